This design comes from an exercise in tuning for small area on the open sky130 flow, not from production work.
In this exercise RTL edits were held to simulation tests only and were not proved equivalent to the original.
Order is by start time. A run may have started before the one above it ended, and the first run may already hold edits.
Not every run is shown, and edits may drop behaviour that the tests do not exercise.
No activity file was given, so power comes from the tool's default toggle rates.

File: config.mk
export PLATFORM = sky130hd
export DESIGN_NAME = pwm_audio_top
export DESIGN_NICKNAME = pwm_audio_top
export VERILOG_FILES = /design/flow/design.v
export SDC_FILE = /design/flow/constraint.sdc
export NUM_CORES = 4
export LEC_CHECK = 0
export CAP_MARGIN = 20
export CORE_MARGIN = 2
export CORE_UTILIZATION = 30
export SLEW_MARGIN = 20
File: constraint.sdc
create_clock -name core_clock -period 10.0 [get_ports {PWM_ADC_CLOCK_100M}]
set_input_delay 2.0000 -clock core_clock [delete_from_list [all_inputs] [get_ports {PWM_ADC_CLOCK_100M}]]
set_output_delay 2.0000 -clock core_clock [all_outputs]
set_load 0.01 [all_outputs]
File: design.v
`default_nettype none
package pwm_audio_pkg;
  localparam int SAMPLE_PERIOD = 1000;               
  localparam int SAMPLE_W      = 10;                 
  localparam int SAMPLE_CNT_W  = $clog2(SAMPLE_PERIOD);
  localparam logic [SAMPLE_CNT_W-1:0] SAMPLE_LAST = SAMPLE_CNT_W'(SAMPLE_PERIOD - 1);
  localparam int ACC_W = 11;
  localparam logic [ACC_W-1:0] DELTA = ACC_W'(1000);
  localparam int FIFO_W       = 32;
  localparam int DELAY_DEPTH  = 1024;                
  localparam int DELAY_W      = 10;                  
  localparam int NUM_CHANNELS = 8;                   
  localparam int CHAN_W       = 3;
  localparam logic [FIFO_W-1:0] FRAME_MARKER = FIFO_W'(233333);
  typedef struct packed {
    logic              avail;                        
    logic [FIFO_W-1:0] data;
  } fifo_in_t;
  typedef struct packed {
    logic               en;
    logic [CHAN_W-1:0]  chan;                        
    logic [DELAY_W-1:0] delay;                       
  } delay_wr_t;
endpackage : pwm_audio_pkg
`default_nettype wire
`timescale 1ns/1ps
`default_nettype none
module sample_fetch (
  input  wire logic                               PWM_ADC_CLOCK_100M,
  input  wire logic                               arst_n,
  input  wire pwm_audio_pkg::fifo_in_t            audio_fifo,    
  output logic                                    audio_read,    
  output logic [pwm_audio_pkg::SAMPLE_W-1:0]      sample         
);
  logic [pwm_audio_pkg::SAMPLE_CNT_W-1:0] period_cnt;
  logic                                   period_wrap;
  assign period_wrap = (period_cnt == pwm_audio_pkg::SAMPLE_LAST);
  always_ff @(posedge PWM_ADC_CLOCK_100M or negedge arst_n) begin
    if (!arst_n) begin
      period_cnt <= '0;
    end else if (period_wrap) begin
      period_cnt <= '0;                        
    end else begin
      period_cnt <= period_cnt + 1'b1;
    end
  end
  assign audio_read = period_wrap && audio_fifo.avail;
  always_ff @(posedge PWM_ADC_CLOCK_100M or negedge arst_n) begin
    if (!arst_n) begin
      sample <= '0;                            
    end else if (audio_read) begin
      sample <= audio_fifo.data[pwm_audio_pkg::SAMPLE_W-1:0];   
    end
  end
endmodule
`default_nettype wire
`timescale 1ns/1ps
`default_nettype none
module pwm_modulator (
  input  wire logic                               PWM_ADC_CLOCK_100M,
  input  wire logic                               arst_n,
  input  wire logic [pwm_audio_pkg::SAMPLE_W-1:0] sample,
  output logic                                    pwm_out       
);
  logic [pwm_audio_pkg::ACC_W-1:0] acc;
  logic [pwm_audio_pkg::ACC_W-1:0] acc_base;      
  logic [pwm_audio_pkg::ACC_W-1:0] sample_ext;
  logic                            over_th;
  assign sample_ext = {{(pwm_audio_pkg::ACC_W - pwm_audio_pkg::SAMPLE_W){1'b0}}, sample};
  assign over_th  = (acc >= pwm_audio_pkg::DELTA);
  assign acc_base = over_th ? (acc - pwm_audio_pkg::DELTA) : acc;
  always_ff @(posedge PWM_ADC_CLOCK_100M or negedge arst_n) begin
    if (!arst_n) begin
      acc     <= '0;
      pwm_out <= 1'b0;
    end else begin
      acc     <= acc_base + sample_ext;      
      pwm_out <= over_th;                    
    end
  end
endmodule
`default_nettype wire
`timescale 1ns/1ps
`default_nettype none
module delay_line (
  input  wire logic                                  PWM_ADC_CLOCK_100M,
  input  wire logic                                  arst_n,
  input  wire logic                                  pwm_out,
  output logic [pwm_audio_pkg::DELAY_DEPTH-1:0]      history     
);
  always_ff @(posedge PWM_ADC_CLOCK_100M or negedge arst_n) begin
    if (!arst_n) begin
      history <= '0;
    end else begin
      history <= {history[pwm_audio_pkg::DELAY_DEPTH-2:0], pwm_out};   
    end
  end
endmodule
`default_nettype wire
`timescale 1ns/1ps
`default_nettype none
module delay_table_loader (
  input  wire logic                     PWM_ADC_CLOCK_100M,
  input  wire logic                     arst_n,
  input  wire pwm_audio_pkg::fifo_in_t  delay_fifo,    
  output logic                          delay_read,    
  output pwm_audio_pkg::delay_wr_t      delay_wr       
);
  typedef enum logic {
    ST_IDLE    = 1'b0,                     
    ST_LOADING = 1'b1                      
  } state_t;
  state_t                        state;
  logic [pwm_audio_pkg::CHAN_W:0] idx;      
  logic                          is_marker;
  logic                          idx_ok;
  assign delay_read = arst_n && delay_fifo.avail;    
  assign is_marker = (delay_fifo.data == pwm_audio_pkg::FRAME_MARKER);
  assign idx_ok    = (idx < pwm_audio_pkg::NUM_CHANNELS);
  always_ff @(posedge PWM_ADC_CLOCK_100M or negedge arst_n) begin
    if (!arst_n) begin
      state    <= ST_IDLE;
      idx      <= '0;
      delay_wr <= '0;
    end else begin
      delay_wr.en <= 1'b0;                 
      if (delay_fifo.avail) begin
        case (state)
          ST_IDLE: begin
            if (is_marker) begin
              state <= ST_LOADING;         
              idx   <= '0;
            end
          end
          ST_LOADING: begin
            if (is_marker) begin
              state <= ST_IDLE;            
            end else if (idx_ok) begin
              delay_wr.en    <= 1'b1;
              delay_wr.chan  <= idx[pwm_audio_pkg::CHAN_W-1:0];
              delay_wr.delay <= delay_fifo.data[pwm_audio_pkg::DELAY_W-1:0];
              idx            <= idx + 1'b1;
            end
          end
          default: begin
            state <= ST_IDLE;
          end
        endcase
      end
    end
  end
endmodule
`default_nettype wire
`timescale 1ns/1ps
`default_nettype none
module speaker_tap #(
  parameter int CHANNEL = 0                        
) (
  input  wire logic                                  PWM_ADC_CLOCK_100M,
  input  wire logic                                  arst_n,
  input  wire pwm_audio_pkg::delay_wr_t              delay_wr,
  input  wire logic [pwm_audio_pkg::DELAY_DEPTH-1:0] history,
  output logic                                       speaker
);
  logic [pwm_audio_pkg::DELAY_W-1:0] delay;        
  logic                              wr_hit;
  assign wr_hit = delay_wr.en &&
                  (delay_wr.chan == pwm_audio_pkg::CHAN_W'(CHANNEL));
  always_ff @(posedge PWM_ADC_CLOCK_100M or negedge arst_n) begin
    if (!arst_n) begin
      delay   <= '0;                  
      speaker <= 1'b0;
    end else begin
      if (wr_hit) begin
        delay <= delay_wr.delay;      
      end
      speaker <= history[delay];      
    end
  end
endmodule
`default_nettype wire
`timescale 1ns/1ps
`default_nettype none
module pwm_audio_top (
  input  wire logic                                   PWM_ADC_CLOCK_100M,
  input  wire logic                                   arst_n,
  input  wire logic [pwm_audio_pkg::FIFO_W:0]         audio_fifo,    
  output logic                                        audio_read,
  input  wire logic [pwm_audio_pkg::FIFO_W:0]         delay_fifo,    
  output logic                                        delay_read,
  output logic                                        pwm_out,
  output logic [pwm_audio_pkg::NUM_CHANNELS-1:0]      speakers
);
  logic [pwm_audio_pkg::SAMPLE_W-1:0]    sample;     
  logic [pwm_audio_pkg::DELAY_DEPTH-1:0] history;    
  pwm_audio_pkg::delay_wr_t              delay_wr;   
  sample_fetch u_sample_fetch (
    .PWM_ADC_CLOCK_100M (PWM_ADC_CLOCK_100M),
    .arst_n             (arst_n),
    .audio_fifo         (audio_fifo),
    .audio_read         (audio_read),
    .sample             (sample)
  );
  pwm_modulator u_pwm_modulator (
    .PWM_ADC_CLOCK_100M (PWM_ADC_CLOCK_100M),
    .arst_n             (arst_n),
    .sample             (sample),
    .pwm_out            (pwm_out)
  );
  delay_line u_delay_line (
    .PWM_ADC_CLOCK_100M (PWM_ADC_CLOCK_100M),
    .arst_n             (arst_n),
    .pwm_out            (pwm_out),
    .history            (history)
  );
  delay_table_loader u_delay_table_loader (
    .PWM_ADC_CLOCK_100M (PWM_ADC_CLOCK_100M),
    .arst_n             (arst_n),
    .delay_fifo         (delay_fifo),
    .delay_read         (delay_read),
    .delay_wr           (delay_wr)
  );
  for (genvar k = 0; k < pwm_audio_pkg::NUM_CHANNELS; k++) begin : g_tap
    speaker_tap #(
      .CHANNEL (k)
    ) u_speaker_tap (
      .PWM_ADC_CLOCK_100M (PWM_ADC_CLOCK_100M),
      .arst_n             (arst_n),
      .delay_wr           (delay_wr),
      .history            (history),
      .speaker            (speakers[k])
    );
  end
endmodule
`default_nettype wire
File: run.sh
#!/bin/bash
# synth_recipe.tcl (not shown) runs the flow's synth.tcl, then flattens the netlist and writes it again
# the make line also repeats each setting of config.mk as NAME=value (left out here)
make -C /OpenROAD-flow-scripts/flow DESIGN_CONFIG=/design/flow/config.mk WORK_HOME=/design/flow/orfs CLKGATE_MAP_FILE= SYNTH_SCRIPT=/design/flow/synth_recipe.tcl finish
==> flow_metrics.py, run 1 <==
metrics = {
    "sta": {
        "fmax_mhz": 148.7,
        "maxSlewHeadroom_pct": 6.123,
        "fin_crit_ns": 6.726,
        "period_share_pct": 67.26,
        "hold_viol_final": 0,
        "setup_viol": 0,
        "rsz0062_at_grt": "no",
        "slew_violations": 0,
        "worst_slew_pin_slew_ns": 1.408,
        "fin_skew_ns": 0.06786,
        "setup_tns_ns": 0,
    },
    "clock_network": {
        "clk-insertion-delay-late_ns": 0.90,
        "clk_pin_slew_ns": 0.06,
        "cts_hold_buf": 0,
        "htree_levels": 4,
        "post-cts-setup-buffers": 0,
        "root_buffer": "clkbuf_16",
        "cts_tree": "done",
        "cts_resized": 0,
        "cts_buffers": 151,
        "cts.sinks": 1163,
        "cts_max_path_buffers": 4,
    },
    "floorplan": {
        "top_level_ports": 79,
        "coreArea_sq_um": 326900,
        "die_area_sq_um": 332800,
        "dieWidth_um": 576.9,
        "die_h_um": 576.9,
        "num_rows": 210,
        "floorplan.initialDensity_pct": 30.12,
    },
    "final_layout": {
        "mostFrequentLayoutCells": "mux4_2 (1755), dfrtp_1 (1123), mux2i_1 (554)",
        "regArea_sq_um": 29200,
        "final_layout_size_suffix_gt1_share_pct": 37.81,
        "nNetsFinal": 6780,
        "layout_commonest_cell": "mux4_2",
        "fillers": 31750,
        "area_delta_synth_final_pct": 9.756,
        "multi_input_area_sq_um": 64970,
    },
    "synth": {
        "synthArstFlopShare_pct": 100.0,
        "yosys.area.top_type": "mux4_2",
        "yosys-top-cells-area": "mux4_2 (40%), dfrtp_1 (30%), mux2i_1 (5.6%)",
        "synth_fp_nets": 7028,
        "yosys_warnings": 12,
        "synth_edf_count": 0,
        "synth.top_cell.area_share_pct": 40.14,
        "ys_ff_latch": 1163,
        "synthCells": 6944,
        "seq_area_frac_synth_pct": 29.56,
        "synth_top_flop_cell": "dfrtp_1",
        "synth.avg_cell_area_sq_um": 14.18,
        "syn_area_sq_um": 98460,
        "ys_types": 87,
    },
    "global_route": {
        "grt_max_degree": 160,
        "grt_pass1_wl_mm": 725.6,
        "grt_pass1_vias": 81520,
        "antenna_found_initial": 70,
        "use_met1_pct": 36.74,
        "track_usage_pct": 31.54,
        "met3_usage_pct": 17.88,
        "top_usage_layer": "met2",
        "gr-total-overflow": 0,
        "grt_use_met2_pct": 43.11,
    },
    "routing": {
        "via_per_inst": 7.649,
        "firstDrtPassIters": 7,
        "ant_nets": 0,
        "drt-initial-drc-count": 16340,
        "vias": 85730,
        "drc": 0,
        "wl_per_cell_um": 47.84,
        "wirelength_mm": 536.2,
    },
    "place": {
        "dpl.hpwl_mm": 350.4,
        "port_buffers": 56,
        "gp_congestion": 1.096,
    },
    "power": {
        "power_frac_seq_pct": 28.1,
        "p_per_area_nw_per_um2": 182.0,
        "clkPwrFrac_pct": 28.9,
        "ir_drop_mv": 0.2673,
        "sw_frac_of_total_pct": 47.20,
        "switchingPower_uw": 9280,
        "leakage_uw": 0.03657,
        "p_int_uw": 10380,
        "power_frac_comb_pct": 43.0,
        "power_uw": 19660,
    },
    "run": {
        "cap_violations": 0,
    },
    "hold_path": {
        "hold_class": "reg -> reg",
        "min_path_cells": 0,
        "hold_path_startpoint": "u_pwm_modulator.pwm_out",
        "min_to": "u_delay_line.history[0]",
    },
    "setup_path": {
        "r2r_setup_slack_ns": 3.27,
        "start_kind": "register",
        "crit_required_ns": 10.72,
        "r2r_cells": 11,
        "path_max_fanout": 31,
        "worstReg2RegStart": "g_tap[3].u_speaker_tap.delay[4]",
        "critPathKind": "reg -> reg",
        "crit_arrival_ns": 7.45,
        "crit_path_end_kind": "register",
        "r2r_end": "g_tap[3].u_speaker_tap.speaker",
    },
    "run_status": {
        "status": "timing/DRC/antenna clean",
    },
}
registers in the layout (all words and copies together), names as in the netlist:
name                           count
g_tap.u_speaker_tap.delay         80
g_tap.u_speaker_tap.speaker        8
u_delay_line.history            1024
u_delay_table_loader.delay_wr     14
u_delay_table_loader.idx           4
u_delay_table_loader.state         1
u_pwm_modulator.acc               11
u_pwm_modulator.pwm_out            1
u_sample_fetch.period_cnt         10
u_sample_fetch.sample             10
power groups by stage:
stage	clock (uW)	combinational [uW]	sequential, uW
5_1_grt	5870	8180	5480
3_3_place_gp	0	7800	5550
4_1_cts	5700	7840	5470
2_1_floorplan	0	4610	4970
6_report	5680	8460	5520
3_5_place_dp	0	7840	5550
worst max-delay path, stage by stage (launching register included):
cell	delay, ns
dfrtp_2	0.94
buf_12	0.41
or3b_2	0.80
buf_4	0.33
o22ai_1	0.18
a211oi_1	0.14
a22oi_1	0.98
buf_4	0.30
o2111ai_1	0.22
nor4_1	1.21
a32oi_1	0.53
o211ai_1	0.49
worst max path at each step:
stage                                                from  cells past startpoint                        endpoint  slack, ns
after global routing      g_tap[3].u_speaker_tap.delay[4]                     11  g_tap[3].u_speaker_tap.speaker       3.82
after global placement    g_tap[3].u_speaker_tap.delay[4]                     11  g_tap[3].u_speaker_tap.speaker       3.98
after floorplan                            audio_fifo[32]                      2                      audio_read       5.61
final                     g_tap[3].u_speaker_tap.delay[4]                     11  g_tap[3].u_speaker_tap.speaker       3.27
after CTS                 g_tap[3].u_speaker_tap.delay[4]                     11  g_tap[3].u_speaker_tap.speaker       4.04
after detailed placement  g_tap[3].u_speaker_tap.delay[4]                     11  g_tap[3].u_speaker_tap.speaker       4.01
cells by family after synthesis:
kind of cell	Yosys count	share of synthesized area, %
xor+xnor	19	0.1690
compound gates	1381	9.765
simple gates	1030	5.293
fa+ha+maj	16	0.2110
buf+inv	806	4.923
mux	2529	50.08
flops	1163	29.56
per-stage QoR:
step / area, sq um / util, % / std cells / setup slack, ns / hold slack, ns
final: 108100 / 33.06 / 11210 / 3.274 / 0.4165
after global routing: 107900 / 33.02 / 11160 / 3.823 / 0.4558
after CTS: 107800 / 32.99 / 11150 / 4.041 / 0.4422
after detailed placement: 103000 / 31.50 / 10890 / 4.009 / 0.4171
after global placement: 103000 / 31.50 / 10890 / 3.984 / 0.4066
after floorplan: 98460 / - / 6944 / 5.613 / 0.3519
layout make-up:
class                      instances  share of cell area [%]
sequential                      1163                   27.02
antenna                           57                  0.1320
multi-input combinational       4975                   60.12
clock inverter                    54                  0.5419
clock buffer                     208                   3.964
timing repair buffer             376                   3.094
tap                             4346                   5.032
inverter                          29                  0.1007
synthesized netlist by cell type (38+ instances only):
master and count:
dfrtp_1 1163, clkbuf_1 233, buf_2 247, a22o_1 45, nand3_1 125, mux4_1 109
nor4_1 40, o22ai_1 156, a22oi_1 494, mux2i_1 554, nand4_1 45, nor2b_1 71
o221ai_1 41, buf_6 96, nand2b_1 43, buf_4 128, nor2_1 155, mux4_2 1755
buf_1 43, nand2_1 307, o21ai_0 162, a211oi_1 161, a21oi_1 155, mux2_2 102
o211ai_1 38, nor3_1 85
metal layers:
metal | share of wire, % | wire (um)
met1 | 33 | 174500
met4 | 9.4 | 50310
met5 | 0.14 | 766
met3 | 17 | 93090
met2 | 41 | 217500
==> inputs of run 2 (changes only) <==
--- a/design.v
+++ b/design.v
@@ -8,2 +8,3 @@
   localparam logic [ACC_W-1:0] DELTA = ACC_W'(1000);
+  localparam int RES_W = 10;
   localparam int FIFO_W       = 32;
@@ -32,5 +33,7 @@
   output logic                                    audio_read,    
-  output logic [pwm_audio_pkg::SAMPLE_W-1:0]      sample         
-);
-  logic [pwm_audio_pkg::SAMPLE_CNT_W-1:0] period_cnt;
+  output logic [pwm_audio_pkg::SAMPLE_CNT_W-1:0]  period_cnt,    
+  output logic [pwm_audio_pkg::SAMPLE_W-1:0]      sample,        
+  output logic [pwm_audio_pkg::SAMPLE_W-1:0]      sample_d1,     
+  output logic [pwm_audio_pkg::SAMPLE_W-1:0]      sample_d2      
+);
   logic                                   period_wrap;
@@ -49,5 +52,11 @@
     if (!arst_n) begin
-      sample <= '0;                            
-    end else if (audio_read) begin
-      sample <= audio_fifo.data[pwm_audio_pkg::SAMPLE_W-1:0];   
+      sample    <= '0;
+      sample_d1 <= '0;
+      sample_d2 <= '0;
+    end else if (period_wrap) begin
+      sample_d2 <= sample_d1;
+      sample_d1 <= sample;
+      if (audio_fifo.avail) begin
+        sample <= audio_fifo.data[pwm_audio_pkg::SAMPLE_W-1:0];   
+      end
     end
@@ -85,14 +94,34 @@
 module delay_line (
-  input  wire logic                                  PWM_ADC_CLOCK_100M,
-  input  wire logic                                  arst_n,
-  input  wire logic                                  pwm_out,
-  output logic [pwm_audio_pkg::DELAY_DEPTH-1:0]      history     
-);
-  always_ff @(posedge PWM_ADC_CLOCK_100M or negedge arst_n) begin
-    if (!arst_n) begin
-      history <= '0;
-    end else begin
-      history <= {history[pwm_audio_pkg::DELAY_DEPTH-2:0], pwm_out};   
-    end
-  end
+  input  wire logic [pwm_audio_pkg::SAMPLE_CNT_W-1:0] period_cnt,   
+  input  wire logic [pwm_audio_pkg::SAMPLE_W-1:0]     sample,       
+  input  wire logic [pwm_audio_pkg::SAMPLE_W-1:0]     sample_d1,    
+  input  wire logic [pwm_audio_pkg::SAMPLE_W-1:0]     sample_d2,    
+  input  wire logic [pwm_audio_pkg::DELAY_W-1:0]      delay,
+  output logic      [pwm_audio_pkg::RES_W-1:0]        res           
+);
+  logic        [11:0] x;                  
+  logic        [11:0] x1;
+  logic        [9:0]  n;                  
+  logic        [9:0]  s;                  
+  logic        [19:0] p;
+  logic        [14:0] q;
+  logic        [10:0] r;
+  assign x  = {2'b00, period_cnt} - {2'b00, delay} - 12'd2;    
+  assign x1 = x + 12'd1000;
+  always_comb begin
+    if (!x[11]) begin
+      n = x[9:0];
+      s = sample;
+    end else if (!x1[11]) begin
+      n = x1[9:0];
+      s = sample_d1;
+    end else begin
+      n = 10'(x1 + 12'd1000);
+      s = sample_d2;
+    end
+  end
+  assign p   = {10'd0, n} * {10'd0, s};
+  assign q   = {5'd0, p[19:10]} * 15'd24 + {5'd0, p[9:0]};
+  assign r   = {6'd0, q[14:10]} * 11'd24 + {1'b0, q[9:0]};
+  assign res = (r >= 11'd1000) ? 10'(r - 11'd1000) : r[9:0];
 endmodule
@@ -158,12 +187,31 @@
 ) (
-  input  wire logic                                  PWM_ADC_CLOCK_100M,
-  input  wire logic                                  arst_n,
-  input  wire pwm_audio_pkg::delay_wr_t              delay_wr,
-  input  wire logic [pwm_audio_pkg::DELAY_DEPTH-1:0] history,
-  output logic                                       speaker
+  input  wire logic                                   PWM_ADC_CLOCK_100M,
+  input  wire logic                                   arst_n,
+  input  wire pwm_audio_pkg::delay_wr_t               delay_wr,
+  input  wire logic [pwm_audio_pkg::RES_W-1:0]        wr_res,       
+  input  wire logic [pwm_audio_pkg::SAMPLE_CNT_W-1:0] period_cnt,
+  input  wire logic [pwm_audio_pkg::SAMPLE_W-1:0]     sample,
+  input  wire logic [pwm_audio_pkg::SAMPLE_W-1:0]     sample_d1,
+  input  wire logic [pwm_audio_pkg::SAMPLE_W-1:0]     sample_d2,
+  output logic                                        speaker
 );
   logic [pwm_audio_pkg::DELAY_W-1:0] delay;        
+  logic [pwm_audio_pkg::RES_W-1:0]   res;          
   logic                              wr_hit;
+  logic [11:0]                       y;
+  logic [11:0]                       y1;
+  logic [pwm_audio_pkg::SAMPLE_W-1:0] s;
+  logic [10:0]                       sum;
+  logic                              carry;
   assign wr_hit = delay_wr.en &&
                   (delay_wr.chan == pwm_audio_pkg::CHAN_W'(CHANNEL));
+  assign y  = {2'b00, period_cnt} - {2'b00, delay} - 12'd3;    
+  assign y1 = y + 12'd1000;
+  always_comb begin
+    if (!y[11])                s = sample;
+    else if (!y1[11])          s = sample_d1;
+    else                       s = sample_d2;
+  end
+  assign sum   = {1'b0, res} + {1'b0, s};
+  assign carry = (sum >= 11'(pwm_audio_pkg::DELTA));
   always_ff @(posedge PWM_ADC_CLOCK_100M or negedge arst_n) begin
@@ -171,2 +219,3 @@
       delay   <= '0;                  
+      res     <= '0;
       speaker <= 1'b0;
@@ -175,4 +224,7 @@
         delay <= delay_wr.delay;      
+        res   <= wr_res;
+      end else begin
+        res   <= carry ? 10'(sum - 11'(pwm_audio_pkg::DELTA)) : sum[9:0];
       end
-      speaker <= history[delay];      
+      speaker <= carry;               
     end
@@ -193,4 +245,7 @@
 );
+  logic [pwm_audio_pkg::SAMPLE_CNT_W-1:0] period_cnt;
   logic [pwm_audio_pkg::SAMPLE_W-1:0]    sample;     
-  logic [pwm_audio_pkg::DELAY_DEPTH-1:0] history;    
+  logic [pwm_audio_pkg::SAMPLE_W-1:0]    sample_d1;
+  logic [pwm_audio_pkg::SAMPLE_W-1:0]    sample_d2;
+  logic [pwm_audio_pkg::RES_W-1:0]       wr_res;     
   pwm_audio_pkg::delay_wr_t              delay_wr;   
@@ -201,3 +256,6 @@
     .audio_read         (audio_read),
-    .sample             (sample)
+    .period_cnt         (period_cnt),
+    .sample             (sample),
+    .sample_d1          (sample_d1),
+    .sample_d2          (sample_d2)
   );
@@ -208,8 +266,2 @@
     .pwm_out            (pwm_out)
-  );
-  delay_line u_delay_line (
-    .PWM_ADC_CLOCK_100M (PWM_ADC_CLOCK_100M),
-    .arst_n             (arst_n),
-    .pwm_out            (pwm_out),
-    .history            (history)
   );
@@ -221,2 +273,10 @@
     .delay_wr           (delay_wr)
+  );
+  delay_line u_delay_line (
+    .period_cnt         (period_cnt),
+    .sample             (sample),
+    .sample_d1          (sample_d1),
+    .sample_d2          (sample_d2),
+    .delay              (delay_wr.delay),
+    .res                (wr_res)
   );
@@ -229,3 +289,7 @@
       .delay_wr           (delay_wr),
-      .history            (history),
+      .wr_res             (wr_res),
+      .period_cnt         (period_cnt),
+      .sample             (sample),
+      .sample_d1          (sample_d1),
+      .sample_d2          (sample_d2),
       .speaker            (speakers[k])
==> flow_metrics.py, run 2 <==
metrics = {
    "run_status": {
        "status": "complete, but fails checks",
        "so_faults": "negative setup slack",
    },
    "routing": {
        "route.met3.wl_mm": 3.841,
        "wl_met1_mm": 34.97,
        "drc": 0,
        "vias": 22110,
        "wl_met2_mm": 34.82,
        "firstDrtPassIters": 5,
        "wirelength_mm": 76.58,
        "drt-initial-drc-count": 1199,
        "topRoutingLayerUsed": "met4",
        "wl_per_cell_um": 17.30,
        "via_per_inst": 4.995,
        "ant_nets": 0,
    },
    "synth": {
        "synthAdderAreaFrac_pct": 21.15,
        "synthCells": 2967,
        "synth.avg_cell_area_sq_um": 8.289,
        "synth_common_cells": "nand2_1 (334), inv_1 (318), ha_1 (283)",
        "seq_area_frac_synth_pct": 24.32,
        "yosys_warnings": 12,
        "syn_area_sq_um": 24590,
        "ys_ff_latch": 239,
        "synth_comb_area_leader": "adder cells",
        "synthXorXnorAreaFrac_pct": 7.087,
        "muxShareOfSynthArea_pct": 4.787,
        "synthArstFlopShare_pct": 100.0,
        "synth-simple-area-share_pct": 15.80,
        "synth.top_cell.area_share_pct": 24.32,
        "yosys.area.top_type": "dfrtp_1",
        "synth_fp_nets": 3401,
        "synth_compound_area_share_pct": 20.23,
        "ys_types": 91,
        "synth_top_flop_cell": "dfrtp_1",
        "synth_edf_count": 0,
        "yosys-top-cells-area": "dfrtp_1 (24%), ha_1 (14%), fa_1 (6.8%)",
        "synth_most_common_cell": "nand2_1",
    },
    "setup_path": {
        "crit_arrival_ns": 13.15,
        "worstReg2RegStart": "u_delay_table_loader.delay_wr[0]",
        "r2r_setup_slack_ns": -2.75,
        "crit_path_end_kind": "register",
        "path_max_fanout": 4,
        "r2r_cells": 62,
        "crit_required_ns": 10.40,
        "startpoint": "u_delay_table_loader.delay_wr[0]",
        "cp_slowest_cell": "fa_1",
        "r2r_end": "g_tap[3].u_speaker_tap.res[4]",
        "worst_path_most_repeated_cell": "buf_4",
        "critPathKind": "reg -> reg",
        "start_kind": "register",
        "crit_path_end": "g_tap[3].u_speaker_tap.res[4]",
        "cp_slowest_stage_delay_ns": 0.54,
    },
    "clock_network": {
        "clk_pin_slew_ns": 0.06,
        "cts_buffers": 34,
        "root_buffer": "clkbuf_16",
        "clk-insertion-delay-late_ns": 0.55,
        "htree_levels": 2,
        "cts_max_path_buffers": 3,
        "cts_tree": "done",
        "cts.sinks": 239,
    },
    "global_route": {
        "grt_pass1_vias": 21500,
        "grt_max_degree": 73,
        "antenna_found_initial": 1,
        "track_usage_pct": 17.92,
        "gr-total-overflow": 0,
        "grt_pass1_wl_mm": 120.3,
    },
    "floorplan": {
        "coreArea_sq_um": 81580,
        "die_h_um": 290.3,
        "num_rows": 105,
        "die_area_sq_um": 84290,
        "floorplan.initialDensity_pct": 30.14,
        "top_level_ports": 79,
        "dieWidth_um": 290.3,
    },
    "sta": {
        "hold_viol_final": 0,
        "fmax_mhz": 78.42,
        "setup_slack_ns": -2.751,
        "maxSlewHeadroom_pct": 31.84,
        "slew_violations": 0,
        "setup_tns_ns": -149.52,
        "rsz0062_at_grt": "yes",
        "fin_skew_ns": 0.01835,
        "setup_viol": 56,
        "worst_slew_pin_slew_ns": 1.015,
        "fin_crit_ns": 12.75,
        "period_share_pct": 127.5,
    },
    "final_layout": {
        "fillers": 8152,
        "top_regs": "g_tap.u_speaker_tap.delay: 80 flops, g_tap.u_speaker_tap.res: 80 flops, u_delay_table_loader.delay_wr: 14 flops",
        "mostFrequentLayoutCells": "buf_4 (357), nand2_1 (329), inv_1 (304)",
        "nNetsFinal": 3765,
        "layout_commonest_cell": "buf_4",
        "area_delta_synth_final_pct": 26.66,
        "final_layout_size_suffix_gt1_share_pct": 19.49,
    },
    "place": {
        "port_buffers": 56,
        "dpl.hpwl_mm": 56.82,
        "dp_slack_ns": -2.884,
        "gp_congestion": 0.9083,
    },
    "run": {
        "cap_violations": 0,
    },
    "hold_path": {
        "min_path_cells": 2,
        "hold_class": "reg -> reg",
    },
}
==> run 2: cell types whose count changed in the layout (fill, tap and decap cells not counted), moves of 117 or more <==
cell / delta
inv_1: +280
ha_1: +248
a22oi_1: -493
mux4_2: -1755
dfrtp_1: -886
a211oi_1: -152
xnor2_1: +124
mux2i_1: -471
clkbuf_16: -117
o22ai_1: -152
==> run 2: worst min path at each step <==
| stage | startpoint | slack [ns] | to |
|---|---|---|---|
| CTS | g_tap[7].u_speaker_tap.delay[8] | 0.48 | g_tap[7].u_speaker_tap.delay[8] |
| floorplan | g_tap[3].u_speaker_tap.delay[1] | 0.45 | g_tap[3].u_speaker_tap.delay[1] |
| global route | g_tap[6].u_speaker_tap.delay[8] | 0.51 | g_tap[6].u_speaker_tap.delay[8] |
| global placement | g_tap[3].u_speaker_tap.delay[5] | 0.46 | g_tap[3].u_speaker_tap.delay[5] |
| finish | g_tap[5].u_speaker_tap.delay[4] | 0.48 | g_tap[5].u_speaker_tap.delay[4] |
| detailed placement | g_tap[4].u_speaker_tap.delay[0] | 0.47 | g_tap[4].u_speaker_tap.delay[0] |
==> run 2: repair_timing <==
item,in CTS,in global routing
hold buffers,0,0
endpoints found under the setup margin,56,56
cloned,1,0
pin swaps,86,74
setup buffers,50,18
gates resized for setup,83,71
==> run 2: logic make-up after synthesis <==
logic type,Yosys count
XOR/XNOR,199
adder cells (fa/ha/maj),366
buffers and inverters,423
AND/OR/NAND/NOR,841
AO/OA/AOI/OAI,785
flip-flops,239
multiplexers,114
==> run 2: layer usage <==
layer	global-route usage (%)	vias up
li1	-	10950
met1	24.49	10460
met2	29.14	544
met3	2.118	154
met4	6.402	0
met5	0	-
==> run 2: final cells by class <==
| class | instances | area (sq um) | share of cell area, % |
|---|---|---|---|
| tap | 1070 | 1339 | 4.298 |
| sequential | 239 | 5986 | 19.22 |
| timing repair buffer | 432 | 3523 | 11.31 |
| multi-input combinational | 2305 | 17910 | 57.50 |
| antenna | 1 | 2.502 | 0.008033 |
| clock inverter | 11 | 171.4 | 0.5503 |
| clock buffer | 49 | 1018 | 3.269 |
| inverter | 319 | 1200 | 3.852 |
==> run 2: worst max-delay path, delay by kind of cell (launching register included) <==
kind	cells	cell delay [ns]
AOI/OAI and AO/OA	18	3.17
adders and majority gates	12	4.24
xor gates and xnor gates	5	0.81
DFF	1	0.41
and+or+nand+nor	12	2.18
buffers and inverters	15	1.78
==> run 2: stage by stage <==
stage                     utilization, %  std cells  cell area [sq um]  hold slack [ns]
after floorplan                        -       2967              24860           0.4498
after global routing               38.18       4425              31150           0.5061
final                              38.18       4426              31150           0.4806
after CTS                          37.55       4407              30630           0.4832
after global placement             35.19       4297              28710           0.4620
after detailed placement           35.19       4297              28710           0.4703
Power of run 2 is not shown: default switching activity piles up to over one toggle a cycle in this logic, so the estimate is an artifact.
==> inputs of run 3 (changes only) <==
--- a/design.v
+++ b/design.v
@@ -9,2 +9,4 @@
   localparam int RES_W = 10;
+  localparam int M125_W = 7;
+  localparam int M8_W   = 3;
   localparam int FIFO_W       = 32;
@@ -22,4 +24,16 @@
     logic [CHAN_W-1:0]  chan;                        
+    logic               far;                         
     logic [DELAY_W-1:0] delay;                       
+    logic [M125_W-1:0]  n125;                        
+    logic [M8_W-1:0]    n8;                          
+    logic [M125_W-1:0]  s125;                        
+    logic [M8_W-1:0]    s8;
   } delay_wr_t;
+  function automatic logic [M125_W-1:0] mod125(input logic [9:0] x);
+    logic [7:0] y;
+    logic [7:0] z;
+    y = {5'd0, x[9:7]} + {5'd0, x[9:7], 1'b0} + {1'b0, x[6:0]};    
+    z = y + 8'd3;
+    mod125 = z[7] ? z[6:0] : y[6:0];
+  endfunction
 endpackage : pwm_audio_pkg
@@ -94,34 +108,27 @@
 module delay_line (
-  input  wire logic [pwm_audio_pkg::SAMPLE_CNT_W-1:0] period_cnt,   
-  input  wire logic [pwm_audio_pkg::SAMPLE_W-1:0]     sample,       
-  input  wire logic [pwm_audio_pkg::SAMPLE_W-1:0]     sample_d1,    
-  input  wire logic [pwm_audio_pkg::SAMPLE_W-1:0]     sample_d2,    
-  input  wire logic [pwm_audio_pkg::DELAY_W-1:0]      delay,
-  output logic      [pwm_audio_pkg::RES_W-1:0]        res           
+  input  wire logic [pwm_audio_pkg::M125_W-1:0] n125,
+  input  wire logic [pwm_audio_pkg::M8_W-1:0]   n8,
+  input  wire logic [pwm_audio_pkg::M125_W-1:0] s125,
+  input  wire logic [pwm_audio_pkg::M8_W-1:0]   s8,
+  output logic      [pwm_audio_pkg::RES_W-1:0]  res
 );
-  logic        [11:0] x;                  
-  logic        [11:0] x1;
-  logic        [9:0]  n;                  
-  logic        [9:0]  s;                  
-  logic        [19:0] p;
-  logic        [14:0] q;
-  logic        [10:0] r;
-  assign x  = {2'b00, period_cnt} - {2'b00, delay} - 12'd2;    
-  assign x1 = x + 12'd1000;
-  always_comb begin
-    if (!x[11]) begin
-      n = x[9:0];
-      s = sample;
-    end else if (!x1[11]) begin
-      n = x1[9:0];
-      s = sample_d1;
-    end else begin
-      n = 10'(x1 + 12'd1000);
-      s = sample_d2;
-    end
-  end
-  assign p   = {10'd0, n} * {10'd0, s};
-  assign q   = {5'd0, p[19:10]} * 15'd24 + {5'd0, p[9:0]};
-  assign r   = {6'd0, q[14:10]} * 11'd24 + {1'b0, q[9:0]};
-  assign res = (r >= 11'd1000) ? 10'(r - 11'd1000) : r[9:0];
+  logic [13:0] p;
+  logic [8:0]  x1;
+  logic [7:0]  x2;
+  logic [7:0]  x3;
+  logic [6:0]  a;                         
+  logic [5:0]  pb;
+  logic [2:0]  b;                         
+  logic [2:0]  dd;
+  logic [2:0]  t;
+  assign p  = {7'd0, n125} * {7'd0, s125};                          
+  assign x1 = {2'd0, p[13:7]} + {1'd0, p[13:7], 1'b0} + {2'd0, p[6:0]};    
+  assign x2 = {6'd0, x1[8:7]} + {5'd0, x1[8:7], 1'b0} + {1'b0, x1[6:0]};  
+  assign x3 = x2 + 8'd3;
+  assign a  = x3[7] ? x3[6:0] : x2[6:0];
+  assign pb = {3'd0, n8} * {3'd0, s8};
+  assign b  = pb[2:0];
+  assign dd  = b - a[2:0];
+  assign t   = {dd[2] ^ dd[0], dd[1], dd[0]};
+  assign res = {3'd0, a} + {t, 7'd0} - {5'd0, t, 1'b0} - {7'd0, t};
 endmodule
@@ -134,2 +141,6 @@
   input  wire pwm_audio_pkg::fifo_in_t  delay_fifo,    
+  input  wire logic [pwm_audio_pkg::SAMPLE_CNT_W-1:0] period_cnt,
+  input  wire logic [pwm_audio_pkg::SAMPLE_W-1:0]     sample,
+  input  wire logic [pwm_audio_pkg::SAMPLE_W-1:0]     sample_d1,
+  input  wire logic [pwm_audio_pkg::SAMPLE_W-1:0]     sample_d2,
   output logic                          delay_read,    
@@ -145,12 +156,37 @@
   logic                          idx_ok;
+  logic                          wr;
+  logic [pwm_audio_pkg::DELAY_W-1:0] d;
+  logic                          far2;      
+  logic [9:0]                    lag2;      
+  logic                          far1;      
+  logic [9:0]                    lag1;      
+  logic                          back1;     
+  logic [9:0]                    n;
+  logic [pwm_audio_pkg::SAMPLE_W-1:0] s;
   assign delay_read = arst_n && delay_fifo.avail;    
   assign is_marker = (delay_fifo.data == pwm_audio_pkg::FRAME_MARKER);
-  assign idx_ok    = (idx < pwm_audio_pkg::NUM_CHANNELS);
+  assign idx_ok    = !idx[pwm_audio_pkg::CHAN_W];
+  assign wr        = delay_fifo.avail && (state == ST_LOADING) && !is_marker && idx_ok;
+  assign d    = delay_fifo.data[pwm_audio_pkg::DELAY_W-1:0];
+  assign far2 = (d >= 10'd998);
+  assign lag2 = far2 ? 10'(d + 10'd26) : 10'(d + 10'd2);      
+  assign far1 = (d >= 10'd999);
+  assign lag1 = far1 ? 10'(d + 10'd25) : 10'(d + 10'd1);
+  assign back1 = (period_cnt < lag1);
+  assign n     = back1 ? 10'(period_cnt - lag1 - 10'd24)       
+                       : 10'(period_cnt - lag1);
+  always_comb begin
+    case ({far1, back1})
+      2'b00:   s = sample;
+      2'b11:   s = sample_d2;
+      default: s = sample_d1;
+    endcase
+  end
   always_ff @(posedge PWM_ADC_CLOCK_100M or negedge arst_n) begin
     if (!arst_n) begin
-      state    <= ST_IDLE;
-      idx      <= '0;
-      delay_wr <= '0;
+      state       <= ST_IDLE;
+      idx         <= '0;
+      delay_wr.en <= 1'b0;
     end else begin
-      delay_wr.en <= 1'b0;                 
+      delay_wr.en <= wr;
       if (delay_fifo.avail) begin
@@ -167,6 +203,3 @@
             end else if (idx_ok) begin
-              delay_wr.en    <= 1'b1;
-              delay_wr.chan  <= idx[pwm_audio_pkg::CHAN_W-1:0];
-              delay_wr.delay <= delay_fifo.data[pwm_audio_pkg::DELAY_W-1:0];
-              idx            <= idx + 1'b1;
+              idx   <= idx + 1'b1;
             end
@@ -180,2 +213,13 @@
   end
+  always_ff @(posedge PWM_ADC_CLOCK_100M) begin
+    if (wr) begin
+      delay_wr.chan  <= idx[pwm_audio_pkg::CHAN_W-1:0];
+      delay_wr.far   <= far2;
+      delay_wr.delay <= lag2;
+      delay_wr.n125  <= pwm_audio_pkg::mod125(n);
+      delay_wr.n8    <= n[2:0];
+      delay_wr.s125  <= pwm_audio_pkg::mod125(s);
+      delay_wr.s8    <= s[2:0];
+    end
+  end
 endmodule
@@ -197,7 +241,7 @@
 );
-  logic [pwm_audio_pkg::DELAY_W-1:0] delay;        
+  logic                              far;
+  logic [pwm_audio_pkg::DELAY_W-1:0] lag_mod;
   logic [pwm_audio_pkg::RES_W-1:0]   res;          
   logic                              wr_hit;
-  logic [11:0]                       y;
-  logic [11:0]                       y1;
+  logic                              back;
   logic [pwm_audio_pkg::SAMPLE_W-1:0] s;
@@ -207,14 +251,33 @@
                   (delay_wr.chan == pwm_audio_pkg::CHAN_W'(CHANNEL));
-  assign y  = {2'b00, period_cnt} - {2'b00, delay} - 12'd3;    
-  assign y1 = y + 12'd1000;
+  assign back = (period_cnt <= lag_mod);
   always_comb begin
-    if (!y[11])                s = sample;
-    else if (!y1[11])          s = sample_d1;
-    else                       s = sample_d2;
+    case ({far, back})
+      2'b00:   s = sample;
+      2'b11:   s = sample_d2;
+      default: s = sample_d1;
+    endcase
+  end
+  logic [10:0] c;
+  assign c[0] = 1'b0;
+  for (genvar i = 0; i < 10; i++) begin : g_add
+    assign sum[i]   = res[i] ^ s[i] ^ c[i];
+    assign c[i+1]   = (res[i] & s[i]) | (res[i] & c[i]) | (s[i] & c[i]);
+  end
+  assign sum[10] = c[10];
+  assign carry = sum[10] | (&sum[9:5] & (sum[4] | sum[3]));
+  logic [9:0] sw;
+  logic [10:3] k;
+  assign sw[2:0] = sum[2:0];
+  assign sw[3]   = ~sum[3];
+  assign k[4]    = sum[3];
+  assign sw[4]   = ~(sum[4] ^ k[4]);
+  assign k[5]    = sum[4] | k[4];
+  for (genvar i = 5; i < 10; i++) begin : g_inc
+    assign sw[i]  = sum[i] ^ k[i];
+    assign k[i+1] = sum[i] & k[i];
   end
-  assign sum   = {1'b0, res} + {1'b0, s};
-  assign carry = (sum >= 11'(pwm_audio_pkg::DELTA));
   always_ff @(posedge PWM_ADC_CLOCK_100M or negedge arst_n) begin
     if (!arst_n) begin
-      delay   <= '0;                  
+      far     <= 1'b0;                
+      lag_mod <= 10'd2;
       res     <= '0;
@@ -223,6 +286,7 @@
       if (wr_hit) begin
-        delay <= delay_wr.delay;      
-        res   <= wr_res;
+        far     <= delay_wr.far;      
+        lag_mod <= delay_wr.delay;
+        res     <= wr_res;
       end else begin
-        res   <= carry ? 10'(sum - 11'(pwm_audio_pkg::DELTA)) : sum[9:0];
+        res     <= carry ? sw : sum[9:0];    
       end
@@ -247,4 +311,4 @@
   logic [pwm_audio_pkg::SAMPLE_W-1:0]    sample;     
-  logic [pwm_audio_pkg::SAMPLE_W-1:0]    sample_d1;
-  logic [pwm_audio_pkg::SAMPLE_W-1:0]    sample_d2;
+  logic [pwm_audio_pkg::SAMPLE_W-1:0]    sample_d1;  
+  logic [pwm_audio_pkg::SAMPLE_W-1:0]    sample_d2;  
   logic [pwm_audio_pkg::RES_W-1:0]       wr_res;     
@@ -271,6 +335,2 @@
     .delay_fifo         (delay_fifo),
-    .delay_read         (delay_read),
-    .delay_wr           (delay_wr)
-  );
-  delay_line u_delay_line (
     .period_cnt         (period_cnt),
@@ -279,3 +339,10 @@
     .sample_d2          (sample_d2),
-    .delay              (delay_wr.delay),
+    .delay_read         (delay_read),
+    .delay_wr           (delay_wr)
+  );
+  delay_line u_delay_line (
+    .n125               (delay_wr.n125),
+    .n8                 (delay_wr.n8),
+    .s125               (delay_wr.s125),
+    .s8                 (delay_wr.s8),
     .res                (wr_res)
==> flow_metrics.py, run 3 <==
metrics = {
    "synth": {
        "synth.avg_cell_area_sq_um": 9.283,
        "synth_fp_nets": 2808,
        "yosys.area.top_type": "dfrtp_1",
        "synth_most_common_cell": "inv_1",
        "yosys_warnings": 11,
        "seq_area_frac_synth_pct": 31.24,
        "ys_types": 79,
        "synth_edf_count": 34,
        "synth_top_flop_cell": "dfrtp_1",
        "synthCells": 2375,
        "yosys-top-cells-area": "dfrtp_1 (26%), ha_1 (14%), fa_1 (10%)",
        "synth_common_cells": "inv_1 (352), ha_1 (254), dfrtp_1 (226)",
        "syn_area_sq_um": 22050,
        "synth.top_cell.area_share_pct": 25.65,
        "synthArstFlopShare_pct": 87.31,
        "ys_ff_latch": 268,
    },
    "sta": {
        "worst_slew_pin_slew_ns": 1.006,
        "setup_slack_ns": -1.759,
        "slew_violations": 0,
        "maxSlewHeadroom_pct": 32.97,
        "fin_skew_ns": 0.02525,
        "hold_viol_final": 0,
        "fin_crit_ns": 11.76,
        "setup_viol": 64,
        "period_share_pct": 117.6,
        "fmax_mhz": 85.04,
        "rsz0062_at_grt": "yes",
    },
    "global_route": {
        "grt_pass1_vias": 16630,
        "track_usage_pct": 15.03,
        "antenna_found_initial": 0,
        "grt_pass1_wl_mm": 90.30,
        "grt_max_degree": 124,
        "gr-total-overflow": 0,
    },
    "final_layout": {
        "layout_commonest_cell": "inv_1",
        "top_regs": "g_tap.u_speaker_tap.lag_mod: 80 flops, g_tap.u_speaker_tap.res: 80 flops, u_delay_table_loader.delay_wr: 35 flops",
        "regArea_sq_um": 6887,
        "instances_no_fill": 3485,
        "area_delta_synth_final_pct": 18.37,
        "nNetsFinal": 2935,
        "fillers": 7406,
        "fin_area_sq_um": 26100,
        "num_antenna_cells": 0,
        "final_util_pct": 35.83,
        "multi_input_area_sq_um": 13830,
        "final_layout_size_suffix_gt1_share_pct": 15.84,
        "mostFrequentLayoutCells": "inv_1 (344), ha_1 (243), dfrtp_1 (226)",
    },
    "clock_network": {
        "clk-insertion-delay-late_ns": 0.59,
        "htree_levels": 1,
        "clk_pin_slew_ns": 0.07,
        "root_buffer": "clkbuf_16",
        "cts_hold_buf": 0,
        "cts_max_path_buffers": 3,
        "cts.sinks": 268,
        "cts_buffers": 30,
        "cts_tree": "done",
    },
    "setup_path": {
        "crit_path_end_kind": "register",
        "worstReg2RegStart": "u_delay_table_loader.delay_wr[6]",
        "path_max_fanout": 8,
        "cp_slowest_cell": "fa_1",
        "critPathKind": "reg -> reg",
        "r2r_cells": 58,
        "start_kind": "register",
        "r2r_setup_slack_ns": -1.76,
        "crit_required_ns": 10.45,
        "cp_slowest_stage_delay_ns": 0.55,
        "crit_arrival_ns": 12.21,
        "r2r_end": "g_tap[4].u_speaker_tap.res[9]",
    },
    "run_status": {
        "so_faults": "negative setup slack",
        "status": "complete, but fails checks",
    },
    "routing": {
        "drt-initial-drc-count": 1062,
        "firstDrtPassIters": 6,
        "drc": 0,
        "via_per_inst": 4.788,
        "vias": 16690,
        "wirelength_mm": 55.88,
        "ant_nets": 0,
        "wl_per_cell_um": 16.04,
    },
    "place": {
        "port_buffers": 56,
        "placed_area_sq_um": 24560,
        "dp_slack_ns": -1.842,
        "gp_congestion": 0.8245,
        "placedCellCount": 3405,
        "dpl.hpwl_mm": 39.31,
    },
    "floorplan": {
        "num_rows": 99,
        "floorplan.initialDensity_pct": 30.27,
        "dieWidth_um": 275.1,
        "top_level_ports": 79,
        "coreArea_sq_um": 72830,
        "die_h_um": 275.1,
        "die_area_sq_um": 75670,
    },
    "hold_path": {
        "hold_path_startpoint": "u_sample_fetch.period_cnt[0]",
        "min_to": "u_sample_fetch.period_cnt[0]",
        "min_path_cells": 1,
        "hold_class": "reg -> reg",
    },
    "run": {
        "cap_violations": 0,
    },
}
run 3: critical path: cells and delay by family (launching register included):
family | cells | cell delay [ns]
simple gates | 7 | 1.13
flops | 1 | 0.44
xor+xnor | 10 | 1.67
compound gates | 10 | 1.54
buf+inv | 14 | 0.98
fa+ha+maj | 15 | 5.39
mux | 2 | 0.50
run 3: what timing repair did:
item / 4_1_cts / 5_1_grt
endpoints found under the hold margin: 0 / 0
endpoints found under the setup margin: 64 / 72
gates resized for setup: 43 / 30
setup buffers: 17 / 7
pin swaps: 19 / 31
run 3: layout make-up:
cell class                      instances  area share (%)
Clock buffer                           41           3.347
Clock inverter                         15          0.7384
Inverter                              352           5.063
Multi-Input combinational cell       1645           53.01
Sequential cell                       268           26.39
Tap cell                              959           4.598
Timing Repair Buffer                  205           6.852
run 3: through the flow:
stage	hold WS (ns)	setup TNS, ns
finish	0.4935	-89.80
global route	0.5094	-126.03
CTS	0.4938	-81.70
detailed placement	0.4822	-93.10
global placement	0.4771	-81.21
floorplan	0.4501	-67.36
run 3: worst max-delay path by stage:
stage,startpoint,to,depth (start not counted)
4_1_cts,u_delay_table_loader.delay_wr[16],g_tap[4].u_speaker_tap.res[9],56
6_report,u_delay_table_loader.delay_wr[6],g_tap[4].u_speaker_tap.res[9],58
3_3_place_gp,u_delay_table_loader.delay_wr[16],g_tap[4].u_speaker_tap.res[9],56
3_5_place_dp,u_delay_table_loader.delay_wr[16],g_tap[1].u_speaker_tap.res[9],56
2_1_floorplan,u_delay_table_loader.delay_wr[16],g_tap[0].u_speaker_tap.res[9],55
5_1_grt,u_delay_table_loader.delay_wr[5],g_tap[4].u_speaker_tap.res[9],57
run 3: layer usage:
| metal | up-vias | wire length, um | global-route usage [%] |
|---|---|---|---|
| met5 | - | 0 | 0 |
| met4 | 0 | 1126 | 3.414 |
| met3 | 71 | 2932 | 2.767 |
| met2 | 362 | 25550 | 24.59 |
| met1 | 7995 | 26280 | 20.56 |
| li1 | 8257 | - | - |
run 3: cells by family after synthesis:
kind of cell | after synthesis | share of synthesized area (%)
flops | 268 | 31.24
fa+ha+maj | 366 | 24.54
buf+inv | 462 | 8.014
mux | 97 | 4.881
xor+xnor | 118 | 4.955
compound gates | 537 | 15.22
simple gates | 527 | 11.16
Power of run 3 is left out for the same reason.
==> inputs of run 4 (changes only) <==
--- a/design.v
+++ b/design.v
@@ -8,3 +8,3 @@
   localparam logic [ACC_W-1:0] DELTA = ACC_W'(1000);
-  localparam int RES_W = 10;
+  localparam int RES_W  = 10;
   localparam int M125_W = 7;
@@ -31,2 +31,8 @@
   } delay_wr_t;
+  typedef struct packed {
+    logic               en;
+    logic [CHAN_W-1:0]  chan;
+    logic [M125_W-1:0]  r125;
+    logic [M8_W-1:0]    r8;
+  } res_wr_t;
   function automatic logic [M125_W-1:0] mod125(input logic [9:0] x);
@@ -34,3 +40,3 @@
     logic [7:0] z;
-    y = {5'd0, x[9:7]} + {5'd0, x[9:7], 1'b0} + {1'b0, x[6:0]};    
+    y = {1'b0, x[6:0]} + {5'd0, x[9:7]} + {4'd0, x[9:7], 1'b0};    
     z = y + 8'd3;
@@ -108,7 +114,7 @@
 module delay_line (
-  input  wire logic [pwm_audio_pkg::M125_W-1:0] n125,
-  input  wire logic [pwm_audio_pkg::M8_W-1:0]   n8,
-  input  wire logic [pwm_audio_pkg::M125_W-1:0] s125,
-  input  wire logic [pwm_audio_pkg::M8_W-1:0]   s8,
-  output logic      [pwm_audio_pkg::RES_W-1:0]  res
+  input  wire logic                            PWM_ADC_CLOCK_100M,
+  input  wire logic                            arst_n,
+  input  wire pwm_audio_pkg::delay_wr_t        delay_wr,
+  output pwm_audio_pkg::res_wr_t               res_wr,      
+  output logic      [pwm_audio_pkg::RES_W-1:0] res          
 );
@@ -118,17 +124,36 @@
   logic [7:0]  x3;
-  logic [6:0]  a;                         
-  logic [5:0]  pb;
-  logic [2:0]  b;                         
   logic [2:0]  dd;
   logic [2:0]  t;
-  assign p  = {7'd0, n125} * {7'd0, s125};                          
-  assign x1 = {2'd0, p[13:7]} + {1'd0, p[13:7], 1'b0} + {2'd0, p[6:0]};    
-  assign x2 = {6'd0, x1[8:7]} + {5'd0, x1[8:7], 1'b0} + {1'b0, x1[6:0]};  
+  logic [9:0]  t125;
+  assign p  = {7'd0, delay_wr.n125} * {7'd0, delay_wr.s125};            
+  assign x1 = {2'd0, p[6:0]} + {2'd0, p[13:7]} + {1'd0, p[13:7], 1'b0};   
+  assign x2 = {1'd0, x1[6:0]} + {6'd0, x1[8:7]} + {5'd0, x1[8:7], 1'b0};  
   assign x3 = x2 + 8'd3;
-  assign a  = x3[7] ? x3[6:0] : x2[6:0];
-  assign pb = {3'd0, n8} * {3'd0, s8};
-  assign b  = pb[2:0];
-  assign dd  = b - a[2:0];
-  assign t   = {dd[2] ^ dd[0], dd[1], dd[0]};
-  assign res = {3'd0, a} + {t, 7'd0} - {5'd0, t, 1'b0} - {7'd0, t};
+  always_ff @(posedge PWM_ADC_CLOCK_100M or negedge arst_n) begin
+    if (!arst_n) begin
+      res_wr.en <= 1'b0;
+    end else begin
+      res_wr.en <= delay_wr.en;
+    end
+  end
+  always_ff @(posedge PWM_ADC_CLOCK_100M) begin
+    res_wr.chan <= delay_wr.chan;
+    res_wr.r125 <= x3[7] ? x3[6:0] : x2[6:0];
+    res_wr.r8   <= 3'(delay_wr.n8 * delay_wr.s8);
+  end
+  assign dd = res_wr.r8 - res_wr.r125[2:0];
+  assign t  = {dd[2] ^ dd[0], dd[1], dd[0]};
+  always_comb begin
+    case (t)
+      3'd0:    t125 = 10'd0;
+      3'd1:    t125 = 10'd125;
+      3'd2:    t125 = 10'd250;
+      3'd3:    t125 = 10'd375;
+      3'd4:    t125 = 10'd500;
+      3'd5:    t125 = 10'd625;
+      3'd6:    t125 = 10'd750;
+      default: t125 = 10'd875;
+    endcase
+  end
+  assign res = {3'd0, res_wr.r125} + t125;
 endmodule
@@ -158,8 +183,10 @@
   logic [pwm_audio_pkg::DELAY_W-1:0] d;
-  logic                          far2;      
-  logic [9:0]                    lag2;      
-  logic                          far1;      
-  logic [9:0]                    lag1;      
-  logic                          back1;     
-  logic [9:0]                    n;
+  logic                          far;       
+  logic [9:0]                    lag;       
+  logic [10:0]                   e;         
+  logic                          neg;
+  logic [7:0]                    y;
+  logic [7:0]                    z;
+  logic                          older;     
+  logic                          oldest;    
   logic [pwm_audio_pkg::SAMPLE_W-1:0] s;
@@ -169,16 +196,15 @@
   assign wr        = delay_fifo.avail && (state == ST_LOADING) && !is_marker && idx_ok;
-  assign d    = delay_fifo.data[pwm_audio_pkg::DELAY_W-1:0];
-  assign far2 = (d >= 10'd998);
-  assign lag2 = far2 ? 10'(d + 10'd26) : 10'(d + 10'd2);      
-  assign far1 = (d >= 10'd999);
-  assign lag1 = far1 ? 10'(d + 10'd25) : 10'(d + 10'd1);
-  assign back1 = (period_cnt < lag1);
-  assign n     = back1 ? 10'(period_cnt - lag1 - 10'd24)       
-                       : 10'(period_cnt - lag1);
+  assign d   = delay_fifo.data[pwm_audio_pkg::DELAY_W-1:0];
+  assign far = (d >= 10'd998);
+  assign lag = far ? 10'(d + 10'd26) : 10'(d + 10'd2);        
+  assign e   = {1'b0, period_cnt} + {1'b0, ~d};
+  assign neg = !e[10];
+  assign y   = {1'b0, e[6:0]} + {5'd0, e[9:7]} + {4'd0, e[9:7], 1'b0} + (neg ? 8'd101 : 8'd0);
+  assign z   = y + 8'd3;
+  assign older  = neg || (e[9:0] == 10'd0);
+  assign oldest = neg && (e[9:0] <= 10'd24);
   always_comb begin
-    case ({far1, back1})
-      2'b00:   s = sample;
-      2'b11:   s = sample_d2;
-      default: s = sample_d1;
-    endcase
+    if (oldest)     s = sample_d2;
+    else if (older) s = sample_d1;
+    else            s = sample;
   end
@@ -214,11 +240,9 @@
   always_ff @(posedge PWM_ADC_CLOCK_100M) begin
-    if (wr) begin
-      delay_wr.chan  <= idx[pwm_audio_pkg::CHAN_W-1:0];
-      delay_wr.far   <= far2;
-      delay_wr.delay <= lag2;
-      delay_wr.n125  <= pwm_audio_pkg::mod125(n);
-      delay_wr.n8    <= n[2:0];
-      delay_wr.s125  <= pwm_audio_pkg::mod125(s);
-      delay_wr.s8    <= s[2:0];
-    end
+    delay_wr.chan  <= idx[pwm_audio_pkg::CHAN_W-1:0];
+    delay_wr.far   <= far;
+    delay_wr.delay <= lag;
+    delay_wr.n125  <= z[7] ? z[6:0] : y[6:0];
+    delay_wr.n8    <= e[2:0];
+    delay_wr.s125  <= pwm_audio_pkg::mod125(s);
+    delay_wr.s8    <= s[2:0];
   end
@@ -234,2 +258,3 @@
   input  wire pwm_audio_pkg::delay_wr_t               delay_wr,
+  input  wire pwm_audio_pkg::res_wr_t                 res_wr,
   input  wire logic [pwm_audio_pkg::RES_W-1:0]        wr_res,       
@@ -244,10 +269,22 @@
   logic [pwm_audio_pkg::RES_W-1:0]   res;          
+  logic [pwm_audio_pkg::RES_W-1:0]   cur;
   logic                              wr_hit;
+  logic                              res_hit;
   logic                              back;
+  logic [10:0]                       gt;
   logic [pwm_audio_pkg::SAMPLE_W-1:0] s;
+  logic [10:0]                       c;
   logic [10:0]                       sum;
   logic                              carry;
-  assign wr_hit = delay_wr.en &&
-                  (delay_wr.chan == pwm_audio_pkg::CHAN_W'(CHANNEL));
-  assign back = (period_cnt <= lag_mod);
+  logic [9:0]                        sw;
+  logic [10:3]                       k;
+  assign wr_hit  = delay_wr.en &&
+                   (delay_wr.chan == pwm_audio_pkg::CHAN_W'(CHANNEL));
+  assign res_hit = res_wr.en &&
+                   (res_wr.chan == pwm_audio_pkg::CHAN_W'(CHANNEL));
+  assign gt[0] = 1'b0;
+  for (genvar i = 0; i < 10; i++) begin : g_cmp
+    assign gt[i+1] = (period_cnt[i] & ~lag_mod[i]) | (period_cnt[i] & gt[i]) | (~lag_mod[i] & gt[i]);
+  end
+  assign back = ~gt[10];
   always_comb begin
@@ -259,7 +296,7 @@
   end
-  logic [10:0] c;
+  assign cur  = res_hit ? wr_res : res;
   assign c[0] = 1'b0;
   for (genvar i = 0; i < 10; i++) begin : g_add
-    assign sum[i]   = res[i] ^ s[i] ^ c[i];
-    assign c[i+1]   = (res[i] & s[i]) | (res[i] & c[i]) | (s[i] & c[i]);
+    assign sum[i]   = cur[i] ^ s[i] ^ c[i];
+    assign c[i+1]   = (cur[i] & s[i]) | (cur[i] & c[i]) | (s[i] & c[i]);
   end
@@ -267,4 +304,2 @@
   assign carry = sum[10] | (&sum[9:5] & (sum[4] | sum[3]));
-  logic [9:0] sw;
-  logic [10:3] k;
   assign sw[2:0] = sum[2:0];
@@ -288,6 +323,4 @@
         lag_mod <= delay_wr.delay;
-        res     <= wr_res;
-      end else begin
-        res     <= carry ? sw : sum[9:0];    
       end
+      res     <= carry ? sw : sum[9:0];
       speaker <= carry;               
@@ -315,2 +348,3 @@
   pwm_audio_pkg::delay_wr_t              delay_wr;   
+  pwm_audio_pkg::res_wr_t                res_wr;     
   sample_fetch u_sample_fetch (
@@ -343,6 +377,6 @@
   delay_line u_delay_line (
-    .n125               (delay_wr.n125),
-    .n8                 (delay_wr.n8),
-    .s125               (delay_wr.s125),
-    .s8                 (delay_wr.s8),
+    .PWM_ADC_CLOCK_100M (PWM_ADC_CLOCK_100M),
+    .arst_n             (arst_n),
+    .delay_wr           (delay_wr),
+    .res_wr             (res_wr),
     .res                (wr_res)
@@ -356,2 +390,3 @@
       .delay_wr           (delay_wr),
+      .res_wr             (res_wr),
       .wr_res             (wr_res),
==> flow_metrics.py, run 4 <==
metrics = {
    "floorplan": {
        "die_area_sq_um": 71450,
        "top_level_ports": 79,
        "die_h_um": 267.3,
        "num_rows": 96,
        "coreArea_sq_um": 68590,
        "dieWidth_um": 267.3,
        "floorplan.initialDensity_pct": 30.33,
    },
    "synth": {
        "yosys_warnings": 12,
        "synth_most_common_cell": "inv_1",
        "syn_area_sq_um": 20800,
        "synth_common_cells": "inv_1 (239), dfrtp_1 (227), nand2_1 (224)",
        "synth.top_cell.area_share_pct": 27.31,
        "seq_area_frac_synth_pct": 32.85,
        "synthCells": 2252,
        "synth.avg_cell_area_sq_um": 9.236,
        "synth_edf_count": 0,
        "synth_fp_nets": 2603,
        "yosys-top-cells-area": "dfrtp_1 (27%), fa_1 (11%), ha_1 (10%)",
        "ys_ff_latch": 282,
        "ys_types": 77,
        "yosys.area.top_type": "dfrtp_1",
        "synthArstFlopShare_pct": 83.33,
        "synth_top_flop_cell": "dfrtp_1",
    },
    "global_route": {
        "grt_pass1_vias": 16240,
        "grt_pass1_wl_mm": 86.35,
        "gr-total-overflow": 0,
        "track_usage_pct": 15.06,
        "grt_max_degree": 99,
        "antenna_found_initial": 0,
    },
    "clock_network": {
        "cts.sinks": 282,
        "post-cts-setup-buffers": 0,
        "root_buffer": "clkbuf_16",
        "cts_resized": 0,
        "cts_max_path_buffers": 3,
        "clk_pin_slew_ns": 0.06,
        "clk-insertion-delay-late_ns": 0.55,
        "cts_tree": "done",
        "cts_hold_buf": 0,
        "cts_buffers": 35,
        "htree_levels": 2,
    },
    "routing": {
        "ant_nets": 0,
        "wl_per_cell_um": 16.32,
        "drt-initial-drc-count": 1160,
        "vias": 15940,
        "firstDrtPassIters": 7,
        "drc": 0,
        "via_per_inst": 4.965,
        "wirelength_mm": 52.41,
    },
    "setup_path": {
        "cp_num_buf_inv": 5,
        "path_max_fanout": 7,
        "cp_slowest_cell": "fa_1",
        "crit_arrival_ns": 8.98,
        "crit_family": "adder cells",
        "crit_required_ns": 10.42,
        "crit_path_end_kind": "register",
        "crit_cells": 35,
        "cp_slowest_stage_delay_ns": 0.56,
        "start_kind": "register",
        "r2r_cells": 35,
        "critPathKind": "reg -> reg",
    },
    "run_status": {
        "status": "timing/DRC/antenna clean",
    },
    "sta": {
        "maxSlewHeadroom_pct": 35.42,
        "fin_skew_ns": 0.01973,
        "fmax_mhz": 116.9,
        "slew_violations": 0,
        "setup_tns_ns": 0,
        "setup_viol": 0,
        "fin_crit_ns": 8.556,
        "period_share_pct": 85.56,
        "rsz0062_at_grt": "no",
        "worst_slew_pin_slew_ns": 0.9645,
        "hold_viol_final": 0,
    },
    "hold_path": {
        "min_path_cells": 0,
        "hold_class": "reg -> reg",
    },
    "power": {
        "p_per_area_nw_per_um2": 235.1,
        "p_int_uw": 3260,
        "power_frac_comb_pct": 46.0,
        "switchingPower_uw": 2251,
        "clkPwrFrac_pct": 23.9,
        "ir_drop_mv": 0.1816,
        "leakage_uw": 0.01086,
        "power_frac_seq_pct": 30.1,
        "sw_frac_of_total_pct": 40.85,
    },
    "final_layout": {
        "top_regs": "g_tap.u_speaker_tap.lag_mod: 80 flops, g_tap.u_speaker_tap.res: 80 flops, u_delay_table_loader.delay_wr: 35 flops",
        "nNetsFinal": 2604,
        "layout_commonest_cell": "inv_1",
        "area_delta_synth_final_pct": 12.74,
        "mostFrequentLayoutCells": "inv_1 (239), dfrtp_1 (227), nand2_1 (224)",
        "final_util_pct": 34.19,
        "final_layout_size_suffix_gt1_share_pct": 8.596,
        "fin_area_sq_um": 23450,
        "num_antenna_cells": 0,
        "fillers": 6881,
    },
    "place": {
        "placed_area_sq_um": 22260,
        "port_buffers": 56,
        "gp_congestion": 0.8316,
        "dpl.hpwl_mm": 38.25,
    },
    "run": {
        "cap_violations": 0,
    },
}
## run 4: cell types whose count changed after synthesis, moves of 12 or more
cell      previous run  this run
nand2_1            190       224
edfxtp_1            34         0
xor2_1              44        32
mux2i_1             13        35
maj3_1               1        21
inv_1              352       239
a22oi_1             97        80
o21ai_0            151       132
ha_1               254       170
dfxtp_1              0        47
nor2_1             153       181
a21oi_1            153       165
## run 4: kinds of logic after synthesis
kind of cell	Yosys count	synth area share (%)
AND/OR/NAND/NOR	579	12.54
AO/OA/AOI/OAI	505	15.06
buffers and inverters	357	6.623
adder cells (fa/ha/maj)	306	22.22
flip-flops	282	32.85
multiplexers	124	6.539
XOR/XNOR	99	4.169
## run 4: per-layer routing
layer  routed length, um  global-route usage (%)  share of wire, %
met1               23930                   20.03                46
met2               24220                   24.75                46
met3                2822                   2.685               5.4
met4                1436                   4.844               2.7
met5                   0                       0                 0
## run 4: layout make-up
cell class	count	area, sq um	area share [%]
inverter	242	908.4	3.874
sequential	282	6832	29.13
clock buffer	53	1044	4.450
tap	931	1165	4.968
timing repair buffer	79	738.2	3.148
clock inverter	11	142.6	0.6083
multi-input combinational	1613	12620	53.82
## run 4: final timing paths
kind / start / to / slack, ns
hold / removal: u_delay_table_loader.idx[2] / u_delay_table_loader.delay_wr[33] / 0.44
setup / recovery: u_delay_table_loader.delay_wr[16] / u_delay_line.res_wr[9] / 1.44
max in group asynchronous: arst_n / u_sample_fetch.sample[0] / 6.23
min in group asynchronous: arst_n / g_tap[2].u_speaker_tap.lag_mod[2] / 1.49
setup reg to reg: u_delay_table_loader.delay_wr[16] / u_delay_line.res_wr[9] / 1.44
hold reg to reg: u_delay_table_loader.idx[2] / u_delay_table_loader.delay_wr[33] / 0.44
## run 4: stage by stage
| stage | power, uW | instances | worst slack [ns] | hold slack [ns] |
|---|---|---|---|---|
| floorplan | 3377 | 2252 | 2.271 | 0.3904 |
| global placement | 4096 | 3147 | 1.576 | 0.4279 |
| detailed placement | 4207 | 3147 | 1.471 | 0.4359 |
| CTS | 5550 | 3211 | 1.422 | 0.4487 |
| global route | 5968 | 3211 | 0.7230 | 0.4784 |
| finish | 5512 | 3211 | 1.444 | 0.4429 |
## run 4: power by group through the flow
stage | Combinational [uW] | Sequential (uW) | Clock (uW)
global route | 2870 | 1700 | 1400
floorplan | 1770 | 1610 | 0
global placement | 2440 | 1660 | 0
detailed placement | 2530 | 1680 | 0
finish | 2540 | 1660 | 1310
CTS | 2550 | 1660 | 1350
==> inputs of run 5 (changes only) <==
--- a/config.mk
+++ b/config.mk
@@ -9,3 +9,4 @@
 export CORE_MARGIN = 2
-export CORE_UTILIZATION = 30
+export CORE_UTILIZATION = 60
+export CTS_BUF_LIST = sky130_fd_sc_hd__clkbuf_4
 export SLEW_MARGIN = 20
==> flow_metrics.py, run 5 <==
metrics = {
    "power": {
        "power_uw": 5312,
        "leakage_uw": 0.01090,
        "p_per_area_nw_per_um2": 233.8,
        "ir_drop_mv": 0.2439,
    },
    "synth": {
        "synth_top_flop_cell": "dfrtp_1",
        "seq_area_frac_synth_pct": 32.85,
        "synth_most_common_cell": "inv_1",
        "synth_common_cells": "inv_1 (239), dfrtp_1 (227), nand2_1 (224)",
        "yosys.area.top_type": "dfrtp_1",
        "synthCells": 2252,
        "yosys-top-cells-area": "dfrtp_1 (27%), fa_1 (11%), ha_1 (10%)",
        "synth_fp_nets": 2603,
        "synth.top_cell.area_share_pct": 27.31,
        "synth.avg_cell_area_sq_um": 9.236,
        "ys_types": 77,
        "synthArstFlopShare_pct": 83.33,
        "ys_ff_latch": 282,
        "syn_area_sq_um": 20800,
        "synth_edf_count": 0,
        "yosys_warnings": 12,
    },
    "floorplan": {
        "dieWidth_um": 190.2,
        "floorplan.initialDensity_pct": 60.51,
        "num_rows": 68,
        "top_level_ports": 79,
        "die_h_um": 190.2,
        "die_area_sq_um": 36170,
        "coreArea_sq_um": 34370,
    },
    "global_route": {
        "antenna_found_initial": 2,
        "track_usage_pct": 29.47,
        "grt_max_degree": 115,
        "grt_pass1_vias": 16430,
        "gr-total-overflow": 0,
        "grt_pass1_wl_mm": 83.80,
    },
    "setup_path": {
        "start_kind": "register",
        "path_max_fanout": 7,
        "crit_arrival_ns": 9.27,
        "cp_slowest_stage_delay_ns": 0.56,
        "cp_slowest_cell": "fa_1",
        "crit_path_end_kind": "register",
        "crit_family": "adder cells",
        "worst_path_most_repeated_cell": "inv_1",
        "critPathKind": "reg -> reg",
        "cp_num_buf_inv": 6,
        "crit_required_ns": 10.63,
    },
    "sta": {
        "setup_viol": 0,
        "fin_skew_ns": 0.07572,
        "slew_violations": 0,
        "worst_slew_pin_slew_ns": 1.077,
        "setup_tns_ns": 0,
        "fmax_mhz": 115.7,
        "rsz0062_at_grt": "no",
        "hold_viol_final": 0,
        "fin_crit_ns": 8.645,
        "maxSlewHeadroom_pct": 27.86,
        "setup_slack_ns": 1.355,
        "period_share_pct": 86.45,
    },
    "routing": {
        "vias": 16140,
        "via_per_inst": 5.737,
        "wirelength_mm": 50.84,
        "wl_per_cell_um": 18.07,
        "drc": 0,
        "firstDrtPassIters": 5,
        "ant_nets": 0,
        "drt-initial-drc-count": 969,
    },
    "clock_network": {
        "root_buffer": "clkbuf_4",
        "cts_max_path_buffers": 3,
        "cts_resized": 0,
        "cts_hold_buf": 0,
        "cts_buffers": 81,
        "htree_levels": 3,
        "clk-insertion-delay-late_ns": 0.81,
        "post-cts-setup-buffers": 0,
        "clk_pin_slew_ns": 0.07,
        "cts.sinks": 282,
        "cts_tree": "done",
    },
    "place": {
        "gp_congestion": 0.8403,
        "dp_slack_ns": 1.376,
        "port_buffers": 56,
        "dpl.hpwl_mm": 36.36,
    },
    "run": {
        "cap_violations": 0,
    },
    "final_layout": {
        "fillers": 2919,
        "nNetsFinal": 2650,
        "multi_input_area_sq_um": 12610,
        "area_delta_synth_final_pct": 9.258,
        "final_layout_size_suffix_gt1_share_pct": 11.50,
        "regArea_sq_um": 6832,
        "mostFrequentLayoutCells": "inv_1 (239), dfrtp_1 (227), nand2_1 (224)",
        "top_regs": "g_tap.u_speaker_tap.lag_mod: 80 flops, g_tap.u_speaker_tap.res: 80 flops, u_delay_table_loader.delay_wr: 35 flops",
        "final_util_pct": 66.11,
        "layout_commonest_cell": "inv_1",
    },
    "hold_path": {
        "hold_class": "reg -> reg",
    },
    "run_status": {
        "status": "timing/DRC/antenna clean",
    },
}
run 5: cell counts after synthesis:
Identical to the previous run, type by type.
run 5: stage by stage:
step	hold WS [ns]	std cells	area (sq um)
after floorplan	0.3904	2252	20800
after detailed placement	0.4594	2671	21660
after global routing	0.5125	2814	22720
after CTS	0.4989	2812	22720
final	0.4963	2814	22720
after global placement	0.4582	2671	21660
run 5: final timing paths:
| kind | start | depth (start not counted) | end | slack (ns) |
|---|---|---|---|---|
| max | u_delay_table_loader.delay_wr[15] | 37 | u_delay_line.res_wr[9] | 1.35 |
| min | g_tap[3].u_speaker_tap.lag_mod[0] | 1 | g_tap[3].u_speaker_tap.lag_mod[0] | 0.50 |
| max reg2reg | u_delay_table_loader.delay_wr[15] | 37 | u_delay_line.res_wr[9] | 1.35 |
| min reg2reg | g_tap[3].u_speaker_tap.lag_mod[0] | 1 | g_tap[3].u_speaker_tap.lag_mod[0] | 0.50 |
| max in group asynchronous | arst_n | 2 | u_sample_fetch.sample[6] | 7.23 |
| min in group asynchronous | arst_n | 1 | u_delay_table_loader.idx[2] | 1.28 |
run 5: final cells by class:
class / instances / area share [%]
multi-input cells: 1613 / 55.51
flip-flops and latches: 282 / 30.06
clock buffers: 122 / 4.030
inverters: 242 / 3.997
repair buffers: 79 / 3.249
well taps: 455 / 2.505
clock inverters: 19 / 0.6277
diodes: 2 / 0.02202
run 5: cells by family (layout without fill, tap and decap cells):
logic type                 after synthesis  in the layout  share of synthesized area, %
and+or+nand+nor                        579            579                         12.54
DFF                                    282            282                         32.85
buffers and inverters                  357            462                         6.623
adders and majority gates              306            306                         22.22
other                                    0              2                             0
muxes                                  124            124                         6.539
AOI/OAI and AO/OA                      505            505                         15.06
xor gates and xnor gates                99             99                         4.169
run 5: power breakdown:
part | total [uW] | internal (uW) | switching [uW]
Sequential | 1660 | 1470 | 187
Combinational | 2540 | 990 | 1550
Clock | 1120 | 607 | 513
run 5: per-layer routing:
layer | vias up | GRT usage [%] | share of wire (%)
li1 | 7778 | - | -
met1 | 7845 | 38.88 | 44
met2 | 407 | 48.96 | 47
met3 | 114 | 4.981 | 5.7
met4 | 0 | 10.94 | 2.9
met5 | - | 0 | 0
==> inputs of run 6 (changes only) <==
--- a/design.v
+++ b/design.v
@@ -93,16 +93,34 @@
 );
-  logic [pwm_audio_pkg::ACC_W-1:0] acc;
-  logic [pwm_audio_pkg::ACC_W-1:0] acc_base;      
-  logic [pwm_audio_pkg::ACC_W-1:0] sample_ext;
-  logic                            over_th;
-  assign sample_ext = {{(pwm_audio_pkg::ACC_W - pwm_audio_pkg::SAMPLE_W){1'b0}}, sample};
-  assign over_th  = (acc >= pwm_audio_pkg::DELTA);
-  assign acc_base = over_th ? (acc - pwm_audio_pkg::DELTA) : acc;
+  logic [pwm_audio_pkg::RES_W-1:0] res;
+  logic                            over;          
+  logic [10:0]                     c;
+  logic [10:0]                     sum;
+  logic                            carry;
+  logic [9:0]                      sw;
+  logic [10:3]                     k;
+  assign c[0] = 1'b0;
+  for (genvar i = 0; i < 10; i++) begin : g_add
+    assign sum[i] = res[i] ^ sample[i] ^ c[i];
+    assign c[i+1] = (res[i] & sample[i]) | (res[i] & c[i]) | (sample[i] & c[i]);
+  end
+  assign sum[10] = c[10];
+  assign carry   = sum[10] | (&sum[9:5] & (sum[4] | sum[3]));
+  assign sw[2:0] = sum[2:0];
+  assign sw[3]   = ~sum[3];
+  assign k[4]    = sum[3];
+  assign sw[4]   = ~(sum[4] ^ k[4]);
+  assign k[5]    = sum[4] | k[4];
+  for (genvar i = 5; i < 10; i++) begin : g_inc
+    assign sw[i]  = sum[i] ^ k[i];
+    assign k[i+1] = sum[i] & k[i];
+  end
   always_ff @(posedge PWM_ADC_CLOCK_100M or negedge arst_n) begin
     if (!arst_n) begin
-      acc     <= '0;
+      res     <= '0;
+      over    <= 1'b0;
       pwm_out <= 1'b0;
     end else begin
-      acc     <= acc_base + sample_ext;      
-      pwm_out <= over_th;                    
+      res     <= carry ? sw : sum[9:0];
+      over    <= carry;                      
+      pwm_out <= over;                       
     end
@@ -171,3 +189,5 @@
   output logic                          delay_read,    
-  output pwm_audio_pkg::delay_wr_t      delay_wr       
+  output pwm_audio_pkg::delay_wr_t      delay_wr,      
+  output logic                          tap_far,       
+  output logic [pwm_audio_pkg::DELAY_W-1:0] tap_delay  
 );
@@ -198,3 +218,3 @@
   assign far = (d >= 10'd998);
-  assign lag = far ? 10'(d + 10'd26) : 10'(d + 10'd2);        
+  assign lag = d + {5'd0, far, far, 3'b010};                  
   assign e   = {1'b0, period_cnt} + {1'b0, ~d};
@@ -239,2 +259,4 @@
   end
+  assign tap_far   = delay_wr.far && arst_n;
+  assign tap_delay = arst_n ? delay_wr.delay : 10'd2;
   always_ff @(posedge PWM_ADC_CLOCK_100M) begin
@@ -259,2 +281,4 @@
   input  wire pwm_audio_pkg::res_wr_t                 res_wr,
+  input  wire logic                                   tap_far,      
+  input  wire logic [pwm_audio_pkg::DELAY_W-1:0]      tap_delay,    
   input  wire logic [pwm_audio_pkg::RES_W-1:0]        wr_res,       
@@ -313,6 +337,10 @@
   end
+  always_ff @(posedge PWM_ADC_CLOCK_100M) begin
+    if (wr_hit || !arst_n) begin
+      far     <= tap_far;             
+      lag_mod <= tap_delay;
+    end
+  end
   always_ff @(posedge PWM_ADC_CLOCK_100M or negedge arst_n) begin
     if (!arst_n) begin
-      far     <= 1'b0;                
-      lag_mod <= 10'd2;
       res     <= '0;
@@ -320,6 +348,2 @@
     end else begin
-      if (wr_hit) begin
-        far     <= delay_wr.far;      
-        lag_mod <= delay_wr.delay;
-      end
       res     <= carry ? sw : sum[9:0];
@@ -349,2 +373,4 @@
   pwm_audio_pkg::res_wr_t                res_wr;     
+  logic                                  tap_far;
+  logic [pwm_audio_pkg::DELAY_W-1:0]     tap_delay;
   sample_fetch u_sample_fetch (
@@ -374,3 +400,5 @@
     .delay_read         (delay_read),
-    .delay_wr           (delay_wr)
+    .delay_wr           (delay_wr),
+    .tap_far            (tap_far),
+    .tap_delay          (tap_delay)
   );
@@ -391,2 +419,4 @@
       .res_wr             (res_wr),
+      .tap_far            (tap_far),
+      .tap_delay          (tap_delay),
       .wr_res             (wr_res),
--- a/config.mk
+++ b/config.mk
@@ -10,3 +10,5 @@
 export CORE_UTILIZATION = 60
-export CTS_BUF_LIST = sky130_fd_sc_hd__clkbuf_4
+export CTS_BUF_LIST = sky130_fd_sc_hd__clkbuf_16
+export CTS_CLUSTER_DIAMETER = 80
+export CTS_CLUSTER_SIZE = 40
 export SLEW_MARGIN = 20
==> flow_metrics.py, run 6 <==
metrics = {
    "synth": {
        "synth_fp_nets": 2404,
        "ys_types": 66,
        "seq_area_frac_synth_pct": 36.20,
        "yosys-top-cells-area": "dfrtp_1 (18%), edfxtp_1 (13%), fa_1 (12%)",
        "synth_top_flop_cell": "dfrtp_1",
        "synth.avg_cell_area_sq_um": 9.787,
        "synthCells": 2050,
        "ys_ff_latch": 282,
        "yosys_warnings": 12,
        "syn_area_sq_um": 20060,
        "synth_common_cells": "inv_1 (237), ha_1 (165), a21oi_1 (163), nor2_1 (163), nand2_1 (148)",
        "synth_edf_count": 88,
        "synth_most_common_cell": "inv_1",
        "synth.top_cell.area_share_pct": 18.33,
        "synthArstFlopShare_pct": 52.13,
        "yosys.area.top_type": "dfrtp_1",
    },
    "hold_path": {
        "min_to": "u_pwm_modulator.pwm_out",
        "hold_path_startpoint": "u_pwm_modulator.over",
        "hold_class": "reg -> reg",
        "min_path_cells": 0,
    },
    "floorplan": {
        "die_area_sq_um": 34920,
        "floorplan.initialDensity_pct": 61.35,
        "top_level_ports": 79,
        "dieWidth_um": 186.9,
        "die_h_um": 186.9,
        "num_rows": 66,
        "coreArea_sq_um": 32700,
    },
    "clock_network": {
        "clk_pin_slew_ns": 0.08,
        "cts_max_path_buffers": 3,
        "cts.sinks": 282,
        "htree_levels": 1,
        "clk-insertion-delay-late_ns": 0.55,
        "cts_tree": "done",
        "cts_buffers": 18,
        "cts_resized": 0,
        "root_buffer": "clkbuf_16",
        "cts_hold_buf": 0,
        "post-cts-setup-buffers": 0,
    },
    "final_layout": {
        "layout_commonest_cell": "inv_1",
        "mostFrequentLayoutCells": "inv_1 (237), ha_1 (165), nor2_1 (163), a21oi_1 (163), nand2_1 (148)",
        "nNetsFinal": 2404,
        "fin_area_sq_um": 21600,
        "top_regs": "g_tap.u_speaker_tap.lag_mod: 80 flops, g_tap.u_speaker_tap.res: 80 flops, u_delay_table_loader.delay_wr: 35 flops",
        "final_layout_size_suffix_gt1_share_pct": 7.129,
        "num_antenna_cells": 0,
        "area_delta_synth_final_pct": 7.639,
    },
    "routing": {
        "wl_per_cell_um": 18.85,
        "wl_met2_mm": 22.07,
        "ant_nets": 0,
        "drc": 0,
        "wl_met1_mm": 20.48,
        "via_per_inst": 5.855,
        "wirelength_mm": 47.20,
        "route.met3.wl_mm": 2.984,
        "firstDrtPassIters": 8,
        "vias": 14660,
        "topRoutingLayerUsed": "met4",
        "drt-initial-drc-count": 996,
    },
    "run": {
        "cap_violations": 0,
    },
    "place": {
        "placed_area_sq_um": 20960,
        "dpl.hpwl_mm": 34.77,
        "port_buffers": 56,
        "gp_congestion": 0.8682,
    },
    "setup_path": {
        "start_kind": "register",
        "r2r_end": "u_delay_line.res_wr[9]",
        "r2r_setup_slack_ns": 0.77,
        "critPathKind": "reg -> reg",
        "cp_slowest_stage_delay_ns": 0.56,
        "r2r_cells": 40,
        "crit_arrival_ns": 9.61,
        "worstReg2RegStart": "u_delay_table_loader.delay_wr[15]",
        "cp_slowest_cell": "fa_1",
        "cp_num_buf_inv": 7,
        "crit_family": "adder cells",
        "crit_path_end_kind": "register",
        "worst_path_most_repeated_cell": "inv_1",
        "path_max_fanout": 8,
        "crit_required_ns": 10.39,
    },
    "global_route": {
        "antenna_found_initial": 2,
        "grt_pass1_vias": 14800,
        "grt_pass1_wl_mm": 77.29,
        "grt_max_degree": 66,
        "track_usage_pct": 27.76,
        "gr-total-overflow": 0,
    },
    "sta": {
        "period_share_pct": 92.25,
        "fin_skew_ns": 0.05831,
        "setup_viol": 0,
        "worst_slew_pin_slew_ns": 1.020,
        "maxSlewHeadroom_pct": 31.61,
        "fmax_mhz": 108.4,
        "setup_tns_ns": 0,
        "slew_violations": 0,
        "hold_viol_final": 0,
        "fin_crit_ns": 9.225,
        "rsz0062_at_grt": "no",
    },
    "power": {
        "leakage_uw": 0.009688,
        "p_per_area_nw_per_um2": 200.6,
        "ir_drop_mv": 0.2622,
    },
    "run_status": {
        "status": "timing/DRC/antenna clean",
    },
}
==> run 6: cell count changes in the layout (fill, tap and decap cells not counted), moves of 53 or more <==
cell	previous run	this run
mux2_2	87	21
maj3_2	2	55
dfrtp_1	227	147
clkbuf_4	122	0
nand2_1	224	148
edfxtp_1	0	88
==> run 6: logic make-up (layout without fill, tap and decap cells) <==
family / after synthesis / in the layout / synth area share [%]
buf+inv: 347 / 359 / 6.679
mux: 52 / 52 / 2.725
simple gates: 473 / 473 / 10.76
fa+ha+maj: 342 / 342 / 25.50
compound gates: 465 / 465 / 14.25
flops: 282 / 282 / 36.20
xor+xnor: 89 / 89 / 3.885
==> run 6: where the power goes <==
part           internal, uW  switching, uW  leakage [uW]  total, uW
clock                   380            457      0.000316        838
sequential             1420            112       0.00313       1530
combinational           737           1230       0.00624       1960
==> run 6: metal layers <==
layer  GRT usage (%)  vias to the layer above
li1                -                     6974
met1           38.08                     7109
met2           45.90                      454
met3           3.734                      125
met4           9.249                        0
met5               0                        -
==> run 6: worst max path at each step <==
stage          slack [ns]                endpoint  cells after the start                         startpoint
2_1_floorplan        1.88  u_delay_line.res_wr[9]                     38   u_delay_table_loader.delay_wr[6]
3_3_place_gp         1.22  u_delay_line.res_wr[9]                     38   u_delay_table_loader.delay_wr[6]
3_5_place_dp         0.90  u_delay_line.res_wr[9]                     40  u_delay_table_loader.delay_wr[15]
4_1_cts              0.82  u_delay_line.res_wr[9]                     40  u_delay_table_loader.delay_wr[15]
5_1_grt              0.07  u_delay_line.res_wr[9]                     40  u_delay_table_loader.delay_wr[15]
6_report             0.77  u_delay_line.res_wr[9]                     40  u_delay_table_loader.delay_wr[15]
==> run 6: cell type report <==
| cell class | count | area (sq um) |
|---|---|---|
| tap | 442 | 553.0 |
| timing repair buffer | 81 | 749.5 |
| multi-input combinational | 1421 | 11470 |
| inverter | 246 | 923.4 |
| clock inverter | 13 | 161.4 |
| clock buffer | 19 | 475.5 |
| sequential | 282 | 7262 |
| fill | 2701 | 11110 |
==> run 6: per-stage QoR <==
step                      instances  hold WS (ns)  total power [uW]  worst slack, ns  utilization (%)
after floorplan                2050        0.3312              2791            1.878                -
after global placement         2472        0.3372              3443            1.224            64.09
after detailed placement       2472        0.3381              3512           0.9006            64.09
after CTS                      2504        0.3566              4355           0.8224            66.04
after global routing           2504        0.3748              4668          0.07167            66.04
final                          2504        0.3550              4332           0.7749            66.04
==> inputs of run 7 (changes only) <==
--- a/config.mk
+++ b/config.mk
@@ -10,5 +10,5 @@
 export CORE_UTILIZATION = 60
-export CTS_BUF_LIST = sky130_fd_sc_hd__clkbuf_16
-export CTS_CLUSTER_DIAMETER = 80
-export CTS_CLUSTER_SIZE = 40
+export CTS_BUF_LIST = sky130_fd_sc_hd__clkbuf_8 sky130_fd_sc_hd__clkbuf_16
+export CTS_CLUSTER_DIAMETER = 60
+export CTS_CLUSTER_SIZE = 25
 export SLEW_MARGIN = 20
==> flow_metrics.py, run 7 <==
metrics = {
    "run_status": {
        "status": "timing/DRC/antenna clean",
    },
    "routing": {
        "firstDrtPassIters": 6,
        "via_per_inst": 5.842,
        "wl_per_cell_um": 18.90,
        "vias": 14740,
        "drc": 0,
        "wirelength_mm": 47.70,
        "drt-initial-drc-count": 1179,
        "ant_nets": 0,
    },
    "sta": {
        "maxSlewHeadroom_pct": 31.21,
        "fin_crit_ns": 9.185,
        "fmax_mhz": 108.9,
        "worst_slew_pin_slew_ns": 1.026,
        "setup_slack_ns": 0.8154,
        "whs_ns": 0.3539,
        "rsz0062_at_grt": "no",
        "period_share_pct": 91.85,
        "hold_viol_final": 0,
        "slew_violations": 0,
        "setup_tns_ns": 0,
        "setup_viol": 0,
        "fin_skew_ns": 0.03542,
    },
    "floorplan": {
        "die_area_sq_um": 34920,
        "die_h_um": 186.9,
        "num_rows": 66,
        "floorplan.initialDensity_pct": 61.35,
        "coreArea_sq_um": 32700,
        "dieWidth_um": 186.9,
        "top_level_ports": 79,
    },
    "setup_path": {
        "cp_slowest_stage_delay_ns": 0.56,
        "crit_required_ns": 10.45,
        "crit_arrival_ns": 9.63,
        "cp_slowest_cell": "fa_1",
        "crit_path_end_kind": "register",
        "path_max_fanout": 8,
        "critPathKind": "reg -> reg",
        "start_kind": "register",
        "worst_path_most_repeated_cell": "inv_1",
    },
    "synth": {
        "synthArstFlopShare_pct": 52.13,
        "synth_most_common_cell": "inv_1",
        "synth_top_flop_cell": "dfrtp_1",
        "yosys_warnings": 12,
        "synthCells": 2050,
        "seq_area_frac_synth_pct": 36.20,
        "synth_common_cells": "inv_1 (237), ha_1 (165), a21oi_1 (163), nor2_1 (163), nand2_1 (148)",
        "syn_area_sq_um": 20060,
        "yosys.area.top_type": "dfrtp_1",
        "synth_edf_count": 88,
        "ys_ff_latch": 282,
        "ys_types": 66,
        "yosys-top-cells-area": "dfrtp_1 (18%), edfxtp_1 (13%), fa_1 (12%)",
        "synth.avg_cell_area_sq_um": 9.787,
        "synth_fp_nets": 2404,
        "synth.top_cell.area_share_pct": 18.33,
    },
    "global_route": {
        "grt_pass1_wl_mm": 78.42,
        "track_usage_pct": 28.16,
        "gr-total-overflow": 0,
        "antenna_found_initial": 1,
        "grt_max_degree": 66,
        "grt_pass1_vias": 14950,
    },
    "final_layout": {
        "nNetsFinal": 2414,
        "num_antenna_cells": 0,
        "instances_no_fill": 2524,
        "layout_commonest_cell": "inv_1",
        "mostFrequentLayoutCells": "inv_1 (238), ha_1 (165), nor2_1 (163), a21oi_1 (163), nand2_1 (148)",
        "area_delta_synth_final_pct": 9.467,
        "final_layout_size_suffix_gt1_share_pct": 7.973,
        "top_regs": "g_tap.u_speaker_tap.lag_mod: 80 flops, g_tap.u_speaker_tap.res: 80 flops, u_delay_table_loader.delay_wr: 35 flops",
    },
    "power": {
        "leakage_uw": 0.009869,
        "power_uw": 4631,
        "p_per_area_nw_per_um2": 210.8,
        "ir_drop_mv": 0.2400,
    },
    "clock_network": {
        "cts_buffers": 28,
        "clk-insertion-delay-late_ns": 0.58,
        "post-cts-setup-buffers": 0,
        "cts_resized": 0,
        "cts.sinks": 282,
        "cts_max_path_buffers": 3,
        "cts_tree": "done",
        "cts_hold_buf": 0,
        "htree_levels": 1,
        "root_buffer": "clkbuf_16",
        "clk_pin_slew_ns": 0.06,
    },
    "place": {
        "dp_slack_ns": 0.9006,
        "placedCellCount": 2472,
        "dpl.hpwl_mm": 34.77,
        "gp_congestion": 0.8682,
        "port_buffers": 56,
    },
    "hold_path": {
        "hold_class": "reg -> reg",
    },
    "run": {
        "cap_violations": 0,
    },
}
==> run 7: layout make-up <==
| cell class | instances | area, sq um |
|---|---|---|
| inverter | 246 | 923.4 |
| tap | 442 | 553.0 |
| timing repair buffer | 81 | 749.5 |
| clock inverter | 21 | 227.7 |
| sequential | 282 | 7262 |
| clock buffer | 31 | 775.7 |
| multi-input combinational | 1421 | 11470 |
| fill | 2669 | 10740 |
==> run 7: power breakdown <==
part / total, uW / switching [uW] / internal [uW]
Combinational: 1970 / 1230 / 739
Clock: 1130 / 534 / 594
Sequential: 1530 / 112 / 1420
==> run 7: kinds of logic after synthesis <==
family / Yosys count / synth area share (%)
and+or+nand+nor: 473 / 10.76
xor gates and xnor gates: 89 / 3.885
muxes: 52 / 2.725
DFF: 282 / 36.20
AOI/OAI and AO/OA: 465 / 14.25
buffers and inverters: 347 / 6.679
adders and majority gates: 342 / 25.50
==> run 7: path summary, 6_finish.rpt <==
check	start	endpoint	slack [ns]	depth (start not counted)
setup / recovery	u_delay_table_loader.delay_wr[15]	u_delay_line.res_wr[9]	0.82	40
hold / removal	u_pwm_modulator.over	u_pwm_modulator.pwm_out	0.35	0
setup reg to reg	u_delay_table_loader.delay_wr[15]	u_delay_line.res_wr[9]	0.82	40
hold reg to reg	u_pwm_modulator.over	u_pwm_modulator.pwm_out	0.35	0
max in group asynchronous	arst_n	u_pwm_modulator.over	7.28	2
min in group asynchronous	arst_n	u_sample_fetch.period_cnt[2]	1.37	1
==> run 7: through the flow <==
| stage | utilization [%] | instance area, sq um |
|---|---|---|
| after floorplan | - | 20060 |
| after global placement | 64.09 | 20960 |
| after detailed placement | 64.09 | 20960 |
| after CTS | 67.16 | 21960 |
| after global routing | 67.16 | 21960 |
| final | 67.16 | 21960 |
==> run 7: worst max-delay path: cells and delay by family (launching register included) <==
| kind | cells | cell delay [ns] |
|---|---|---|
| AOI/OAI and AO/OA | 12 | 2.49 |
| buffers and inverters | 7 | 0.44 |
| and+or+nand+nor | 8 | 1.21 |
| adders and majority gates | 10 | 3.86 |
| xor gates and xnor gates | 3 | 0.59 |
| DFF | 1 | 0.48 |
==> run 7: per-layer routing <==
metal,share of wire (%),vias up,global-route usage [%]
li1,-,7005,-
met1,43,7170,38.28
met2,47,457,46.81
met3,6.5,112,4.146
met4,3.1,0,9.096
met5,0,-,0
==> inputs of run 8 (changes only) <==
--- a/config.mk
+++ b/config.mk
@@ -10,5 +10,5 @@
 export CORE_UTILIZATION = 60
-export CTS_BUF_LIST = sky130_fd_sc_hd__clkbuf_8 sky130_fd_sc_hd__clkbuf_16
-export CTS_CLUSTER_DIAMETER = 60
-export CTS_CLUSTER_SIZE = 25
+export CTS_BUF_LIST = sky130_fd_sc_hd__clkbuf_16
+export CTS_CLUSTER_DIAMETER = 80
+export CTS_CLUSTER_SIZE = 30
 export SLEW_MARGIN = 20
==> flow_metrics.py, run 8 <==
metrics = {
    "routing": {
        "wirelength_mm": 47.29,
        "via_per_inst": 5.851,
        "drc": 0,
        "drt-initial-drc-count": 1072,
        "wl_per_cell_um": 18.87,
        "vias": 14660,
        "ant_nets": 0,
        "firstDrtPassIters": 6,
    },
    "run_status": {
        "status": "timing/DRC/antenna clean",
    },
    "final_layout": {
        "nNetsFinal": 2405,
        "fin_area_sq_um": 21630,
        "mostFrequentLayoutCells": "inv_1 (237), ha_1 (165), nor2_1 (163), a21oi_1 (163), nand2_1 (148)",
        "area_delta_synth_final_pct": 7.833,
        "fillers": 2706,
        "layout_commonest_cell": "inv_1",
        "regArea_sq_um": 7262,
        "multi_input_area_sq_um": 11470,
        "num_antenna_cells": 0,
        "top_regs": "g_tap.u_speaker_tap.lag_mod: 80 flops, g_tap.u_speaker_tap.res: 80 flops, u_delay_table_loader.delay_wr: 35 flops",
        "final_layout_size_suffix_gt1_share_pct": 7.219,
        "final_util_pct": 66.16,
    },
    "sta": {
        "setup_viol": 0,
        "period_share_pct": 92.25,
        "fin_skew_ns": 0.05263,
        "slew_violations": 0,
        "maxSlewHeadroom_pct": 31.66,
        "hold_viol_final": 0,
        "setup_slack_ns": 0.7753,
        "fmax_mhz": 108.4,
        "worst_slew_pin_slew_ns": 1.019,
        "setup_tns_ns": 0,
        "fin_crit_ns": 9.225,
        "rsz0062_at_grt": "no",
        "whs_ns": 0.3551,
    },
    "synth": {
        "yosys_warnings": 12,
        "ys_ff_latch": 282,
        "synth.top_cell.area_share_pct": 18.33,
        "synthCells": 2050,
        "syn_area_sq_um": 20060,
        "synth_fp_nets": 2404,
        "synth_top_flop_cell": "dfrtp_1",
        "seq_area_frac_synth_pct": 36.20,
        "yosys.area.top_type": "dfrtp_1",
        "synth_most_common_cell": "inv_1",
        "synth.avg_cell_area_sq_um": 9.787,
        "yosys-top-cells-area": "dfrtp_1 (18%), edfxtp_1 (13%), fa_1 (12%)",
        "ys_types": 66,
        "synth_edf_count": 88,
        "synth_common_cells": "inv_1 (237), ha_1 (165), a21oi_1 (163), nor2_1 (163), nand2_1 (148)",
        "synthArstFlopShare_pct": 52.13,
    },
    "floorplan": {
        "top_level_ports": 79,
        "die_h_um": 186.9,
        "num_rows": 66,
        "floorplan.initialDensity_pct": 61.35,
        "coreArea_sq_um": 32700,
        "die_area_sq_um": 34920,
        "dieWidth_um": 186.9,
    },
    "clock_network": {
        "post-cts-setup-buffers": 0,
        "cts_buffers": 19,
        "cts_hold_buf": 0,
        "cts.sinks": 282,
        "clk_pin_slew_ns": 0.08,
        "root_buffer": "clkbuf_16",
        "cts_resized": 0,
        "cts_tree": "done",
        "clk-insertion-delay-late_ns": 0.55,
        "cts_max_path_buffers": 3,
        "htree_levels": 1,
    },
    "global_route": {
        "met3_usage_pct": 4.559,
        "gr-total-overflow": 0,
        "track_usage_pct": 27.87,
        "grt_pass1_wl_mm": 77.51,
        "antenna_found_initial": 1,
        "grt_pass1_vias": 14850,
        "use_met1_pct": 37.64,
        "top_usage_layer": "met2",
        "grt_use_met2_pct": 45.84,
        "grt_max_degree": 66,
    },
    "setup_path": {
        "cp_slowest_cell": "fa_1",
        "worstReg2RegStart": "u_delay_table_loader.delay_wr[15]",
        "crit_arrival_ns": 9.62,
        "startpoint": "u_delay_table_loader.delay_wr[15]",
        "r2r_cells": 40,
        "r2r_setup_slack_ns": 0.78,
        "crit_path_end": "u_delay_line.res_wr[9]",
        "start_kind": "register",
        "critPathKind": "reg -> reg",
        "cp_slowest_stage_delay_ns": 0.56,
        "crit_path_end_kind": "register",
        "r2r_end": "u_delay_line.res_wr[9]",
        "worst_path_most_repeated_cell": "inv_1",
        "crit_required_ns": 10.40,
        "path_max_fanout": 8,
    },
    "place": {
        "placed_area_sq_um": 20960,
        "gp_congestion": 0.8682,
        "dp_slack_ns": 0.9006,
        "dpl.hpwl_mm": 34.77,
        "port_buffers": 56,
    },
    "hold_path": {
        "hold_class": "reg -> reg",
    },
    "run": {
        "cap_violations": 0,
    },
    "power": {
        "ir_drop_mv": 0.2563,
        "leakage_uw": 0.009699,
        "p_per_area_nw_per_um2": 201.7,
    },
}
run 8: cell counts after synthesis:
No cell type changed its count.
run 8: worst min-delay path by stage:
stage	start	end	cells past startpoint
2_1_floorplan	u_pwm_modulator.over	u_pwm_modulator.pwm_out	0
3_3_place_gp	u_pwm_modulator.over	u_pwm_modulator.pwm_out	0
3_5_place_dp	u_pwm_modulator.over	u_pwm_modulator.pwm_out	0
4_1_cts	u_pwm_modulator.over	u_pwm_modulator.pwm_out	0
5_1_grt	u_pwm_modulator.over	u_pwm_modulator.pwm_out	0
6_report	u_pwm_modulator.over	u_pwm_modulator.pwm_out	0
run 8: area by class of cell:
type                       instances  share of cell area, %
clock buffer                      19                  2.198
multi-input combinational       1421                  53.02
sequential                       282                  33.57
timing repair buffer              81                  3.464
clock inverter                    15                 0.9253
tap                              442                  2.556
inverter                         246                  4.268
run 8: worst max-delay path: cells and delay by family (launching register included):
kind                       cells  cell delay [ns]
buffers and inverters          7             0.44
xor gates and xnor gates       3             0.59
AOI/OAI and AO/OA             12             2.52
and+or+nand+nor                8             1.21
adders and majority gates     10             3.87
DFF                            1             0.48
run 8: power breakdown:
part | switching (uW) | total (uW) | internal, uW
Combinational | 1220 | 1960 | 738
Sequential | 113 | 1530 | 1420
Clock | 463 | 870 | 408
run 8: logic make-up (layout without fill, tap and decap cells):
family	Yosys count	after routing	synth area share, %
flip-flops	282	282	36.20
AND/OR/NAND/NOR	473	473	10.76
multiplexers	52	52	2.725
AO/OA/AOI/OAI	465	465	14.25
adder cells (fa/ha/maj)	342	342	25.50
XOR/XNOR	89	89	3.885
buffers and inverters	347	361	6.679
run 8: metal layers:
layer,vias up,wire length (um)
met4,0,1732
met3,120,2937
met1,7133,20700
met2,430,21920
li1,6979,-
met5,-,0
run 8: per-stage QoR:
stage | power, uW | cells
3_3_place_gp | 3443 | 2472
6_report | 4363 | 2506
5_1_grt | 4704 | 2506
2_1_floorplan | 2791 | 2050
4_1_cts | 4390 | 2506
3_5_place_dp | 3512 | 2472
==> inputs of run 9 (changes only) <==
==> flow/run.sh (new file) <==
#!/bin/bash
# Standard layout, with the smallest buffer on the ports and a clock tree
# without dummy loads. Each tool's output goes to a log file here.
set -euo pipefail
export BUFFER_PORTS_ARGS="-buffer_cell sky130_fd_sc_hd__buf_1"
export CTS_ARGS="-sink_clustering_enable -repair_clock_nets -sink_clustering_size 30 -sink_clustering_max_diameter 80 -buf_list sky130_fd_sc_hd__clkbuf_16 -dont_use_dummy_load"
bash standard.sh > standard.log 2>&1
==> standard.sh (new file) <==
#!/bin/bash
# synth_recipe.tcl (not shown) runs the flow's synth.tcl, then flattens the netlist and writes it again
# the make line also repeats each setting of config.mk as NAME=value (left out here)
make -C /OpenROAD-flow-scripts/flow DESIGN_CONFIG=/design/flow/config.mk WORK_HOME=/design/flow/orfs CLKGATE_MAP_FILE= SYNTH_SCRIPT=/design/flow/synth_recipe.tcl "${@:-finish}"
removed: run.sh
==> flow_metrics.py, run 9 <==
metrics = {
    "routing": {
        "wl_met1_mm": 21.02,
        "wl_per_cell_um": 18.74,
        "ant_nets": 0,
        "wirelength_mm": 46.65,
        "via_per_inst": 5.775,
        "route.met3.wl_mm": 2.884,
        "drt-initial-drc-count": 1057,
        "wl_met2_mm": 21.29,
        "vias": 14370,
        "topRoutingLayerUsed": "met4",
        "firstDrtPassIters": 5,
        "drc": 0,
    },
    "place": {
        "gp_congestion": 0.8949,
        "dp_slack_ns": 1.029,
        "port_buffers": 56,
        "dpl.hpwl_mm": 34.09,
        "placed_area_sq_um": 20590,
    },
    "power": {
        "ir_drop_mv": 0.2163,
        "leakage_uw": 0.009454,
        "power_frac_seq_pct": 36.4,
        "p_per_area_nw_per_um2": 199.2,
        "clkPwrFrac_pct": 17.6,
        "power_frac_comb_pct": 46.0,
        "p_int_uw": 2500,
        "sw_frac_of_total_pct": 40.50,
        "switchingPower_uw": 1701,
    },
    "synth": {
        "syn_area_sq_um": 20060,
        "seq_area_frac_synth_pct": 36.20,
        "yosys-top-cells-area": "dfrtp_1 (18%), edfxtp_1 (13%), fa_1 (12%)",
        "yosys_warnings": 12,
        "synth_fp_nets": 2404,
        "ys_types": 66,
        "synthCells": 2050,
        "synthArstFlopShare_pct": 52.13,
        "synth_most_common_cell": "inv_1",
        "synth_edf_count": 88,
        "yosys.area.top_type": "dfrtp_1",
        "synth.avg_cell_area_sq_um": 9.787,
        "synth.top_cell.area_share_pct": 18.33,
        "synth_common_cells": "inv_1 (237), ha_1 (165), a21oi_1 (163), nor2_1 (163), nand2_1 (148)",
        "ys_ff_latch": 282,
        "synth_top_flop_cell": "dfrtp_1",
    },
    "sta": {
        "setup_viol": 0,
        "rsz0062_at_grt": "no",
        "fin_crit_ns": 9.130,
        "slew_violations": 0,
        "setup_slack_ns": 0.8698,
        "maxSlewHeadroom_pct": 30.54,
        "fmax_mhz": 109.5,
        "hold_viol_final": 0,
        "setup_tns_ns": 0,
        "period_share_pct": 91.30,
        "fin_skew_ns": 0.07668,
        "worst_slew_pin_slew_ns": 1.036,
    },
    "setup_path": {
        "crit_required_ns": 10.36,
        "crit_arrival_ns": 9.49,
        "cp_slowest_stage_delay_ns": 0.55,
        "crit_path_end_kind": "register",
        "path_max_fanout": 8,
        "critPathKind": "reg -> reg",
        "worst_path_most_repeated_cell": "inv_1",
        "start_kind": "register",
        "cp_slowest_cell": "fa_1",
    },
    "floorplan": {
        "coreArea_sq_um": 32700,
        "floorplan.initialDensity_pct": 61.35,
        "die_h_um": 186.9,
        "num_rows": 66,
        "dieWidth_um": 186.9,
        "die_area_sq_um": 34920,
        "top_level_ports": 79,
    },
    "run": {
        "cap_violations": 0,
    },
    "final_layout": {
        "final_layout_size_suffix_gt1_share_pct": 6.500,
        "mostFrequentLayoutCells": "inv_1 (237), ha_1 (165), nor2_1 (163), a21oi_1 (163), nand2_1 (148)",
        "area_delta_synth_final_pct": 5.126,
        "layout_commonest_cell": "inv_1",
        "fillers": 2765,
        "nNetsFinal": 2402,
        "regArea_sq_um": 7262,
        "top_regs": "g_tap.u_speaker_tap.lag_mod: 80 flops, g_tap.u_speaker_tap.res: 80 flops, u_delay_table_loader.delay_wr: 35 flops",
        "fin_area_sq_um": 21090,
        "multi_input_area_sq_um": 11480,
    },
    "clock_network": {
        "htree_levels": 1,
        "cts_tree": "done",
        "cts_resized": 0,
        "cts_hold_buf": 0,
        "post-cts-setup-buffers": 0,
        "clk_pin_slew_ns": 0.10,
        "clk-insertion-delay-late_ns": 0.54,
        "cts_buffers": 20,
        "cts_max_path_buffers": 3,
        "root_buffer": "clkbuf_16",
        "cts.sinks": 282,
    },
    "global_route": {
        "grt_pass1_vias": 14400,
        "grt_pass1_wl_mm": 75.35,
        "grt_max_degree": 67,
        "track_usage_pct": 27.27,
        "antenna_found_initial": 1,
        "gr-total-overflow": 0,
    },
    "run_status": {
        "status": "timing/DRC/antenna clean",
    },
    "hold_path": {
        "hold_class": "reg -> reg",
    },
}
[run 9: cell counts after synthesis]
Identical to the previous run, type by type.
[run 9: final timing paths]
kind / startpoint / end / slack [ns] / cells after the start
worst max-delay path: u_delay_table_loader.delay_wr[5] / u_delay_line.res_wr[9] / 0.87 / 40
worst min-delay path: u_delay_table_loader.delay_wr[31] / u_delay_line.res_wr[10] / 0.40 / 0
worst max register to register: u_delay_table_loader.delay_wr[5] / u_delay_line.res_wr[9] / 0.87 / 40
worst min register to register: u_delay_table_loader.delay_wr[31] / u_delay_line.res_wr[10] / 0.40 / 0
max in group asynchronous: arst_n / u_pwm_modulator.res[6] / 7.13 / 2
min in group asynchronous: arst_n / u_delay_table_loader.state / 1.52 / 1
[run 9: per-stage QoR]
step / instances / hold slack (ns) / util [%] / total power (uW)
floorplan: 2050 / 0.3312 / - / 2791
global placement: 2468 / 0.3353 / 62.95 / 3421
detailed placement: 2468 / 0.3458 / 62.96 / 3477
CTS: 2488 / 0.4098 / 64.49 / 4231
global route: 2488 / 0.4203 / 64.49 / 4551
finish: 2489 / 0.4036 / 64.50 / 4201
[run 9: power groups by stage]
stage                     sequential, uW  combinational (uW)  clock [uW]
final                               1530                1930         741
after global routing                1550                2200         801
after CTS                           1530                1940         759
after detailed placement            1550                1920           0
after global placement              1550                1880           0
after floorplan                     1510                1280           0
[run 9: final cells by class]
type / count / share of cell area (%)
antenna: 1 / 0.01186
multi-input combinational: 1421 / 54.42
inverter: 246 / 4.378
tap: 442 / 2.622
sequential: 282 / 34.43
clock buffer: 20 / 2.373
timing repair buffer: 77 / 1.762
[run 9: metal layers]
metal | track usage, % | vias to the layer above
li1 | - | 6940
met1 | 37.49 | 6950
met2 | 44.14 | 381
met3 | 5.141 | 102
met4 | 8.364 | 0
met5 | 0 | -
[run 9: cells by family (layout without fill, tap and decap cells)]
logic type	count (synthesis)	after routing	synth area share [%]
buffers and inverters	347	343	6.679
flip-flops	282	282	36.20
AND/OR/NAND/NOR	473	473	10.76
AO/OA/AOI/OAI	465	465	14.25
other	0	1	0
XOR/XNOR	89	89	3.885
adder cells (fa/ha/maj)	342	342	25.50
multiplexers	52	52	2.725
[run 9: critical path, delay by kind of cell (launching register included)]
family / cells / cell delay, ns
flops: 1 / 0.48
simple gates: 8 / 1.17
compound gates: 12 / 2.48
buf+inv: 7 / 0.46
xor+xnor: 3 / 0.57
fa+ha+maj: 10 / 3.84
==> inputs of run 10 (changes only) <==
--- a/design.v
+++ b/design.v
@@ -99,3 +99,2 @@
   logic [9:0]                      sw;
-  logic [10:3]                     k;
   assign c[0] = 1'b0;
@@ -107,11 +106,3 @@
   assign carry   = sum[10] | (&sum[9:5] & (sum[4] | sum[3]));
-  assign sw[2:0] = sum[2:0];
-  assign sw[3]   = ~sum[3];
-  assign k[4]    = sum[3];
-  assign sw[4]   = ~(sum[4] ^ k[4]);
-  assign k[5]    = sum[4] | k[4];
-  for (genvar i = 5; i < 10; i++) begin : g_inc
-    assign sw[i]  = sum[i] ^ k[i];
-    assign k[i+1] = sum[i] & k[i];
-  end
+  assign sw = sum[9:0] + 10'd24;
   always_ff @(posedge PWM_ADC_CLOCK_100M or negedge arst_n) begin
@@ -303,3 +294,2 @@
   logic [9:0]                        sw;
-  logic [10:3]                       k;
   assign wr_hit  = delay_wr.en &&
@@ -313,9 +303,7 @@
   assign back = ~gt[10];
-  always_comb begin
-    case ({far, back})
-      2'b00:   s = sample;
-      2'b11:   s = sample_d2;
-      default: s = sample_d1;
-    endcase
-  end
+  logic sel0, sel1, sel2;
+  assign sel0 = ~far & ~back;
+  assign sel1 = far ^ back;
+  assign sel2 = far & back;
+  assign s = ({10{sel0}} & sample) | ({10{sel1}} & sample_d1) | ({10{sel2}} & sample_d2);
   assign cur  = res_hit ? wr_res : res;
@@ -328,11 +316,3 @@
   assign carry = sum[10] | (&sum[9:5] & (sum[4] | sum[3]));
-  assign sw[2:0] = sum[2:0];
-  assign sw[3]   = ~sum[3];
-  assign k[4]    = sum[3];
-  assign sw[4]   = ~(sum[4] ^ k[4]);
-  assign k[5]    = sum[4] | k[4];
-  for (genvar i = 5; i < 10; i++) begin : g_inc
-    assign sw[i]  = sum[i] ^ k[i];
-    assign k[i+1] = sum[i] & k[i];
-  end
+  assign sw = sum[9:0] + 10'd24;
   always_ff @(posedge PWM_ADC_CLOCK_100M) begin
==> flow_metrics.py, run 10 <==
metrics = {
    "synth": {
        "synthCells": 1922,
        "syn_area_sq_um": 19340,
        "yosys.area.top_type": "dfrtp_1",
        "ys_ff_latch": 282,
        "yosys-top-cells-area": "dfrtp_1 (19%), edfxtp_1 (14%), fa_1 (13%)",
        "synth_top_flop_cell": "dfrtp_1",
        "synthArstFlopShare_pct": 52.13,
        "synth_common_cells": "inv_1 (242), dfrtp_1 (147), nand2_1 (136)",
        "synth_fp_nets": 2240,
        "synth.avg_cell_area_sq_um": 10.06,
        "ys_types": 74,
        "yosys_warnings": 12,
        "synth_most_common_cell": "inv_1",
        "synth_comb_area_leader": "adder cells",
        "synthXorXnorAreaFrac_pct": 5.207,
        "muxShareOfSynthArea_pct": 2.471,
        "synth_edf_count": 88,
        "synth.top_cell.area_share_pct": 19.02,
        "synth-simple-area-share_pct": 10.86,
        "seq_area_frac_synth_pct": 37.54,
        "synth_compound_area_share_pct": 15.28,
        "synthAdderAreaFrac_pct": 21.80,
    },
    "setup_path": {
        "cp_slowest_stage_delay_ns": 0.55,
        "r2r_end": "u_delay_line.res_wr[9]",
        "start_kind": "register",
        "crit_arrival_ns": 9.45,
        "r2r_setup_slack_ns": 0.96,
        "worstReg2RegStart": "u_delay_table_loader.delay_wr[7]",
        "crit_path_end_kind": "register",
        "r2r_cells": 35,
        "cp_slowest_cell": "fa_1",
        "critPathKind": "reg -> reg",
        "path_max_fanout": 8,
        "worst_path_most_repeated_cell": "fa_1",
        "crit_required_ns": 10.41,
    },
    "clock_network": {
        "clk_pin_slew_ns": 0.11,
        "cts_hold_buf": 0,
        "post-cts-setup-buffers": 0,
        "cts_buffers": 18,
        "cts_resized": 0,
        "htree_levels": 1,
        "cts.sinks": 282,
        "root_buffer": "clkbuf_16",
        "cts_max_path_buffers": 3,
        "cts_tree": "done",
        "clk-insertion-delay-late_ns": 0.54,
    },
    "sta": {
        "setup_viol": 0,
        "fin_skew_ns": 0.05811,
        "period_share_pct": 90.39,
        "maxSlewHeadroom_pct": 43.36,
        "fmax_mhz": 110.6,
        "worst_slew_pin_slew_ns": 0.8496,
        "rsz0062_at_grt": "no",
        "hold_viol_final": 0,
        "setup_tns_ns": 0,
        "fin_crit_ns": 9.039,
        "slew_violations": 0,
    },
    "final_layout": {
        "area_delta_synth_final_pct": 4.722,
        "layout_commonest_cell": "inv_1",
        "nNetsFinal": 2234,
        "top_regs": "g_tap.u_speaker_tap.lag_mod: 80 flops, g_tap.u_speaker_tap.res: 80 flops, u_delay_table_loader.delay_wr: 35 flops",
        "final_layout_size_suffix_gt1_share_pct": 3.866,
        "num_antenna_cells": 0,
        "mostFrequentLayoutCells": "inv_1 (242), dfrtp_1 (147), nand2_1 (136)",
        "fin_area_sq_um": 20260,
        "instances_no_fill": 2316,
    },
    "global_route": {
        "track_usage_pct": 27.33,
        "grt_max_degree": 144,
        "grt_pass1_wl_mm": 72.41,
        "gr-total-overflow": 0,
        "grt_pass1_vias": 13870,
        "antenna_found_initial": 0,
    },
    "routing": {
        "drt-initial-drc-count": 1417,
        "firstDrtPassIters": 11,
        "wirelength_mm": 44.59,
        "ant_nets": 0,
        "topRoutingLayerUsed": "met4",
        "via_per_inst": 6.041,
        "wl_met2_mm": 20.92,
        "drc": 0,
        "wl_per_cell_um": 19.25,
        "route.met3.wl_mm": 2.696,
        "wl_met1_mm": 19.32,
        "vias": 13990,
    },
    "hold_path": {
        "hold_path_startpoint": "u_pwm_modulator.over",
        "min_to": "u_pwm_modulator.pwm_out",
        "hold_class": "reg -> reg",
        "min_path_cells": 0,
    },
    "floorplan": {
        "floorplan.initialDensity_pct": 61.14,
        "coreArea_sq_um": 31640,
        "dieWidth_um": 183.6,
        "num_rows": 65,
        "top_level_ports": 79,
        "die_area_sq_um": 33690,
        "die_h_um": 183.6,
    },
    "place": {
        "placed_area_sq_um": 19800,
        "placedCellCount": 2298,
        "gp_congestion": 0.8589,
        "port_buffers": 56,
        "dpl.hpwl_mm": 32.88,
    },
    "power": {
        "p_per_area_nw_per_um2": 231.3,
        "leakage_uw": 0.009340,
        "ir_drop_mv": 0.2654,
    },
    "run": {
        "cap_violations": 0,
    },
    "run_status": {
        "status": "timing/DRC/antenna clean",
    },
}
[run 10: cell types whose count changed after synthesis, moves of 12 or more]
cell | before | now
a21oi_1 | 163 | 94
a222oi_1 | 0 | 80
a22oi_1 | 80 | 0
ha_1 | 165 | 129
maj3_1 | 1 | 18
maj3_2 | 55 | 0
nand2_1 | 148 | 136
nor2_1 | 163 | 118
nor3_1 | 13 | 33
xnor2_1 | 58 | 85
[run 10: per-stage QoR]
stage	hold slack [ns]	power [uW]	setup slack, ns	util (%)
2_1_floorplan	0.3312	3185	1.910	-
3_3_place_gp	0.3574	3921	1.190	62.57
3_5_place_dp	0.3590	3997	1.028	62.59
4_1_cts	0.4089	4703	0.9662	64.02
5_1_grt	0.4228	5053	0.1487	64.03
6_report	0.4047	4686	0.9610	64.03
[run 10: report_power, final]
part / switching [uW] / internal [uW]
combinational: 1500 / 913
sequential: 124 / 1440
clock: 378 / 321
total: 2010 / 2680
[run 10: worst max-delay path by stage]
stage	to	cells after the start	startpoint	slack, ns
after floorplan	u_delay_line.res_wr[9]	32	u_delay_table_loader.delay_wr[6]	1.91
after global placement	u_delay_line.res_wr[9]	34	u_delay_table_loader.delay_wr[6]	1.19
after detailed placement	u_delay_line.res_wr[9]	34	u_delay_table_loader.delay_wr[6]	1.03
after CTS	u_delay_line.res_wr[9]	33	u_delay_table_loader.delay_wr[7]	0.97
after global routing	u_delay_line.res_wr[9]	39	u_delay_table_loader.delay_wr[6]	0.15
final	u_delay_line.res_wr[9]	35	u_delay_table_loader.delay_wr[7]	0.96
[run 10: worst max-delay path, delay by kind of cell (launching register included)]
kind,cells,cell delay [ns]
adders and majority gates,9,3.73
and+or+nand+nor,5,1.10
AOI/OAI and AO/OA,15,2.98
xor gates and xnor gates,2,0.36
DFF,1,0.50
buffers and inverters,4,0.23
[run 10: cell type report]
type                    count  area [sq um]
well taps                 402         503.0
clock buffers              18         450.4
multi-input cells        1298         10780
flip-flops and latches    282          7262
repair buffers             72         346.6
inverters                 244         915.9
fillers                  2680         11380
[run 10: per-layer routing]
metal / GRT usage, % / vias to the layer above
met5: 0 / -
met4: 8.256 / 0
met3: 3.645 / 109
met2: 46.35 / 448
met1: 36.74 / 6764
li1: - / 6671
[run 10: kinds of logic after synthesis]
family | after synthesis
AOI/OAI and AO/OA | 428
xor gates and xnor gates | 115
and+or+nand+nor | 442
DFF | 282
muxes | 45
adders and majority gates | 268
buffers and inverters | 342
==> inputs of run 11 (changes only) <==
--- a/design.v
+++ b/design.v
@@ -27,5 +27,4 @@
     logic [M125_W-1:0]  n125;                        
-    logic [M8_W-1:0]    n8;                          
     logic [M125_W-1:0]  s125;                        
-    logic [M8_W-1:0]    s8;
+    logic [M8_W-1:0]    r8;                          
   } delay_wr_t;
@@ -34,3 +33,3 @@
     logic [CHAN_W-1:0]  chan;
-    logic [M125_W-1:0]  r125;
+    logic [M125_W:0]    r125;                        
     logic [M8_W-1:0]    r8;
@@ -133,2 +132,3 @@
   logic [7:0]  x3;
+  logic [6:0]  a;
   logic [2:0]  dd;
@@ -136,6 +136,20 @@
   logic [9:0]  t125;
-  assign p  = {7'd0, delay_wr.n125} * {7'd0, delay_wr.s125};            
+  logic [13:0] ps, pc, pp, ns, nc;
+  always_comb begin
+    ps = {7'd0, delay_wr.n125 & {7{delay_wr.s125[0]}}};
+    pc = '0;
+    for (int j = 1; j < 7; j++) begin
+      pp = {7'd0, delay_wr.n125 & {7{delay_wr.s125[j]}}} << j;
+      nc = '0;
+      for (int k = 0; k < 14; k++) begin
+        ns[k] = ps[k] ^ pp[k] ^ pc[k];
+        if (k < 13) nc[k+1] = (ps[k] & pp[k]) | (ps[k] & pc[k]) | (pp[k] & pc[k]);
+      end
+      ps = ns;
+      pc = nc;
+    end
+  end
+  assign p  = ps + pc;                                                   
   assign x1 = {2'd0, p[6:0]} + {2'd0, p[13:7]} + {1'd0, p[13:7], 1'b0};   
   assign x2 = {1'd0, x1[6:0]} + {6'd0, x1[8:7]} + {5'd0, x1[8:7], 1'b0};  
-  assign x3 = x2 + 8'd3;
   always_ff @(posedge PWM_ADC_CLOCK_100M or negedge arst_n) begin
@@ -149,6 +163,8 @@
     res_wr.chan <= delay_wr.chan;
-    res_wr.r125 <= x3[7] ? x3[6:0] : x2[6:0];
-    res_wr.r8   <= 3'(delay_wr.n8 * delay_wr.s8);
+    res_wr.r125 <= x2;
+    res_wr.r8   <= delay_wr.r8;
   end
-  assign dd = res_wr.r8 - res_wr.r125[2:0];
+  assign x3 = res_wr.r125 + 8'd3;
+  assign a  = x3[7] ? x3[6:0] : res_wr.r125[6:0];
+  assign dd = res_wr.r8 - a[2:0];
   assign t  = {dd[2] ^ dd[0], dd[1], dd[0]};
@@ -166,3 +182,3 @@
   end
-  assign res = {3'd0, res_wr.r125} + t125;
+  assign res = {3'd0, a} + t125;
 endmodule
@@ -257,5 +273,4 @@
     delay_wr.n125  <= z[7] ? z[6:0] : y[6:0];
-    delay_wr.n8    <= e[2:0];
     delay_wr.s125  <= pwm_audio_pkg::mod125(s);
-    delay_wr.s8    <= s[2:0];
+    delay_wr.r8    <= 3'(e[2:0] * s[2:0]);
   end
==> flow/run.sh (replaced) <==
#!/bin/bash
# The standard layout with three changes:
#  - synthesis maps the logic with flow/abc.script, an area-oriented ABC
#    script, in place of ORFS's abc_speed.script (a copy of ORFS's scripts
#    folder with that one file replaced, used for the synth step only);
#  - the ports get the smallest buffer, sky130_fd_sc_hd__buf_1;
#  - the clock tree uses larger sink clusters and no dummy loads.
# Each step's output goes to a log file of its own in this folder.
set -euo pipefail
rm -rf scripts_synth
cp -r "$FLOW_HOME/scripts" scripts_synth
cp flow/abc.script scripts_synth/abc_speed.script
SCRIPTS_DIR="$PWD/scripts_synth" bash standard.sh synth > synth.log 2>&1
export BUFFER_PORTS_ARGS="-buffer_cell sky130_fd_sc_hd__buf_1"
export CTS_ARGS="-sink_clustering_enable -repair_clock_nets -sink_clustering_size 30 -sink_clustering_max_diameter 80 -buf_list sky130_fd_sc_hd__clkbuf_16 -dont_use_dummy_load"
bash standard.sh > layout.log 2>&1
==> flow/abc.script (new file) <==
&get -n
&st
&dc2
&dch -f
&nf -a -R 1000
&put
==> flow_metrics.py, run 11 <==
metrics = {
    "synth": {
        "synthAdderAreaFrac_pct": 22.29,
        "ys_types": 49,
        "yosys.area.top_type": "dfrtp_1",
        "synth_fp_nets": 2033,
        "synth-simple-area-share_pct": 9.841,
        "synthArstFlopShare_pct": 52.50,
        "ys_ff_latch": 280,
        "synth_edf_count": 88,
        "seq_area_frac_synth_pct": 39.83,
        "synth.top_cell.area_share_pct": 20.29,
        "synth_most_common_cell": "clkinv_1",
        "muxShareOfSynthArea_pct": 1.898,
        "synth_compound_area_share_pct": 15.26,
        "synth.avg_cell_area_sq_um": 10.49,
        "synth_top_flop_cell": "dfrtp_1",
        "yosys-top-cells-area": "dfrtp_1 (20%), fa_1 (15%), edfxtp_1 (15%)",
        "synthCells": 1729,
        "synthXorXnorAreaFrac_pct": 5.120,
        "syn_area_sq_um": 18130,
        "synth_comb_area_leader": "adder cells",
        "yosys_warnings": 12,
        "synth_common_cells": "clkinv_1 (262), dfrtp_1 (147), fa_1 (133)",
    },
    "hold_path": {
        "min_path_cells": 0,
        "hold_class": "reg -> reg",
    },
    "clock_network": {
        "cts_tree": "done",
        "htree_levels": 1,
        "clk-insertion-delay-late_ns": 0.52,
        "clk_pin_slew_ns": 0.11,
        "cts_buffers": 17,
        "cts_resized": 0,
        "cts_max_path_buffers": 3,
        "cts_hold_buf": 0,
        "cts.sinks": 280,
        "post-cts-setup-buffers": 0,
        "root_buffer": "clkbuf_16",
    },
    "setup_path": {
        "cp_slowest_cell": "o21ai_0",
        "r2r_cells": 31,
        "cp_slowest_stage_delay_ns": 0.51,
        "cp_num_buf_inv": 5,
        "path_max_fanout": 10,
        "crit_cells": 31,
        "crit_required_ns": 10.38,
        "crit_family": "adder cells",
        "crit_arrival_ns": 8.91,
        "worst_path_most_repeated_cell": "fa_1",
        "crit_path_end_kind": "register",
        "start_kind": "register",
        "critPathKind": "reg -> reg",
    },
    "sta": {
        "setup_viol": 0,
        "hold_viol_final": 0,
        "rsz0062_at_grt": "no",
        "period_share_pct": 85.24,
        "fin_skew_ns": 0.04916,
        "maxSlewHeadroom_pct": 37.18,
        "fin_crit_ns": 8.524,
        "setup_tns_ns": 0,
        "fmax_mhz": 117.3,
        "slew_violations": 0,
        "worst_slew_pin_slew_ns": 0.9339,
    },
    "floorplan": {
        "floorplan.initialDensity_pct": 61.01,
        "coreArea_sq_um": 29720,
        "die_h_um": 177.8,
        "top_level_ports": 79,
        "num_rows": 63,
        "die_area_sq_um": 31630,
        "dieWidth_um": 177.8,
    },
    "global_route": {
        "gr-total-overflow": 0,
        "track_usage_pct": 28.21,
        "grt_pass1_wl_mm": 69.23,
        "antenna_found_initial": 0,
        "grt_max_degree": 68,
        "grt_pass1_vias": 13140,
    },
    "routing": {
        "firstDrtPassIters": 13,
        "wirelength_mm": 42.52,
        "drc": 0,
        "ant_nets": 0,
        "wl_per_cell_um": 19.28,
        "drt-initial-drc-count": 1448,
        "vias": 13270,
        "via_per_inst": 6.018,
    },
    "final_layout": {
        "nNetsFinal": 2121,
        "top_regs": "g_tap.u_speaker_tap.lag_mod: 80 flops, g_tap.u_speaker_tap.res: 80 flops, u_delay_table_loader.delay_wr: 32 flops",
        "fillers": 2435,
        "num_antenna_cells": 0,
        "instances_no_fill": 2205,
        "final_layout_size_suffix_gt1_share_pct": 2.479,
        "layout_commonest_cell": "clkinv_1",
        "mostFrequentLayoutCells": "clkinv_1 (262), dfrtp_1 (147), fa_1 (133)",
        "area_delta_synth_final_pct": 6.963,
    },
    "place": {
        "gp_congestion": 0.8840,
        "placedCellCount": 2188,
        "port_buffers": 56,
        "dpl.hpwl_mm": 30.94,
    },
    "run": {
        "cap_violations": 0,
    },
    "power": {
        "p_per_area_nw_per_um2": 223.2,
        "leakage_uw": 0.007805,
        "ir_drop_mv": 0.2961,
    },
    "run_status": {
        "status": "timing/DRC/antenna clean",
    },
}
## run 11: cell types whose count changed in the layout (fill, tap and decap cells not counted), moves of 24 or more
cell / previous run / this run
nor3_1: 33 / 9
nand2_1: 136 / 99
clkinv_1: 1 / 262
inv_1: 242 / 0
and2_0: 0 / 49
and2_1: 37 / 0
a21oi_1: 94 / 130
ha_1: 129 / 103
## run 11: final timing paths
kind	startpoint	end	slack, ns
worst max-delay path	u_sample_fetch.period_cnt[1]	g_tap[2].u_speaker_tap.res[8]	1.48
worst min-delay path	u_delay_table_loader.delay_wr[0]	u_delay_line.res_wr[0]	0.33
worst max register to register	u_sample_fetch.period_cnt[1]	g_tap[2].u_speaker_tap.res[8]	1.48
worst min register to register	u_delay_table_loader.delay_wr[0]	u_delay_line.res_wr[0]	0.33
max in group asynchronous	arst_n	u_sample_fetch.sample[1]	7.19
min in group asynchronous	arst_n	u_pwm_modulator.res[9]	1.49
## run 11: logic make-up (layout without fill, tap and decap cells)
family	Yosys count	after routing
compound gates	415	415
fa+ha+maj	245	245
buf+inv	270	356
xor+xnor	106	106
simple gates	381	381
flops	280	280
mux	32	32
## run 11: where the power goes
| group | internal (uW) | switching [uW] |
|---|---|---|
| combinational | 786 | 1340 |
| clock | 304 | 364 |
| sequential | 1420 | 116 |
## run 11: per-stage QoR
step / hold WS (ns) / area [sq um] / util [%] / power [uW] / setup WS (ns)
floorplan: 0.3096 / 18130 / - / 2932 / 2.208
global placement: 0.3122 / 18960 / 63.81 / 3612 / 1.702
detailed placement: 0.3121 / 18960 / 63.81 / 3659 / 1.542
CTS: 0.3322 / 19390 / 65.24 / 4341 / 1.477
global route: 0.3509 / 19390 / 65.26 / 4660 / 0.8453
finish: 0.3308 / 19390 / 65.26 / 4328 / 1.476
## run 11: metal layers
metal	global-route usage, %	vias to the layer above	share of wire [%]
met5	0	-	0
met4	8.163	0	3.2
met3	3.770	100	7.3
met2	45.64	448	46
met1	40.03	6511	43
li1	-	6210	-
## run 11: final cells by class
cell class	instances	area [sq um]	area share [%]
clock buffer	17	425.4	2.194
inverter	262	983.4	5.071
timing repair buffer	77	371.6	1.916
sequential	280	7222	37.24
tap	390	488.0	2.516
multi-input combinational	1179	9903	51.06
==> inputs of run 12 (changes only) <==
--- a/flow/run.sh
+++ b/flow/run.sh
@@ -14,3 +14,3 @@
 export BUFFER_PORTS_ARGS="-buffer_cell sky130_fd_sc_hd__buf_1"
-export CTS_ARGS="-sink_clustering_enable -repair_clock_nets -sink_clustering_size 30 -sink_clustering_max_diameter 80 -buf_list sky130_fd_sc_hd__clkbuf_16 -dont_use_dummy_load"
+export CTS_ARGS="-sink_clustering_enable -repair_clock_nets -sink_clustering_size 20 -sink_clustering_max_diameter 60 -buf_list sky130_fd_sc_hd__clkbuf_8 -dont_use_dummy_load"
 bash standard.sh > layout.log 2>&1
--- a/config.mk
+++ b/config.mk
@@ -9,6 +9,3 @@
 export CORE_MARGIN = 2
-export CORE_UTILIZATION = 60
-export CTS_BUF_LIST = sky130_fd_sc_hd__clkbuf_16
-export CTS_CLUSTER_DIAMETER = 80
-export CTS_CLUSTER_SIZE = 30
+export CORE_UTILIZATION = 50
 export SLEW_MARGIN = 20
==> flow_metrics.py, run 12 <==
metrics = {
    "synth": {
        "synth.avg_cell_area_sq_um": 10.49,
        "synth_common_cells": "clkinv_1 (262), dfrtp_1 (147), fa_1 (133)",
        "synth_compound_area_share_pct": 15.26,
        "synthAdderAreaFrac_pct": 22.29,
        "yosys-top-cells-area": "dfrtp_1 (20%), fa_1 (15%), edfxtp_1 (15%)",
        "synth_comb_area_leader": "adder cells",
        "synth_fp_nets": 2033,
        "syn_area_sq_um": 18130,
        "yosys_warnings": 12,
        "ys_ff_latch": 280,
        "synth_edf_count": 88,
        "ys_types": 49,
        "synthCells": 1729,
        "muxShareOfSynthArea_pct": 1.898,
        "synthXorXnorAreaFrac_pct": 5.120,
        "synth-simple-area-share_pct": 9.841,
        "seq_area_frac_synth_pct": 39.83,
        "synthArstFlopShare_pct": 52.50,
        "synth.top_cell.area_share_pct": 20.29,
        "synth_top_flop_cell": "dfrtp_1",
        "yosys.area.top_type": "dfrtp_1",
        "synth_most_common_cell": "clkinv_1",
    },
    "final_layout": {
        "mostFrequentLayoutCells": "clkinv_1 (262), dfrtp_1 (147), fa_1 (133)",
        "nNetsFinal": 2130,
        "top_regs": "g_tap.u_speaker_tap.lag_mod: 80 flops, g_tap.u_speaker_tap.res: 80 flops, u_delay_table_loader.delay_wr: 32 flops",
        "instances_no_fill": 2285,
        "area_delta_synth_final_pct": 7.225,
        "final_layout_size_suffix_gt1_share_pct": 3.070,
        "num_antenna_cells": 0,
        "layout_commonest_cell": "clkinv_1",
    },
    "routing": {
        "via_per_inst": 5.701,
        "ant_nets": 0,
        "drc": 0,
        "wirelength_mm": 43.91,
        "vias": 13030,
        "firstDrtPassIters": 21,
        "drt-initial-drc-count": 1123,
        "wl_per_cell_um": 19.22,
    },
    "power": {
        "sw_frac_of_total_pct": 43.21,
        "ir_drop_mv": 0.2265,
        "clkPwrFrac_pct": 14.4,
        "p_per_area_nw_per_um2": 221.1,
        "leakage_uw": 0.007795,
        "power_uw": 4298,
        "power_frac_comb_pct": 49.9,
        "power_frac_seq_pct": 35.7,
        "p_int_uw": 2441,
        "switchingPower_uw": 1857,
    },
    "global_route": {
        "track_usage_pct": 23.63,
        "gr-total-overflow": 0,
        "antenna_found_initial": 0,
        "grt_pass1_vias": 12900,
        "grt_pass1_wl_mm": 70.30,
        "grt_max_degree": 61,
    },
    "clock_network": {
        "post-cts-setup-buffers": 0,
        "cts.sinks": 280,
        "root_buffer": "clkbuf_8",
        "cts_buffers": 27,
        "htree_levels": 1,
        "clk_pin_slew_ns": 0.10,
        "cts_max_path_buffers": 3,
        "cts_hold_buf": 0,
        "cts_resized": 0,
        "clk-insertion-delay-late_ns": 0.65,
        "cts_tree": "done",
    },
    "sta": {
        "rsz0062_at_grt": "no",
        "fmax_mhz": 119.3,
        "setup_slack_ns": 1.617,
        "period_share_pct": 83.83,
        "hold_viol_final": 0,
        "setup_viol": 0,
        "worst_slew_pin_slew_ns": 0.9219,
        "fin_crit_ns": 8.383,
        "slew_violations": 0,
        "maxSlewHeadroom_pct": 38.33,
        "fin_skew_ns": 0.08224,
        "setup_tns_ns": 0,
    },
    "setup_path": {
        "crit_path_end_kind": "register",
        "cp_slowest_stage_delay_ns": 0.58,
        "crit_required_ns": 10.48,
        "worst_path_most_repeated_cell": "fa_1",
        "critPathKind": "reg -> reg",
        "start_kind": "register",
        "cp_slowest_cell": "o21ai_0",
        "crit_arrival_ns": 8.86,
        "path_max_fanout": 10,
    },
    "place": {
        "port_buffers": 56,
        "placedCellCount": 2258,
        "dpl.hpwl_mm": 31.31,
        "dp_slack_ns": 1.615,
        "gp_congestion": 0.8433,
    },
    "floorplan": {
        "num_rows": 69,
        "floorplan.initialDensity_pct": 50.85,
        "coreArea_sq_um": 35660,
        "dieWidth_um": 194.4,
        "top_level_ports": 79,
        "die_area_sq_um": 37800,
        "die_h_um": 194.4,
    },
    "run_status": {
        "status": "timing/DRC/antenna clean",
    },
    "run": {
        "cap_violations": 0,
    },
    "hold_path": {
        "hold_class": "reg -> reg",
    },
}
run 12: cell counts after synthesis:
Identical to the previous run, type by type.
run 12: cell type report:
cell class                      instances  area [sq um]
Fill cell                            3198         16210
Multi-Input combinational cell       1179          9923
Sequential cell                       280          7222
Inverter                              262         983.4
Tap cell                              461         576.8
Clock buffer                           27         371.6
Timing Repair Buffer                   76         364.1
run 12: critical path, delay by kind of cell, from the launching register on:
| family | cells | cell delay, ns |
|---|---|---|
| flops | 1 | 0.44 |
| xor+xnor | 1 | 0.16 |
| fa+ha+maj | 11 | 3.89 |
| simple gates | 4 | 0.53 |
| buf+inv | 5 | 0.70 |
| compound gates | 10 | 2.48 |
run 12: final timing paths:
path                            cells past startpoint                              from  slack (ns)                       endpoint
worst max-delay path                               31      u_sample_fetch.period_cnt[1]        1.62  g_tap[5].u_speaker_tap.res[8]
worst min-delay path                                0  u_delay_table_loader.delay_wr[2]        0.31         u_delay_line.res_wr[2]
worst max register to register                     31      u_sample_fetch.period_cnt[1]        1.62  g_tap[5].u_speaker_tap.res[8]
worst min register to register                      0  u_delay_table_loader.delay_wr[2]        0.31         u_delay_line.res_wr[2]
max in group asynchronous                           3                            arst_n        6.47         u_pwm_modulator.res[4]
min in group asynchronous                           1                            arst_n        1.42  g_tap[1].u_speaker_tap.res[6]
run 12: per-stage QoR:
stage / utilization, % / area, sq um / hold slack, ns
final: 54.53 / 19440 / 0.3082
after global routing: 54.53 / 19440 / 0.3328
after CTS: 54.47 / 19420 / 0.3128
after detailed placement: 53.42 / 19050 / 0.3121
after global placement: 53.42 / 19050 / 0.3130
after floorplan: - / 18130 / 0.3096
run 12: layer usage:
metal,part of all wire [%],GRT usage [%],vias to the layer above
li1,-,-,6220
met2,46,38.86,355
met3,6.4,3.609,82
met5,0,0,-
met1,45,33.03,6370
met4,2.6,5.783,0
run 12: cells by family after synthesis:
logic type / Yosys count
DFF: 280
adders and majority gates: 245
buffers and inverters: 270
muxes: 32
xor gates and xnor gates: 106
and+or+nand+nor: 381
AOI/OAI and AO/OA: 415
run 12: power by group through the flow:
stage	registers, uW	clock network, uW	logic, uW
after detailed placement	1560	0	2150
after global placement	1550	0	2100
after global routing	1560	674	2410
after floorplan	1510	0	1420
final	1540	618	2140
after CTS	1540	639	2160
==> inputs of run 13 (changes only) <==
--- a/config.mk
+++ b/config.mk
@@ -7,5 +7,5 @@
 export LEC_CHECK = 0
-export CAP_MARGIN = 20
+export CAP_MARGIN = 5
 export CORE_MARGIN = 2
 export CORE_UTILIZATION = 50
-export SLEW_MARGIN = 20
+export SLEW_MARGIN = 5
==> flow_metrics.py, run 13 <==
metrics = {
    "final_layout": {
        "final_layout_size_suffix_gt1_share_pct": 3.015,
        "layout_commonest_cell": "clkinv_1",
        "area_delta_synth_final_pct": 7.108,
        "fin_area_sq_um": 19420,
        "fillers": 3200,
        "multi_input_area_sq_um": 9902,
        "nNetsFinal": 2130,
        "regArea_sq_um": 7222,
        "num_antenna_cells": 0,
        "top_regs": "g_tap.u_speaker_tap.lag_mod: 80 flops, g_tap.u_speaker_tap.res: 80 flops, u_delay_table_loader.delay_wr: 32 flops",
        "mostFrequentLayoutCells": "clkinv_1 (262), dfrtp_1 (147), fa_1 (133)",
    },
    "place": {
        "dpl.hpwl_mm": 31.31,
        "placed_area_sq_um": 19050,
        "port_buffers": 56,
        "dp_slack_ns": 1.615,
        "gp_congestion": 0.8433,
    },
    "synth": {
        "synth_most_common_cell": "clkinv_1",
        "syn_area_sq_um": 18130,
        "synth_fp_nets": 2033,
        "ys_types": 49,
        "synthArstFlopShare_pct": 52.50,
        "synth.avg_cell_area_sq_um": 10.49,
        "seq_area_frac_synth_pct": 39.83,
        "synth_top_flop_cell": "dfrtp_1",
        "synthCells": 1729,
        "synth.top_cell.area_share_pct": 20.29,
        "yosys-top-cells-area": "dfrtp_1 (20%), fa_1 (15%), edfxtp_1 (15%)",
        "yosys_warnings": 12,
        "synth_edf_count": 88,
        "synth_common_cells": "clkinv_1 (262), dfrtp_1 (147), fa_1 (133)",
        "ys_ff_latch": 280,
        "yosys.area.top_type": "dfrtp_1",
    },
    "floorplan": {
        "dieWidth_um": 194.4,
        "top_level_ports": 79,
        "coreArea_sq_um": 35660,
        "floorplan.initialDensity_pct": 50.85,
        "num_rows": 69,
        "die_h_um": 194.4,
        "die_area_sq_um": 37800,
    },
    "setup_path": {
        "crit_required_ns": 10.51,
        "critPathKind": "reg -> reg",
        "worst_path_most_repeated_cell": "fa_1",
        "cp_slowest_stage_delay_ns": 0.55,
        "crit_arrival_ns": 8.92,
        "cp_slowest_cell": "o21ai_0",
        "crit_path_end_kind": "register",
        "path_max_fanout": 10,
        "start_kind": "register",
    },
    "clock_network": {
        "cts.sinks": 280,
        "root_buffer": "clkbuf_8",
        "cts_hold_buf": 0,
        "cts_resized": 0,
        "cts_tree": "done",
        "cts_buffers": 27,
        "clk-insertion-delay-late_ns": 0.65,
        "cts_max_path_buffers": 3,
        "post-cts-setup-buffers": 0,
        "clk_pin_slew_ns": 0.10,
        "htree_levels": 1,
    },
    "sta": {
        "setup_slack_ns": 1.589,
        "setup_tns_ns": 0,
        "maxSlewHeadroom_pct": 23.47,
        "slew_violations": 0,
        "rsz0062_at_grt": "no",
        "hold_viol_final": 0,
        "fin_skew_ns": 0.08601,
        "setup_viol": 0,
        "fin_crit_ns": 8.411,
        "worst_slew_pin_slew_ns": 1.141,
        "period_share_pct": 84.11,
        "fmax_mhz": 118.9,
    },
    "routing": {
        "ant_nets": 0,
        "firstDrtPassIters": 18,
        "wirelength_mm": 43.93,
        "drt-initial-drc-count": 1154,
        "via_per_inst": 5.709,
        "vias": 13050,
        "drc": 0,
        "wl_per_cell_um": 19.22,
    },
    "run_status": {
        "status": "timing/DRC/antenna clean",
    },
    "hold_path": {
        "hold_class": "reg -> reg",
    },
    "run": {
        "cap_violations": 0,
    },
    "power": {
        "power_uw": 4290,
        "p_per_area_nw_per_um2": 220.9,
        "ir_drop_mv": 0.2271,
        "leakage_uw": 0.007791,
    },
    "global_route": {
        "grt_max_degree": 61,
        "gr-total-overflow": 0,
        "track_usage_pct": 23.63,
        "grt_pass1_vias": 12900,
        "grt_pass1_wl_mm": 70.30,
        "antenna_found_initial": 0,
    },
}
==> run 13: cell counts after synthesis <==
No cell type changed its count.
==> run 13: final cells by class <==
type / count / area share [%]
inverters: 262 / 5.064
clock buffers: 27 / 1.914
flip-flops and latches: 280 / 37.19
multi-input cells: 1179 / 50.99
well taps: 461 / 2.970
repair buffers: 76 / 1.875
==> run 13: critical path: cells and delay by family (launching register included) <==
family,cells,cell delay (ns)
and+or+nand+nor,5,0.62
AOI/OAI and AO/OA,8,2.21
adders and majority gates,12,4.19
DFF,1,0.44
xor gates and xnor gates,1,0.16
buffers and inverters,5,0.67
==> run 13: layer usage <==
| metal | share of wire [%] | track usage, % | vias up |
|---|---|---|---|
| met4 | 2.6 | 5.783 | 0 |
| met1 | 45 | 33.03 | 6395 |
| met2 | 46 | 38.86 | 355 |
| li1 | - | - | 6222 |
| met5 | 0 | 0 | - |
| met3 | 6.4 | 3.609 | 73 |
==> run 13: final timing paths <==
path                                             startpoint  slack, ns                            end  cells past startpoint
setup / recovery               u_sample_fetch.period_cnt[1]       1.59  g_tap[2].u_speaker_tap.res[8]                     31
hold / removal             u_delay_table_loader.delay_wr[2]       0.31         u_delay_line.res_wr[2]                      0
setup reg to reg               u_sample_fetch.period_cnt[1]       1.59  g_tap[2].u_speaker_tap.res[8]                     31
hold reg to reg            u_delay_table_loader.delay_wr[2]       0.31         u_delay_line.res_wr[2]                      0
max in group asynchronous                            arst_n       6.50         u_pwm_modulator.res[4]                      3
min in group asynchronous                            arst_n       1.41  g_tap[1].u_speaker_tap.res[6]                      1
==> run 13: logic make-up (layout without fill, tap and decap cells) <==
kind of cell               count (synthesis)  in the layout  synth area share, %
buffers and inverters                    270            365                5.755
DFF                                      280            280                39.83
and+or+nand+nor                          381            381                9.841
muxes                                     32             32                1.898
xor gates and xnor gates                 106            106                5.120
AOI/OAI and AO/OA                        415            415                15.26
adders and majority gates                245            245                22.29
==> run 13: metrics by stage <==
step	std cells	utilization (%)	hold slack, ns
after floorplan	1729	-	0.3096
after global placement	2258	53.42	0.3130
after detailed placement	2258	53.42	0.3121
after CTS	2285	54.47	0.3128
after global routing	2285	54.47	0.3328
final	2285	54.47	0.3089
==> run 13: power by group <==
group	total (uW)	switching [uW]	internal [uW]
registers	1530	116	1420
logic	2140	1360	783
clock network	617	378	239

re-timing with driven ports:
No port has a modelled driver above. Below, the same layouts with a new extraction and two added sets of constraints.
Step 1 sets driving cells, clkbuf_16 on the clock port and buf_2 on the other inputs (assumed; they add their load-dependent delay and slew).
Step 2 times the ports against the registers' clock, not the clock port: input delays grow and output delays shrink by t, the midpoint of the rising clock arrivals with the driver on.
Three values: ideal, step 1, step 2; two values: the first two.
| run | shift t [ns] | setup slack, ns | worst setup path at the end | latest minus earliest clock arrival (ns) | slew at the worst register clock pin (ns) |
|---|---|---|---|---|---|
| run 1 | 0.980 | 3.274 / 3.274 / 3.274 | register to register | 0.077 / 0.077 | 0.07 / 0.07 |
| run 2 | 0.602 | -2.751 / -2.751 / -2.751 | register to register | 0.019 / 0.018 | 0.06 / 0.06 |
| run 3 | 0.641 | -1.759 / -1.759 / -1.759 | register to register | 0.026 / 0.027 | 0.07 / 0.07 |
| run 4 | 0.597 | 1.444 / 1.444 / 1.444 | register to register | 0.021 / 0.021 | 0.06 / 0.06 |
| run 5 | 0.823 | 1.355 / 1.355 / 1.355 | register to register | 0.078 / 0.078 | 0.07 / 0.07 |
| run 6 | 0.574 | 0.775 / 0.775 / 0.775 | register to register | 0.061 / 0.061 | 0.12 / 0.12 |
| run 7 | 0.621 | 0.815 / 0.815 / 0.815 | register to register | 0.035 / 0.036 | 0.09 / 0.09 |
| run 8 | 0.578 | 0.775 / 0.775 / 0.775 | register to register | 0.057 / 0.057 | 0.11 / 0.11 |
| run 9 | 0.569 | 0.870 / 0.870 / 0.870 | register to register | 0.096 / 0.096 | 0.10 / 0.10 |
| run 10 | 0.564 | 0.961 / 0.961 / 0.961 | register to register | 0.058 / 0.059 | 0.11 / 0.11 |
| run 11 | 0.549 | 1.476 / 1.476 / 1.476 | register to register | 0.050 / 0.050 | 0.11 / 0.11 |
| run 12 | 0.659 | 1.617 / 1.617 / 1.595 | input to register | 0.083 / 0.083 | 0.11 / 0.11 |
| run 13 | 0.655 | 1.589 / 1.589 / 1.573 | input to register | 0.086 / 0.087 | 0.11 / 0.11 |
For run 12, which loses most, drivers alone change the setup slack by 0.000 ns; drivers and shift together by -0.022 ns.
